Context: an optimization exercise on an open-source flow, tuned for small area. The choices shown serve that exercise and are no tape-out recipe. Where RTL was checked, it was by simulation tests only, not by an equivalence proof against the original. The runs stand in the order in which they began. Some may have run side by side, so a run need not build on the results above it, and the first need not be the original design. The series may have gaps, and a smaller design here may also do less where the tests do not look. No functional check of the RTL was part of runs 5 to 7. Power and IR drop assume default switching activity.

## flow/run.sh

```bash
#!/bin/bash
# synth_recipe.tcl (not shown) runs the flow's synth.tcl, then flattens the netlist and writes it again
# the make line also repeats each setting of config.mk as NAME=value (left out here)
make -C /OpenROAD-flow-scripts/flow DESIGN_CONFIG=/design/flow/config.mk WORK_HOME=/design/flow/orfs CLKGATE_MAP_FILE= SYNTH_SCRIPT=/design/flow/synth_recipe.tcl finish
```

## flow/config.mk

```make
export PLATFORM = sky130hd
export DESIGN_NAME = rv_top
export DESIGN_NICKNAME = rv_top
export VERILOG_FILES = /design/flow/design.v
export SDC_FILE = /design/flow/constraint.sdc
export NUM_CORES = 4
export LEC_CHECK = 0
export CAP_MARGIN = 20
export CORE_MARGIN = 2
export CORE_UTILIZATION = 40
export SLEW_MARGIN = 20
```

## flow/constraint.sdc

```tcl
create_clock -name core_clock -period 16.0 [get_ports {clk}]
set_input_delay 3.2000 -clock core_clock [delete_from_list [all_inputs] [get_ports {clk}]]
set_output_delay 3.2000 -clock core_clock [all_outputs]
set_load 0.01 [all_outputs]
```

## flow/design.v

```verilog
`timescale 1ns/1ps
`default_nettype none
module rv_top (
    input  logic        clk,
    input  logic        reset,
    output logic [31:0] inst_addr,
    input  logic [31:0] inst_data,
    input  logic        inst_valid,
    output logic        halted,
    output logic        retire_valid,
    output logic        retire_rd_wen,
    output logic [31:0] retire_pc,
    output logic [4:0]  retire_rd_addr,
    output logic [31:0] retire_rd_data
);
    localparam logic [3:0] C_NOP   = 4'd0;
    localparam logic [3:0] C_LUI   = 4'd1;
    localparam logic [3:0] C_AUIPC = 4'd2;
    localparam logic [3:0] C_JAL   = 4'd3;
    localparam logic [3:0] C_JALR  = 4'd4;
    localparam logic [3:0] C_BR    = 4'd5;
    localparam logic [3:0] C_OPI   = 4'd6;
    localparam logic [3:0] C_OP    = 4'd7;
    localparam logic [3:0] C_EBRK  = 4'd8;
    logic [3:0]  ph;         
    logic        clr;        
    logic        irv;        
    logic        ex;         
    logic        post;       
    logic        taken;      
    logic        wen;        
    logic        halt_q;
    logic [4:0]  wb_rd;
    logic [31:0] pc;         
    logic [31:0] npc;        
    logic [31:0] r;          
    logic [31:7] ir;
    logic [3:0]  cls;
    logic        c_main, c_tgt, c_inc, neq, dly;
    logic [4:0]  s_reg;
    logic is_lui, is_auipc, is_jal, is_jalr, is_br, is_opi, is_op, is_ebrk, is_alu;
    logic [2:0] f3;
    logic [4:0] rd;
    logic       rd_wen;
    assign is_lui   = (cls == C_LUI);
    assign is_auipc = (cls == C_AUIPC);
    assign is_jal   = (cls == C_JAL);
    assign is_jalr  = (cls == C_JALR);
    assign is_br    = (cls == C_BR);
    assign is_opi   = (cls == C_OPI);
    assign is_op    = (cls == C_OP);
    assign is_ebrk  = (cls == C_EBRK);
    assign is_alu   = is_op | is_opi;
    assign f3       = ir[14:12];
    assign rd       = ir[11:7];
    assign rd_wen   = (is_lui | is_auipc | is_jal | is_jalr | is_alu) && (rd != 5'd0);
    logic [3:0] cls_in;
    always_comb begin
        case (inst_data[6:0])
            7'b0110111: cls_in = C_LUI;
            7'b0010111: cls_in = C_AUIPC;
            7'b1101111: cls_in = C_JAL;
            7'b1100111: cls_in = C_JALR;
            7'b1100011: cls_in = C_BR;
            7'b0010011: cls_in = C_OPI;
            7'b0110011: cls_in = C_OP;
            default:    cls_in = C_NOP;
        endcase
        if (inst_data == 32'h0010_0073) cls_in = C_EBRK;
    end
    logic [31:0] imm;
    logic [1:0]  immb;
    always_comb begin
        if (is_lui || is_auipc)
            imm = {ir[31:12], 12'b0};
        else if (is_jal)
            imm = {{12{ir[31]}}, ir[19:12], ir[20], ir[30:21], 1'b0};
        else if (is_br)
            imm = {{20{ir[31]}}, ir[7], ir[30:25], ir[11:8], 1'b0};
        else
            imm = {{20{ir[31]}}, ir[31:20]};
    end
    assign immb = imm[{ph, 1'b0} +: 2];
    logic        wb_act;
    logic [1:0]  wdat;
    logic [1:0]  tap [0:31];
    assign wb_act = post && wen;
    assign wdat   = clr ? 2'b00 : r[1:0];
    assign tap[0] = 2'b00;
    for (genvar gi = 1; gi < 32; gi++) begin : g_rf
        logic [31:0] q;
        logic        sel;
        assign sel = clr || (wb_act && (wb_rd == gi));
        always_ff @(posedge clk) begin
            q <= {(sel ? wdat : q[1:0]), q[31:2]};
        end
        assign tap[gi] = q[1:0];
    end
    logic [1:0] a, b, rs2b, pcb;
    assign a    = tap[ir[19:15]];
    assign rs2b = tap[ir[24:20]];
    assign b    = (is_opi || is_jalr) ? immb : rs2b;
    assign pcb  = npc[1:0];
    logic       sub, p0, p1;
    logic [1:0] bx, sm, tg, inc;
    logic       cm_in, cm0, cm1, ct_in, ct0, ct1, ci_in, ci0, ci1;
    assign sub   = is_br || (is_alu && (f3 == 3'b010 || f3 == 3'b011))
                || (is_op && f3 == 3'b000 && ir[30]);
    assign bx    = b ^ {2{sub}};
    assign cm_in = (ph == 4'd0) ? sub : c_main;
    assign sm[0] = a[0] ^ bx[0] ^ cm_in;
    assign cm0   = (a[0] & bx[0]) | (cm_in & (a[0] ^ bx[0]));
    assign sm[1] = a[1] ^ bx[1] ^ cm0;
    assign cm1   = (a[1] & bx[1]) | (cm0 & (a[1] ^ bx[1]));
    assign ct_in = (ph != 4'd0) && c_tgt;
    assign tg[0] = pcb[0] ^ immb[0] ^ ct_in;
    assign ct0   = (pcb[0] & immb[0]) | (ct_in & (pcb[0] ^ immb[0]));
    assign tg[1] = pcb[1] ^ immb[1] ^ ct0;
    assign ct1   = (pcb[1] & immb[1]) | (ct0 & (pcb[1] ^ immb[1]));
    assign ci_in  = (ph == 4'd1) || ((ph != 4'd0) && c_inc);
    assign inc[0] = pcb[0] ^ ci_in;
    assign ci0    = pcb[0] & ci_in;
    assign inc[1] = pcb[1] ^ ci0;
    assign ci1    = pcb[1] & ci0;
    logic neq_now, eq, lt, ltu, take_now;
    assign neq_now = ((ph != 4'd0) && neq) || (a != b);
    assign eq      = !neq_now;
    assign ltu     = !cm1;
    assign lt      = (a[1] ^ b[1]) ? a[1] : sm[1];
    always_comb begin
        case (f3)
            3'b000:  take_now = eq;
            3'b001:  take_now = !eq;
            3'b100:  take_now = lt;
            3'b101:  take_now = !lt;
            3'b110:  take_now = ltu;
            3'b111:  take_now = !ltu;
            default: take_now = 1'b0;
        endcase
    end
    logic       rsh, sll, slt;
    logic [4:0] s_eff;
    logic [3:0] m;
    logic [1:0] y;
    assign rsh = is_alu && (f3 == 3'b101);
    assign sll = is_alu && (f3 == 3'b001);
    assign slt = is_alu && (f3[2:1] == 2'b01);
    always_comb begin
        case (ph)
            4'd0:    s_eff = {3'b000, b};
            4'd1:    s_eff = {1'b0, b, s_reg[1:0]};
            4'd2:    s_eff = {b[0], s_reg[3:0]};
            default: s_eff = s_reg;
        endcase
    end
    assign m    = s_eff[4:1];
    assign y[0] = s_eff[0] ? ((ph != 4'd0) && dly) : a[0];
    assign y[1] = s_eff[0] ? a[0] : a[1];
    logic [1:0] res, nstr;
    logic       hold, fix, fill;
    logic signed [6:0] q;
    always_comb begin
        res = 2'b00;
        if (is_br || is_auipc) res = tg;
        else if (is_jal || is_jalr) res = inc;
        else if (is_lui) res = immb;
        else if (is_alu) begin
            case (f3)
                3'b000:  res = sm;
                3'b001:  res = y;
                3'b010:  res = {1'b0, lt};
                3'b011:  res = {1'b0, ltu};
                3'b100:  res = a ^ b;
                3'b101:  res = a;
                3'b110:  res = a | b;
                default: res = a & b;
            endcase
        end
        if (is_jal) nstr = tg;
        else if (is_jalr) nstr = {sm[1], sm[0] && (ph != 4'd0)};
        else nstr = inc;
    end
    assign fill = rsh && ir[30] && a[1];
    assign fix  = ex && sll && (ph == 4'd2) && (m == 4'd15);
    assign hold = ex && sll && (ph >= 4'd2) && ({1'b0, ph} + {1'b0, m} >= 5'd16) && !fix;
    always_comb begin
        if (ex && rsh) q = 7'sd30 - $signed({2'b00, s_eff});
        else if (ex && slt) q = 7'sd0;
        else q = 7'sd30;
    end
    logic [1:0]  ins;
    logic [31:0] r_next;
    assign ins = ex ? res : 2'b00;
    always_comb begin
        for (int p = 0; p < 32; p++) begin
            if (hold) r_next[p] = r[p];
            else if (fix) r_next[p] = (p >= 30) ? r[(p >= 2) ? p - 2 : 0] : ((p >= 28) ? 1'b0 : r[p]);
            else if (p < q) r_next[p] = r[(p < 30) ? p + 2 : 31];
            else if (p == q) r_next[p] = ins[0];
            else if (p == q + 1) r_next[p] = ins[1];
            else r_next[p] = fill;
        end
    end
    logic cap, ret;
    assign ret = post && (ph == 4'd0);
    assign cap = inst_valid && !irv && !halt_q && !ret;
    always_ff @(posedge clk) begin
        r <= r_next;
        dly <= a[1];
        c_main <= cm1;
        c_tgt  <= ct1;
        c_inc  <= ci1;
        neq    <= neq_now;
        if (ph == 4'd0) s_reg[1:0] <= b;
        if (ph == 4'd1) s_reg[3:2] <= b;
        if (ph == 4'd2) s_reg[4]   <= b[0];
        if (cap) begin
            ir  <= inst_data[31:7];
            cls <= cls_in;
        end
        if (ex) npc <= {nstr, npc[31:2]};
        else if (clr) npc <= {(ph == 4'd15), 1'b0, npc[31:2]};
        else if (post && taken) npc <= {r[1:0], npc[31:2]};
        else npc <= {npc[1:0], npc[31:2]};
        if (ph == 4'd15 && ex) begin
            taken <= is_br && take_now;
            wen   <= rd_wen;
            wb_rd <= rd;
        end
    end
    always_ff @(posedge clk) begin
        if (reset) begin
            ph     <= 4'd0;
            clr    <= 1'b1;
            irv    <= 1'b0;
            ex     <= 1'b0;
            post   <= 1'b0;
            halt_q <= 1'b0;
            pc     <= 32'h8000_0000;
        end else begin
            ph <= ph + 4'd1;
            if (cap) irv <= 1'b1;
            if (ph == 4'd15) begin
                clr  <= 1'b0;
                post <= ex;
                ex   <= (irv || cap) && !ex && !halt_q;
                if (ex) begin
                    irv <= 1'b0;
                    if (is_ebrk) halt_q <= 1'b1;
                end
            end
            if (ret) pc <= taken ? r : npc;
        end
    end
    assign inst_addr      = pc;
    assign halted         = halt_q;
    assign retire_valid   = ret;
    assign retire_pc      = pc;
    assign retire_rd_wen  = wen;
    assign retire_rd_addr = wb_rd;
    assign retire_rd_data = r;
endmodule
`default_nettype wire
```

==> flow_summary.yaml, run 1 <==
power_and_ir_drop:
  p_per_area_nw_per_um2: 148
  ir_drop_mv: 0.103
  p_leak_nw: 14.1
  p_total_mw: 5.47
routing:
  ant_nets: 0
  drcViolationCount: 0
  vias: 18400
  drt-pass1-iter-count: 6
  wire_per_inst_um: 20.4
  drtIter0Drc: 1364
  routed_wl_mm: 75.0
  routed_via_density: 5.00
cts:
  postCtsHoldBufs: 0
  postCtsSetupRepairBufs: 0
  ctsResizeCount: 0
  cts_sinks: 1143
  cts-htree-levels: 3
  cts_tree: "built"
  cts_buffer_depth: 3
  root_buffer: "clkbuf_16"
  clkTransAtPathRegs_ns: 0.07
  numCtsBuffers: 103
  clock_latency_ns: 0.69
hold_path:
  hold_end: "g_rf[22].q[25]$_DFF_P_"
  hold_start: "g_rf[22].q[27]$_DFF_P_"
  hold_depth: 0
  hold_path_class: "flip-flop to flip-flop"
synth:
  synth-edff-count: 73
  async_flop_share_pct: 0
  netlist_instances: 2428
  synth_comb_area_leader: "simple AND/OR/NAND/NOR gates"
  seq_area_frac_synth_pct: 75.2
  synthMuxAreaShare_pct: 3.49
  synth_compound_area_share_pct: 8.66
  ys_top_cells_by_area: "dfxtp_1 68%, edfxtp_1 7.0%, mux2i_1 2.6%"
  synth_most_common_cell: "dfxtp_1"
  post_synth_num_cell_types: 95
  synthAdderAreaFrac_pct: 0.853
  netlist_area_sq_um: 31400
  ys.flop_type: "dfxtp_1"
  synth-simple-area-share_pct: 8.80
  synthXorXnorAreaFrac_pct: 0.307
  syn-mean-instance-area_sq_um: 12.9
  ys_warn_count: 2
  ys_ff_latch: 1143
  yosys-top-cells-count: "1,070 x dfxtp_1, 153 x nor2_1, 145 x nand2_1"
  yosys.area.top_type: "dfxtp_1"
  yosysTopAreaCellShare_pct: 68.2
sta:
  final.setup.worst_slack_ns: 9.17
  max_freq_mhz: 146
  worst_pin_slew_ns: 1.04
  hold_viol: 0
  relSlewSlack_pct: 30.7
  period_share_pct: 42.7
  setup_viol: 0
  worst_clock_skew_ns: 0.0619
  fin_crit_ns: 6.83
  rsz0062_at_grt: "no"
  setup_tns_ns: 0
  slew_viol_final: 0
  fin_hold_ws_ns: 0.302
cells_and_area:
  top_register: "g_rf.q"
  areaGrowthSynthToFinish_pct: 18.2
  drive_gt1_share_pct: 9.33
  postLayoutCoreUtil_pct: 47.8
  nets: 2605
  final_cells: 3678
  largest_reg_flops: 992
  fin_area_sq_um: 37100
  antenna_cells: 0
place:
  place_area_sq_um: 33600
  placedCellCount: 3486
  place.gp.congestion: 0.955
  detailed_place_hpwl_mm: 52.4
  io_buffers: 138
  post-place-ws_ns: 9.40
global_route:
  grt.total_usage_pct: 18.3
  grt_pass1_wl_mm: 112
  overflow: 0
  grt_pass1_vias: 17900
  antenna_found_initial: 0
  grt_max_degree: 67
run_status:
  status: "complete, no violations"
die:
  die_w_um: 284
  die_h_um: 284
  num_rows: 102
  dieArea_sq_um: 80700
  core_region_area_sq_um: 77600
  ioPinCount: 139
  initial_utilization_pct: 40.5
critical_path:
  crit_path_end_kind: "flip-flop"
  r2r_cells: 17
  worst-path-max-fanout: 28
  reg2reg_from: "ir[23]$_DFFE_PP_"
  startpoint_type: "flip-flop"
  critPathArrivalTime_ns: 7.21
  r2r_slack_ns: 9.17
  r2r_end: "r[14]$_DFFE_PP_"
  crit_type: "flip-flop to flip-flop"
  cp.required_ns: 16.38
job:
  drv_cap: 0
-- cell families after synthesis --
family	count (synthesis)
mux	100
buf+inv	180
fa+ha+maj	19
xor+xnor	11
flops	1143
compound gates	415
simple gates	560
-- critical path: stages (launching register included) --
cell and delay [ns]:
edfxtp_1 0.99, nor2_1 0.25, a22o_1 0.30, a41oi_1 0.20
nand4b_1 0.14, o21ai_0 0.60, o211ai_2 0.37, ha_1 0.38
xnor2_1 0.57, o21ai_1 0.31, inv_1 0.50, ha_1 0.39
nand2_1 0.23, nor4_1 0.50, o21ai_0 0.28, mux2i_1 0.20
o21ai_0 0.11, a22o_1 0.19
-- worst max path at each step --
stage	end	slack, ns	cells after the start	start
2_1_floorplan	cls[0]$_SDFFCE_PN0P_	9.21	1	inst_valid
4_1_cts	r[14]$_DFFE_PP_	9.34	17	ir[24]$_DFFE_PP_
6_report	r[14]$_DFFE_PP_	9.17	17	ir[23]$_DFFE_PP_
3_5_place_dp	r[14]$_DFFE_PP_	9.40	17	ir[21]$_DFFE_PP_
3_3_place_gp	r[14]$_DFFE_PP_	9.48	17	ir[24]$_DFFE_PP_
5_1_grt	r[14]$_DFFE_PP_	8.71	17	ir[22]$_DFFE_PP_
-- layout make-up --
type                    instances  area [sq um]
multi-input cells            1105          6960
fillers                      6881         40500
clock inverters                43           478
well taps                    1040          1300
flip-flops and latches       1143         23600
inverters                      38           143
repair buffers                160          1550
clock buffers                 149          3060
-- cell usage in the layout, fill, tap and decap left out, drive strengths merged, types with 24 or more instances in the layout --
cell type / synthesis / routed
a211oi: 44 / 44
a21oi: 105 / 105
a31oi: 24 / 24
clkbuf: 80 / 149
clkdlybuf4s50: 0 / 138
clkinv: 2 / 36
dfxtp: 1070 / 1070
edfxtp: 73 / 73
inv: 36 / 41
mux2i: 81 / 81
nand2: 146 / 146
nand3: 69 / 69
nor2: 153 / 153
nor3: 31 / 31
o21ai: 105 / 105
-- where the power goes --
group          leakage [nW]  internal, mW  switching [mW]
logic                  2.90        0.0430          0.0733
registers              9.40          2.88          0.0197
clock network          1.75          1.41            1.05
total                  14.1          4.33            1.14
-- layer usage --
metal  part of all wire [%]  up-vias  GRT usage (%)  wire [um]
met3                    4.8      179           2.77       3570
met5                      0        -              0          0
met2                     45      592           29.3      34000
met4                    4.1        0           7.78       3110
li1                       -     8651              -          -
met1                     46     8963           24.6      34300
==> run 2, diff against run 1 <==
--- a/flow/design.v
+++ b/flow/design.v
@@ -68,29 +68,44 @@
         endcase
         if (inst_data == 32'h0010_0073) cls_in = C_EBRK;
     end
-    logic [31:0] imm;
-    logic [1:0]  immb;
-    always_comb begin
-        if (is_lui || is_auipc)
-            imm = {ir[31:12], 12'b0};
-        else if (is_jal)
-            imm = {{12{ir[31]}}, ir[19:12], ir[20], ir[30:21], 1'b0};
-        else if (is_br)
-            imm = {{20{ir[31]}}, ir[7], ir[30:25], ir[11:8], 1'b0};
-        else
-            imm = {{20{ir[31]}}, ir[31:20]};
-    end
-    assign immb = imm[{ph, 1'b0} +: 2];
+    logic [1:0] immb;
+    logic       fu, fj, fb, fi, sg;
+    assign fu = is_lui || is_auipc;
+    assign fj = is_jal;
+    assign fb = is_br;
+    assign fi = !(fu || fj || fb);
+    assign sg = ir[31];
+    always_comb begin
+        case (ph)
+            4'd0:  immb = {ir[21] & !fu & !fb | fb & ir[8], ir[20] & fi};
+            4'd1:  immb = fu ? 2'b00 : fb ? ir[10:9] : ir[23:22];
+            4'd2:  immb = fu ? 2'b00 : fb ? {ir[25], ir[11]} : ir[25:24];
+            4'd3:  immb = fu ? 2'b00 : ir[27:26];
+            4'd4:  immb = fu ? 2'b00 : ir[29:28];
+            4'd5:  immb = fu ? 2'b00 : {fb ? ir[7] : fj ? ir[20] : sg, ir[30]};
+            4'd6:  immb = (fu || fj) ? ir[13:12] : {sg, sg};
+            4'd7:  immb = (fu || fj) ? ir[15:14] : {sg, sg};
+            4'd8:  immb = (fu || fj) ? ir[17:16] : {sg, sg};
+            4'd9:  immb = (fu || fj) ? ir[19:18] : {sg, sg};
+            default: immb = fu ? ir[{ph, 1'b0} +: 2] : {sg, sg};
+        endcase
+    end
     logic        wb_act;
     logic [1:0]  wdat;
     logic [1:0]  tap [0:31];
     assign wb_act = post && wen;
     assign wdat   = clr ? 2'b00 : r[1:0];
     assign tap[0] = 2'b00;
+    logic [3:0] wsa;
+    logic [7:0] wsb;
+    always_comb begin
+        for (int i = 0; i < 4; i++) wsa[i] = clr || (wb_act && (wb_rd[1:0] == i));
+        for (int i = 0; i < 8; i++) wsb[i] = clr || (wb_rd[4:2] == i);
+    end
     for (genvar gi = 1; gi < 32; gi++) begin : g_rf
         logic [31:0] q;
         logic        sel;
-        assign sel = clr || (wb_act && (wb_rd == gi));
+        assign sel = wsa[gi % 4] && wsb[gi / 4];
         always_ff @(posedge clk) begin
             q <= {(sel ? wdat : q[1:0]), q[31:2]};
         end
@@ -183,21 +198,26 @@
     assign fill = rsh && ir[30] && a[1];
     assign fix  = ex && sll && (ph == 4'd2) && (m == 4'd15);
     assign hold = ex && sll && (ph >= 4'd2) && ({1'b0, ph} + {1'b0, m} >= 5'd16) && !fix;
-    always_comb begin
-        if (ex && rsh) q = 7'sd30 - $signed({2'b00, s_eff});
-        else if (ex && slt) q = 7'sd0;
-        else q = 7'sd30;
-    end
+    logic [4:0]  u;
+    logic [32:0] t;          
     logic [1:0]  ins;
+    logic        be, bo;
     logic [31:0] r_next;
+    always_comb begin
+        if (ex && rsh) u = ~s_eff;
+        else if (ex && slt) u = 5'd1;
+        else u = 5'd31;
+        for (int i = 0; i < 33; i++) t[i] = (i < u);
+    end
     assign ins = ex ? res : 2'b00;
+    assign be  = u[0] ? ins[0] : ins[1];
+    assign bo  = u[0] ? ins[1] : ins[0];
     always_comb begin
         for (int p = 0; p < 32; p++) begin
-            if (hold) r_next[p] = r[p];
-            else if (fix) r_next[p] = (p >= 30) ? r[(p >= 2) ? p - 2 : 0] : ((p >= 28) ? 1'b0 : r[p]);
-            else if (p < q) r_next[p] = r[(p < 30) ? p + 2 : 31];
-            else if (p == q) r_next[p] = ins[0];
-            else if (p == q + 1) r_next[p] = ins[1];
+            if (hold || (fix && p < 28)) r_next[p] = r[p];
+            else if (fix) r_next[p] = (p >= 30) ? r[(p >= 2) ? p - 2 : 0] : 1'b0;
+            else if (t[p + 1]) r_next[p] = r[(p < 30) ? p + 2 : 31];
+            else if ((p == 0) || t[(p > 0) ? p - 1 : 0]) r_next[p] = (p % 2 == 0) ? be : bo;
             else r_next[p] = fill;
         end
     end
==> flow/flow/run.sh (new file) <==
#!/bin/bash
# Standard ORFS layout, with smaller port buffers, no ABC buffers and a CTS without dummy loads.
set -euo pipefail
export BUFFER_PORTS_ARGS="-buffer_cell sky130_fd_sc_hd__buf_1"
export REMOVE_ABC_BUFFERS=1
export CTS_ARGS="-sink_clustering_enable -repair_clock_nets -dont_use_dummy_load -sink_clustering_size 20 -sink_clustering_max_diameter 80 -buf_list sky130_fd_sc_hd__clkbuf_8"
bash standard.sh > standard.log 2>&1
==> flow/standard.sh (new file) <==
#!/bin/bash
# synth_recipe.tcl (not shown) runs the flow's synth.tcl, then flattens the netlist and writes it again
# the make line also repeats each setting of config.mk as NAME=value (left out here)
make -C /OpenROAD-flow-scripts/flow DESIGN_CONFIG=/design/flow/config.mk WORK_HOME=/design/flow/orfs CLKGATE_MAP_FILE= SYNTH_SCRIPT=/design/flow/synth_recipe.tcl "${@:-finish}"
--- a/flow/config.mk
+++ b/flow/config.mk
@@ -5,7 +5,8 @@
 export SDC_FILE = /design/flow/constraint.sdc
 export NUM_CORES = 4
 export LEC_CHECK = 0
+export ABC_AREA = 1
 export CAP_MARGIN = 20
 export CORE_MARGIN = 2
-export CORE_UTILIZATION = 40
+export CORE_UTILIZATION = 58
 export SLEW_MARGIN = 20
removed: flow/run.sh
==> run 2 against run 1 <==
- setup slack better by 0.29 ns
- die area is 34% lower
- final area is 14% lower
- largest power group unchanged
- register-to-register slack better by 1.6 ns
- combinational power is 22% lower
- wire length is 14% lower
- first-iteration DRC count is 11% lower
- clock skew is 0.041 ns higher
- area after synthesis is 4.4% lower
- core utilization is 15 points higher
==> flow_summary.yaml, run 2 <==
cts:
  clkTransAtPathRegs_ns: 0.12
  postCtsSetupRepairBufs: 0
  root_buffer: "clkbuf_8"
  ctsResizeCount: 0
  postCtsHoldBufs: 0
  clock_latency_ns: 0.70
  cts_tree: "built"
  cts_buffer_depth: 3
  numCtsBuffers: 68
  cts-htree-levels: 3
  cts_sinks: 1143
cells_and_area:
  antenna_cells: 0
  fin_area_sq_um: 32000
  drive_gt1_share_pct: 5.67
  layout_commonest_cell: "dfxtp_1"
  areaGrowthSynthToFinish_pct: 6.65
  top_register: "g_rf.q"
  nets: 2617
  largest_reg_flops: 992
  final_cell_mix: "1,070 x dfxtp_1, 311 x nand2_1, 158 x o21ai_0"
  n_fill_cell: 3828
sta:
  slew_viol_final: 0
  hold_viol: 0
  fin_hold_ws_ns: 0.283
  setup_tns_ns: 0
  fin_crit_ns: 6.53
  relSlewSlack_pct: 24.5
  setup_viol: 0
  period_share_pct: 40.8
  final.setup.worst_slack_ns: 9.47
  max_freq_mhz: 153
  rsz0062_at_grt: "no"
  worst_clock_skew_ns: 0.103
  worst_pin_slew_ns: 1.12
global_route:
  use_met2_pct: 37.8
  grt_pass1_vias: 16200
  grt_pass1_wl_mm: 96.3
  grt_max_degree: 64
  grt_util_met1_pct: 34.9
  overflow: 0
  grt.total_usage_pct: 24.2
  grtUsageMet3_pct: 4.06
  top_usage_layer: "met2"
  antenna_found_initial: 0
synth:
  ys_top_cells_by_area: "dfxtp_1 71%, edfxtp_1 7.3%, nand2_1 3.9%"
  ys_warn_count: 2
  synth_most_common_cell: "dfxtp_1"
  netlist_area_sq_um: 30000
  post_synth_num_cell_types: 57
  synth-simple-area-share_pct: 10.0
  synth-edff-count: 73
  async_flop_share_pct: 0
  yosys.area.top_type: "dfxtp_1"
  yosysTopAreaCellShare_pct: 71.4
  synth_comb_area_leader: "simple AND/OR/NAND/NOR gates"
  synth_compound_area_share_pct: 5.57
  seq_area_frac_synth_pct: 78.7
  yosys-top-cells-count: "1,070 x dfxtp_1, 311 x nand2_1, 158 x o21ai_0"
  netlist_instances: 2418
  syn-mean-instance-area_sq_um: 12.4
  ys_ff_latch: 1143
  ys.flop_type: "dfxtp_1"
  synthMuxAreaShare_pct: 1.03
  synthXorXnorAreaFrac_pct: 0.0876
  synthAdderAreaFrac_pct: 0.976
routing:
  drtIter0Drc: 1210
  drt-pass1-iter-count: 5
  routed_wl_mm: 64.2
  vias: 16600
  wire_per_inst_um: 19.8
  ant_nets: 0
  drcViolationCount: 0
  routed_via_density: 5.13
power_and_ir_drop:
  ir_drop_mv: 0.109
  p_total_mw: 4.13
  clockPowerShare_pct: 27.8
  p_leak_nw: 13.1
  p_int_mw: 3.29
  power.share.sequential_pct: 70.0
  p_switching_mw: 0.840
  p_comb_share_pct: 2.2
  swShare_pct: 20.4
  p_per_area_nw_per_um2: 129
critical_path:
  cp_cell_sequence: "inv_2, ha_1, nand2_1, inv_1, nand2_1, clkinv_1, buf_4, buf_1"
  crit_slowest_cell: "dfxtp_1"
  cpMostUsedCell: "nand2_1"
  max_stage_delay_ns: 0.73
  crit_type: "flip-flop to output pin"
  worst-path-max-fanout: 63
  cp.required_ns: 12.80
  critPathArrivalTime_ns: 3.33
  startpoint_type: "flip-flop"
  crit_path_end_kind: "output pin"
place:
  detailed_place_hpwl_mm: 46.5
  place.gp.congestion: 0.932
  place_area_sq_um: 31100
  io_buffers: 138
  post-place-ws_ns: 10.22
die:
  ioPinCount: 139
  num_rows: 83
  initial_utilization_pct: 58.6
  die_w_um: 231
  dieArea_sq_um: 53600
  core_region_area_sq_um: 51200
  die_h_um: 231
hold_path:
  hold_path_class: "flip-flop to flip-flop"
run_status:
  status: "complete, no violations"
job:
  drv_cap: 0
[run 2: cell count changes after synthesis, moves of 22 or more]
cell      previous run  this run
inv_1               36       146
nor2b_1             22         0
o21ai_0            103       158
clkbuf_1            80        25
nand3_1             68       133
nand2_1            145       311
a211oi_1            43         0
mux2i_1             81        31
nor2_1             153       109
nand4_1             22        50
[run 2: worst max-delay path: cells and delay by family (launching register included)]
| kind | cells | cell delay, ns |
|---|---|---|
| adder cells (fa/ha/maj) | 1 | 0.33 |
| buffers and inverters | 5 | 1.05 |
| flip-flops | 1 | 0.73 |
| AND/OR/NAND/NOR | 2 | 0.52 |
[run 2: power by group through the flow]
stage	sequential (mW)	clock, mW	combinational [mW]
5_1_grt	2.89	1.28	0.100
3_3_place_gp	2.96	0	0.0890
6_report	2.89	1.15	0.0904
2_1_floorplan	2.95	0	0.0547
3_5_place_dp	2.96	0	0.0888
4_1_cts	2.89	1.18	0.0891
[run 2: kinds of logic after synthesis]
group	after synthesis
flip-flops	1143
AND/OR/NAND/NOR	666
AO/OA/AOI/OAI	309
buffers and inverters	245
multiplexers	31
adder cells (fa/ha/maj)	21
XOR/XNOR	3
[run 2: worst paths after layout]
| kind | start | to | slack, ns | cells past startpoint |
|---|---|---|---|---|
| min reg2reg | g_rf[28].q[30]$_DFF_P_ | g_rf[28].q[28]$_DFF_P_ | 0.28 | 0 |
| max | ph[0]$_SDFF_PP0_ | retire_valid | 9.47 | 8 |
| min | g_rf[28].q[30]$_DFF_P_ | g_rf[28].q[28]$_DFF_P_ | 0.28 | 0 |
| max reg2reg | ph[0]$_SDFF_PP0_ | r[27]$_SDFFCE_PP0N_ | 10.76 | 18 |
[run 2: cell type report]
class	count	area [sq um]	area share (%)
flip-flops and latches	1143	23600	73.8
multi-input cells	1030	5350	16.7
clock buffers	68	936	2.92
well taps	680	851	2.66
repair buffers	153	634	1.98
inverters	165	619	1.94
[run 2: stage by stage]
step                      cells  utilization (%)
after floorplan            2338                -
after global placement     3170             60.6
after detailed placement   3171             60.7
after CTS                  3239             62.5
after global routing       3239             62.5
final                      3239             62.5
[run 2: routing by layer]
metal | wire, um | part of all wire (%)
met1 | 30400 | 47
met2 | 28900 | 45
met3 | 3150 | 4.9
met4 | 1690 | 2.6
met5 | 0 | 0
==> run 3, diff against run 2 <==
==> flow/flow/run.sh (replaced) <==
#!/bin/bash
# Standard ORFS layout with these changes:
#  - synthesis maps logic with the area-only ABC script in flow/abc_area.script
#    (same yosys flow, registers untouched; ABC buffers are removed at floorplan)
#  - port buffers are buf_1
#  - CTS without dummy loads, with clkbuf_8 clusters of up to 18 sinks
set -euo pipefail
mkdir -p scripts_mod
for f in "$FLOW_HOME"/scripts/*; do ln -sf "$f" scripts_mod/; done
rm -f scripts_mod/abc_area.script
cp flow/abc_area.script scripts_mod/abc_area.script
export SCRIPTS_DIR="$PWD/scripts_mod"
export BUFFER_PORTS_ARGS="-buffer_cell sky130_fd_sc_hd__buf_1"
export REMOVE_ABC_BUFFERS=1
export CTS_ARGS="-sink_clustering_enable -repair_clock_nets -dont_use_dummy_load -sink_clustering_size 18 -sink_clustering_max_diameter 80 -buf_list sky130_fd_sc_hd__clkbuf_8"
bash standard.sh > standard.log 2>&1
==> flow/flow/abc_area.script (new file) <==
strash
dch -f
amap
topo
==> run 3 against run 2 <==
- clock skew fell by 0.012 ns
- flip-flop and latch count did not move
- clock-buffer cell count rose by 7
- still clean on timing, DRC and antenna
- cell count fell by 5.2%
- largest cell class unchanged
==> flow_summary.yaml, run 3 <==
run_status:
  status: "complete, no violations"
critical_path:
  critPathArrivalTime_ns: 7.96
  crit_type: "flip-flop to flip-flop"
  startpoint_type: "flip-flop"
  cp.required_ns: 16.37
  worst-path-max-fanout: 18
  crit_path_end_kind: "flip-flop"
  r2r_cells: 25
place:
  place.gp.congestion: 0.885
  place_area_sq_um: 30700
  io_buffers: 138
  detailed_place_hpwl_mm: 41.3
sta:
  worst_clock_skew_ns: 0.0908
  fin_crit_ns: 7.59
  worst_pin_slew_ns: 0.987
  period_share_pct: 47.4
  setup_viol: 0
  rsz0062_at_grt: "no"
  setup_tns_ns: 0
  hold_viol: 0
  slew_viol_final: 0
  relSlewSlack_pct: 33.8
  max_freq_mhz: 132
global_route:
  grt_pass1_vias: 15500
  grt_max_degree: 55
  grt_pass1_wl_mm: 90.3
  overflow: 0
  antenna_found_initial: 1
  grt.total_usage_pct: 22.8
synth:
  netlist_instances: 2203
  yosys.area.top_type: "dfxtp_1"
  netlist_area_sq_um: 29500
  yosysTopAreaCellShare_pct: 72.7
  synth-edff-count: 73
  ys_warn_count: 2
  syn-mean-instance-area_sq_um: 13.4
  post_synth_num_cell_types: 40
  async_flop_share_pct: 0
  ys_ff_latch: 1143
  yosys-top-cells-count: "1,070 x dfxtp_1, 201 x clkinv_1, 175 x nor2_1"
  seq_area_frac_synth_pct: 80.1
  ys_top_cells_by_area: "dfxtp_1 73%, edfxtp_1 7.4%, clkinv_1 2.6%"
  synth_most_common_cell: "dfxtp_1"
  ys.flop_type: "dfxtp_1"
power_and_ir_drop:
  p_per_area_nw_per_um2: 131
  ir_drop_mv: 0.108
  p_leak_nw: 11.7
cells_and_area:
  largest_reg_flops: 992
  fin_area_sq_um: 31800
  drive_gt1_share_pct: 3.96
  final_cell_mix: "1,070 x dfxtp_1, 201 x clkinv_1, 172 x nor2_1"
  nets: 2456
  top_register: "g_rf.q"
  layout_commonest_cell: "dfxtp_1"
  n_fill_cell: 3691
  areaGrowthSynthToFinish_pct: 7.78
hold_path:
  hold_depth: 0
  hold_path_class: "flip-flop to flip-flop"
die:
  initial_utilization_pct: 58.7
  die_h_um: 229
  num_rows: 82
  die_w_um: 229
  core_region_area_sq_um: 50200
  dieArea_sq_um: 52600
  ioPinCount: 139
job:
  drv_cap: 0
cts:
  cts_buffer_depth: 3
  ctsResizeCount: 0
  postCtsSetupRepairBufs: 0
  postCtsHoldBufs: 0
  cts_tree: "built"
  clock_latency_ns: 0.67
  cts-htree-levels: 3
  root_buffer: "clkbuf_8"
  cts_sinks: 1143
  numCtsBuffers: 75
  clkTransAtPathRegs_ns: 0.11
routing:
  vias: 15900
  wire_per_inst_um: 19.3
  routed_via_density: 5.17
  drtIter0Drc: 1022
  routed_wl_mm: 59.4
  drcViolationCount: 0
  ant_nets: 0
  drt-pass1-iter-count: 7
run 3: where the power goes:
| group | switching, mW | internal [mW] |
|---|---|---|
| clock network | 0.775 | 0.423 |
| registers | 0.0148 | 2.88 |
| logic | 0.0519 | 0.0236 |
run 3: worst paths after layout:
| check | startpoint | endpoint | slack [ns] |
|---|---|---|---|
| max | ph[0]$_SDFF_PP0_ | r[24]$_SDFFCE_PP0N_ | 8.41 |
| min | g_rf[7].q[31]$_DFF_P_ | g_rf[7].q[29]$_DFF_P_ | 0.24 |
| max reg2reg | ph[0]$_SDFF_PP0_ | r[24]$_SDFFCE_PP0N_ | 8.41 |
| min reg2reg | g_rf[7].q[31]$_DFF_P_ | g_rf[7].q[29]$_DFF_P_ | 0.24 |
run 3: final cells by class:
class	count	area, sq um	share of cell area (%)
timing repair buffer	152	623	1.96
clock buffer	75	1030	3.25
multi-input combinational	827	4890	15.4
sequential	1143	23600	74.4
inverter	201	754	2.38
antenna	2	5.00	0.0158
tap	672	841	2.65
run 3: routing by layer:
layer  share of wire (%)  vias up  track usage (%)
met5                   0        -                0
met1                  46     7568             31.6
met3                 4.6      116             3.51
met4                 3.0        0             8.24
met2                  46      421             36.5
li1                    -     7788                -
run 3: stage by stage:
step	worst slack (ns)	instances	hold slack (ns)	total power [mW]	utilization, %
detailed placement	8.67	2995	0.312	3.03	61.2
CTS	8.59	3070	0.234	4.21	63.3
floorplan	9.11	2171	0.310	3.00	-
global route	7.70	3070	0.229	4.32	63.3
global placement	8.72	2995	0.310	3.04	61.2
finish	8.41	3072	0.242	4.17	63.3
run 3: kinds of logic (layout without fill, tap and decap cells):
group	after synthesis	after routing	share of synthesized area [%]
DFF	1143	1143	80.1
other	0	2	0
AOI/OAI and AO/OA	370	370	8.31
buffers and inverters	233	428	3.38
and+or+nand+nor	436	436	7.18
adders and majority gates	21	21	0.994
run 3: critical path: stages, from the launching register on:
cell and delay, ns:
dfxtp_1 0.72, clkinv_1 0.54, ha_1 0.38, clkinv_1 0.07, nor2_1 0.12, clkinv_1 0.28
nand3_1 0.16, nor3_1 0.41, o41ai_1 0.22, o22ai_1 0.47, clkinv_1 0.30, o22ai_1 0.25
fa_1 0.22, clkinv_1 0.08, fa_1 0.51, o22ai_1 0.26, nor3_1 0.07, nor4_1 0.32
a211oi_1 0.13, o22a_1 0.19, o22ai_1 0.16, nor2_1 0.08, o22ai_1 0.33, clkinv_1 0.47
a222oi_1 0.47, nor2_1 0.06
==> run 4, diff against run 3 <==
==> flow/flow/run.sh (replaced) <==
#!/bin/bash
# Standard ORFS layout with these changes:
#  - synthesis maps logic with the area-only ABC script in flow/abc_area.script
#    (same yosys flow, registers untouched; ABC buffers are removed at floorplan)
#  - port buffers are buf_1
#  - CTS without dummy loads, with clkbuf_8 clusters of up to 20 sinks
set -euo pipefail
mkdir -p scripts_mod
for f in "$FLOW_HOME"/scripts/*; do ln -sf "$f" scripts_mod/; done
rm -f scripts_mod/abc_area.script
cp flow/abc_area.script scripts_mod/abc_area.script
export SCRIPTS_DIR="$PWD/scripts_mod"
export BUFFER_PORTS_ARGS="-buffer_cell sky130_fd_sc_hd__buf_1"
export REMOVE_ABC_BUFFERS=1
export CTS_ARGS="-sink_clustering_enable -repair_clock_nets -dont_use_dummy_load -sink_clustering_size 20 -sink_clustering_max_diameter 60 -buf_list sky130_fd_sc_hd__clkbuf_8"
bash standard.sh > standard.log 2>&1
==> run 4 against run 3 <==
- still clean
- wire length fell by 0.70%
- clock power barely moved
- maximum frequency rose by 0.20%
- critical endpoint unchanged
- largest cell class unchanged
==> flow_summary.yaml, run 4 <==
global_route:
  grt.total_usage_pct: 22.6
  grt_max_degree: 55
  grt_pass1_vias: 15400
  grt_pass1_wl_mm: 89.3
  overflow: 0
  antenna_found_initial: 1
cts:
  numCtsBuffers: 71
  postCtsHoldBufs: 0
  cts_sinks: 1143
  root_buffer: "clkbuf_8"
  cts_tree: "built"
  ctsResizeCount: 0
  postCtsSetupRepairBufs: 0
  clock_latency_ns: 0.69
  clkTransAtPathRegs_ns: 0.11
  cts_buffer_depth: 3
  cts-htree-levels: 3
cells_and_area:
  ff_latch_area_sq_um: 23600
  n_fill_cell: 3697
  drive_gt1_share_pct: 3.80
  multi_input_area_sq_um: 4890
  largest_reg_flops: 992
  nets: 2452
  final_cell_mix: "1,070 x dfxtp_1, 201 x clkinv_1, 172 x nor2_1"
  areaGrowthSynthToFinish_pct: 7.60
  final_cells: 3069
  layout_commonest_cell: "dfxtp_1"
  top_register: "g_rf.q"
  postLayoutCoreUtil_pct: 63.2
die:
  dieArea_sq_um: 52600
  initial_utilization_pct: 58.7
  num_rows: 82
  die_h_um: 229
  die_w_um: 229
  core_region_area_sq_um: 50200
  ioPinCount: 139
routing:
  drt-pass1-iter-count: 6
  routed_wl_mm: 59.0
  wire_per_inst_um: 19.2
  vias: 15900
  routed_via_density: 5.18
  drtIter0Drc: 1068
  ant_nets: 0
  drcViolationCount: 0
critical_path:
  startpoint_type: "flip-flop"
  crit_path_end_kind: "flip-flop"
  crit_type: "flip-flop to flip-flop"
  r2r_slack_ns: 8.43
  critPathArrivalTime_ns: 7.93
  worst-path-max-fanout: 18
  r2r_end: "r[24]$_SDFFCE_PP0N_"
  reg2reg_from: "ph[0]$_SDFF_PP0_"
  cp.required_ns: 16.36
  r2r_cells: 25
synth:
  ys_top_cells_by_area: "dfxtp_1 73%, edfxtp_1 7.4%, clkinv_1 2.6%"
  yosysTopAreaCellShare_pct: 72.7
  synth_comb_area_leader: "compound AO/OA/AOI/OAI gates"
  yosys.area.top_type: "dfxtp_1"
  netlist_instances: 2203
  netlist_area_sq_um: 29500
  syn-mean-instance-area_sq_um: 13.4
  synth_compound_area_share_pct: 8.31
  synthMuxAreaShare_pct: 0
  synth_most_common_cell: "dfxtp_1"
  ys_ff_latch: 1143
  ys.flop_type: "dfxtp_1"
  synthXorXnorAreaFrac_pct: 0
  synth-edff-count: 73
  yosys-top-cells-count: "1,070 x dfxtp_1, 201 x clkinv_1, 175 x nor2_1"
  post_synth_num_cell_types: 40
  seq_area_frac_synth_pct: 80.1
  async_flop_share_pct: 0
  ys_warn_count: 2
  synth-simple-area-share_pct: 7.18
  synthAdderAreaFrac_pct: 0.994
power_and_ir_drop:
  ir_drop_mv: 0.107
  p_int_mw: 3.31
  p_per_area_nw_per_um2: 131
  swShare_pct: 20.2
  p_comb_share_pct: 1.8
  clockPowerShare_pct: 28.2
  p_leak_nw: 11.7
  p_switching_mw: 0.834
  power.share.sequential_pct: 69.9
  p_total_mw: 4.14
sta:
  setup_tns_ns: 0
  setup_viol: 0
  final.setup.worst_slack_ns: 8.43
  worst_pin_slew_ns: 0.989
  period_share_pct: 47.3
  fin_crit_ns: 7.57
  rsz0062_at_grt: "no"
  max_freq_mhz: 132
  relSlewSlack_pct: 33.7
  hold_viol: 0
  worst_clock_skew_ns: 0.0986
  slew_viol_final: 0
hold_path:
  hold_depth: 0
  hold_start: "g_rf[4].q[29]$_DFF_P_"
  hold_path_class: "flip-flop to flip-flop"
  hold_end: "g_rf[4].q[27]$_DFF_P_"
place:
  detailed_place_hpwl_mm: 41.3
  placedCellCount: 2995
  place.gp.congestion: 0.885
  post-place-ws_ns: 8.67
  io_buffers: 138
job:
  drv_cap: 0
run_status:
  status: "complete, no violations"
## run 4: cell types whose count changed in the layout (fill, tap and decap cells not counted)
cell      previous run  this run
clkbuf_8            75        71
diode_2              2         3
## run 4: metal layers
layer	vias up	global-route usage [%]	share of wire, %	wire length (um)
li1	7783	-	-	-
met1	7547	31.4	46	27000
met2	442	35.1	45	26800
met3	135	4.28	5.3	3110
met4	0	9.25	3.6	2110
met5	-	0	0	0
## run 4: cell families (layout without fill, tap and decap cells)
| kind of cell | count (synthesis) | after routing |
|---|---|---|
| flops | 1143 | 1143 |
| simple gates | 436 | 436 |
| compound gates | 370 | 370 |
| buf+inv | 233 | 424 |
| fa+ha+maj | 21 | 21 |
| other cells | 0 | 3 |
## run 4: final cells by class
class | instances | area share, %
flip-flops and latches | 1143 | 74.5
multi-input cells | 827 | 15.4
clock buffers | 71 | 3.08
well taps | 672 | 2.65
inverters | 201 | 2.38
repair buffers | 152 | 1.97
diodes | 3 | 0.0237
## run 4: critical path: stages (launching register included)
cell and delay (ns):
dfxtp_1 0.72, clkinv_1 0.55, ha_1 0.39, clkinv_1 0.07, nor2_1 0.12, clkinv_1 0.28
nand3_1 0.16, nor3_1 0.42, o41ai_1 0.22, o22ai_1 0.47, clkinv_1 0.30, o22ai_1 0.24
fa_1 0.21, clkinv_1 0.08, fa_1 0.52, o22ai_1 0.27, nor3_1 0.07, nor4_1 0.33
a211oi_1 0.13, o22a_1 0.19, o22ai_1 0.15, nor2_1 0.08, o22ai_1 0.33, clkinv_1 0.46
a222oi_1 0.46, nor2_1 0.06
## run 4: power groups by stage
stage               combinational (mW)  sequential, mW  clock, mW
CTS                             0.0743            2.89       1.21
floorplan                       0.0476            2.95          0
finish                          0.0755            2.89       1.17
global placement                0.0751            2.96          0
global route                    0.0834            2.90       1.31
detailed placement              0.0739            2.96          0
## run 4: stage by stage
stage / cell area [sq um] / hold WS [ns]
floorplan: 29200 / 0.310
global placement: 30700 / 0.310
detailed placement: 30700 / 0.312
CTS: 31700 / 0.252
global route: 31700 / 0.259
finish: 31700 / 0.261
## run 4: how the worst max path moves through the flow
stage                                 from                  end  slack, ns  depth (start not counted)
after global placement    ph[0]$_SDFF_PP0_  r[24]$_SDFFCE_PP0N_       8.72                         25
after detailed placement  ph[0]$_SDFF_PP0_  r[24]$_SDFFCE_PP0N_       8.67                         25
after global routing      ph[0]$_SDFF_PP0_  r[24]$_SDFFCE_PP0N_       7.71                         25
final                     ph[0]$_SDFF_PP0_  r[24]$_SDFFCE_PP0N_       8.43                         25
after floorplan                 inst_valid      ex$_SDFFE_PP0P_       9.11                          5
after CTS                 ph[0]$_SDFF_PP0_  r[24]$_SDFFCE_PP0N_       8.59                         25
==> run 5, diff against run 4 <==
--- a/flow/design.v
+++ b/flow/design.v
@@ -75,20 +75,36 @@
     assign fb = is_br;
     assign fi = !(fu || fj || fb);
     assign sg = ir[31];
-    always_comb begin
-        case (ph)
-            4'd0:  immb = {ir[21] & !fu & !fb | fb & ir[8], ir[20] & fi};
-            4'd1:  immb = fu ? 2'b00 : fb ? ir[10:9] : ir[23:22];
-            4'd2:  immb = fu ? 2'b00 : fb ? {ir[25], ir[11]} : ir[25:24];
-            4'd3:  immb = fu ? 2'b00 : ir[27:26];
-            4'd4:  immb = fu ? 2'b00 : ir[29:28];
-            4'd5:  immb = fu ? 2'b00 : {fb ? ir[7] : fj ? ir[20] : sg, ir[30]};
-            4'd6:  immb = (fu || fj) ? ir[13:12] : {sg, sg};
-            4'd7:  immb = (fu || fj) ? ir[15:14] : {sg, sg};
-            4'd8:  immb = (fu || fj) ? ir[17:16] : {sg, sg};
-            4'd9:  immb = (fu || fj) ? ir[19:18] : {sg, sg};
-            default: immb = fu ? ir[{ph, 1'b0} +: 2] : {sg, sg};
+    logic       use_a, use_u;
+    logic [3:0] mi;
+    logic [1:0] pair;
+    assign use_a = (ph <= 4'd5) && !fu;
+    assign use_u = (ph >= 4'd6) && (fu || (fj && ph <= 4'd9));
+    assign mi    = use_a ? ph + 4'd10 : ph;
+    always_comb begin
+        case (mi)
+            4'd6:    pair = ir[13:12];
+            4'd7:    pair = ir[15:14];
+            4'd8:    pair = ir[17:16];
+            4'd9:    pair = ir[19:18];
+            4'd10:   pair = ir[21:20];
+            4'd11:   pair = ir[23:22];
+            4'd12:   pair = ir[25:24];
+            4'd13:   pair = ir[27:26];
+            4'd14:   pair = ir[29:28];
+            default: pair = ir[31:30];
         endcase
+        if (use_a || use_u) immb = pair;
+        else if (fu) immb = 2'b00;
+        else immb = {sg, sg};
+        if (ph == 4'd0) begin
+            immb[0] = pair[0] && fi;
+            if (fb) immb[1] = ir[8];
+        end
+        if (ph == 4'd1 && fb) immb = ir[10:9];
+        if (ph == 4'd2 && fb) immb[0] = ir[11];
+        if (ph == 4'd5 && fb) immb[1] = ir[7];
+        if (ph == 4'd5 && fj) immb[1] = ir[20];
     end
     logic        wb_act;
     logic [1:0]  wdat;
@@ -111,9 +127,17 @@
         end
         assign tap[gi] = q[1:0];
     end
+    logic [1:0] l1a [0:7];
+    logic [1:0] l1b [0:7];
+    always_comb begin
+        for (int g = 0; g < 8; g++) begin
+            l1a[g] = tap[4 * g + ir[16:15]];
+            l1b[g] = tap[4 * g + ir[21:20]];
+        end
+    end
     logic [1:0] a, b, rs2b, pcb;
-    assign a    = tap[ir[19:15]];
-    assign rs2b = tap[ir[24:20]];
+    assign a    = l1a[ir[19:17]];
+    assign rs2b = l1b[ir[24:22]];
     assign b    = (is_opi || is_jalr) ? immb : rs2b;
     assign pcb  = npc[1:0];
     logic       sub, p0, p1;
--- a/flow/flow/run.sh
+++ b/flow/flow/run.sh
@@ -3,7 +3,7 @@
 #  - synthesis maps logic with the area-only ABC script in flow/abc_area.script
 #    (same yosys flow, registers untouched; ABC buffers are removed at floorplan)
 #  - port buffers are buf_1
-#  - CTS without dummy loads, with clkbuf_8 clusters of up to 20 sinks
+#  - CTS without dummy loads, with clkbuf_8 clusters of up to 20 sinks, 60 um across
 set -euo pipefail
 mkdir -p scripts_mod
 for f in "$FLOW_HOME"/scripts/*; do ln -sf "$f" scripts_mod/; done
==> run 5 against run 4 <==
- total power increased by 0.13%
- area after synthesis down 1.2%
- non-clock buffer count is 1 lower
- critical path depth grew 9
- clock skew decreased by 0.0067 ns
- synthesized cell count down 0.36%
- flip-flop and latch count unchanged
- first-iteration DRC count is 5.2% lower
- maximum frequency down 14%
- sequential power is essentially flat
- core utilization fell by 0.34 points
- critical endpoint unchanged
- highest routed layer unchanged
==> flow_summary.yaml, run 5 <==
cts:
  postCtsHoldBufs: 0
  cts_buffer_depth: 3
  cts_tree: "built"
  numCtsBuffers: 71
  clkTransAtPathRegs_ns: 0.11
  cts_sinks: 1143
  ctsResizeCount: 0
  postCtsSetupRepairBufs: 0
  cts-htree-levels: 3
  root_buffer: "clkbuf_8"
  clock_latency_ns: 0.67
synth:
  seq_area_frac_synth_pct: 81.1
  synthAdderAreaFrac_pct: 0.920
  netlist_instances: 2195
  synth-edff-count: 73
  synth_compound_area_share_pct: 7.85
  ys_ff_latch: 1143
  yosys.area.top_type: "dfxtp_1"
  synth_comb_area_leader: "compound AO/OA/AOI/OAI gates"
  post_synth_num_cell_types: 40
  yosysTopAreaCellShare_pct: 73.6
  synthXorXnorAreaFrac_pct: 0
  netlist_area_sq_um: 29100
  ys_top_cells_by_area: "dfxtp_1 74%, edfxtp_1 7.5%, nor2_1 3.6%"
  yosys-top-cells-count: "1,070 x dfxtp_1, 280 x nor2_1, 174 x clkinv_1"
  ys.flop_type: "dfxtp_1"
  synth_most_common_cell: "dfxtp_1"
  synth-simple-area-share_pct: 7.06
  syn-mean-instance-area_sq_um: 13.3
  synthMuxAreaShare_pct: 0
  async_flop_share_pct: 0
  ys_warn_count: 4
global_route:
  grt.total_usage_pct: 21.2
  grt_pass1_vias: 14800
  grt_max_degree: 58
  overflow: 0
  grt_pass1_wl_mm: 84.4
  antenna_found_initial: 1
critical_path:
  cpMostUsedCell: "nor2_1"
  startpoint_type: "flip-flop"
  cp.required_ns: 16.31
  critPathArrivalTime_ns: 9.16
  crit_path_end_kind: "flip-flop"
  max_stage_delay_ns: 0.71
  crit_slowest_cell: "o21ai_0"
  crit_type: "flip-flop to flip-flop"
  worst-path-max-fanout: 11
  r2r_cells: 34
place:
  detailed_place_hpwl_mm: 38.6
  io_buffers: 138
  place.gp.congestion: 0.884
run_status:
  status: "complete, no violations"
cells_and_area:
  largest_reg_flops: 992
  layout_commonest_cell: "dfxtp_1"
  postLayoutCoreUtil_pct: 62.8
  final_cell_mix: "1,070 x dfxtp_1, 277 x nor2_1, 174 x clkinv_1"
  nets: 2441
  drive_gt1_share_pct: 3.77
  top_register: "g_rf.q"
  areaGrowthSynthToFinish_pct: 7.63
sta:
  rsz0062_at_grt: "no"
  setup_viol: 0
  max_freq_mhz: 113
  worst_clock_skew_ns: 0.0919
  slew_viol_final: 0
  relSlewSlack_pct: 31.6
  setup_tns_ns: 0
  hold_viol: 0
  worst_pin_slew_ns: 1.02
  period_share_pct: 55.3
  fin_crit_ns: 8.85
routing:
  routed_wl_mm: 54.7
  routed_via_density: 5.05
  ant_nets: 0
  drt-pass1-iter-count: 5
  drcViolationCount: 0
  drtIter0Drc: 1012
  wire_per_inst_um: 17.9
  vias: 15400
power_and_ir_drop:
  p_leak_nw: 11.6
  p_total_mw: 4.15
  ir_drop_mv: 0.108
  p_per_area_nw_per_um2: 132
die:
  core_region_area_sq_um: 49900
  initial_utilization_pct: 58.4
  num_rows: 82
  die_w_um: 228
  die_h_um: 228
  dieArea_sq_um: 52000
  ioPinCount: 139
hold_path:
  hold_depth: 0
  hold_path_class: "flip-flop to flip-flop"
job:
  drv_cap: 0
-- run 5: cell count changes after synthesis, sizes merged, moves of 15 or more --
cell / before / now
a21oi: 79 / 104
clkinv: 201 / 174
nand2: 64 / 86
nand4: 28 / 10
nor2: 175 / 280
nor3: 20 / 35
o221a: 25 / 8
o22ai: 93 / 26
o41a: 0 / 28
or2: 84 / 32
-- run 5: final timing paths --
check,slack (ns),end,startpoint
worst min register to register,0.22,g_rf[21].q[15]$_DFF_P_,g_rf[21].q[17]$_DFF_P_
worst max register to register,7.15,r[24]$_SDFFCE_PP0N_,ph[0]$_SDFF_PP0_
worst min-delay path,0.22,g_rf[21].q[15]$_DFF_P_,g_rf[21].q[17]$_DFF_P_
worst max-delay path,7.15,r[24]$_SDFFCE_PP0N_,ph[0]$_SDFF_PP0_
-- run 5: area by class of cell --
class / count / area [sq um]
Sequential cell: 1143 / 23600
Fill cell: 3877 / 18500
Multi-Input combinational cell: 846 / 4640
Clock buffer: 71 / 977
Tap cell: 672 / 841
Inverter: 174 / 653
Timing Repair Buffer: 151 / 611
Antenna cell: 3 / 7.51
-- run 5: logic make-up (layout without fill, tap and decap cells) --
group | after synthesis | after routing
DFF | 1143 | 1143
and+or+nand+nor | 481 | 481
buffers and inverters | 206 | 396
AOI/OAI and AO/OA | 346 | 346
other | 0 | 3
adders and majority gates | 19 | 19
-- run 5: power by group --
| part | total (mW) | leakage [nW] | internal, mW | switching [mW] |
|---|---|---|---|---|
| clock network | 1.17 | 0.510 | 0.402 | 0.770 |
| registers | 2.89 | 9.40 | 2.88 | 0.00809 |
| logic | 0.0852 | 1.73 | 0.0241 | 0.0611 |
| total | 4.15 | 11.6 | 3.31 | 0.839 |
-- run 5: routing by layer --
metal | track usage (%) | share of wire (%)
met1 | 29.7 | 47
met2 | 32.7 | 44
met3 | 4.05 | 4.8
met4 | 8.42 | 3.8
met5 | 0 | 0
-- run 5: worst max-delay path: cells and delay by family (launching register included) --
kind	cells	cell delay, ns
compound gates	16	4.51
simple gates	10	1.08
fa+ha+maj	3	1.20
buf+inv	5	1.27
flops	1	0.45
-- run 5: per-stage QoR --
step | std cells | hold WS (ns) | setup slack [ns] | cell area (sq um)
after floorplan | 2163 | 0.310 | 8.94 | 28900
after global placement | 2984 | 0.309 | 7.56 | 30300
after detailed placement | 2986 | 0.312 | 7.34 | 30400
after CTS | 3057 | 0.230 | 7.19 | 31300
after global routing | 3057 | 0.227 | 6.36 | 31300
final | 3060 | 0.224 | 7.15 | 31300
==> run 6, diff against run 5 <==
==> flow/flow/run.sh (replaced) <==
#!/bin/bash
# Standard ORFS layout with these changes:
#  - synthesis maps logic with the area-only ABC script in flow/abc_area.script
#    (same yosys flow, registers untouched; ABC buffers are removed at floorplan)
#  - port buffers are buf_1
#  - CTS without dummy loads, with clkbuf_8 clusters of up to 18 sinks, 70 um across
set -euo pipefail
mkdir -p scripts_mod
for f in "$FLOW_HOME"/scripts/*; do ln -sf "$f" scripts_mod/; done
rm -f scripts_mod/abc_area.script
cp flow/abc_area.script scripts_mod/abc_area.script
export SCRIPTS_DIR="$PWD/scripts_mod"
export BUFFER_PORTS_ARGS="-buffer_cell sky130_fd_sc_hd__buf_1"
export REMOVE_ABC_BUFFERS=1
export CTS_ARGS="-sink_clustering_enable -repair_clock_nets -dont_use_dummy_load -sink_clustering_size 18 -sink_clustering_max_diameter 70 -buf_list sky130_fd_sc_hd__clkbuf_8"
bash standard.sh > standard.log 2>&1
==> flow/flow/abc_area.script (replaced) <==
strash
dch
amap -F 2 -A 8
topo
==> run 6 against run 5 <==
- still clean
- maximum frequency up 1.9%
- clock skew down 0.021 ns
- via count down 1.7%
- hold slack better by 0.058 ns
- clock power about the same
- flip-flop and latch count unchanged
- largest power group unchanged
==> flow_summary.yaml, run 6 <==
cells_and_area:
  top_register: "g_rf.q"
  largest_reg_flops: 992
  nets: 2346
  final_cell_mix: "1,070 x dfxtp_1, 188 x nor2_1, 187 x clkinv_1"
  drive_gt1_share_pct: 4.41
  n_fill_cell: 3720
  multi_input_area_sq_um: 4250
  areaGrowthSynthToFinish_pct: 8.03
  ff_latch_area_sq_um: 23600
  layout_commonest_cell: "dfxtp_1"
power_and_ir_drop:
  p_leak_nw: 11.6
  p_total_mw: 4.18
  p_per_area_nw_per_um2: 134
  ir_drop_mv: 0.114
synth:
  netlist_area_sq_um: 28800
  ys_top_cells_by_area: "dfxtp_1 74%, edfxtp_1 7.6%, o22ai_1 2.6%"
  syn-mean-instance-area_sq_um: 13.7
  synth-edff-count: 73
  seq_area_frac_synth_pct: 82.1
  post_synth_num_cell_types: 46
  ys_warn_count: 4
  synth_most_common_cell: "dfxtp_1"
  async_flop_share_pct: 0
  yosys.area.top_type: "dfxtp_1"
  yosysTopAreaCellShare_pct: 74.5
  ys.flop_type: "dfxtp_1"
  yosys-top-cells-count: "1,070 x dfxtp_1, 190 x nor2_1, 187 x clkinv_1"
  netlist_instances: 2094
  ys_ff_latch: 1143
critical_path:
  crit_path_end_kind: "flip-flop"
  crit_slowest_cell: "a211oi_1"
  crit_type: "flip-flop to flip-flop"
  max_stage_delay_ns: 0.77
  r2r_end: "r[12]$_SDFFCE_PP0N_"
  r2r_cells: 36
  r2r_slack_ns: 7.31
  reg2reg_from: "ph[1]$_SDFF_PP0_"
  worst-path-max-fanout: 14
  critPathArrivalTime_ns: 9.21
  critPathLaunch: "ph[1]$_SDFF_PP0_"
  cp.required_ns: 16.52
  startpoint_type: "flip-flop"
cts:
  numCtsBuffers: 76
  cts_sinks: 1143
  postCtsHoldBufs: 0
  postCtsSetupRepairBufs: 0
  ctsResizeCount: 0
  clkTransAtPathRegs_ns: 0.11
  clock_latency_ns: 0.67
  root_buffer: "clkbuf_8"
  cts_buffer_depth: 3
  cts_tree: "built"
  cts-htree-levels: 3
sta:
  slew_viol_final: 0
  worst_clock_skew_ns: 0.0713
  relSlewSlack_pct: 30.3
  rsz0062_at_grt: "no"
  hold_viol: 0
  fin_crit_ns: 8.69
  final.setup.worst_slack_ns: 7.31
  worst_pin_slew_ns: 1.03
  setup_viol: 0
  setup_tns_ns: 0
  max_freq_mhz: 115
  period_share_pct: 54.3
job:
  drv_cap: 0
global_route:
  grt_max_degree: 39
  grt.total_usage_pct: 21.1
  grt_pass1_wl_mm: 81.8
  overflow: 0
  antenna_found_initial: 0
  grt_pass1_vias: 14400
routing:
  wire_per_inst_um: 17.9
  wl_met2_mm: 22.9
  vias: 15200
  drcViolationCount: 0
  route.met3.wl_mm: 2.57
  routed_wl_mm: 53.0
  ant_nets: 0
  top_layer_used: "met4"
  routed_via_density: 5.13
  wl_met1_mm: 25.8
  drt-pass1-iter-count: 6
  drtIter0Drc: 1093
hold_path:
  hold_start: "g_rf[2].q[6]$_DFF_P_"
  hold_end: "g_rf[2].q[4]$_DFF_P_"
  hold_depth: 0
  hold_path_class: "flip-flop to flip-flop"
die:
  core_region_area_sq_um: 49000
  ioPinCount: 139
  dieArea_sq_um: 51400
  die_h_um: 227
  num_rows: 81
  die_w_um: 227
  initial_utilization_pct: 58.8
run_status:
  status: "complete, no violations"
place:
  post-place-ws_ns: 7.13
  detailed_place_hpwl_mm: 36.5
  place.gp.congestion: 0.903
  io_buffers: 138
## run 6: changes by cell type after synthesis, moves of 10 or more
cell / before / now
clkinv_1: 174 / 187
or2_0: 32 / 1
a21oi_1: 104 / 61
o22ai_1: 26 / 119
nand2_1: 86 / 44
a221oi_1: 16 / 43
o21a_1: 0 / 15
nor2_1: 280 / 190
o21ai_0: 69 / 42
o41a_1: 28 / 0
o221ai_1: 9 / 19
a31oi_1: 41 / 18
nor3_1: 35 / 60
## run 6: layout make-up
type                    instances  share of cell area, %
multi-input cells             732                   13.7
repair buffers                152                   2.01
inverters                     187                   2.26
well taps                     664                   2.67
diodes                          1                0.00805
clock buffers                  76                   3.37
flip-flops and latches       1143                   76.0
## run 6: how the worst max path moves through the flow
stage               depth (start not counted)             endpoint  slack (ns)
floorplan                                  25   r[0]$_SDFFCE_PP0N_        8.43
global placement                           36  r[12]$_SDFFCE_PP0N_        7.42
detailed placement                         35  r[12]$_SDFFCE_PP0N_        7.13
CTS                                        36  r[12]$_SDFFCE_PP0N_        7.09
global route                               35  r[12]$_SDFFCE_PP0N_        6.40
finish                                     36  r[12]$_SDFFCE_PP0N_        7.31
## run 6: per-layer routing
layer / GRT usage (%) / vias to the layer above
li1: - / 7455
met1: 30.7 / 7194
met2: 31.7 / 397
met3: 3.86 / 122
met4: 7.77 / 0
met5: 0 / -
## run 6: power breakdown
part | internal, mW | total, mW | switching (mW)
Clock | 0.429 | 1.20 | 0.773
Combinational | 0.0250 | 0.0873 | 0.0623
Sequential | 2.88 | 2.89 | 0.00902
## run 6: cells by family after synthesis
group | share of synthesized area (%)
and+or+nand+nor | 5.36
adders and majority gates | 0.931
DFF | 82.1
buffers and inverters | 3.28
AOI/OAI and AO/OA | 8.34
## run 6: critical path: cells and delay by family (launching register included)
family,cells,cell delay (ns)
simple gates,9,1.35
compound gates,19,4.34
flops,1,0.41
fa+ha+maj,3,1.21
buf+inv,5,1.25
## run 6: per-stage QoR
step	instances	util (%)	hold slack [ns]	cell area, sq um
global placement	2878	61.3	0.309	30000
floorplan	2062	-	0.310	28500
global route	2954	63.5	0.271	31100
finish	2955	63.5	0.282	31100
detailed placement	2878	61.3	0.312	30000
CTS	2954	63.5	0.279	31100
==> run 7, diff against run 6 <==
==> flow/flow/run.sh (replaced) <==
#!/bin/bash
# Standard ORFS layout with these changes:
#  - synthesis maps logic with the area-only ABC script in flow/abc_area.script
#    (same yosys flow, registers untouched; ABC buffers are removed at floorplan)
#  - port buffers are buf_1
#  - CTS without dummy loads, with clkbuf_8 clusters of up to 20 sinks, 60 um across
set -euo pipefail
mkdir -p scripts_mod
for f in "$FLOW_HOME"/scripts/*; do ln -sf "$f" scripts_mod/; done
rm -f scripts_mod/abc_area.script
cp flow/abc_area.script scripts_mod/abc_area.script
export SCRIPTS_DIR="$PWD/scripts_mod"
export BUFFER_PORTS_ARGS="-buffer_cell sky130_fd_sc_hd__buf_1"
export REMOVE_ABC_BUFFERS=1
export CTS_ARGS="-sink_clustering_enable -repair_clock_nets -dont_use_dummy_load -sink_clustering_size 20 -sink_clustering_max_diameter 60 -buf_list sky130_fd_sc_hd__clkbuf_8"
bash standard.sh > standard.log 2>&1
==> run 7 against run 6 <==
- via count grew 0.13%
- core utilization fell by 0.11 points
- total power decreased by 0.76%
- hold slack got worse by 0.052 ns
- global-route usage is 0.11 points lower
- critical path depth is the same
- final area fell by 0.17%
- setup slack improved by 0.031 ns
- combinational power hardly changed
- clock power about the same
- wire length is 0.22% lower
- critical path type unchanged
- critical endpoint unchanged
==> flow_summary.yaml, run 7 <==
run_status:
  status: "complete, no violations"
sta:
  worst_pin_slew_ns: 1.01
  rsz0062_at_grt: "no"
  fin_hold_ws_ns: 0.230
  period_share_pct: 54.1
  fin_crit_ns: 8.66
  setup_tns_ns: 0
  max_freq_mhz: 115
  relSlewSlack_pct: 31.8
  worst_clock_skew_ns: 0.117
  slew_viol_final: 0
  hold_viol: 0
  setup_viol: 0
cts:
  clkTransAtPathRegs_ns: 0.09
  cts_buffer_depth: 3
  cts_tree: "built"
  clock_latency_ns: 0.68
  cts-htree-levels: 3
  postCtsHoldBufs: 0
  numCtsBuffers: 72
  cts_sinks: 1143
  postCtsSetupRepairBufs: 0
  ctsResizeCount: 0
  root_buffer: "clkbuf_8"
hold_path:
  hold_path_class: "flip-flop to flip-flop"
  hold_depth: 0
  hold_end: "g_rf[25].q[5]$_DFF_P_"
  hold_start: "g_rf[25].q[7]$_DFF_P_"
critical_path:
  max_stage_delay_ns: 0.77
  reg2reg_from: "ph[0]$_SDFF_PP0_"
  worst-path-max-fanout: 14
  startpoint_type: "flip-flop"
  critPathArrivalTime_ns: 9.13
  r2r_slack_ns: 7.34
  critPathLaunch: "ph[0]$_SDFF_PP0_"
  crit_type: "flip-flop to flip-flop"
  crit_path_end_kind: "flip-flop"
  r2r_end: "r[12]$_SDFFCE_PP0N_"
  critical_path.top_delay_family: "compound AO/OA/AOI/OAI gates"
  crit_slowest_cell: "a211oi_1"
  crit_buf_inv: 5
  r2r_cells: 36
  cp.required_ns: 16.47
synth:
  ys_top_cells_by_area: "dfxtp_1 74%, edfxtp_1 7.6%, o22ai_1 2.6%"
  syn-mean-instance-area_sq_um: 13.7
  ys_warn_count: 4
  ys_ff_latch: 1143
  yosysTopAreaCellShare_pct: 74.5
  netlist_instances: 2094
  seq_area_frac_synth_pct: 82.1
  synth-edff-count: 73
  async_flop_share_pct: 0
  yosys.area.top_type: "dfxtp_1"
  netlist_area_sq_um: 28800
  ys.flop_type: "dfxtp_1"
  post_synth_num_cell_types: 46
  yosys-top-cells-count: "1,070 x dfxtp_1, 190 x nor2_1, 187 x clkinv_1"
  synth_most_common_cell: "dfxtp_1"
routing:
  drcViolationCount: 0
  wire_per_inst_um: 17.9
  vias: 15200
  routed_via_density: 5.14
  drt-pass1-iter-count: 7
  routed_wl_mm: 52.9
  drtIter0Drc: 1095
  ant_nets: 0
power_and_ir_drop:
  p_per_area_nw_per_um2: 134
  p_int_mw: 3.31
  p_comb_share_pct: 2.1
  p_switching_mw: 0.834
  p_total_mw: 4.15
  ir_drop_mv: 0.101
  swShare_pct: 20.1
  p_leak_nw: 11.5
  clockPowerShare_pct: 28.2
  power.share.sequential_pct: 69.7
cells_and_area:
  final_cell_mix: "1,070 x dfxtp_1, 188 x nor2_1, 187 x clkinv_1"
  top_register: "g_rf.q"
  drive_gt1_share_pct: 4.24
  nets: 2342
  areaGrowthSynthToFinish_pct: 7.84
  largest_reg_flops: 992
  layout_commonest_cell: "dfxtp_1"
place:
  place.gp.congestion: 0.903
  io_buffers: 138
  detailed_place_hpwl_mm: 36.5
global_route:
  grt_max_degree: 39
  antenna_found_initial: 1
  grt_pass1_wl_mm: 81.4
  grt.total_usage_pct: 21.0
  grt_pass1_vias: 14400
  overflow: 0
die:
  dieArea_sq_um: 51400
  initial_utilization_pct: 58.8
  core_region_area_sq_um: 49000
  ioPinCount: 139
  die_h_um: 227
  num_rows: 81
  die_w_um: 227
job:
  drv_cap: 0
-- run 7: cell count changes in the layout (fill, tap and decap cells not counted), sizes merged --
cell and change:
clkbuf -4, diode +1
-- run 7: cells by family (layout without fill, tap and decap cells) --
kind of cell / after synthesis / count (layout) / share of synthesized area, %
flip-flops: 1143 / 1143 / 82.1
AO/OA/AOI/OAI: 361 / 361 / 8.34
AND/OR/NAND/NOR: 352 / 352 / 5.36
buffers and inverters: 219 / 411 / 3.28
adder cells (fa/ha/maj): 19 / 19 / 0.931
other: 0 / 2 / 0
-- run 7: final cells by class --
class	instances	area, sq um
multi-input cells	732	4250
inverters	187	702
fillers	3703	17900
clock buffers	72	991
repair buffers	152	624
flip-flops and latches	1143	23600
diodes	2	5.00
well taps	664	831
-- run 7: power groups by stage --
| stage | combinational [mW] | sequential [mW] | clock (mW) |
|---|---|---|---|
| floorplan | 0.0534 | 2.95 | 0 |
| global route | 0.0955 | 2.89 | 1.32 |
| finish | 0.0870 | 2.89 | 1.17 |
| detailed placement | 0.0854 | 2.95 | 0 |
| CTS | 0.0858 | 2.89 | 1.22 |
| global placement | 0.0848 | 2.95 | 0 |
-- run 7: per-layer routing --
layer	track usage (%)	part of all wire, %	vias up
li1	-	-	7450
met1	30.6	48	7174
met2	31.5	43	434
met3	3.77	5.4	129
met4	7.49	3.3	0
met5	0	0	-
-- run 7: how the worst max path moves through the flow --
stage / end / slack (ns) / cells after the start
floorplan: r[0]$_SDFFCE_PP0N_ / 8.43 / 25
global placement: r[12]$_SDFFCE_PP0N_ / 7.42 / 36
detailed placement: r[12]$_SDFFCE_PP0N_ / 7.13 / 35
CTS: r[12]$_SDFFCE_PP0N_ / 7.03 / 36
global route: r[12]$_SDFFCE_PP0N_ / 6.35 / 34
finish: r[12]$_SDFFCE_PP0N_ / 7.34 / 36
-- run 7: through the flow --
step	std cells	instance area (sq um)	utilization (%)	setup slack, ns
finish	2952	31000	63.4	7.34
floorplan	2062	28500	-	8.43
global placement	2878	30000	61.3	7.42
detailed placement	2878	30000	61.3	7.13
CTS	2950	31000	63.3	7.03
global route	2951	31000	63.4	6.35
==> run 8, diff against run 7 <==
--- a/flow/design.v
+++ b/flow/design.v
@@ -127,16 +127,21 @@
         end
         assign tap[gi] = q[1:0];
     end
+    logic       cap, ret;
+    logic [4:0] ra1;
+    assign ret = post && (ph == 4'd0);
+    assign cap = inst_valid && !irv && !halt_q && !ret;
+    assign ra1 = cap ? inst_data[19:15] : ir[19:15];
     logic [1:0] l1a [0:7];
     logic [1:0] l1b [0:7];
     always_comb begin
         for (int g = 0; g < 8; g++) begin
-            l1a[g] = tap[4 * g + ir[16:15]];
+            l1a[g] = tap[4 * g + ra1[1:0]];
             l1b[g] = tap[4 * g + ir[21:20]];
         end
     end
     logic [1:0] a, b, rs2b, pcb;
-    assign a    = l1a[ir[19:17]];
+    assign a    = l1a[ra1[4:2]];
     assign rs2b = l1b[ir[24:22]];
     assign b    = (is_opi || is_jalr) ? immb : rs2b;
     assign pcb  = npc[1:0];
@@ -219,11 +224,13 @@
         else if (is_jalr) nstr = {sm[1], sm[0] && (ph != 4'd0)};
         else nstr = inc;
     end
-    assign fill = rsh && ir[30] && a[1];
+    logic sg_pre, sg_fwd;
+    assign sg_fwd = clr || (wb_act && (wb_rd == ra1));
+    assign fill = ex && rsh && ir[30] && sg_pre;
     assign fix  = ex && sll && (ph == 4'd2) && (m == 4'd15);
     assign hold = ex && sll && (ph >= 4'd2) && ({1'b0, ph} + {1'b0, m} >= 5'd16) && !fix;
     logic [4:0]  u;
-    logic [32:0] t;          
+    logic [31:0] at_ins;     
     logic [1:0]  ins;
     logic        be, bo;
     logic [31:0] r_next;
@@ -231,7 +238,7 @@
         if (ex && rsh) u = ~s_eff;
         else if (ex && slt) u = 5'd1;
         else u = 5'd31;
-        for (int i = 0; i < 33; i++) t[i] = (i < u);
+        for (int p = 0; p < 32; p++) at_ins[p] = (u == p) || (u == p + 1);
     end
     assign ins = ex ? res : 2'b00;
     assign be  = u[0] ? ins[0] : ins[1];
@@ -240,16 +247,14 @@
         for (int p = 0; p < 32; p++) begin
             if (hold || (fix && p < 28)) r_next[p] = r[p];
             else if (fix) r_next[p] = (p >= 30) ? r[(p >= 2) ? p - 2 : 0] : 1'b0;
-            else if (t[p + 1]) r_next[p] = r[(p < 30) ? p + 2 : 31];
-            else if ((p == 0) || t[(p > 0) ? p - 1 : 0]) r_next[p] = (p % 2 == 0) ? be : bo;
-            else r_next[p] = fill;
+            else if (at_ins[p]) r_next[p] = (p % 2 == 0) ? be : bo;
+            else if (p >= 30) r_next[p] = fill;
+            else r_next[p] = r[(p < 30) ? p + 2 : 31];
         end
     end
-    logic cap, ret;
-    assign ret = post && (ph == 4'd0);
-    assign cap = inst_valid && !irv && !halt_q && !ret;
     always_ff @(posedge clk) begin
         r <= r_next;
+        if (ph == 4'd15) sg_pre <= sg_fwd ? wdat[1] : a[1];
         dly <= a[1];
         c_main <= cm1;
         c_tgt  <= ct1;
==> run 8 against run 7 <==
- area after synthesis down 0.44%
- first-iteration DRC count down 8.6%
- highest routed layer unchanged
- clock skew down 0.018 ns
- flip-flop and latch count up 1
- critical path depth down 3
- via count about the same
==> flow_summary.yaml, run 8 <==
hold_path:
  hold_start: "g_rf[29].q[28]$_DFF_P_"
  hold_path_class: "flip-flop to flip-flop"
synth:
  yosysTopAreaCellShare_pct: 74.8
  seq_area_frac_synth_pct: 82.6
  ys_warn_count: 4
  synth-edff-count: 74
  yosys.area.top_type: "dfxtp_1"
  ys_top_cells_by_area: "dfxtp_1 75%, edfxtp_1 7.8%, o22ai_1 2.3%"
  synth_most_common_cell: "dfxtp_1"
  yosys-top-cells-count: "1,070 x dfxtp_1, 178 x nor2_1, 177 x clkinv_1"
  syn-mean-instance-area_sq_um: 13.9
  async_flop_share_pct: 0
  netlist_area_sq_um: 28600
  netlist_instances: 2063
  ys_ff_latch: 1144
  ys.flop_type: "dfxtp_1"
  post_synth_num_cell_types: 43
cells_and_area:
  layout_commonest_cell: "dfxtp_1"
  top_register: "g_rf.q"
  nets: 2305
  largest_reg_flops: 992
  drive_gt1_share_pct: 3.91
  n_fill_cell: 3723
  final_cell_mix: "1,070 x dfxtp_1, 177 x clkinv_1, 176 x nor2_1"
  fin_area_sq_um: 30800
  ff_latch_area_sq_um: 23600
  multi_input_area_sq_um: 4120
  areaGrowthSynthToFinish_pct: 7.64
global_route:
  grt_pass1_wl_mm: 82.9
  grt.total_usage_pct: 21.8
  overflow: 0
  grt_pass1_vias: 14500
  grt_max_degree: 39
  antenna_found_initial: 3
sta:
  slew_viol_final: 0
  setup_tns_ns: 0
  hold_viol: 0
  setup_viol: 0
  worst_pin_slew_ns: 1.08
  fin_crit_ns: 10.48
  relSlewSlack_pct: 26.8
  rsz0062_at_grt: "no"
  period_share_pct: 65.5
  max_freq_mhz: 95.4
  worst_clock_skew_ns: 0.0986
routing:
  drcViolationCount: 0
  wire_per_inst_um: 19.0
  drt-pass1-iter-count: 8
  routed_via_density: 5.21
  drtIter0Drc: 1001
  ant_nets: 0
  routed_wl_mm: 55.4
  vias: 15200
cts:
  numCtsBuffers: 71
  ctsResizeCount: 0
  cts_tree: "built"
  root_buffer: "clkbuf_8"
  clock_latency_ns: 0.68
  cts_sinks: 1144
  postCtsSetupRepairBufs: 0
  clkTransAtPathRegs_ns: 0.11
  cts-htree-levels: 3
  cts_buffer_depth: 3
  postCtsHoldBufs: 0
critical_path:
  cpMostUsedCell: "clkinv_1"
  crit_path_end_kind: "flip-flop"
  startpoint_type: "flip-flop"
  max_stage_delay_ns: 0.82
  critPathLaunch: "ph[0]$_SDFF_PP0_"
  crit_type: "flip-flop to flip-flop"
  critPathArrivalTime_ns: 10.88
  reg2reg_from: "ph[0]$_SDFF_PP0_"
  cp.required_ns: 16.39
  crit_slowest_cell: "clkinv_1"
  worst-path-max-fanout: 34
die:
  ioPinCount: 139
  core_region_area_sq_um: 48800
  die_h_um: 226
  num_rows: 81
  dieArea_sq_um: 51200
  die_w_um: 226
  initial_utilization_pct: 58.6
place:
  place.gp.congestion: 0.921
  place_area_sq_um: 29800
  io_buffers: 138
  detailed_place_hpwl_mm: 39.1
power_and_ir_drop:
  p_per_area_nw_per_um2: 135
  p_leak_nw: 11.5
  ir_drop_mv: 0.110
run_status:
  status: "complete, no violations"
job:
  drv_cap: 0
-- run 8: cell count changes in the layout (fill, tap and decap cells not counted), moves of 3 or more --
| cell | previous run | this run |
|---|---|---|
| a2111oi_0 | 1 | 4 |
| a211oi_1 | 11 | 6 |
| a22o_1 | 5 | 1 |
| buf_4 | 14 | 9 |
| clkinv_1 | 187 | 177 |
| nor2_1 | 188 | 176 |
| o21ai_0 | 42 | 53 |
| o221ai_1 | 19 | 12 |
| o22a_1 | 1 | 7 |
| o22ai_1 | 118 | 107 |
| or3_1 | 3 | 6 |
-- run 8: final cells by class --
type | count | area share [%]
timing repair buffer | 147 | 1.90
multi-input combinational | 710 | 13.4
antenna | 2 | 0.0162
inverter | 177 | 2.16
clock buffer | 71 | 3.17
tap | 664 | 2.70
sequential | 1144 | 76.7
-- run 8: kinds of logic after synthesis --
| family | Yosys count | share of synthesized area, % |
|---|---|---|
| buffers and inverters | 209 | 3.16 |
| AO/OA/AOI/OAI | 358 | 8.26 |
| flip-flops | 1144 | 82.6 |
| adder cells (fa/ha/maj) | 19 | 0.935 |
| AND/OR/NAND/NOR | 333 | 5.08 |
-- run 8: per-layer routing --
layer	share of wire (%)	GRT usage, %	vias up
met5	0	0	-
met4	3.0	7.53	0
met3	5.9	4.38	108
met2	44	32.8	492
met1	47	31.4	7273
li1	-	-	7324
-- run 8: final timing paths --
kind              cells past startpoint  slack (ns)                     end
hold reg to reg                       0        0.23  g_rf[29].q[26]$_DFF_P_
setup reg to reg                     33        5.52         r[31]$_DFFE_PN_
hold / removal                        0        0.23  g_rf[29].q[26]$_DFF_P_
setup / recovery                     33        5.52         r[31]$_DFFE_PN_
-- run 8: metrics by stage --
stage / setup slack [ns] / hold slack (ns) / util, % / cells / power [mW]
CTS: 5.67 / 0.222 / 63.1 / 2913 / 4.20
global route: 4.74 / 0.230 / 63.1 / 2914 / 4.32
detailed placement: 5.38 / 0.312 / 61.1 / 2842 / 3.06
finish: 5.52 / 0.230 / 63.1 / 2915 / 4.16
floorplan: 6.57 / 0.310 / - / 2031 / 3.02
global placement: 5.58 / 0.310 / 61.1 / 2842 / 3.06
-- run 8: power breakdown --
| part | internal, mW | switching [mW] |
|---|---|---|
| logic | 0.0289 | 0.0774 |
| registers | 2.88 | 0.00739 |
| clock network | 0.402 | 0.761 |
| total | 3.31 | 0.846 |
-- run 8: worst max-delay path, delay by kind of cell, from the launching register on --
| kind | cells | cell delay [ns] |
|---|---|---|
| compound gates | 15 | 3.24 |
| fa+ha+maj | 3 | 1.12 |
| buf+inv | 7 | 2.87 |
| flops | 1 | 0.42 |
| simple gates | 8 | 2.50 |
==> run 9, diff against run 8 <==
==> flow/flow/abc_area.script (replaced) <==
strash
&get -n
&deepsyn -T 60
&put
dch
amap -F 2 -A 8
topo
==> run 9 against run 8 <==
- still clean
- flip-flop and latch count did not move
- synthesized cell count fell by 1.3%
- sequential power barely moved
- critical path type is now input pin to flip-flop
- highest routed layer unchanged
==> flow_summary.yaml, run 9 <==
global_route:
  antenna_found_initial: 1
  grt_pass1_vias: 14300
  overflow: 0
  grt.total_usage_pct: 22.3
  grt_max_degree: 37
  grt_pass1_wl_mm: 84.0
power_and_ir_drop:
  p_total_mw: 4.19
  p_per_area_nw_per_um2: 136
  p_leak_nw: 11.6
  ir_drop_mv: 0.148
cts:
  cts_tree: "built"
  postCtsHoldBufs: 0
  ctsResizeCount: 0
  cts_buffer_depth: 3
  clkTransAtPathRegs_ns: 0.12
  root_buffer: "clkbuf_8"
  numCtsBuffers: 70
  cts-htree-levels: 3
  postCtsSetupRepairBufs: 0
  cts_sinks: 1144
  clock_latency_ns: 0.69
cells_and_area:
  final_cell_mix: "1,070 x dfxtp_1, 178 x nor2_1, 175 x clkinv_1"
  n_fill_cell: 3622
  largest_reg_flops: 992
  drive_gt1_share_pct: 4.22
  top_register: "g_rf.q"
  postLayoutCoreUtil_pct: 63.1
  antenna_cells: 0
  nets: 2286
  ff_latch_area_sq_um: 23600
  layout_commonest_cell: "dfxtp_1"
  areaGrowthSynthToFinish_pct: 7.79
  multi_input_area_sq_um: 4040
synth:
  ys.flop_type: "dfxtp_1"
  yosys.area.top_type: "dfxtp_1"
  netlist_instances: 2037
  synth-edff-count: 74
  post_synth_num_cell_types: 45
  async_flop_share_pct: 0
  seq_area_frac_synth_pct: 82.8
  synth_most_common_cell: "dfxtp_1"
  yosys-top-cells-count: "1,070 x dfxtp_1, 182 x nor2_1, 175 x clkinv_1"
  netlist_area_sq_um: 28600
  syn-mean-instance-area_sq_um: 14.0
  ys_top_cells_by_area: "dfxtp_1 75%, edfxtp_1 7.8%, nor2_1 2.4%"
  ys_warn_count: 4
  yosysTopAreaCellShare_pct: 75.0
  ys_ff_latch: 1144
routing:
  vias: 14900
  wire_per_inst_um: 19.4
  drtIter0Drc: 1081
  drcViolationCount: 0
  routed_via_density: 5.13
  ant_nets: 0
  drt-pass1-iter-count: 9
  routed_wl_mm: 56.2
die:
  num_rows: 81
  die_w_um: 226
  core_region_area_sq_um: 48700
  dieArea_sq_um: 51000
  die_h_um: 226
  initial_utilization_pct: 58.6
  ioPinCount: 139
critical_path:
  startpoint_type: "input pin"
  crit_type: "input pin to flip-flop"
  crit_path_end_kind: "flip-flop"
  crit_buf_inv: 7
  cpMostUsedCell: "clkinv_1"
  critPathArrivalTime_ns: 10.47
  max_stage_delay_ns: 0.59
  cp.required_ns: 16.38
  critical_path.top_delay_family: "compound AO/OA/AOI/OAI gates"
  crit_slowest_cell: "nor2_1"
  worst-path-max-fanout: 36
  r2r_slack_ns: 6.91
sta:
  slew_viol_final: 0
  hold_viol: 0
  worst_pin_slew_ns: 1.11
  fin_crit_ns: 10.10
  rsz0062_at_grt: "no"
  worst_clock_skew_ns: 0.103
  relSlewSlack_pct: 24.3
  setup_viol: 0
  max_freq_mhz: 99.0
  setup_tns_ns: 0
  period_share_pct: 63.1
place:
  detailed_place_hpwl_mm: 39.5
  place.gp.congestion: 0.937
  io_buffers: 138
job:
  drv_cap: 0
run_status:
  status: "complete, no violations"
hold_path:
  hold_path_class: "flip-flop to flip-flop"
run 9: cell types whose count changed in the layout (fill, tap and decap cells not counted), moves of 8 or more:
cell / previous run / this run
or2_0: 2 / 14
o21ai_0: 53 / 67
nand2_1: 40 / 74
a221oi_1: 44 / 9
buf_4: 9 / 17
o22ai_1: 107 / 44
nor3_1: 56 / 25
o22a_1: 7 / 30
nand4_1: 8 / 0
a21oi_1: 63 / 51
a222oi_1: 6 / 39
o21a_1: 13 / 5
run 9: worst paths after layout:
kind / from / endpoint / depth (start not counted)
worst min-delay path: g_rf[28].q[27]$_DFF_P_ / g_rf[28].q[25]$_DFF_P_ / 0
worst max register to register: ph[0]$_SDFF_PP0_ / r[22]$_SDFFCE_PP0N_ / 30
worst max-delay path: inst_valid / r[22]$_SDFFCE_PP0N_ / 26
worst min register to register: g_rf[28].q[27]$_DFF_P_ / g_rf[28].q[25]$_DFF_P_ / 0
run 9: power by group:
| group | internal, mW | switching [mW] |
|---|---|---|
| Clock | 0.397 | 0.765 |
| Combinational | 0.0388 | 0.0963 |
| Sequential | 2.88 | 0.00892 |
| Total | 3.32 | 0.870 |
run 9: logic make-up after synthesis:
| group | share of synthesized area [%] |
|---|---|
| DFF | 82.8 |
| and+or+nand+nor | 5.12 |
| AOI/OAI and AO/OA | 8.01 |
| buffers and inverters | 3.14 |
| adders and majority gates | 0.938 |
run 9: layout make-up:
cell class / count / area share [%]
multi-input combinational: 686 / 13.1
clock buffer: 70 / 3.13
tap: 664 / 2.70
sequential: 1144 / 76.8
timing repair buffer: 155 / 2.10
inverter: 175 / 2.13
run 9: layer usage:
metal  wire [um]  GRT usage [%]  up-vias
met5           0              0        -
met4        1870           8.20        0
met3        2960           3.70      104
met2       24400           33.7      477
met1       27000           32.6     7087
li1            -              -     7182
run 9: through the flow:
step                hold slack [ns]  area, sq um  setup slack (ns)  instances
floorplan                     0.310        28300              3.51       2005
global placement              0.310        29800              5.60       2823
detailed placement            0.312        29800              5.36       2824
CTS                           0.266        30800              6.04       2894
global route                  0.267        30800              5.45       2894
finish                        0.269        30800              5.90       2894
==> run 10, diff against run 9 <==
--- a/flow/design.v
+++ b/flow/design.v
@@ -32,6 +32,7 @@
     logic        halt_q;
     logic [4:0]  wb_rd;
     logic [31:0] pc;         
+    logic [31:1] pc_q;       
     logic [31:0] npc;        
     logic [31:0] r;          
     logic [31:7] ir;
@@ -285,7 +286,7 @@
             ex     <= 1'b0;
             post   <= 1'b0;
             halt_q <= 1'b0;
-            pc     <= 32'h8000_0000;
+            pc_q   <= 31'h4000_0000;
         end else begin
             ph <= ph + 4'd1;
             if (cap) irv <= 1'b1;
@@ -298,9 +299,10 @@
                     if (is_ebrk) halt_q <= 1'b1;
                 end
             end
-            if (ret) pc <= taken ? r : npc;
+            if (ret) pc_q <= taken ? r[31:1] : npc[31:1];
         end
     end
+    assign pc             = {pc_q, 1'b0};
     assign inst_addr      = pc;
     assign halted         = halt_q;
     assign retire_valid   = ret;
==> run 10 against run 9 <==
- still clean
- non-clock buffer count shrank 9
- die area fell by 0.51%
- wire length fell by 5.8%
- setup slack gained 0.43 ns
- critical endpoint is now r[26]$_SDFFCE_PP0N_
- largest power group unchanged
==> flow_summary.yaml, run 10 <==
critical_path:
  r2r_cells: 27
  r2r_slack_ns: 6.86
  max_stage_delay_ns: 0.90
  cp_cell_sequence: "buf_1, nor4b_2, buf_4, clkinv_1, o22ai_1, nand2_1, o221ai_1, a31oi_1, a31oi_1, o32ai_1, o21ai_0, o41ai_1, o21ai_0, clkinv_1, fa_1, fa_1, o22ai_1, o21a_1, nor2_1, nor4b_1, o221ai_1, o32ai_2, clkinv_1, o32ai_1"
  crit_path_end_kind: "flip-flop"
  worst-path-max-fanout: 36
  crit_slowest_cell: "o32ai_2"
  reg2reg_from: "ph[0]$_SDFF_PP0_"
  critPathArrivalTime_ns: 10.13
  crit_type: "input pin to flip-flop"
  cp.required_ns: 16.47
  startpoint_type: "input pin"
  r2r_end: "r[26]$_SDFFCE_PP0N_"
  cpMostUsedCell: "clkinv_1"
sta:
  hold_viol: 0
  worst_pin_slew_ns: 1.08
  worst_clock_skew_ns: 0.0996
  relSlewSlack_pct: 27.4
  max_freq_mhz: 103
  fin_crit_ns: 9.67
  slew_viol_final: 0
  setup_viol: 0
  setup_tns_ns: 0
  period_share_pct: 60.4
  rsz0062_at_grt: "no"
global_route:
  grt.total_usage_pct: 20.9
  grt_max_degree: 37
  antenna_found_initial: 4
  grt_pass1_wl_mm: 79.1
  grt_pass1_vias: 13900
  overflow: 0
synth:
  netlist_instances: 2009
  post_synth_num_cell_types: 49
  ys_ff_latch: 1143
  yosysTopAreaCellShare_pct: 75.3
  syn-mean-instance-area_sq_um: 14.1
  ys_top_cells_by_area: "dfxtp_1 75%, edfxtp_1 7.8%, nor2_1 2.3%"
  synth-edff-count: 74
  seq_area_frac_synth_pct: 83.2
  yosys.area.top_type: "dfxtp_1"
  synth_most_common_cell: "dfxtp_1"
  ys.flop_type: "dfxtp_1"
  netlist_area_sq_um: 28400
  async_flop_share_pct: 0
  ys_warn_count: 4
  yosys-top-cells-count: "1,069 x dfxtp_1, 174 x nor2_1, 148 x clkinv_1"
power_and_ir_drop:
  p_per_area_nw_per_um2: 137
  ir_drop_mv: 0.103
  p_leak_nw: 11.6
routing:
  drt-pass1-iter-count: 7
  vias: 14600
  drcViolationCount: 0
  routed_wl_mm: 52.9
  drtIter0Drc: 978
  wire_per_inst_um: 18.8
  ant_nets: 0
  routed_via_density: 5.20
die:
  ioPinCount: 139
  core_region_area_sq_um: 48600
  die_h_um: 225
  dieArea_sq_um: 50800
  num_rows: 81
  initial_utilization_pct: 58.4
  die_w_um: 225
hold_path:
  hold_depth: 0
  hold_end: "g_rf[1].q[27]$_DFF_P_"
  hold_path_class: "flip-flop to flip-flop"
  hold_start: "g_rf[1].q[29]$_DFF_P_"
run_status:
  status: "complete, no violations"
place:
  detailed_place_hpwl_mm: 37.1
  place_area_sq_um: 29600
  io_buffers: 136
  place.gp.congestion: 0.897
cts:
  postCtsSetupRepairBufs: 0
  postCtsHoldBufs: 0
  ctsResizeCount: 0
  clkTransAtPathRegs_ns: 0.12
  cts-htree-levels: 3
  cts_sinks: 1143
  root_buffer: "clkbuf_8"
  cts_tree: "built"
  clock_latency_ns: 0.68
  cts_buffer_depth: 3
  numCtsBuffers: 71
cells_and_area:
  largest_reg_flops: 992
  fin_area_sq_um: 30600
  top_regs: "g_rf.q x992, npc x32, r x32"
  nets: 2250
  drive_gt1_share_pct: 4.15
  areaGrowthSynthToFinish_pct: 7.61
  top_register: "g_rf.q"
  final_cell_mix: "1,069 x dfxtp_1, 170 x nor2_1, 148 x clkinv_1"
  layout_commonest_cell: "dfxtp_1"
job:
  drv_cap: 0
-- run 10: metal layers --
metal	track usage, %	vias to the layer above	part of all wire [%]
li1	-	7121	-
met1	30.0	6974	48
met2	31.3	447	43
met3	4.28	105	5.9
met4	8.16	0	3.4
met5	0	-	0
-- run 10: layout make-up --
| cell class | count | area [sq um] |
|---|---|---|
| sequential | 1143 | 23600 |
| fill | 3702 | 18100 |
| multi-input combinational | 686 | 4040 |
| clock buffer | 71 | 977 |
| tap | 622 | 778 |
| timing repair buffer | 146 | 589 |
| inverter | 148 | 556 |
| antenna | 3 | 7.51 |
-- run 10: metrics by stage --
stage	instances	hold slack, ns	setup slack, ns	power (mW)	utilization (%)
2_1_floorplan	1977	0.310	3.28	3.05	-
3_5_place_dp	2745	0.312	5.76	3.10	60.8
4_1_cts	2816	0.248	6.43	4.24	62.8
5_1_grt	2817	0.249	5.74	4.35	62.8
3_3_place_gp	2744	0.310	5.85	3.10	60.8
6_report	2819	0.262	6.33	4.19	62.8
-- run 10: how the worst max path moves through the flow --
stage	from	to	slack, ns	cells after the start
finish	inst_valid	r[26]$_SDFFCE_PP0N_	6.33	24
global route	inst_valid	r[26]$_SDFFCE_PP0N_	5.74	25
CTS	inst_valid	r[26]$_SDFFCE_PP0N_	6.43	24
detailed placement	inst_valid	r[26]$_SDFFCE_PP0N_	5.76	24
global placement	inst_valid	r[2]$_SDFFCE_PP0N_	5.85	24
floorplan	inst_valid	r[2]$_SDFFCE_PP0N_	3.28	22
-- run 10: critical path: cells and delay by family --
family	cells	cell delay [ns]
AND/OR/NAND/NOR	4	1.16
buffers and inverters	5	1.28
AO/OA/AOI/OAI	13	3.47
adder cells (fa/ha/maj)	2	0.99
-- run 10: kinds of logic (layout without fill, tap and decap cells) --
group / Yosys count / after routing / share of synthesized area, %
adders and majority gates: 19 / 19 / 0.943
buffers and inverters: 181 / 365 / 2.83
other: 1 / 5 / 0.0132
and+or+nand+nor: 342 / 342 / 5.23
AOI/OAI and AO/OA: 323 / 323 / 7.83
DFF: 1143 / 1143 / 83.2
-- run 10: power by group --
group          total [mW]  switching, mW  leakage [nW]  internal, mW
combinational       0.140         0.0958          1.65        0.0438
sequential           2.90         0.0133          9.40          2.89
clock                1.16          0.755         0.511         0.402
==> run 11, diff against run 10 <==
--- a/flow/config.mk
+++ b/flow/config.mk
@@ -6,7 +6,7 @@
 export NUM_CORES = 4
 export LEC_CHECK = 0
 export ABC_AREA = 1
-export CAP_MARGIN = 20
+export CAP_MARGIN = 0
 export CORE_MARGIN = 2
 export CORE_UTILIZATION = 58
-export SLEW_MARGIN = 20
+export SLEW_MARGIN = 0
==> run 11 against run 10 <==
- critical endpoint unchanged
- critical path depth is the same
- global-route usage grew 0.055 points
- flip-flop and latch count is the same
- register-to-register slack gained 0.07 ns
- largest cell class unchanged
==> flow_summary.yaml, run 11 <==
sta:
  worst_clock_skew_ns: 0.0918
  rsz0062_at_grt: "no"
  fin_crit_ns: 9.66
  final.setup.worst_slack_ns: 6.34
  slew_viol_final: 0
  relSlewSlack_pct: 14.5
  setup_viol: 0
  max_freq_mhz: 103
  worst_pin_slew_ns: 1.28
  setup_tns_ns: 0
  hold_viol: 0
  period_share_pct: 60.4
critical_path:
  crit_type: "input pin to flip-flop"
  cp.required_ns: 16.45
  cp_cell_sequence: "buf_1, nor4b_2, buf_4, clkinv_1, o22ai_1, nand2_1, o221ai_1, a31oi_1, a31oi_1, o32ai_1, o21ai_0, o41ai_1, o21ai_0, clkinv_1, fa_1, fa_1, o22ai_1, o21a_1, nor2_1, nor4b_1, o221ai_1, o32ai_2, clkinv_1, o32ai_1"
  critPathArrivalTime_ns: 10.11
  critical_path.top_delay_family: "compound AO/OA/AOI/OAI gates"
  crit_slowest_cell: "o32ai_2"
  crit_path_end_kind: "flip-flop"
  startpoint_type: "input pin"
  worst-path-max-fanout: 36
  cpMostUsedCell: "clkinv_1"
  crit_buf_inv: 5
  max_stage_delay_ns: 0.89
synth:
  seq_area_frac_synth_pct: 83.2
  yosys.area.top_type: "dfxtp_1"
  ys.flop_type: "dfxtp_1"
  async_flop_share_pct: 0
  syn-mean-instance-area_sq_um: 14.1
  post_synth_num_cell_types: 49
  netlist_instances: 2009
  ys_ff_latch: 1143
  ys_top_cells_by_area: "dfxtp_1 75%, edfxtp_1 7.8%, nor2_1 2.3%"
  ys_warn_count: 4
  yosys-top-cells-count: "1,069 x dfxtp_1, 174 x nor2_1, 148 x clkinv_1"
  netlist_area_sq_um: 28400
  synth_most_common_cell: "dfxtp_1"
  synth-edff-count: 74
  yosysTopAreaCellShare_pct: 75.3
cts:
  cts_buffer_depth: 3
  cts_sinks: 1143
  clkTransAtPathRegs_ns: 0.11
  postCtsSetupRepairBufs: 0
  postCtsHoldBufs: 0
  numCtsBuffers: 71
  cts-htree-levels: 3
  ctsResizeCount: 0
  cts_tree: "built"
  clock_latency_ns: 0.67
  root_buffer: "clkbuf_8"
cells_and_area:
  nets: 2249
  largest_reg_flops: 992
  drive_gt1_share_pct: 4.10
  postLayoutCoreUtil_pct: 62.8
  final_cell_mix: "1,069 x dfxtp_1, 170 x nor2_1, 148 x clkinv_1"
  top_register: "g_rf.q"
  layout_commonest_cell: "dfxtp_1"
  top_regs: "g_rf.q x992, npc x32, r x32"
  ff_latch_area_sq_um: 23600
  n_fill_cell: 3692
  multi_input_area_sq_um: 4020
  areaGrowthSynthToFinish_pct: 7.51
  fin_area_sq_um: 30500
die:
  dieArea_sq_um: 50800
  num_rows: 81
  die_h_um: 225
  core_region_area_sq_um: 48600
  initial_utilization_pct: 58.4
  ioPinCount: 139
  die_w_um: 225
power_and_ir_drop:
  ir_drop_mv: 0.126
  p_per_area_nw_per_um2: 137
  p_total_mw: 4.20
  p_leak_nw: 11.6
global_route:
  grt.total_usage_pct: 20.9
  antenna_found_initial: 3
  grt_pass1_wl_mm: 79.4
  grt_pass1_vias: 13900
  overflow: 0
  grt_max_degree: 37
job:
  drv_cap: 0
routing:
  drcViolationCount: 0
  drtIter0Drc: 937
  vias: 14600
  wire_per_inst_um: 18.8
  routed_wl_mm: 52.9
  drt-pass1-iter-count: 5
  routed_via_density: 5.17
  ant_nets: 0
place:
  place.gp.congestion: 0.897
  io_buffers: 136
  place_area_sq_um: 29600
  post-place-ws_ns: 5.75
  detailed_place_hpwl_mm: 37.1
hold_path:
  hold_path_class: "flip-flop to flip-flop"
run_status:
  status: "complete, no violations"
[run 11: cell counts after synthesis]
No cell type changed its count.
[run 11: worst register-to-register path: cells and delay by family, from the launching register on]
family / cells / cell delay, ns
flip-flops: 1 / 0.72
adder cells (fa/ha/maj): 3 / 1.27
AND/OR/NAND/NOR: 6 / 1.90
buffers and inverters: 5 / 1.51
AO/OA/AOI/OAI: 13 / 3.47
[run 11: report_power, final]
group / total [mW] / switching, mW / internal (mW)
registers: 2.90 / 0.0132 / 2.89
logic: 0.138 / 0.0948 / 0.0436
clock network: 1.16 / 0.757 / 0.402
[run 11: worst paths after layout]
kind | start | endpoint | slack [ns] | cells past startpoint
hold reg to reg | g_rf[8].q[6]$_DFF_P_ | g_rf[8].q[4]$_DFF_P_ | 0.27 | 0
setup reg to reg | ph[0]$_SDFF_PP0_ | r[26]$_SDFFCE_PP0N_ | 6.93 | 27
hold / removal | g_rf[8].q[6]$_DFF_P_ | g_rf[8].q[4]$_DFF_P_ | 0.27 | 0
setup / recovery | inst_valid | r[26]$_SDFFCE_PP0N_ | 6.34 | 24
[run 11: cell type report]
class / count / area share, %
Antenna cell: 3 / 0.0246
Clock buffer: 71 / 3.20
Inverter: 148 / 1.82
Multi-Input combinational cell: 686 / 13.2
Sequential cell: 1143 / 77.3
Tap cell: 622 / 2.55
Timing Repair Buffer: 145 / 1.89
[run 11: metrics by stage]
step	hold WS (ns)	instances
after floorplan	0.310	1977
after global placement	0.310	2744
after detailed placement	0.312	2744
after CTS	0.277	2815
after global routing	0.283	2816
final	0.271	2818
[run 11: cell families after synthesis]
family	after synthesis	synth area share, %
buf+inv	181	2.83
flops	1143	83.2
simple gates	342	5.23
fa+ha+maj	19	0.943
compound gates	323	7.83
other cells	1	0.0132
[run 11: layer usage]
metal | global-route usage (%) | share of wire [%] | vias up
met5 | 0 | 0 | -
met4 | 8.76 | 3.2 | 0
met3 | 4.35 | 6.2 | 99
met2 | 31.4 | 43 | 419
met1 | 29.8 | 47 | 6959
li1 | - | - | 7095
==> run 12, diff against run 11 <==
==> flow/flow/run.sh (replaced) <==
#!/bin/bash
# Standard ORFS layout with these changes:
#  - synthesis maps logic with the area-only ABC script in flow/abc_area.script
#    (same yosys flow, registers untouched; ABC buffers are removed at floorplan)
#  - port buffers are buf_1
#  - CTS without dummy loads, with clkbuf_8 clusters of up to 21 sinks, 50 um across
set -euo pipefail
mkdir -p scripts_mod
for f in "$FLOW_HOME"/scripts/*; do ln -sf "$f" scripts_mod/; done
rm -f scripts_mod/abc_area.script
cp flow/abc_area.script scripts_mod/abc_area.script
export SCRIPTS_DIR="$PWD/scripts_mod"
export BUFFER_PORTS_ARGS="-buffer_cell sky130_fd_sc_hd__buf_1"
export REMOVE_ABC_BUFFERS=1
export CTS_ARGS="-sink_clustering_enable -repair_clock_nets -dont_use_dummy_load -sink_clustering_size 21 -sink_clustering_max_diameter 50 -buf_list sky130_fd_sc_hd__clkbuf_8"
bash standard.sh > standard.log 2>&1
==> flow/flow/abc_area.script (replaced) <==
strash
dc2
&get -n
&deepsyn -T 60 -S 7
&put
dch -f
amap -F 2 -A 8
topo
--- a/flow/config.mk
+++ b/flow/config.mk
@@ -8,5 +8,6 @@
 export ABC_AREA = 1
 export CAP_MARGIN = 0
 export CORE_MARGIN = 2
-export CORE_UTILIZATION = 58
+export CORE_UTILIZATION = 62
+export PLACE_DENSITY = 0.66
 export SLEW_MARGIN = 0
==> run 12 against run 11 <==
- still clean on timing, DRC and antenna
- global-route usage grew 2.7 points
- sequential share of layout area up 0.067 points
- critical path depth is 1 lower
- hold slack got worse by 0.034 ns
- clock skew hardly changed
- total power shrank 0.25%
- core utilization is 4.6 points higher
- critical endpoint is now r[22]$_SDFFCE_PP0N_
- highest routed layer unchanged
==> flow_summary.yaml, run 12 <==
routing:
  drt-pass1-iter-count: 8
  routed_via_density: 5.29
  wire_per_inst_um: 20.0
  drtIter0Drc: 1330
  ant_nets: 0
  vias: 14900
  drcViolationCount: 0
  routed_wl_mm: 56.0
global_route:
  grt.total_usage_pct: 23.7
  grt_pass1_vias: 14300
  grt_util_met1_pct: 34.3
  grt_pass1_wl_mm: 83.7
  grt_max_degree: 37
  overflow: 0
  antenna_found_initial: 0
  use_met2_pct: 36.1
  top_usage_layer: "met2"
  grtUsageMet3_pct: 4.39
die:
  core_region_area_sq_um: 45300
  die_h_um: 218
  die_w_um: 218
  ioPinCount: 139
  dieArea_sq_um: 47500
  initial_utilization_pct: 62.7
  num_rows: 78
synth:
  ys_ff_latch: 1143
  syn-mean-instance-area_sq_um: 14.1
  synth-edff-count: 74
  yosysTopAreaCellShare_pct: 75.4
  netlist_instances: 2016
  seq_area_frac_synth_pct: 83.2
  post_synth_num_cell_types: 50
  synth_most_common_cell: "dfxtp_1"
  yosys-top-cells-count: "1,069 x dfxtp_1, 180 x clkinv_1, 168 x nor2_1"
  ys.flop_type: "dfxtp_1"
  ys_top_cells_by_area: "dfxtp_1 75%, edfxtp_1 7.8%, clkinv_1 2.4%"
  yosys.area.top_type: "dfxtp_1"
  netlist_area_sq_um: 28400
  async_flop_share_pct: 0
  ys_warn_count: 4
critical_path:
  critPathArrivalTime_ns: 10.16
  cpMostUsedCell: "o22ai_1"
  crit_slowest_cell: "o22ai_1"
  crit_path_end_kind: "flip-flop"
  worst-path-max-fanout: 36
  cp.required_ns: 16.45
  crit_type: "input pin to flip-flop"
  startpoint_type: "input pin"
  cp_cell_sequence: "buf_1, nor4b_2, buf_4, clkinv_1, o22ai_1, clkinv_1, nor2_1, clkinv_1, o22ai_1, a2111oi_0, a21oi_1, o21ai_0, o22ai_1, clkinv_1, fa_1, fa_1, a221oi_1, o22ai_1, nand3_1, o21ai_0, o22ai_1, o21ai_0, o21ai_0"
  max_stage_delay_ns: 0.59
cts:
  root_buffer: "clkbuf_8"
  postCtsHoldBufs: 0
  cts-htree-levels: 3
  ctsResizeCount: 0
  cts_sinks: 1143
  cts_tree: "built"
  numCtsBuffers: 71
  cts_buffer_depth: 3
  postCtsSetupRepairBufs: 0
  clkTransAtPathRegs_ns: 0.11
  clock_latency_ns: 0.67
power_and_ir_drop:
  clockPowerShare_pct: 27.7
  p_switching_mw: 0.859
  p_int_mw: 3.33
  power.share.sequential_pct: 69.2
  p_leak_nw: 11.6
  p_per_area_nw_per_um2: 137
  swShare_pct: 20.5
  p_comb_share_pct: 3.1
  ir_drop_mv: 0.124
job:
  drv_cap: 0
cells_and_area:
  antenna_cells: 0
  nets: 2262
  largest_reg_flops: 992
  final_cell_mix: "1,069 x dfxtp_1, 180 x clkinv_1, 165 x nor2_1"
  n_fill_cell: 3094
  top_regs: "g_rf.q x992, npc x32, r x32"
  layout_commonest_cell: "dfxtp_1"
  top_register: "g_rf.q"
  areaGrowthSynthToFinish_pct: 7.48
  drive_gt1_share_pct: 4.13
sta:
  period_share_pct: 60.7
  hold_viol: 0
  relSlewSlack_pct: 15.6
  final.setup.worst_slack_ns: 6.28
  worst_clock_skew_ns: 0.0922
  fin_hold_ws_ns: 0.237
  rsz0062_at_grt: "no"
  slew_viol_final: 0
  worst_pin_slew_ns: 1.26
  setup_tns_ns: 0
  setup_viol: 0
  fin_crit_ns: 9.72
  max_freq_mhz: 103
hold_path:
  hold_path_class: "flip-flop to flip-flop"
run_status:
  status: "complete, no violations"
place:
  place.gp.congestion: 0.926
  io_buffers: 136
  detailed_place_hpwl_mm: 40.3
  post-place-ws_ns: 5.88
## run 12: layout make-up
cell class | count | area (sq um) | area share, %
Clock buffer | 71 | 977 | 3.20
Inverter | 180 | 676 | 2.21
Multi-Input combinational cell | 661 | 3870 | 12.7
Tap cell | 600 | 751 | 2.46
Timing Repair Buffer | 151 | 623 | 2.04
Sequential cell | 1143 | 23600 | 77.4
## run 12: logic make-up after synthesis
group	share of synthesized area, %
buffers and inverters	3.25
adders and majority gates	0.943
other	0.0132
DFF	83.2
AOI/OAI and AO/OA	8.33
and+or+nand+nor	4.26
## run 12: path summary, 6_finish.rpt
path              depth (start not counted)                   start  slack, ns                     end
setup / recovery                         23              inst_valid       6.28     r[22]$_SDFFCE_PP0N_
setup reg to reg                         26        ph[0]$_SDFF_PP0_       6.80     r[22]$_SDFFCE_PP0N_
hold / removal                            0  g_rf[23].q[20]$_DFF_P_       0.24  g_rf[23].q[18]$_DFF_P_
hold reg to reg                           0  g_rf[23].q[20]$_DFF_P_       0.24  g_rf[23].q[18]$_DFF_P_
## run 12: metal layers
layer	wire [um]	part of all wire, %
met1	26300	47
met2	24600	44
met3	3610	6.4
met4	1420	2.5
met5	0	0
## run 12: through the flow
step                      instances  power (mW)  utilization (%)  area [sq um]
after floorplan                1984        3.04                -         28100
after global placement         2735        3.09             65.2         29500
after detailed placement       2735        3.09             65.2         29500
after CTS                      2806        4.22             67.4         30500
after global routing           2806        4.33             67.4         30500
final                          2806        4.18             67.4         30500
## run 12: worst max-delay path, delay by kind of cell
kind            cells  cell delay [ns]
compound gates     12             3.32
fa+ha+maj           2             0.97
buf+inv             6             1.74
simple gates        3             0.88
## run 12: power groups by stage
stage | sequential, mW | clock, mW | combinational, mW
detailed placement | 2.96 | 0 | 0.128
global route | 2.90 | 1.29 | 0.144
finish | 2.89 | 1.16 | 0.132
CTS | 2.89 | 1.19 | 0.129
global placement | 2.96 | 0 | 0.128
floorplan | 2.95 | 0 | 0.0847
==> run 13, diff against run 12 <==
==> flow/flow/run.sh (replaced) <==
#!/bin/bash
# Standard ORFS layout with these changes:
#  - synthesis maps logic with the area-only ABC script in flow/abc_area.script
#    (same yosys flow, registers untouched; ABC buffers are removed at floorplan)
#  - port buffers are buf_1
#  - CTS without dummy loads, with clkbuf_8 clusters of up to 20 sinks, 60 um across
set -euo pipefail
mkdir -p scripts_mod
for f in "$FLOW_HOME"/scripts/*; do ln -sf "$f" scripts_mod/; done
rm -f scripts_mod/abc_area.script
cp flow/abc_area.script scripts_mod/abc_area.script
export SCRIPTS_DIR="$PWD/scripts_mod"
export BUFFER_PORTS_ARGS="-buffer_cell sky130_fd_sc_hd__buf_1"
export REMOVE_ABC_BUFFERS=1
export CTS_ARGS="-sink_clustering_enable -repair_clock_nets -dont_use_dummy_load -sink_clustering_size 20 -sink_clustering_max_diameter 60 -buf_list sky130_fd_sc_hd__clkbuf_8"
bash standard.sh > standard.log 2>&1
==> run 13 against run 12 <==
- via count fell by 0.68%
- still clean
- total power fell by 0.11%
- setup slack got worse by 0.066 ns
- clock-buffer cell count fell by 1
- highest routed layer is now met5
==> flow_summary.yaml, run 13 <==
power_and_ir_drop:
  ir_drop_mv: 0.115
  p_leak_nw: 11.6
  p_per_area_nw_per_um2: 137
cells_and_area:
  final_cell_mix: "1,069 x dfxtp_1, 178 x nor2_1, 162 x clkinv_1"
  top_register: "g_rf.q"
  drive_gt1_share_pct: 4.01
  largest_reg_flops: 992
  nets: 2251
  multi_input_area_sq_um: 3870
  areaGrowthSynthToFinish_pct: 7.39
  ff_latch_area_sq_um: 23600
  top_regs: "g_rf.q x992, npc x32, r x32"
  layout_commonest_cell: "dfxtp_1"
  n_fill_cell: 3017
  final_cells: 2796
die:
  initial_utilization_pct: 62.7
  die_h_um: 218
  dieArea_sq_um: 47400
  ioPinCount: 139
  die_w_um: 218
  num_rows: 78
  core_region_area_sq_um: 45200
global_route:
  grt_pass1_vias: 14400
  antenna_found_initial: 7
  overflow: 0
  grtUsageMet3_pct: 6.08
  grt.total_usage_pct: 24.3
  grt_max_degree: 37
  top_usage_layer: "met2"
  grt_pass1_wl_mm: 85.4
  grt_util_met1_pct: 33.4
  use_met2_pct: 37.6
sta:
  slew_viol_final: 0
  worst_clock_skew_ns: 0.0811
  period_share_pct: 61.1
  worst_pin_slew_ns: 1.37
  hold_viol: 0
  rsz0062_at_grt: "no"
  setup_viol: 0
  setup_tns_ns: 0
  max_freq_mhz: 102
  relSlewSlack_pct: 8.39
  fin_crit_ns: 9.78
routing:
  wire_per_inst_um: 20.4
  drt-pass1-iter-count: 7
  vias: 14800
  ant_nets: 0
  drcViolationCount: 0
  drtIter0Drc: 1188
  routed_via_density: 5.28
  routed_wl_mm: 57.0
hold_path:
  hold_depth: 0
  hold_end: "g_rf[27].q[3]$_DFF_P_"
  hold_path_class: "flip-flop to flip-flop"
  hold_start: "g_rf[27].q[5]$_DFF_P_"
place:
  detailed_place_hpwl_mm: 41.3
  place.gp.congestion: 0.885
  placedCellCount: 2725
  io_buffers: 136
cts:
  cts_sinks: 1143
  ctsResizeCount: 0
  clkTransAtPathRegs_ns: 0.12
  clock_latency_ns: 0.67
  cts-htree-levels: 3
  cts_tree: "built"
  cts_buffer_depth: 3
  postCtsHoldBufs: 0
  root_buffer: "clkbuf_8"
  postCtsSetupRepairBufs: 0
  numCtsBuffers: 70
synth:
  ys_top_cells_by_area: "dfxtp_1 76%, edfxtp_1 7.8%, nor2_1 2.4%"
  ys_ff_latch: 1143
  netlist_area_sq_um: 28300
  ys_warn_count: 4
  yosys.area.top_type: "dfxtp_1"
  seq_area_frac_synth_pct: 83.4
  syn-mean-instance-area_sq_um: 14.1
  yosysTopAreaCellShare_pct: 75.6
  ys.flop_type: "dfxtp_1"
  yosys-top-cells-count: "1,069 x dfxtp_1, 181 x nor2_1, 162 x clkinv_1"
  post_synth_num_cell_types: 48
  netlist_instances: 2009
  async_flop_share_pct: 0
  synth-edff-count: 74
  synth_most_common_cell: "dfxtp_1"
job:
  drv_cap: 0
critical_path:
  crit_type: "input pin to flip-flop"
  worst-path-max-fanout: 36
  r2r_end: "r[10]$_SDFFCE_PP0N_"
  critPathArrivalTime_ns: 10.28
  crit_path_end_kind: "flip-flop"
  r2r_cells: 27
  cp.required_ns: 16.50
  critPathLaunch: "inst_valid"
  startpoint_type: "input pin"
  r2r_slack_ns: 6.68
  reg2reg_from: "ph[0]$_SDFF_PP0_"
run_status:
  status: "complete, no violations"
run 13: per-layer routing:
| layer | part of all wire, % | vias to the layer above |
|---|---|---|
| met5 | 0.17 | - |
| met4 | 3.5 | 14 |
| met3 | 6.2 | 138 |
| met2 | 44 | 456 |
| met1 | 46 | 7052 |
| li1 | - | 7094 |
run 13: cells by family after synthesis:
family                   Yosys count  synth area share (%)
AO/OA/AOI/OAI                    347                  8.19
adder cells (fa/ha/maj)           19                 0.945
buffers and inverters            195                  3.02
flip-flops                      1143                  83.4
other                              1                0.0132
AND/OR/NAND/NOR                  304                  4.43
run 13: cell type report:
cell class	instances	area share [%]
sequential	1143	77.7
multi-input combinational	672	12.7
clock buffer	70	3.17
tap	600	2.47
inverter	162	2.00
timing repair buffer	148	1.97
antenna	1	0.00823
run 13: worst max-delay path by stage:
stage / cells past startpoint / to / slack, ns
final: 24 / r[10]$_SDFFCE_PP0N_ / 6.22
after detailed placement: 24 / r[26]$_SDFFCE_PP0N_ / 5.62
after floorplan: 22 / r[19]$_SDFFCE_PP0N_ / 3.35
after global routing: 23 / r[22]$_SDFFCE_PP0N_ / 5.52
after CTS: 24 / r[6]$_SDFFCE_PP0N_ / 6.33
after global placement: 24 / r[18]$_SDFFCE_PP0N_ / 5.81
run 13: worst max-delay path: stages:
cell       delay (ns)
buf_1            0.06
nor4b_2          0.18
buf_4            0.45
clkinv_1         0.28
o22ai_1          0.34
clkinv_1         0.17
nor2_1           0.72
clkinv_1         0.44
o21ai_0          0.27
a221oi_1         0.07
a311o_1          0.32
o32ai_1          0.38
clkinv_1         0.33
fa_1             0.50
fa_1             0.50
o22ai_1          0.18
nand2_1          0.08
o211ai_1         0.09
nand2_1          0.06
a2111oi_0        0.38
a31oi_1          0.12
o22ai_1          0.64
nand2_1          0.23
o21ai_0          0.24
run 13: metrics by stage:
step | total power [mW] | cell area [sq um] | util, % | setup slack (ns) | hold WS (ns)
floorplan | 3.04 | 28100 | - | 3.35 | 0.310
global placement | 3.09 | 29400 | 65.2 | 5.81 | 0.310
detailed placement | 3.09 | 29400 | 65.2 | 5.62 | 0.312
CTS | 4.21 | 30400 | 67.3 | 6.33 | 0.241
global route | 4.33 | 30400 | 67.3 | 5.52 | 0.230
finish | 4.18 | 30400 | 67.3 | 6.22 | 0.239
run 13: report_power, final:
part / switching [mW] / internal [mW]
Clock: 0.760 / 0.397
Combinational: 0.0916 / 0.0400
Sequential: 0.0100 / 2.88
==> run 14, diff against run 13 <==
--- a/flow/config.mk
+++ b/flow/config.mk
@@ -8,6 +8,5 @@
 export ABC_AREA = 1
 export CAP_MARGIN = 0
 export CORE_MARGIN = 2
-export CORE_UTILIZATION = 62
-export PLACE_DENSITY = 0.66
+export CORE_UTILIZATION = 58
 export SLEW_MARGIN = 0
==> run 14 against run 13 <==
- highest routed layer unchanged
- clock-buffer cell count is the same
- cell count grew 0.43%
- critical path depth is the same
- still clean on timing, DRC and antenna
- register-to-register slack lost 0.05 ns
- critical endpoint is now r[26]$_SDFFCE_PP0N_
- final area is essentially flat
- setup slack lost 0.12 ns
- total power shrank 0.17%
- clock skew shrank 0.0029 ns
- hold slack gained 0.025 ns
- global-route usage shrank 2.7 points
- die area grew 6.8%
- wire length shrank 4.2%
==> flow_summary.yaml, run 14 <==
sta:
  rsz0062_at_grt: "no"
  relSlewSlack_pct: 12.3
  setup_viol: 0
  hold_viol: 0
  worst_pin_slew_ns: 1.32
  slew_viol_final: 0
  max_freq_mhz: 101
  worst_clock_skew_ns: 0.0782
  setup_tns_ns: 0
  fin_hold_ws_ns: 0.264
  period_share_pct: 61.9
  fin_crit_ns: 9.90
synth:
  ys_top_cells_by_area: "dfxtp_1 76%, edfxtp_1 7.8%, nor2_1 2.4%"
  ys_warn_count: 4
  async_flop_share_pct: 0
  synth-edff-count: 74
  yosys-top-cells-count: "1,069 x dfxtp_1, 181 x nor2_1, 162 x clkinv_1"
  netlist_instances: 2009
  yosysTopAreaCellShare_pct: 75.6
  syn-mean-instance-area_sq_um: 14.1
  ys.flop_type: "dfxtp_1"
  ys_ff_latch: 1143
  netlist_area_sq_um: 28300
  post_synth_num_cell_types: 48
  synth_most_common_cell: "dfxtp_1"
  seq_area_frac_synth_pct: 83.4
  yosys.area.top_type: "dfxtp_1"
cells_and_area:
  nets: 2248
  final_cells: 2808
  largest_reg_flops: 992
  top_regs: "g_rf.q x992, npc x32, r x32"
  areaGrowthSynthToFinish_pct: 7.38
  final_cell_mix: "1,069 x dfxtp_1, 178 x nor2_1, 162 x clkinv_1"
  drive_gt1_share_pct: 3.92
  top_register: "g_rf.q"
  layout_commonest_cell: "dfxtp_1"
power_and_ir_drop:
  p_per_area_nw_per_um2: 137
  p_leak_nw: 11.6
  power.share.sequential_pct: 69.3
  p_int_mw: 3.32
  ir_drop_mv: 0.122
  p_switching_mw: 0.855
  p_total_mw: 4.17
  p_comb_share_pct: 3.2
  clockPowerShare_pct: 27.5
  swShare_pct: 20.5
routing:
  drt-pass1-iter-count: 9
  drcViolationCount: 0
  ant_nets: 0
  wire_per_inst_um: 19.4
  routed_wl_mm: 54.6
  routed_via_density: 5.17
  drtIter0Drc: 1162
  vias: 14500
place:
  io_buffers: 136
  detailed_place_hpwl_mm: 39.3
  place.gp.congestion: 0.878
  placedCellCount: 2737
global_route:
  grt_pass1_wl_mm: 81.3
  grt_max_degree: 37
  overflow: 0
  grt_pass1_vias: 13700
  antenna_found_initial: 6
  grt.total_usage_pct: 21.7
critical_path:
  r2r_cells: 27
  critPathArrivalTime_ns: 10.39
  cp_cell_sequence: "buf_1, nor4b_2, buf_4, clkinv_1, o22ai_1, clkinv_1, nor2_1, clkinv_1, o21ai_0, a221oi_1, a311o_1, o32ai_1, clkinv_1, fa_1, fa_1, o22ai_1, nand2_1, o211ai_1, nand2_1, a2111oi_0, a31oi_1, o22ai_1, nand2_1, o21ai_0"
  crit_buf_inv: 6
  crit_cells: 24
  r2r_slack_ns: 6.63
  cpMostUsedCell: "clkinv_1"
  worst-path-max-fanout: 36
  crit_slowest_cell: "nor2_1"
  max_stage_delay_ns: 0.71
  crit_path_end_kind: "flip-flop"
  cp.required_ns: 16.49
  crit_type: "input pin to flip-flop"
  startpoint_type: "input pin"
  critical_path.top_delay_family: "compound AO/OA/AOI/OAI gates"
cts:
  numCtsBuffers: 70
  cts-htree-levels: 3
  cts_tree: "built"
  ctsResizeCount: 0
  cts_sinks: 1143
  clkTransAtPathRegs_ns: 0.11
  cts_buffer_depth: 3
  postCtsSetupRepairBufs: 0
  root_buffer: "clkbuf_8"
  postCtsHoldBufs: 0
  clock_latency_ns: 0.68
job:
  drv_cap: 0
die:
  die_h_um: 225
  dieArea_sq_um: 50600
  num_rows: 80
  die_w_um: 225
  ioPinCount: 139
  core_region_area_sq_um: 47900
  initial_utilization_pct: 59.1
hold_path:
  hold_depth: 0
  hold_path_class: "flip-flop to flip-flop"
run_status:
  status: "complete, no violations"
## run 14: cell types whose count changed in the layout (fill, tap and decap cells not counted), sizes merged
cell  delta
buf      -3
## run 14: path summary, 6_finish.rpt
check,start,to
worst max-delay path,inst_valid,r[26]$_SDFFCE_PP0N_
worst min-delay path,g_rf[1].q[11]$_DFF_P_,g_rf[1].q[9]$_DFF_P_
worst max register to register,ph[0]$_SDFF_PP0_,r[26]$_SDFFCE_PP0N_
worst min register to register,g_rf[1].q[11]$_DFF_P_,g_rf[1].q[9]$_DFF_P_
## run 14: power groups by stage
stage / Sequential, mW / Clock, mW / Combinational (mW)
6_report: 2.89 / 1.15 / 0.132
5_1_grt: 2.90 / 1.29 / 0.144
4_1_cts: 2.89 / 1.19 / 0.130
3_5_place_dp: 2.96 / 0 / 0.130
3_3_place_gp: 2.96 / 0 / 0.130
2_1_floorplan: 2.95 / 0 / 0.0837
## run 14: area by class of cell
cell class              instances  area (sq um)
well taps                     615           769
flip-flops and latches       1143         23600
inverters                     162           608
clock buffers                  70           963
fillers                      3575         17500
multi-input cells             672          3870
diodes                          1          2.50
repair buffers                145           578
## run 14: per-stage QoR
step | util (%) | setup WS, ns | cell area [sq um]
global route | 63.4 | 5.56 | 30400
floorplan | - | 3.35 | 28100
finish | 63.4 | 6.10 | 30400
CTS | 63.4 | 6.24 | 30400
detailed placement | 61.4 | 5.49 | 29400
global placement | 61.4 | 5.73 | 29400
## run 14: layer usage
metal	global-route usage, %	vias to the layer above	routed length (um)
li1	-	7078	-
met5	0	-	49
met4	6.62	8	1380
met2	32.2	426	23400
met1	31.3	6901	26300
met3	5.67	108	3420
## run 14: logic make-up (layout without fill, tap and decap cells)
logic type | Yosys count | count (layout) | synth area share (%)
adders and majority gates | 19 | 19 | 0.945
DFF | 1143 | 1143 | 83.4
other | 1 | 3 | 0.0132
AOI/OAI and AO/OA | 347 | 347 | 8.19
and+or+nand+nor | 304 | 304 | 4.43
buffers and inverters | 195 | 377 | 3.02
==> run 15, diff against run 14 <==
--- a/flow/design.v
+++ b/flow/design.v
@@ -110,9 +110,11 @@
     logic        wb_act;
     logic [1:0]  wdat;
     logic [1:0]  tap [0:31];
+    logic [1:0]  tap2 [0:31];   
     assign wb_act = post && wen;
     assign wdat   = clr ? 2'b00 : r[1:0];
     assign tap[0] = 2'b00;
+    assign tap2[0] = 2'b00;
     logic [3:0] wsa;
     logic [7:0] wsb;
     always_comb begin
@@ -127,23 +129,27 @@
             q <= {(sel ? wdat : q[1:0]), q[31:2]};
         end
         assign tap[gi] = q[1:0];
+        assign tap2[gi] = q[3:2];
     end
     logic       cap, ret;
-    logic [4:0] ra1;
+    logic [4:0] ra1, ra2;
+    logic [1:0] rs2e, rs2d;
     assign ret = post && (ph == 4'd0);
     assign cap = inst_valid && !irv && !halt_q && !ret;
     assign ra1 = cap ? inst_data[19:15] : ir[19:15];
+    assign ra2 = cap ? inst_data[24:20] : ir[24:20];
     logic [1:0] l1a [0:7];
     logic [1:0] l1b [0:7];
     always_comb begin
         for (int g = 0; g < 8; g++) begin
             l1a[g] = tap[4 * g + ra1[1:0]];
-            l1b[g] = tap[4 * g + ir[21:20]];
+            l1b[g] = tap2[4 * g + ra2[1:0]];
         end
     end
     logic [1:0] a, b, rs2b, pcb;
     assign a    = l1a[ra1[4:2]];
-    assign rs2b = l1b[ir[24:22]];
+    assign rs2e = l1b[ra2[4:2]];
+    assign rs2b = rs2d;
     assign b    = (is_opi || is_jalr) ? immb : rs2b;
     assign pcb  = npc[1:0];
     logic       sub, p0, p1;
@@ -192,17 +198,16 @@
     assign slt = is_alu && (f3[2:1] == 2'b01);
     always_comb begin
         case (ph)
-            4'd0:    s_eff = {3'b000, b};
-            4'd1:    s_eff = {1'b0, b, s_reg[1:0]};
-            4'd2:    s_eff = {b[0], s_reg[3:0]};
-            default: s_eff = s_reg;
+            4'd0:    s_eff = is_opi ? ir[24:20] : {1'b0, rs2e, rs2d};
+            4'd1:    s_eff = is_opi ? ir[24:20] : {rs2e[0], s_reg[3:0]};
+            default: s_eff = is_opi ? ir[24:20] : s_reg;
         endcase
     end
     assign m    = s_eff[4:1];
     assign y[0] = s_eff[0] ? ((ph != 4'd0) && dly) : a[0];
     assign y[1] = s_eff[0] ? a[0] : a[1];
     logic [1:0] res, nstr;
-    logic       hold, fix, fill;
+    logic       hold, fill;
     logic signed [6:0] q;
     always_comb begin
         res = 2'b00;
@@ -228,8 +233,7 @@
     logic sg_pre, sg_fwd;
     assign sg_fwd = clr || (wb_act && (wb_rd == ra1));
     assign fill = ex && rsh && ir[30] && sg_pre;
-    assign fix  = ex && sll && (ph == 4'd2) && (m == 4'd15);
-    assign hold = ex && sll && (ph >= 4'd2) && ({1'b0, ph} + {1'b0, m} >= 5'd16) && !fix;
+    assign hold = ex && sll && ({1'b0, ph} + {1'b0, m} >= 5'd16);
     logic [4:0]  u;
     logic [31:0] at_ins;     
     logic [1:0]  ins;
@@ -246,8 +250,7 @@
     assign bo  = u[0] ? ins[1] : ins[0];
     always_comb begin
         for (int p = 0; p < 32; p++) begin
-            if (hold || (fix && p < 28)) r_next[p] = r[p];
-            else if (fix) r_next[p] = (p >= 30) ? r[(p >= 2) ? p - 2 : 0] : 1'b0;
+            if (hold) r_next[p] = r[p];
             else if (at_ins[p]) r_next[p] = (p % 2 == 0) ? be : bo;
             else if (p >= 30) r_next[p] = fill;
             else r_next[p] = r[(p < 30) ? p + 2 : 31];
@@ -261,9 +264,9 @@
         c_tgt  <= ct1;
         c_inc  <= ci1;
         neq    <= neq_now;
-        if (ph == 4'd0) s_reg[1:0] <= b;
-        if (ph == 4'd1) s_reg[3:2] <= b;
-        if (ph == 4'd2) s_reg[4]   <= b[0];
+        rs2d <= rs2e;
+        if (ph == 4'd0) s_reg[3:0] <= {rs2e, rs2d};
+        if (ph == 4'd1) s_reg[4]   <= rs2e[0];
         if (cap) begin
             ir  <= inst_data[31:7];
             cls <= cls_in;
==> run 15 against run 14 <==
- still clean on timing, DRC and antenna
- sequential power about the same
- maximum frequency increased by 0.84%
- register-to-register slack got worse by 0.09 ns
- hold slack improved by 0.032 ns
- final area decreased by 0.30%
- wire length decreased by 2.1%
- global-route usage decreased by 0.28 points
- area after synthesis decreased by 0.34%
- clock skew increased by 0.032 ns
- core utilization decreased by 0.058 points
==> flow_summary.yaml, run 15 <==
cells_and_area:
  drive_gt1_share_pct: 3.92
  final_cells: 2782
  top_register: "g_rf.q"
  nets: 2221
  areaGrowthSynthToFinish_pct: 7.43
  final_cell_mix: "1,071 x dfxtp_1, 229 x nor2_1, 136 x buf_1"
  largest_reg_flops: 992
  layout_commonest_cell: "dfxtp_1"
  n_fill_cell: 3553
  top_regs: "g_rf.q x992, npc x32, r x32"
  postLayoutCoreUtil_pct: 63.4
power_and_ir_drop:
  ir_drop_mv: 0.115
  p_per_area_nw_per_um2: 139
  p_leak_nw: 11.7
run_status:
  status: "complete, no violations"
job:
  drv_cap: 0
critical_path:
  startpoint_type: "input pin"
  crit_path_end: "r[2]$_DFFE_PN_"
  crit_slowest_cell: "nor2_1"
  cpMostUsedCell: "clkinv_1"
  critPathLaunch: "inst_valid"
  cp.required_ns: 16.33
  critical_path.top_delay_family: "compound AO/OA/AOI/OAI gates"
  reg2reg_from: "ph[0]$_SDFF_PP0_"
  worst-path-max-fanout: 41
  r2r_end: "r[2]$_DFFE_PN_"
  crit_buf_inv: 7
  crit_path_end_kind: "flip-flop"
  max_stage_delay_ns: 0.65
  crit_cells: 26
  crit_type: "input pin to flip-flop"
  r2r_slack_ns: 6.54
  r2r_cells: 29
  critPathArrivalTime_ns: 10.15
routing:
  ant_nets: 0
  routed_via_density: 5.18
  drcViolationCount: 0
  routed_wl_mm: 53.4
  drt-pass1-iter-count: 8
  vias: 14400
  drtIter0Drc: 1103
  wire_per_inst_um: 19.2
cts:
  ctsResizeCount: 0
  cts_sinks: 1145
  postCtsHoldBufs: 0
  clock_latency_ns: 0.69
  cts-htree-levels: 3
  postCtsSetupRepairBufs: 0
  numCtsBuffers: 70
  root_buffer: "clkbuf_8"
  cts_buffer_depth: 3
  cts_tree: "built"
  clkTransAtPathRegs_ns: 0.11
sta:
  worst_clock_skew_ns: 0.110
  setup_tns_ns: 0
  final.setup.worst_slack_ns: 6.18
  relSlewSlack_pct: 16.9
  period_share_pct: 61.3
  rsz0062_at_grt: "no"
  worst_pin_slew_ns: 1.25
  hold_viol: 0
  slew_viol_final: 0
  max_freq_mhz: 102
  setup_viol: 0
  fin_crit_ns: 9.82
synth:
  seq_area_frac_synth_pct: 83.8
  yosys.area.top_type: "dfxtp_1"
  synth-edff-count: 74
  synth_most_common_cell: "dfxtp_1"
  async_flop_share_pct: 0
  netlist_instances: 1983
  ys_warn_count: 5
  netlist_area_sq_um: 28200
  ys_ff_latch: 1145
  yosys-top-cells-count: "1,071 x dfxtp_1, 232 x nor2_1, 135 x clkinv_1"
  ys_top_cells_by_area: "dfxtp_1 76%, edfxtp_1 7.9%, nor2_1 3.1%"
  yosysTopAreaCellShare_pct: 76.0
  post_synth_num_cell_types: 43
  syn-mean-instance-area_sq_um: 14.2
  ys.flop_type: "dfxtp_1"
place:
  placedCellCount: 2711
  place.gp.congestion: 0.899
  io_buffers: 136
  post-place-ws_ns: 5.52
  detailed_place_hpwl_mm: 37.5
die:
  initial_utilization_pct: 59.0
  num_rows: 80
  dieArea_sq_um: 50400
  die_h_um: 225
  die_w_um: 225
  ioPinCount: 139
  core_region_area_sq_um: 47800
hold_path:
  hold_start: "g_rf[26].q[11]$_DFF_P_"
  hold_path_class: "flip-flop to flip-flop"
global_route:
  grt_pass1_vias: 13600
  grt_pass1_wl_mm: 80.2
  antenna_found_initial: 5
  overflow: 0
  grt_max_degree: 42
  grt.total_usage_pct: 21.4
==> run 15: cell families (layout without fill, tap and decap cells) <==
kind of cell | count (synthesis) | after routing | synth area share (%)
compound gates | 326 | 326 | 7.81
fa+ha+maj | 18 | 18 | 0.904
buf+inv | 168 | 350 | 2.67
flops | 1145 | 1145 | 83.8
other cells | 1 | 3 | 0.0133
simple gates | 325 | 325 | 4.77
==> run 15: metrics by stage <==
step	power [mW]	hold slack (ns)	instance area (sq um)
after detailed placement	3.11	0.312	29400
final	4.20	0.296	30300
after global routing	4.36	0.292	30300
after CTS	4.25	0.284	30300
after global placement	3.11	0.310	29400
after floorplan	3.05	0.310	28000
==> run 15: worst min path at each step <==
stage | end | slack, ns | depth (start not counted)
after floorplan | g_rf[10].q[10]$_DFF_P_ | 0.31 | 0
after global placement | g_rf[16].q[14]$_DFF_P_ | 0.31 | 0
after detailed placement | g_rf[12].q[28]$_DFF_P_ | 0.31 | 0
after CTS | g_rf[12].q[5]$_DFF_P_ | 0.28 | 0
after global routing | g_rf[26].q[9]$_DFF_P_ | 0.29 | 0
final | g_rf[26].q[9]$_DFF_P_ | 0.30 | 0
==> run 15: power breakdown <==
group / switching, mW / internal [mW] / total [mW]
combinational: 0.103 / 0.0418 / 0.144
sequential: 0.0106 / 2.89 / 2.90
clock: 0.763 / 0.397 / 1.16
total: 0.876 / 3.33 / 4.20
==> run 15: routing by layer <==
layer | vias to the layer above | GRT usage (%) | wire length [um]
met4 | 4 | 7.43 | 1230
met3 | 92 | 4.11 | 3060
met1 | 6836 | 30.4 | 25200
met5 | - | 0 | 27
met2 | 442 | 33.1 | 23900
li1 | 7034 | - | -
==> run 15: final cells by class <==
type                       instances  area (sq um)  share of cell area [%]
clock buffer                      70           963                    3.18
tap                              615           769                    2.54
antenna                            1          2.50                 0.00825
sequential                      1145         23700                    78.0
inverter                         135           507                    1.67
timing repair buffer             145           578                    1.91
multi-input combinational        671          3840                    12.7
==> run 16, diff against run 15 <==
==> flow/flow/run.sh (replaced) <==
#!/bin/bash
# Standard ORFS layout with these changes:
#  - synthesis maps logic with the area-only ABC script in flow/abc_area.script
#    (same yosys flow, registers untouched; ABC buffers are removed at floorplan)
#  - port buffers are buf_1
#  - CTS without dummy loads, with clkbuf_8 clusters of up to 18 sinks, 60 um across
set -euo pipefail
mkdir -p scripts_mod
for f in "$FLOW_HOME"/scripts/*; do ln -sf "$f" scripts_mod/; done
rm -f scripts_mod/abc_area.script
cp flow/abc_area.script scripts_mod/abc_area.script
export SCRIPTS_DIR="$PWD/scripts_mod"
export BUFFER_PORTS_ARGS="-buffer_cell sky130_fd_sc_hd__buf_1"
export REMOVE_ABC_BUFFERS=1
export CTS_ARGS="-sink_clustering_enable -repair_clock_nets -dont_use_dummy_load -sink_clustering_size 18 -sink_clustering_max_diameter 60 -buf_list sky130_fd_sc_hd__clkbuf_8"
bash standard.sh > standard.log 2>&1
==> run 16 against run 15 <==
- still clean on timing, DRC and antenna
- clock power about the same
- area after synthesis unchanged
- via count decreased by 0.24%
- clock skew increased by 0.0096 ns
- critical path depth unchanged
- largest cell class unchanged
- largest power group unchanged
==> flow_summary.yaml, run 16 <==
critical_path:
  worst-path-max-fanout: 41
  crit_cells: 26
  crit_path_end: "r[2]$_DFFE_PN_"
  r2r_end: "r[2]$_DFFE_PN_"
  critPathLaunch: "inst_valid"
  r2r_cells: 29
  reg2reg_from: "ph[0]$_SDFF_PP0_"
  cpMostUsedCell: "clkinv_1"
  cp.required_ns: 16.34
  max_stage_delay_ns: 0.64
  critical_path.top_delay_family: "compound AO/OA/AOI/OAI gates"
  critPathArrivalTime_ns: 10.14
  crit_type: "input pin to flip-flop"
  r2r_slack_ns: 6.55
  crit_slowest_cell: "nor2_1"
  crit_path_end_kind: "flip-flop"
  startpoint_type: "input pin"
  crit_buf_inv: 7
cts:
  ctsResizeCount: 0
  cts_tree: "built"
  numCtsBuffers: 75
  clock_latency_ns: 0.71
  postCtsHoldBufs: 0
  cts-htree-levels: 3
  postCtsSetupRepairBufs: 0
  cts_buffer_depth: 3
  root_buffer: "clkbuf_8"
  cts_sinks: 1145
  clkTransAtPathRegs_ns: 0.10
synth:
  yosysTopAreaCellShare_pct: 76.0
  synthXorXnorAreaFrac_pct: 0
  synthMuxAreaShare_pct: 0
  synth-edff-count: 74
  netlist_instances: 1983
  synth_comb_area_leader: "compound AO/OA/AOI/OAI gates"
  synth_most_common_cell: "dfxtp_1"
  netlist_area_sq_um: 28200
  ys_ff_latch: 1145
  synthAdderAreaFrac_pct: 0.904
  synth_compound_area_share_pct: 7.81
  async_flop_share_pct: 0
  ys.flop_type: "dfxtp_1"
  syn-mean-instance-area_sq_um: 14.2
  ys_warn_count: 5
  yosys-top-cells-count: "1,071 x dfxtp_1, 232 x nor2_1, 135 x clkinv_1"
  synth-simple-area-share_pct: 4.77
  yosys.area.top_type: "dfxtp_1"
  post_synth_num_cell_types: 43
  seq_area_frac_synth_pct: 83.8
  ys_top_cells_by_area: "dfxtp_1 76%, edfxtp_1 7.9%, nor2_1 3.1%"
power_and_ir_drop:
  p_per_area_nw_per_um2: 139
  p_total_mw: 4.24
  p_leak_nw: 11.7
  ir_drop_mv: 0.123
place:
  place.gp.congestion: 0.899
  place_area_sq_um: 29400
  detailed_place_hpwl_mm: 37.5
  io_buffers: 136
  placedCellCount: 2711
job:
  drv_cap: 0
sta:
  period_share_pct: 61.3
  setup_viol: 0
  worst_clock_skew_ns: 0.120
  fin_crit_ns: 9.80
  setup_tns_ns: 0
  relSlewSlack_pct: 16.0
  rsz0062_at_grt: "no"
  fin_hold_ws_ns: 0.290
  worst_pin_slew_ns: 1.26
  slew_viol_final: 0
  hold_viol: 0
  max_freq_mhz: 102
global_route:
  overflow: 0
  grt.total_usage_pct: 21.3
  grt_pass1_vias: 13600
  grt_pass1_wl_mm: 79.8
  antenna_found_initial: 0
  grt_max_degree: 42
hold_path:
  hold_path_class: "flip-flop to flip-flop"
routing:
  wire_per_inst_um: 19.1
  routed_via_density: 5.16
  drtIter0Drc: 1145
  vias: 14400
  ant_nets: 0
  drt-pass1-iter-count: 7
  routed_wl_mm: 53.3
  drcViolationCount: 0
cells_and_area:
  multi_input_area_sq_um: 3840
  final_cell_mix: "1,071 x dfxtp_1, 229 x nor2_1, 136 x buf_1"
  largest_reg_flops: 992
  areaGrowthSynthToFinish_pct: 7.66
  final_cells: 2786
  fin_area_sq_um: 30400
  ff_latch_area_sq_um: 23700
  top_register: "g_rf.q"
  n_fill_cell: 3542
  antenna_cells: 0
  layout_commonest_cell: "dfxtp_1"
  nets: 2226
  drive_gt1_share_pct: 4.15
  top_regs: "g_rf.q x992, npc x32, r x32"
die:
  ioPinCount: 139
  die_w_um: 225
  num_rows: 80
  dieArea_sq_um: 50400
  initial_utilization_pct: 59.0
  die_h_um: 225
  core_region_area_sq_um: 47800
run_status:
  status: "complete, no violations"
## run 16: cell counts after synthesis
Identical to the previous run, type by type.
## run 16: layer usage
metal  wire length [um]  part of all wire, %  global-route usage (%)  vias up
li1                   -                    -                       -     7030
met1              25500                   48                    30.7     6803
met2              23400                   44                    32.5      438
met3               2970                  5.6                    4.23      103
met4               1460                  2.7                    7.20        0
met5                  0                    0                       0        -
## run 16: final cells by class
cell class | count | share of cell area, %
sequential | 1145 | 77.9
inverter | 135 | 1.67
clock buffer | 75 | 3.40
tap | 615 | 2.53
multi-input combinational | 671 | 12.6
timing repair buffer | 145 | 1.90
## run 16: cell families (layout without fill, tap and decap cells)
family                     count (synthesis)  count (layout)
and+or+nand+nor                          325             325
DFF                                     1145            1145
other                                      1               2
adders and majority gates                 18              18
AOI/OAI and AO/OA                        326             326
buffers and inverters                    168             355
## run 16: worst min path at each step
| stage | from | end | slack, ns | cells after the start |
|---|---|---|---|---|
| final | g_rf[2].q[4]$_DFF_P_ | g_rf[2].q[2]$_DFF_P_ | 0.29 | 0 |
| after global routing | g_rf[17].q[12]$_DFF_P_ | g_rf[17].q[10]$_DFF_P_ | 0.30 | 0 |
| after CTS | g_rf[2].q[4]$_DFF_P_ | g_rf[2].q[2]$_DFF_P_ | 0.30 | 0 |
| after detailed placement | g_rf[12].q[30]$_DFF_P_ | g_rf[12].q[28]$_DFF_P_ | 0.31 | 0 |
| after global placement | g_rf[16].q[16]$_DFF_P_ | g_rf[16].q[14]$_DFF_P_ | 0.31 | 0 |
| after floorplan | g_rf[10].q[12]$_DFF_P_ | g_rf[10].q[10]$_DFF_P_ | 0.31 | 0 |
## run 16: report_power, final
group	switching, mW	internal [mW]
Clock	0.769	0.423
Sequential	0.0106	2.89
Combinational	0.102	0.0417
## run 16: stage by stage
stage / setup slack [ns] / utilization (%)
finish: 6.20 / 63.5
global route: 5.35 / 63.5
CTS: 6.18 / 63.5
detailed placement: 5.52 / 61.4
global placement: 5.79 / 61.4
floorplan: 2.69 / -

-- re-timing with driven ports --
In the flow no input, the clock included, has a driving cell. The finished layouts below were timed again as built, in two steps.
Step 1, drivers: a clkbuf_16 drives clk and a buf_2 each remaining input, both assumed.
Step 2, shift: input delay + t, output delay - t, t = (earliest + latest rising clock arrival at the registers) / 2. This alone moves slack from input paths to output paths.
Slacks: ideal ports / drivers / drivers and shift; pairs: ideal ports / drivers.
| run | t (ns) | setup slack, ns | hold WS [ns] | clock arrival spread, ns |
|---|---|---|---|---|
| run 1 | 0.714 | 9.172 / 9.172 / 9.172 | 0.302 / 0.302 / 0.302 | 0.063 / 0.064 |
| run 2 | 0.701 | 9.467 / 9.410 / 10.111 | 0.283 / 0.283 / 0.283 | 0.102 / 0.103 |
| run 3 | 0.698 | 8.413 / 8.413 / 8.413 | 0.242 / 0.242 / 0.242 | 0.115 / 0.114 |
| run 4 | 0.700 | 8.428 / 8.428 / 8.428 | 0.261 / 0.261 / 0.261 | 0.100 / 0.099 |
| run 5 | 0.688 | 7.147 / 7.147 / 7.147 | 0.224 / 0.224 / 0.224 | 0.096 / 0.097 |
| run 6 | 0.693 | 7.310 / 7.310 / 7.310 | 0.282 / 0.282 / 0.282 | 0.072 / 0.072 |
| run 7 | 0.681 | 7.341 / 7.341 / 7.341 | 0.230 / 0.230 / 0.230 | 0.122 / 0.122 |
| run 8 | 0.695 | 5.519 / 5.519 / 5.246 | 0.230 / 0.230 / 0.230 | 0.099 / 0.099 |
| run 9 | 0.697 | 5.903 / 5.910 / 5.213 | 0.269 / 0.269 / 0.269 | 0.104 / 0.105 |
| run 10 | 0.681 | 6.331 / 6.359 / 5.678 | 0.262 / 0.262 / 0.262 | 0.102 / 0.102 |
| run 11 | 0.673 | 6.336 / 6.368 / 5.695 | 0.271 / 0.271 / 0.271 | 0.092 / 0.092 |
| run 12 | 0.672 | 6.284 / 6.310 / 5.638 | 0.237 / 0.237 / 0.237 | 0.093 / 0.092 |
| run 13 | 0.691 | 6.218 / 6.251 / 5.561 | 0.239 / 0.239 / 0.239 | 0.085 / 0.085 |
| run 14 | 0.696 | 6.103 / 6.134 / 5.438 | 0.264 / 0.264 / 0.264 | 0.078 / 0.078 |
| run 15 | 0.686 | 6.185 / 6.212 / 5.526 | 0.296 / 0.296 / 0.296 | 0.110 / 0.111 |
| run 16 | 0.697 | 6.200 / 6.227 / 5.530 | 0.290 / 0.290 / 0.290 | 0.120 / 0.120 |
After both steps setup and hold are still met in every run listed. For run 9, which loses most, drivers alone change the setup slack by +0.007 ns; drivers and shift together by -0.690 ns.
